This is an optimization exercise on Yosys and OpenROAD, whose aim is small area, a short achievable clock period and few clock cycles per item, not a production implementation.
Where RTL was checked, it was by simulation tests only, not by an equivalence proof against the original.
The runs stand in the order in which they began. Some may have run side by side, so a run need not build on the results above it, and the first need not be the original design.
Not every run is shown, and edits may drop behaviour that the tests do not exercise.
Only the layout flow was run in runs 2, 4, 7 to 9, 11 and 17; the RTL was not checked for function there.
Power and IR drop assume default switching activity.

==> design/flow/design.v <==
package me_pkg;
	localparam int NUM_CAND        = 16;
	localparam int BLOCK_PIXELS    = 256;
	localparam int BEATS_PER_BLOCK = BLOCK_PIXELS + NUM_CAND - 1;
	localparam int IN_CREDITS  = 4;
	localparam int OUT_CREDITS = 2;
	localparam int IN_PTR_W = (IN_CREDITS > 1) ? $clog2(IN_CREDITS) : 1;
	localparam int IN_CNT_W = $clog2(IN_CREDITS + 1);
	localparam int OUT_CNT_W = $clog2(OUT_CREDITS + 1);
	typedef logic [7:0] pixel_t;
	typedef logic [15:0] sad_t;
	typedef logic [3:0] mv_t;
	typedef logic [8:0] beat_t;
	typedef enum logic [1:0] {
		IDLE,
		SCAN,
		SEND
	} match_state_t;
endpackage
`timescale 1ns/1ps
module pixel_feeder (
	input  logic   clk,
	input  logic   arst_n,
	input  logic   in_valid,
	input  me_pkg::pixel_t c_pix,
	input  me_pkg::pixel_t p_pix,
	output logic   in_credit,
	input  logic   busy,
	output logic   step,
	output me_pkg::pixel_t c,
	output logic   c_valid,
	output logic   c_first,
	output me_pkg::pixel_t p,
	output logic   block_done
);
	me_pkg::pixel_t mem_c [me_pkg::IN_CREDITS];
	me_pkg::pixel_t mem_p [me_pkg::IN_CREDITS];
	logic [me_pkg::IN_PTR_W-1:0] wr_ptr;
	logic [me_pkg::IN_PTR_W-1:0] rd_ptr;
	logic [me_pkg::IN_CNT_W-1:0] fill;
	logic                empty;
	logic                pop;
	me_pkg::beat_t               beat;
	logic                last_beat;
	assign empty = (fill == '0);
	assign pop = !empty && !busy;
	assign step      = pop;
	assign in_credit = pop;
	assign c = mem_c[rd_ptr];
	assign p = mem_p[rd_ptr];
	assign last_beat = (beat == me_pkg::beat_t'(me_pkg::BEATS_PER_BLOCK - 1));
	assign c_valid = (beat < me_pkg::beat_t'(me_pkg::BLOCK_PIXELS));
	assign c_first = (beat == '0);
	always_ff @(posedge clk) begin
		if (in_valid) begin
			mem_c[wr_ptr] <= c_pix;
			mem_p[wr_ptr] <= p_pix;
		end
	end
	always_ff @(posedge clk or negedge arst_n) begin
		if (!arst_n) begin
			wr_ptr <= '0;
		end else if (in_valid) begin
			if (wr_ptr == me_pkg::IN_PTR_W'(me_pkg::IN_CREDITS - 1)) begin
				wr_ptr <= '0;
			end else begin
				wr_ptr <= wr_ptr + 1'b1;
			end
		end
	end
	always_ff @(posedge clk or negedge arst_n) begin
		if (!arst_n) begin
			rd_ptr <= '0;
		end else if (pop) begin
			if (rd_ptr == me_pkg::IN_PTR_W'(me_pkg::IN_CREDITS - 1)) begin
				rd_ptr <= '0;
			end else begin
				rd_ptr <= rd_ptr + 1'b1;
			end
		end
	end
	always_ff @(posedge clk or negedge arst_n) begin
		if (!arst_n) begin
			fill <= '0;
		end else begin
			case ({in_valid, pop})
				2'b10:   fill <= fill + 1'b1;
				2'b01:   fill <= fill - 1'b1;
				default: fill <= fill;
			endcase
		end
	end
	always_ff @(posedge clk or negedge arst_n) begin
		if (!arst_n) begin
			beat <= '0;
		end else if (pop) begin
			beat <= last_beat ? '0 : beat + 1'b1;
		end
	end
	always_ff @(posedge clk or negedge arst_n) begin
		if (!arst_n) begin
			block_done <= 1'b0;
		end else begin
			block_done <= pop && last_beat;
		end
	end
endmodule
`timescale 1ns/1ps
module sad_pe (
	input  logic   clk,
	input  logic   arst_n,
	input  logic   step,
	input  me_pkg::pixel_t c_in,
	input  logic   c_valid_in,
	input  logic   c_first_in,
	input  me_pkg::pixel_t p,
	output me_pkg::pixel_t c_out,
	output logic   c_valid_out,
	output logic   c_first_out,
	output me_pkg::sad_t   sad
);
	me_pkg::pixel_t diff;
	logic   acc_en;
	assign diff = (c_in > p) ? (c_in - p) : (p - c_in);
	assign acc_en = step && c_valid_in;
	always_ff @(posedge clk) begin
		if (step) begin
			c_out <= c_in;
		end
	end
	always_ff @(posedge clk or negedge arst_n) begin
		if (!arst_n) begin
			c_valid_out <= 1'b0;
			c_first_out <= 1'b0;
		end else if (step) begin
			c_valid_out <= c_valid_in;
			c_first_out <= c_first_in;
		end
	end
	always_ff @(posedge clk or negedge arst_n) begin
		if (!arst_n) begin
			sad <= '0;
		end else if (acc_en) begin
			if (c_first_in) begin
				sad <= me_pkg::sad_t'(diff);
			end else begin
				sad <= sad + me_pkg::sad_t'(diff);
			end
		end
	end
endmodule
`timescale 1ns/1ps
module best_match (
	input  logic clk,
	input  logic arst_n,
	input  logic block_done,
	input  logic [me_pkg::NUM_CAND-1:0][15:0] sads,
	output logic busy,
	output logic out_valid,
	output me_pkg::mv_t  mv,
	output me_pkg::sad_t sad,
	input  logic out_credit
);
	me_pkg::match_state_t         state;
	me_pkg::mv_t                  idx;
	me_pkg::mv_t                  best_mv;
	me_pkg::sad_t                 best_sad;
	logic [me_pkg::OUT_CNT_W-1:0] credits;
	logic                 send;
	logic                 scan_last;
	assign busy = block_done || (state != me_pkg::IDLE);
	assign send      = (state == me_pkg::SEND) && (credits != '0);
	assign scan_last = (idx == me_pkg::mv_t'(me_pkg::NUM_CAND - 1));
	always_ff @(posedge clk or negedge arst_n) begin
		if (!arst_n) begin
			state <= me_pkg::IDLE;
			idx   <= '0;
		end else begin
			case (state)
				me_pkg::IDLE: begin
					if (block_done) begin
						state <= me_pkg::SCAN;
						idx   <= '0;
					end
				end
				me_pkg::SCAN: begin
					idx <= idx + 1'b1;
					if (scan_last) begin
						state <= me_pkg::SEND;
					end
				end
				me_pkg::SEND: begin
					if (send) begin
						state <= me_pkg::IDLE;
					end
				end
				default: state <= me_pkg::IDLE;
			endcase
		end
	end
	always_ff @(posedge clk) begin
		if (state == me_pkg::SCAN) begin
			if ((idx == '0) || (sads[idx] < best_sad)) begin
				best_sad <= sads[idx];
				best_mv  <= idx;
			end
		end
	end
	always_ff @(posedge clk or negedge arst_n) begin
		if (!arst_n) begin
			credits <= me_pkg::OUT_CNT_W'(me_pkg::OUT_CREDITS);
		end else begin
			credits <= credits + me_pkg::OUT_CNT_W'(out_credit) - me_pkg::OUT_CNT_W'(send);
		end
	end
	always_ff @(posedge clk or negedge arst_n) begin
		if (!arst_n) begin
			out_valid <= 1'b0;
		end else begin
			out_valid <= send;
		end
	end
	always_ff @(posedge clk) begin
		if (send) begin
			mv  <= best_mv;
			sad <= best_sad;
		end
	end
endmodule
`timescale 1ns/1ps
module mv_search_top (
	input  logic   clk,
	input  logic   arst_n,
	input  logic   in_valid,
	input  me_pkg::pixel_t c_pix,
	input  me_pkg::pixel_t p_pix,
	output logic   in_credit,
	output logic   out_valid,
	output me_pkg::mv_t    mv,
	output me_pkg::sad_t   sad,
	input  logic   out_credit
);
	logic   step;
	me_pkg::pixel_t p;
	logic   block_done;
	logic   busy;
	me_pkg::pixel_t            c_chain [me_pkg::NUM_CAND+1];
	logic [me_pkg::NUM_CAND:0] v_chain;
	logic [me_pkg::NUM_CAND:0] f_chain;
	logic [me_pkg::NUM_CAND-1:0][15:0] sads;
	pixel_feeder u_feeder (
		.clk        (clk),
		.arst_n     (arst_n),
		.in_valid   (in_valid),
		.c_pix      (c_pix),
		.p_pix      (p_pix),
		.in_credit  (in_credit),
		.busy       (busy),
		.step       (step),
		.c          (c_chain[0]),
		.c_valid    (v_chain[0]),
		.c_first    (f_chain[0]),
		.p          (p),
		.block_done (block_done)
	);
	for (genvar d = 0; d < me_pkg::NUM_CAND; d++) begin : g_pe
		sad_pe u_pe (
			.clk         (clk),
			.arst_n      (arst_n),
			.step        (step),
			.c_in        (c_chain[d]),
			.c_valid_in  (v_chain[d]),
			.c_first_in  (f_chain[d]),
			.p           (p),
			.c_out       (c_chain[d+1]),
			.c_valid_out (v_chain[d+1]),
			.c_first_out (f_chain[d+1]),
			.sad         (sads[d])
		);
	end
	best_match u_drain (
		.clk        (clk),
		.arst_n     (arst_n),
		.block_done (block_done),
		.sads       (sads),
		.busy       (busy),
		.out_valid  (out_valid),
		.mv         (mv),
		.sad        (sad),
		.out_credit (out_credit)
	);
endmodule
==> design/flow/run.sh <==
#!/bin/bash
# synth_recipe.tcl (not shown) runs the flow's synth.tcl, then flattens the netlist and writes it again
# the make line also repeats each setting of config.mk as NAME=value (left out here)
make -C /OpenROAD-flow-scripts/flow DESIGN_CONFIG=/design/flow/config.mk WORK_HOME=/design/flow/orfs CLKGATE_MAP_FILE= SYNTH_SCRIPT=/design/flow/synth_recipe.tcl finish
==> design/flow/config.mk <==
export PLATFORM = sky130hd
export DESIGN_NAME = mv_search_top
export DESIGN_NICKNAME = mv_search_top
export VERILOG_FILES = /design/flow/design.v
export SDC_FILE = /design/flow/constraint.sdc
export NUM_CORES = 4
export LEC_CHECK = 0
export CAP_MARGIN = 20
export CORE_MARGIN = 2
export CORE_UTILIZATION = 40
export SLEW_MARGIN = 20
==> design/flow/constraint.sdc <==
create_clock -name core_clock -period 5.5 [get_ports {clk}]
set_input_delay 1.1000 -clock core_clock [delete_from_list [all_inputs] [get_ports {clk}]]
set_output_delay 1.1000 -clock core_clock [all_outputs]
set_load 0.01 [all_outputs]
==> results of run 1 <==
## metal layers
layer  up-vias  GRT usage (%)
met5         -              0
met4         6           7.90
met3       177           3.36
met2       688           33.5
met1     14392           30.8
li1      14410              -
## registers in the layout (all words and copies together), names as in the netlist
signal	count
u_drain.mv	4
g_pe.u_pe.sad	256
g_pe.u_pe.c_first_out	15
u_drain.idx	4
u_feeder.block_done	1
u_feeder.beat	9
u_feeder.fill	3
u_drain.best_sad	16
u_feeder.mem_c	32
u_drain.credits	2
u_drain.best_mv	4
u_drain.state	2
g_pe.u_pe.c_out	120
u_drain.sad	16
u_drain.out_valid	1
u_feeder.wr_ptr	2
g_pe.u_pe.c_valid_out	15
u_feeder.mem_p	32
u_feeder.rd_ptr	2
## worst max-delay path by stage
stage | to | slack [ns] | from
final | g_pe[13].u_pe.sad[10] | 0.26 | u_feeder.rd_ptr[0]
after global routing | g_pe[6].u_pe.sad[14] | 0.0009 | u_feeder.rd_ptr[0]
after CTS | g_pe[0].u_pe.sad[8] | 0.08 | u_feeder.rd_ptr[0]
after detailed placement | g_pe[4].u_pe.sad[7] | -0.01 | u_feeder.rd_ptr[0]
after global placement | g_pe[4].u_pe.sad[7] | 0.07 | u_feeder.rd_ptr[0]
after floorplan | g_pe[4].u_pe.sad[7] | -0.29 | u_feeder.rd_ptr[0]
## cell type report
| type | instances | area share (%) |
|---|---|---|
| antenna | 1 | 0.00570 |
| clock buffer | 94 | 4.28 |
| clock inverter | 28 | 0.639 |
| inverter | 377 | 3.26 |
| multi-input combinational | 2929 | 52.5 |
| sequential | 536 | 33.1 |
| tap | 1287 | 3.67 |
| timing repair buffer | 108 | 2.52 |
## repair_timing
action	4_1_cts	5_1_grt
pin swaps	0	3
endpoints found under the setup margin	1	115
setup buffers	3	5
resized for setup	0	17
## per-stage QoR
stage                     worst slack [ns]  hold slack (ns)  area, um^2  cells
after CTS                           0.0761            0.421       43800   5354
after floorplan                     -0.293            0.400       39600   3987
final                                0.255            0.417       43900   5360
after global routing              0.000893            0.435       43900   5359
after detailed placement           -0.0110            0.405       41600   5229
after global placement              0.0695            0.403       41600   5229
## kinds of logic after synthesis
| group | share of synthesized area (%) |
|---|---|
| fa+ha+maj | 15.6 |
| compound gates | 17.7 |
| xor+xnor | 5.44 |
| buf+inv | 5.15 |
| simple gates | 11.1 |
| mux | 8.14 |
| flops | 36.9 |
## layout by cell type (no fill, tap or decap), types with 40 or more instances in the layout
cell type,synthesis,routed
a21o_1,177,177
xnor2_1,168,168
buf_4,3,52
mux2i_1,75,73
nor3_1,84,84
o21ai_0,257,241
xor2_1,77,77
nor2_1,205,202
clkdlybuf4s50_1,0,40
a211oi_1,54,51
clkbuf_16,0,68
nand2_1,321,321
dfrtp_1,311,308
fa_1,49,46
inv_1,376,373
nor2b_1,77,76
a21oi_1,324,313
mux4_2,96,96
edfxtp_1,224,224
nand3_1,66,66
ha_1,412,411
## worst reg2reg max path, delay by kind of cell, from the launching register on
| kind | cells | cell delay (ns) |
|---|---|---|
| compound gates | 9 | 1.85 |
| xor+xnor | 1 | 0.28 |
| fa+ha+maj | 2 | 0.80 |
| buf+inv | 3 | 0.48 |
| flops | 1 | 0.48 |
| mux | 2 | 0.55 |
| simple gates | 3 | 0.70 |
==> Implementation_results.wiki, run 1 <==
{| class="wikitable"
! Metric !! Value
|-
| TritonCTS sink count || 536
|-
| Top flip-flop cell by instance count after synthesis || dfrtp_1
|-
| Count of flip-flops with a built-in enable after synthesis || 224
|-
| Critical Path End Type || flip-flop
|-
| Insertion delay of the later-clocked pin in the worst-skew pair || 0.63 ns
|-
| Fin Clk Skew || 0.0323 ns
|-
| Hold Vio Cnt, Final || 0
|-
| Min-delay src || u_drain.best_mv[2]
|-
| Count of nets left with antenna violations after detail routing || 0
|-
| NumNets Final || 4500
|-
| End of the worst hold path || u_drain.mv[2]
|-
| Critical path buffer and inverter count || 3
|-
| IO Pins || 42
|-
| H-tree Lvls || 3
|-
| Via count || 29673
|-
| Min-Delay Path Class || reg -> reg
|-
| Via count of the first global-routing pass || 28769
|-
| Type of the setup path with the least slack || reg -> reg
|-
| Share of the synthesized area in the top cell type || 19.7%
|-
| Flop and latch count out of synthesis || 536
|-
| Number of stages on the worst hold path || 0
|-
| Setup TNS Final || 0 ns
|-
| Layout overhead on the synthesized area || 11.2%
|-
| Mapped Area || 39400 um^2
|-
| Peak clock frequency supported by timing || 191 MHz
|-
| Core area || 98100 um^2
|-
| Highest routing layer actually used || met5
|-
| Routed length on met3 || 5990 um
|-
| Max Transition Viols Final || 0
|-
| Buffers from clock root to sink, at most || 3
|-
| Maximum net fanout on the critical path || 32
|-
| Routed met2 length || 48500 um
|-
| Leading cell type by number of instances after synthesis || ha_1
|-
| Top area cells in the synthesized netlist || dfrtp_1 20%, edfxtp_1 17%, ha_1 13%
|-
| Master of the slowest instance on the critical path || dfrtp_2
|-
| Number of distinct library cells after synthesis || 83
|-
| I/O Buffers || 41
|-
| Wirelength, routed || 110000 um
|-
| Wire length of the first global-routing pass || 171000 um
|-
| Multi-input combinational cell area || 23000 um^2
|-
| Largest net degree at the start of global routing || 98
|-
| Chip height || 318 um
|-
| Setup slack, reg-to-reg || 0.26 ns
|-
| Cts-stage hold buffer count || 0
|-
| Fin crit period || 5.24 ns
|-
| Number of CTS-inserted buffers || 67
|-
| 1st-pass router iterations || 5
|-
| Site Rows || 115
|-
| Remaining global-route overflow || 0
|-
| Net count of the mapped netlist || 4468
|-
| DRT met1 WL || 51400 um
|-
| R2r worst-path depth || 20
|-
| Status || complete, no violations
|-
| Detailed-route wire length per cell || 20.4 um
|-
| Commonest cells in the synthesized netlist || 412 x ha_1, 376 x inv_1, 324 x a21oi_1, 321 x nand2_1, 311 x dfrtp_1
|-
| TritonCTS clock tree || built
|-
| Via/cell ratio || 5.54
|-
| Overall routing resource usage || 21.7%
|-
| Seq. cell area || 14500 um^2
|-
| Unrepaired setup endpoints after global routing || false
|-
| DRC viols || 0
|-
| Critical path, cell by cell || buf_4 > mux4_2 > clkinvlp_4 > buf_12 > fa_1 > a21o_1 > a21oi_1 > and3b_1 > o31a_2 > mux2i_1 > xnor2_1 > ha_1 > nor2b_1 > o21a_1 > o21ai_0 > a21oi_1 > o21a_1 > nor2_1 > o311ai_0 > o41ai_1
|-
| Fraction of layout instances using a drive strength above 1 || 8.99%
|-
| Gp weighted congestion || 0.887
|-
| Cell count after synthesis || 3987
|-
| Biggest area consumer among synthesized cells || dfrtp_1
|-
| Period Utilization, post-route || 95.4%
|-
| End of the worst register-to-register path || g_pe[13].u_pe.sad[10]
|-
| Share of flip-flops with an asynchronous set or reset after synthesis || 58.2%
|-
| CP startpoint kind || flip-flop
|-
| Initial antenna violation count || 6
|-
| Initial Util || 40.2%
|-
| Reg clk slew, reported paths || 0.07 ns
|-
| Required time at the worst-slack endpoint || 6.00 ns
|-
| Synthesis Warnings || 5
|-
| Estimated wirelength of the detail-placed design || 80800 um
|-
| Post-route core utilization || 44.7%
|-
| Fraction of the yosys area taken by sequential cells || 36.9%
|-
| Highest cell delay on the worst timing path || 0.48 ns
|-
| Top cell family by delay on the critical path || compound AO/OA/AOI/OAI gates
|-
| Headroom to the max-slew limit || 34.9%
|-
| Floorplan die area || 101000 um^2
|-
| Violation count after the first detailed-routing iteration || 2286
|-
| Max-cap violation count || 0
|-
| Fillcell total || 9276
|-
| CTS Root Buffer Type || clkbuf_16
|-
| Least-Margin Pin Slew || 0.976 ns
|-
| Worst r2r src || u_feeder.rd_ptr[0]
|-
| Critical path data arrival time || 5.75 ns
|-
| Syn avg cell area || 9.89 um^2
|-
| Overall die width || 318 um
|-
| Total setup violations reported at the end of the flow || 0
|-
| Logic depth of the worst path, buffers included || 20
|}
Testbench counts, summed over its fixed seeds: cycles 55,504, items 192.
Power of run 1 is left out: the tool's default activity adds up to more than one toggle a clock period on the data nets, which glitch-free logic cannot reach.
==> inputs of run 2 (changes only) <==
==> design/flow/design.v (replaced) <==
package me_pkg;
	localparam int NUM_CAND        = 16;
	localparam int BLOCK_PIXELS    = 256;
	localparam int BEATS_PER_BLOCK = BLOCK_PIXELS + NUM_CAND - 1;
	localparam int IN_CREDITS  = 4;
	localparam int OUT_CREDITS = 2;
	localparam int IN_CNT_W  = $clog2(IN_CREDITS + 1);
	localparam int OUT_CNT_W = $clog2(OUT_CREDITS + 1);
	typedef logic [7:0] pixel_t;
	typedef logic [15:0] sad_t;
	typedef logic [3:0] mv_t;
	typedef logic [8:0] beat_t;
endpackage
`timescale 1ns/1ps
module pixel_feeder (
	input  logic           clk,
	input  logic           arst_n,
	input  logic           in_valid,
	input  me_pkg::pixel_t c_pix,
	input  me_pkg::pixel_t p_pix,
	output logic           in_credit,
	input  logic           res_pend,
	output logic           step,
	output me_pkg::pixel_t c,
	output me_pkg::pixel_t p,
	output me_pkg::beat_t  beat
);
	logic [me_pkg::IN_CNT_W-1:0] owed;
	me_pkg::beat_t               gpos;
	logic                        grant;
	always_ff @(posedge clk) begin
		c <= c_pix;
		p <= p_pix;
	end
	always_ff @(posedge clk or negedge arst_n) begin
		if (!arst_n) begin
			step <= 1'b0;
		end else begin
			step <= in_valid;
		end
	end
	always_ff @(posedge clk or negedge arst_n) begin
		if (!arst_n) begin
			beat <= '0;
		end else if (step) begin
			beat <= (beat == me_pkg::beat_t'(me_pkg::BEATS_PER_BLOCK - 1)) ? '0 : beat + 1'b1;
		end
	end
	assign grant = (owed != '0) &&
		!(res_pend && (gpos == me_pkg::beat_t'(me_pkg::BLOCK_PIXELS - 1)));
	always_ff @(posedge clk or negedge arst_n) begin
		if (!arst_n) begin
			owed      <= '0;
			gpos      <= me_pkg::beat_t'(me_pkg::IN_CREDITS);
			in_credit <= 1'b0;
		end else begin
			owed      <= owed + me_pkg::IN_CNT_W'(in_valid) - me_pkg::IN_CNT_W'(grant);
			in_credit <= grant;
			if (grant) begin
				gpos <= (gpos == me_pkg::beat_t'(me_pkg::BEATS_PER_BLOCK - 1)) ? '0 : gpos + 1'b1;
			end
		end
	end
endmodule
`timescale 1ns/1ps
module sad_pe (
	input  logic           clk,
	input  logic           step,
	input  me_pkg::pixel_t c_in,
	input  me_pkg::pixel_t p,
	input  logic           first,
	output me_pkg::pixel_t c_out,
	output me_pkg::sad_t   sad
);
	logic [8:0]     x;
	logic           gt;
	me_pkg::pixel_t dv_r;
	logic           dc_r;
	always_ff @(posedge clk) begin
		if (step) begin
			c_out <= c_in;
		end
	end
	assign x  = {1'b0, c_in} + {1'b0, ~p};
	assign gt = x[8];
	always_ff @(posedge clk) begin
		dv_r <= step ? (x[7:0] ^ {8{~gt}}) : '0;
		dc_r <= step & gt;
	end
	always_ff @(posedge clk) begin
		sad <= (first ? '0 : sad) + me_pkg::sad_t'(dv_r) + me_pkg::sad_t'(dc_r);
	end
endmodule
`timescale 1ns/1ps
module best_match (
	input  logic           clk,
	input  logic           arst_n,
	input  logic           scan,
	input  me_pkg::mv_t    idx,
	input  logic [me_pkg::NUM_CAND-1:0][15:0] sads,
	output logic           res_pend,
	output logic           out_valid,
	output me_pkg::mv_t    mv,
	output me_pkg::sad_t   sad,
	input  logic           out_credit
);
	logic [me_pkg::OUT_CNT_W-1:0] credits;
	logic                         send;
	me_pkg::sad_t                 cand;
	assign cand = sads[idx];
	assign send = res_pend && (credits != '0);
	always_ff @(posedge clk) begin
		if (scan && ((idx == '0) || (cand < sad))) begin
			sad <= cand;
			mv  <= idx;
		end
	end
	always_ff @(posedge clk or negedge arst_n) begin
		if (!arst_n) begin
			res_pend  <= 1'b0;
			out_valid <= 1'b0;
			credits   <= me_pkg::OUT_CNT_W'(me_pkg::OUT_CREDITS);
		end else begin
			if (scan && (idx == me_pkg::mv_t'(me_pkg::NUM_CAND - 1))) begin
				res_pend <= 1'b1;
			end else if (send) begin
				res_pend <= 1'b0;
			end
			out_valid <= send;
			credits   <= credits + me_pkg::OUT_CNT_W'(out_credit) - me_pkg::OUT_CNT_W'(send);
		end
	end
endmodule
`timescale 1ns/1ps
module mv_search_top (
	input  logic           clk,
	input  logic           arst_n,
	input  logic           in_valid,
	input  me_pkg::pixel_t c_pix,
	input  me_pkg::pixel_t p_pix,
	output logic           in_credit,
	output logic           out_valid,
	output me_pkg::mv_t    mv,
	output me_pkg::sad_t   sad,
	input  logic           out_credit
);
	logic           step;
	me_pkg::pixel_t p;
	me_pkg::beat_t  beat;
	logic           res_pend;
	logic           acc_v;
	me_pkg::beat_t  acc_beat;
	logic           scan;
	me_pkg::mv_t    scan_idx;
	me_pkg::pixel_t                    c_chain [me_pkg::NUM_CAND+1];
	logic [me_pkg::NUM_CAND-1:0][15:0] sads;
	pixel_feeder u_feeder (
		.clk       (clk),
		.arst_n    (arst_n),
		.in_valid  (in_valid),
		.c_pix     (c_pix),
		.p_pix     (p_pix),
		.in_credit (in_credit),
		.res_pend  (res_pend),
		.step      (step),
		.c         (c_chain[0]),
		.p         (p),
		.beat      (beat)
	);
	always_ff @(posedge clk or negedge arst_n) begin
		if (!arst_n) begin
			acc_v    <= 1'b0;
			acc_beat <= '0;
			scan     <= 1'b0;
			scan_idx <= '0;
		end else begin
			acc_v    <= step;
			acc_beat <= beat;
			scan     <= acc_v && (acc_beat >= me_pkg::beat_t'(me_pkg::BLOCK_PIXELS - 1));
			scan_idx <= me_pkg::mv_t'(acc_beat + 1'b1);
		end
	end
	for (genvar d = 0; d < me_pkg::NUM_CAND; d++) begin : g_pe
		sad_pe u_pe (
			.clk   (clk),
			.step  (step),
			.c_in  (c_chain[d]),
			.p     (p),
			.first (acc_v && (acc_beat == me_pkg::beat_t'(d))),
			.c_out (c_chain[d+1]),
			.sad   (sads[d])
		);
	end
	best_match u_drain (
		.clk        (clk),
		.arst_n     (arst_n),
		.scan       (scan),
		.idx        (scan_idx),
		.sads       (sads),
		.res_pend   (res_pend),
		.out_valid  (out_valid),
		.mv         (mv),
		.sad        (sad),
		.out_credit (out_credit)
	);
endmodule
==> Implementation_results.wiki, run 2 <==
{| class="wikitable"
! Metric !! Value
|-
| Cts-stage hold buffer count || 0 (unchanged)
|-
| Net count of the mapped netlist || 3806 (was 4468)
|-
| Chip height || 299 um (was 318 um)
|-
| Leading cell type by number of instances after synthesis || dfxtp_1 (was ha_1)
|-
| Max FFs per register || 256 (unchanged)
|-
| CP startpoint kind || flip-flop (unchanged)
|-
| NumNets Final || 3875 (was 4500)
|-
| Syn avg cell area || 10.1 um^2 (was 9.89 um^2)
|-
| DRC viols || 0 (unchanged)
|-
| Remaining global-route overflow || 0 (unchanged)
|-
| Critical path data arrival time || 4.61 ns (was 5.75 ns)
|-
| Synthesis Warnings || 5 (unchanged)
|-
| Resize count post-CTS || 0 (unchanged)
|-
| Leakage || 0.0166 uW
|-
| Type of the setup path with the least slack || reg -> reg (unchanged)
|-
| Number of CTS-inserted buffers || 71 (was 67)
|-
| Peak supply drop || 0.246 mV
|-
| Estimated wirelength of the detail-placed design || 71400 um (was 80800 um)
|-
| Commonest cells in the synthesized netlist || 416 x dfxtp_1, 268 x ha_1, 254 x nand2_1, 236 x nor2_1, 200 x inv_1 (was 412 x ha_1, 376 x inv_1, 324 x a21oi_1, 321 x nand2_1, 311 x dfrtp_1)
|-
| Final hold slack || 0.440 ns (was 0.417 ns)
|-
| TritonCTS sink count || 598 (was 536)
|-
| Period Utilization, post-route || 78.7% (was 95.4%)
|-
| Count of nets left with antenna violations after detail routing || 0 (unchanged)
|-
| Required time at the worst-slack endpoint || 5.78 ns (was 6.00 ns)
|-
| Fraction of the yosys area taken by sequential cells || 38.9% (was 36.9%)
|-
| Top library cells by usage in the layout, fill and taps aside || 416 x dfxtp_1, 268 x ha_1, 254 x nand2_1 (was 411 x ha_1, 373 x inv_1, 321 x nand2_1)
|-
| Overall die width || 299 um (was 318 um)
|-
| Post-route insts no fill || 4747 (was 5360)
|-
| Violation count after the first detailed-routing iteration || 2241 (was 2286)
|-
| Highest cell delay on the worst timing path || 0.61 ns (was 0.48 ns)
|-
| Placement-stage worst setup slack || 1.17 ns (was -0.0110 ns)
|-
| CTS Root Buffer Type || clkbuf_16 (unchanged)
|-
| Power per Cell Area || 491 nW/um^2
|-
| 1st-pass router iterations || 6 (was 5)
|-
| Logic depth of the worst path, buffers included || 10 (was 20)
|-
| Top Registers || g_pe.u_pe.sad: 256 flops, g_pe.u_pe.dv_r: 128 flops, g_pe.u_pe.c_out: 120 flops (was g_pe.u_pe.sad: 256 flops, g_pe.u_pe.c_out: 120 flops)
|-
| Largest net degree at the start of global routing || 111 (was 98)
|-
| Critical Path End Type || flip-flop (unchanged)
|-
| Fillcell total || 8125 (was 9276)
|-
| Max Transition Viols Final || 0 (unchanged)
|-
| Switching power || 7110 uW
|-
| Top flip-flop cell by instance count after synthesis || dfxtp_1 (was dfrtp_1)
|-
| Register with the highest flop count || g_pe.u_pe.sad (unchanged)
|-
| Initial Util || 40.3% (was 40.2%)
|-
| Unrepaired setup endpoints after global routing || false (unchanged)
|-
| Biggest area consumer among synthesized cells || dfxtp_1 (was dfrtp_1)
|-
| Insertion delay of the later-clocked pin in the worst-skew pair || 0.61 ns (was 0.63 ns)
|-
| Detailed-route wire length per cell || 19.6 um (was 20.4 um)
|-
| Clock network power share || 25.1%
|-
| Reg clk slew, reported paths || 0.06 ns (was 0.07 ns)
|-
| Critical path buffer and inverter count || 2 (was 3)
|-
| Status || complete, no violations (unchanged)
|-
| TritonCTS clock tree || built (unchanged)
|-
| Gp weighted congestion || 0.920 (was 0.887)
|-
| Master of the slowest instance on the critical path || dfrtp_4 (was dfrtp_2)
|-
| Number of stages on the worst hold path || 0 (unchanged)
|-
| Core area || 86600 um^2 (was 98100 um^2)
|-
| Critical path, cell by cell || buf_12 > mux4_2 > mux4_2 > ha_1 > nand2_1 > nand3_1 > o311ai_0 > a2111oi_0 > a211oi_2 > buf_4 (was buf_4 > mux4_2 > clkinvlp_4 > buf_12 > fa_1 > a21o_1 > a21oi_1 > and3b_1 > o31a_2 > mux2i_1 > xnor2_1 > ha_1 > nor2b_1 > o21a_1 > o21ai_0 > a21oi_1 > o21a_1 > nor2_1 > o311ai_0 > o41ai_1)
|-
| Flop and latch count out of synthesis || 598 (was 536)
|-
| Total setup violations reported at the end of the flow || 0 (unchanged)
|-
| R2r worst-path depth || 10 (was 20)
|-
| Multi-input combinational cell area || 20200 um^2 (was 23000 um^2)
|-
| Wire length of the first global-routing pass || 143000 um (was 171000 um)
|-
| Share of the synthesized area in the top cell type || 23.9% (was 19.7%)
|-
| Worst setup slack after layout || 1.17 ns (was 0.255 ns)
|-
| Fin crit period || 4.33 ns (was 5.24 ns)
|-
| Seq. cell area || 13600 um^2 (was 14500 um^2)
|-
| Dpl cells || 4620 (was 5229)
|-
| Top cell family by delay on the critical path || compound AO/OA/AOI/OAI gates (unchanged)
|-
| Least-Margin Pin Slew || 1.01 ns (was 0.976 ns)
|-
| Share of flip-flops with an asynchronous set or reset after synthesis || 7.02% (was 58.2%)
|-
| Comb pwr share || 38.4%
|-
| Site Rows || 108 (was 115)
|-
| Setup TNS Final || 0 ns (unchanged)
|-
| Cell count after synthesis || 3469 (was 3987)
|-
| Via/cell ratio || 5.46 (was 5.54)
|-
| Maximum net fanout on the critical path || 45 (was 32)
|-
| Top area cells in the synthesized netlist || dfxtp_1 24%, edfxtp_1 12%, ha_1 9.6% (was dfrtp_1 20%, edfxtp_1 17%, ha_1 13%)
|-
| Peak clock frequency supported by timing || 231 MHz (was 191 MHz)
|-
| Overall routing resource usage || 20.6% (was 21.7%)
|-
| H-tree Lvls || 3 (unchanged)
|-
| Headroom to the max-slew limit || 32.8% (was 34.9%)
|-
| Min-Delay Path Class || reg -> reg (unchanged)
|-
| Floorplan die area || 89600 um^2 (was 101000 um^2)
|-
| Via count || 25936 (was 29673)
|-
| Hold Vio Cnt, Final || 0 (unchanged)
|-
| I/O Buffers || 41 (unchanged)
|-
| Number of distinct library cells after synthesis || 77 (was 83)
|-
| IO Pins || 42 (unchanged)
|-
| Max-cap violation count || 0 (unchanged)
|-
| Antenna diode instance count || 0 (was 1)
|-
| Share of power burned in registers || 36.5%
|-
| Buffers from clock root to sink, at most || 3 (unchanged)
|-
| Most Frequent Cell on Critical Path || mux4_2
|-
| Fraction of layout instances using a drive strength above 1 || 8.18% (was 8.99%)
|-
| Cell-internal power || 12100 uW
|-
| Via count of the first global-routing pass || 23788 (was 28769)
|-
| Buffers inserted by post-CTS timing repair || 0 (was 3)
|-
| Net switching fraction of the power || 37.1%
|-
| Fin Clk Skew || 0.0242 ns (was 0.0323 ns)
|-
| Initial antenna violation count || 1 (was 6)
|-
| Leading cell type in the layout, fill and taps excluded || dfxtp_1 (was ha_1)
|-
| Count of flip-flops with a built-in enable after synthesis || 140 (was 224)
|-
| Mapped Area || 34900 um^2 (was 39400 um^2)
|-
| Layout overhead on the synthesized area || 12.0% (was 11.2%)
|-
| Wirelength, routed || 93100 um (was 110000 um)
|}
==> run 2: worst register-to-register path, cell delays in order, from the launching register on <==
cell,delay (ns)
dfrtp_4,0.61
buf_12,0.35
mux4_2,0.58
mux4_2,0.50
ha_1,0.31
nand2_1,0.09
nand3_1,0.12
o311ai_0,0.36
a2111oi_0,0.15
a211oi_2,0.61
buf_4,0.35
==> run 2: cell type report <==
| class | count | share of cell area (%) |
|---|---|---|
| Tap cell | 1155 | 3.70 |
| Clock inverter | 24 | 0.544 |
| Multi-Input combinational cell | 2594 | 51.7 |
| Sequential cell | 598 | 34.8 |
| Clock buffer | 103 | 5.62 |
| Timing Repair Buffer | 72 | 1.73 |
| Inverter | 201 | 1.94 |
==> run 2: through the flow <==
step | util [%] | area (um^2) | total power (uW)
2_1_floorplan | - | 34900 | 12200
3_3_place_gp | 42.3 | 36700 | 14300
5_1_grt | 45.1 | 39100 | 20400
4_1_cts | 45.1 | 39100 | 19200
6_report | 45.1 | 39100 | 19200
3_5_place_dp | 42.3 | 36700 | 14400
==> run 2: logic make-up (layout without fill, tap and decap cells) <==
kind of cell,after synthesis,in the layout,synth area share [%]
adders and majority gates,317,317,12.4
xor gates and xnor gates,279,279,7.00
muxes,168,168,7.65
AOI/OAI and AO/OA,773,773,15.2
DFF,598,598,38.9
and+or+nand+nor,1057,1057,15.6
buffers and inverters,277,400,3.24
==> run 2: path summary, 6_finish.rpt <==
kind	slack, ns	end	from
setup / recovery	1.17	u_drain.mv[3]	scan_idx[0]
hold / removal	0.44	g_pe[0].u_pe.c_out[2]	u_feeder.c[2]
setup reg to reg	1.17	u_drain.mv[3]	scan_idx[0]
hold reg to reg	0.44	g_pe[0].u_pe.c_out[2]	u_feeder.c[2]
max in group asynchronous	4.13	u_feeder.step	arst_n
min in group asynchronous	0.65	u_drain.res_pend	arst_n
==> run 2: power by group through the flow <==
stage	clock network [uW]	logic, uW	registers [uW]
floorplan	0	5980	6240
global placement	0	7180	7080
detailed placement	0	7300	7070
CTS	4940	7320	6990
global route	5120	8250	7070
finish	4820	7370	7000
==> run 2: per-layer routing <==
metal  wire length (um)  part of all wire, %  track usage (%)
met1              46400                   50             31.0
met2              37900                   41             29.4
met3               4500                  4.8             2.34
met4               4190                  4.5             9.12
met5                  0                    0                0
==> inputs of run 3 (changes only) <==
--- a/design/flow/design.v
+++ b/design/flow/design.v
@@ -65,54 +65,138 @@
 `timescale 1ns/1ps
 module sad_pe (
 	input  logic           clk,
+	input  logic           arst_n,
 	input  logic           step,
+	input  logic           en,
 	input  me_pkg::pixel_t c_in,
+	input  logic [3:0]     c_nx_hi,
 	input  me_pkg::pixel_t p,
-	input  logic           first,
+	input  logic [3:0]     p_hi_d,
+	input  logic           clr,
 	output me_pkg::pixel_t c_out,
 	output me_pkg::sad_t   sad
 );
-	logic [8:0]     x;
-	logic           gt;
-	me_pkg::pixel_t dv_r;
-	logic           dc_r;
 	always_ff @(posedge clk) begin
 		if (step) begin
 			c_out <= c_in;
 		end
 	end
-	assign x  = {1'b0, c_in} + {1'b0, ~p};
-	assign gt = x[8];
-	always_ff @(posedge clk) begin
-		dv_r <= step ? (x[7:0] ^ {8{~gt}}) : '0;
-		dc_r <= step & gt;
-	end
-	always_ff @(posedge clk) begin
-		sad <= (first ? '0 : sad) + me_pkg::sad_t'(dv_r) + me_pkg::sad_t'(dc_r);
+	logic [4:0] ac;
+	logic [3:0] xl;
+	logic [4:0] gc;
+	logic       hp;
+	logic       gt;
+	assign ac[0] = 1'b0;
+	for (genvar i = 0; i < 4; i++) begin : g_a
+		assign xl[i]   = c_in[i] ^ ~p[i] ^ ac[i];
+		assign ac[i+1] = (c_in[i] & ~p[i]) | (ac[i] & (c_in[i] ^ ~p[i]));
+	end
+	assign gc[0] = 1'b0;
+	for (genvar i = 4; i < 8; i++) begin : g_g
+		assign gc[i-3] = (c_in[i] & ~p[i]) | (gc[i-4] & (c_in[i] ^ ~p[i]));
+	end
+	assign hp = (c_in[7:4] == p[7:4]);
+	assign gt = gc[4] | (hp & ac[4]);
+	logic [3:0] xl_r;
+	logic       k_r;
+	logic       gt_r;
+	logic       en_r;
+	always_ff @(posedge clk) begin
+		xl_r <= xl | {4{~en}};
+		k_r  <= ac[4];
+		gt_r <= gt & en;
+	end
+	always_ff @(posedge clk or negedge arst_n) begin
+		if (!arst_n) begin
+			en_r <= 1'b0;
+		end else begin
+			en_r <= en;
+		end
+	end
+	logic [4:0] bc;
+	logic [3:0] xh;
+	logic [3:0] dl;
+	logic [4:0] lc;
+	logic [3:0] s0;
+	logic [3:0] dh_r;
+	logic       cy4_r;
+	assign bc[0] = k_r;
+	for (genvar i = 0; i < 4; i++) begin : g_b
+		assign xh[i]   = c_nx_hi[i] ^ ~p_hi_d[i] ^ bc[i];
+		assign bc[i+1] = (c_nx_hi[i] & ~p_hi_d[i]) | (bc[i] & (c_nx_hi[i] ^ ~p_hi_d[i]));
+	end
+	assign dl    = xl_r ^ {4{~gt_r}};
+	assign lc[0] = gt_r;
+	for (genvar i = 0; i < 4; i++) begin : g_s0
+		assign s0[i]   = sad[i] ^ dl[i] ^ lc[i];
+		assign lc[i+1] = (sad[i] & dl[i]) | (lc[i] & (sad[i] ^ dl[i]));
+	end
+	always_ff @(posedge clk) begin
+		dh_r  <= en_r ? (xh ^ {4{~gt_r}}) : 4'd0;
+		cy4_r <= lc[4];
+	end
+	logic [4:0] mc;
+	logic [3:0] s1;
+	logic       cy8_r;
+	assign mc[0] = cy4_r;
+	for (genvar i = 0; i < 4; i++) begin : g_s1
+		assign s1[i]   = sad[i+4] ^ dh_r[i] ^ mc[i];
+		assign mc[i+1] = (sad[i+4] & dh_r[i]) | (mc[i] & (sad[i+4] ^ dh_r[i]));
+	end
+	always_ff @(posedge clk) begin
+		cy8_r <= mc[4];
+	end
+	logic [7:0] s2;
+	assign s2 = sad[15:8] + {7'd0, cy8_r};
+	always_ff @(posedge clk) begin
+		sad <= clr ? '0 : {s2, s1, s0};
 	end
 endmodule
 `timescale 1ns/1ps
 module best_match (
 	input  logic           clk,
 	input  logic           arst_n,
-	input  logic           scan,
-	input  me_pkg::mv_t    idx,
+	input  logic           fin,
 	input  logic [me_pkg::NUM_CAND-1:0][15:0] sads,
+	output logic [me_pkg::NUM_CAND-1:0] rd,
 	output logic           res_pend,
 	output logic           out_valid,
 	output me_pkg::mv_t    mv,
 	output me_pkg::sad_t   sad,
 	input  logic           out_credit
 );
+	logic [3:0]                   fin_d;
+	me_pkg::mv_t                  ridx;
+	logic                         cmp;
+	me_pkg::sad_t                 cand_r;
+	me_pkg::mv_t                  cidx;
 	logic [me_pkg::OUT_CNT_W-1:0] credits;
 	logic                         send;
-	me_pkg::sad_t                 cand;
-	assign cand = sads[idx];
+	always_ff @(posedge clk or negedge arst_n) begin
+		if (!arst_n) begin
+			fin_d <= '0;
+			ridx  <= '0;
+			cmp   <= 1'b0;
+		end else begin
+			fin_d <= {fin_d[2:0], fin};
+			cmp   <= fin_d[3];
+			if (fin_d[3]) begin
+				ridx <= ridx + 1'b1;
+			end
+		end
+	end
+	for (genvar d = 0; d < me_pkg::NUM_CAND; d++) begin : g_rd
+		assign rd[d] = fin_d[3] && (ridx == me_pkg::mv_t'(d));
+	end
+	always_ff @(posedge clk) begin
+		cand_r <= sads[ridx];
+	end
+	assign cidx = ridx - 1'b1;
 	assign send = res_pend && (credits != '0);
 	always_ff @(posedge clk) begin
-		if (scan && ((idx == '0) || (cand < sad))) begin
-			sad <= cand;
-			mv  <= idx;
+		if (cmp && ((cidx == '0) || (cand_r < sad))) begin
+			sad <= cand_r;
+			mv  <= cidx;
 		end
 	end
 	always_ff @(posedge clk or negedge arst_n) begin
@@ -121,7 +205,7 @@
 			out_valid <= 1'b0;
 			credits   <= me_pkg::OUT_CNT_W'(me_pkg::OUT_CREDITS);
 		end else begin
-			if (scan && (idx == me_pkg::mv_t'(me_pkg::NUM_CAND - 1))) begin
+			if (cmp && (cidx == me_pkg::mv_t'(me_pkg::NUM_CAND - 1))) begin
 				res_pend <= 1'b1;
 			end else if (send) begin
 				res_pend <= 1'b0;
@@ -146,14 +230,16 @@
 );
 	logic           step;
 	me_pkg::pixel_t p;
+	logic [3:0]     p_hi_d;
 	me_pkg::beat_t  beat;
 	logic           res_pend;
-	logic           acc_v;
-	me_pkg::beat_t  acc_beat;
-	logic           scan;
-	me_pkg::mv_t    scan_idx;
+	logic           fin;
+	logic [1:0]     rst_q;
+	logic           clr_all;
 	me_pkg::pixel_t                    c_chain [me_pkg::NUM_CAND+1];
 	logic [me_pkg::NUM_CAND-1:0][15:0] sads;
+	logic [me_pkg::NUM_CAND-1:0]       en;
+	logic [me_pkg::NUM_CAND-1:0]       rd;
 	pixel_feeder u_feeder (
 		.clk       (clk),
 		.arst_n    (arst_n),
@@ -167,36 +253,43 @@
 		.p         (p),
 		.beat      (beat)
 	);
-	always_ff @(posedge clk or negedge arst_n) begin
-		if (!arst_n) begin
-			acc_v    <= 1'b0;
-			acc_beat <= '0;
-			scan     <= 1'b0;
-			scan_idx <= '0;
-		end else begin
-			acc_v    <= step;
-			acc_beat <= beat;
-			scan     <= acc_v && (acc_beat >= me_pkg::beat_t'(me_pkg::BLOCK_PIXELS - 1));
-			scan_idx <= me_pkg::mv_t'(acc_beat + 1'b1);
-		end
-	end
+	always_ff @(posedge clk) begin
+		p_hi_d <= p[7:4];
+	end
+	always_ff @(posedge clk or negedge arst_n) begin
+		if (!arst_n) begin
+			rst_q <= 2'b11;
+		end else begin
+			rst_q <= {rst_q[0], 1'b0};
+		end
+	end
+	assign clr_all = rst_q[1];
+	for (genvar d = 0; d < me_pkg::NUM_CAND; d++) begin : g_en
+		assign en[d] = step && (beat >= me_pkg::beat_t'(d)) &&
+			(beat <= me_pkg::beat_t'(me_pkg::BLOCK_PIXELS - 1 + d));
+	end
+	assign fin = step && (beat >= me_pkg::beat_t'(me_pkg::BLOCK_PIXELS - 1));
 	for (genvar d = 0; d < me_pkg::NUM_CAND; d++) begin : g_pe
 		sad_pe u_pe (
-			.clk   (clk),
-			.step  (step),
-			.c_in  (c_chain[d]),
-			.p     (p),
-			.first (acc_v && (acc_beat == me_pkg::beat_t'(d))),
-			.c_out (c_chain[d+1]),
-			.sad   (sads[d])
+			.clk     (clk),
+			.arst_n  (arst_n),
+			.step    (step),
+			.en      (en[d]),
+			.c_in    (c_chain[d]),
+			.c_nx_hi (c_chain[d+1][7:4]),
+			.p       (p),
+			.p_hi_d  (p_hi_d),
+			.clr     (clr_all || rd[d]),
+			.c_out   (c_chain[d+1]),
+			.sad     (sads[d])
 		);
 	end
 	best_match u_drain (
 		.clk        (clk),
 		.arst_n     (arst_n),
-		.scan       (scan),
-		.idx        (scan_idx),
+		.fin        (fin),
 		.sads       (sads),
+		.rd         (rd),
 		.res_pend   (res_pend),
 		.out_valid  (out_valid),
 		.mv         (mv),
==> Implementation_results.wiki, run 3 <==
{| class="wikitable"
! Metric !! Value
|-
| TritonCTS sink count || 682 (was 598)
|-
| Setup TNS Final || 0 ns (unchanged)
|-
| Critical path buffer and inverter count || 3 (was 2)
|-
| Critical Path End Type || flip-flop (unchanged)
|-
| Period Utilization, post-route || 59.2% (was 78.7%)
|-
| Reg clk slew, reported paths || 0.06 ns (about the same)
|-
| Max-cap violation count || 0 (unchanged)
|-
| Via count || 17881 (was 25936)
|-
| Initial Util || 40.2% (was 40.3%)
|-
| Antenna diode instance count || 0 (unchanged)
|-
| Xor and xnor area share after synthesis || 7.60% (was 7.00%)
|-
| Min-Delay Path Class || reg -> reg (unchanged)
|-
| Remaining global-route overflow || 0 (unchanged)
|-
| Leading cell type in the layout, fill and taps excluded || dfxtp_1 (unchanged)
|-
| Leakage || 0.0146 uW (was 0.0166 uW)
|-
| Count of flip-flops with a built-in enable after synthesis || 144 (was 140)
|-
| Chip height || 285 um (was 299 um)
|-
| Critical path, cell by cell || inv_1 > fa_1 > inv_1 > fa_1 > inv_1 > fa_1 > a21o_1 > a21oi_1 > o21ai_0 > o211a_1 (was buf_12 > mux4_2 > mux4_2 > ha_1 > nand2_1 > nand3_1 > o311ai_0 > a2111oi_0 > a211oi_2 > buf_4)
|-
| Wire length of the first global-routing pass || 111000 um (was 143000 um)
|-
| CP startpoint kind || flip-flop (unchanged)
|-
| Net count of the mapped netlist || 2927 (was 3806)
|-
| Synthesis Warnings || 5 (unchanged)
|-
| Top cell family by delay on the critical path || adder cells (was compound AO/OA/AOI/OAI gates)
|-
| CTS Root Buffer Type || clkbuf_16 (unchanged)
|-
| Headroom to the max-slew limit || 26.5% (was 32.8%)
|-
| Via/cell ratio || 4.80 (was 5.46)
|-
| Unrepaired setup endpoints after global routing || false (unchanged)
|-
| Max Transition Viols Final || 0 (unchanged)
|-
| 1st-pass router iterations || 6 (unchanged)
|-
| Buffers inserted by post-CTS timing repair || 0 (unchanged)
|-
| Compound-cell area share of the yosys netlist || 4.04% (was 15.2%)
|-
| Detailed-route wire length per cell || 18.8 um (was 19.6 um)
|-
| H-tree Lvls || 3 (unchanged)
|-
| Fin crit period || 3.26 ns (was 4.33 ns)
|-
| Register with the highest flop count || g_pe.u_pe.sad (unchanged)
|-
| Via count of the first global-routing pass || 18785 (was 23788)
|-
| Biggest area consumer among synthesized cells || dfxtp_1 (unchanged)
|-
| Simple-gate share of the synthesized area || 9.96% (was 15.6%)
|-
| Fillcell total || 7020 (was 8125)
|-
| Peak supply drop || 0.225 mV (was 0.246 mV)
|-
| Post-route insts no fill || 3727 (was 4747)
|-
| Violation count after the first detailed-routing iteration || 1117 (was 2241)
|-
| Insertion delay of the later-clocked pin in the worst-skew pair || 0.61 ns (about the same)
|-
| Hold Vio Cnt, Final || 0 (unchanged)
|-
| Floorplan die area || 81200 um^2 (was 89600 um^2)
|-
| I/O Buffers || 41 (unchanged)
|-
| Share of flip-flops with an asynchronous set or reset after synthesis || 7.92% (was 7.02%)
|-
| Core area || 78500 um^2 (was 86600 um^2)
|-
| NumNets Final || 2991 (was 3875)
|-
| Flop and latch count out of synthesis || 682 (was 598)
|-
| Least-Margin Pin Slew || 1.10 ns (was 1.01 ns)
|-
| Estimated wirelength of the detail-placed design || 53800 um (was 71400 um)
|-
| Top Registers || g_pe.u_pe.sad: 256 flops, g_pe.u_pe.c_out: 124 flops (was g_pe.u_pe.sad: 256 flops, g_pe.u_pe.dv_r: 128 flops, g_pe.u_pe.c_out: 120 flops)
|-
| Leading cell type by number of instances after synthesis || dfxtp_1 (unchanged)
|-
| Cts-stage hold buffer count || 0 (unchanged)
|-
| Portion of netlist area occupied by mux cells || 6.25% (was 7.65%)
|-
| Layout overhead on the synthesized area || 12.4% (was 12.0%)
|-
| Commonest cells in the synthesized netlist || 484 x dfxtp_1, 303 x inv_1, 209 x fa_1, 174 x nor2_1, 165 x and2_1 (was 416 x dfxtp_1, 268 x ha_1, 254 x nand2_1, 236 x nor2_1, 200 x inv_1)
|-
| Site Rows || 103 (was 108)
|-
| Share of the synthesized area in the top cell type || 30.7% (was 23.9%)
|-
| Max FFs per register || 256 (unchanged)
|-
| Count of nets left with antenna violations after detail routing || 0 (unchanged)
|-
| Share of synthesized cell area in full adder, half adder and majority cells || 18.9% (was 12.4%)
|-
| Top library cells by usage in the layout, fill and taps aside || 484 x dfxtp_1, 303 x inv_1, 209 x fa_1 (was 416 x dfxtp_1, 268 x ha_1, 254 x nand2_1)
|-
| Gp weighted congestion || 0.822 (was 0.920)
|-
| Initial antenna violation count || 2 (was 1)
|-
| Fraction of layout instances using a drive strength above 1 || 8.89% (was 8.18%)
|-
| Cell count after synthesis || 2555 (was 3469)
|-
| Overall die width || 285 um (was 299 um)
|-
| Fraction of the yosys area taken by sequential cells || 48.7% (was 38.9%)
|-
| Combinational family with the most area after synthesis || adder cells (was simple AND/OR/NAND/NOR gates)
|-
| Syn avg cell area || 12.4 um^2 (was 10.1 um^2)
|-
| Status || complete, no violations (unchanged)
|-
| Number of distinct library cells after synthesis || 67 (was 77)
|-
| Number of CTS-inserted buffers || 74 (was 71)
|-
| Overall routing resource usage || 17.6% (was 20.6%)
|-
| Total setup violations reported at the end of the flow || 0 (unchanged)
|-
| Mapped Area || 31600 um^2 (was 34900 um^2)
|-
| Highest cell delay on the worst timing path || 0.84 ns (was 0.61 ns)
|-
| Dpl cells || 3593 (was 4620)
|-
| Fin Clk Skew || 0.0179 ns (was 0.0242 ns)
|-
| Type of the setup path with the least slack || reg -> reg (unchanged)
|-
| Maximum net fanout on the critical path || 11 (was 45)
|-
| Resize count post-CTS || 0 (unchanged)
|-
| IO Pins || 42 (unchanged)
|-
| Peak clock frequency supported by timing || 307 MHz (was 231 MHz)
|-
| Critical path data arrival time || 3.75 ns (was 4.61 ns)
|-
| Power per Cell Area || 456 nW/um^2 (was 491 nW/um^2)
|-
| Wirelength, routed || 69900 um (was 93100 um)
|-
| DRC viols || 0 (unchanged)
|-
| Master of the slowest instance on the critical path || dfxtp_1 (was dfrtp_4)
|-
| Buffers from clock root to sink, at most || 3 (unchanged)
|-
| Required time at the worst-slack endpoint || 5.99 ns (was 5.78 ns)
|-
| TritonCTS clock tree || built (unchanged)
|-
| Top area cells in the synthesized netlist || dfxtp_1 31%, edfxtp_1 14%, fa_1 13% (was dfxtp_1 24%, edfxtp_1 12%, ha_1 9.6%)
|-
| Top flip-flop cell by instance count after synthesis || dfxtp_1 (unchanged)
|-
| Largest net degree at the start of global routing || 70 (was 111)
|}
run 3: power breakdown:
part | switching [uW] | leakage (uW) | internal [uW]
combinational | 2140 | 0.00745 | 1940
clock | 2000 | 0.00115 | 2820
sequential | 1090 | 0.00603 | 6170
run 3: cells by family after synthesis:
group           count (synthesis)
fa+ha+maj                     352
compound gates                175
mux                            97
buf+inv                       369
flops                         682
simple gates                  605
xor+xnor                      274
other cells                     1
run 3: metal layers:
metal  track usage, %  routed length, um
met2             28.3              32400
met5                0                  0
met1             24.1              32500
met4             6.21               2120
met3             2.74               2920
run 3: final cells by class:
cell class	count	area [um^2]	share of cell area, %
Sequential cell	682	15400	43.4
Multi-Input combinational cell	1504	14800	41.7
Clock buffer	110	2160	6.09
Tap cell	1050	1310	3.70
Inverter	303	1140	3.21
Timing Repair Buffer	54	503	1.42
Clock inverter	24	184	0.519
run 3: metrics by stage:
stage / utilization (%) / power [uW] / worst slack (ns) / area (um^2) / hold slack [ns]
after global routing: 45.2 / 17200 / 1.93 / 35500 / 0.357
final: 45.2 / 16200 / 2.24 / 35500 / 0.349
after global placement: 42.2 / 11300 / 2.23 / 33100 / 0.336
after floorplan: - / 10100 / 1.26 / 31600 / 0.331
after detailed placement: 42.2 / 11500 / 2.16 / 33100 / 0.336
after CTS: 45.2 / 16300 / 2.13 / 35500 / 0.349
run 3: worst paths after layout:
kind / end / start / cells after the start / slack, ns
max: g_pe[9].u_pe.gt_r / u_feeder.p[1] / 10 / 2.24
min: u_drain.fin_d[3] / u_drain.fin_d[2] / 0 / 0.35
max reg2reg: g_pe[9].u_pe.gt_r / u_feeder.p[1] / 10 / 2.24
min reg2reg: u_drain.fin_d[3] / u_drain.fin_d[2] / 0 / 0.35
max in group asynchronous: u_feeder.step / arst_n / 2 / 3.82
min in group asynchronous: u_drain.out_valid / arst_n / 1 / 0.64
Testbench counts for the RTL of run 3, summed over its fixed seeds: cycles 52,096, items 192.
==> inputs of run 4 (changes only) <==
==> design/flow/design.v (replaced) <==
package me_pkg;
	localparam int NUM_CAND        = 16;
	localparam int BLOCK_PIXELS    = 256;
	localparam int BEATS_PER_BLOCK = BLOCK_PIXELS + NUM_CAND - 1;
	localparam int IN_CREDITS  = 4;
	localparam int OUT_CREDITS = 2;
	localparam int IN_CNT_W  = $clog2(IN_CREDITS + 1);
	localparam int OUT_CNT_W = $clog2(OUT_CREDITS + 1);
	typedef logic [7:0] pixel_t;
	typedef logic [15:0] sad_t;
	typedef logic [3:0] mv_t;
	typedef logic [8:0] beat_t;
endpackage
`timescale 1ns/1ps
module pixel_feeder (
	input  logic           clk,
	input  logic           arst_n,
	input  logic           in_valid,
	input  me_pkg::pixel_t c_pix,
	input  me_pkg::pixel_t p_pix,
	output logic           in_credit,
	input  logic           res_pend,
	output logic           step,
	output me_pkg::pixel_t c,
	output me_pkg::pixel_t p,
	output me_pkg::beat_t  beat
);
	logic [me_pkg::IN_CNT_W-1:0] owed;
	me_pkg::beat_t               gpos;
	logic                        grant;
	always_ff @(posedge clk) begin
		c <= c_pix;
		p <= p_pix;
	end
	always_ff @(posedge clk or negedge arst_n) begin
		if (!arst_n) begin
			step <= 1'b0;
		end else begin
			step <= in_valid;
		end
	end
	always_ff @(posedge clk or negedge arst_n) begin
		if (!arst_n) begin
			beat <= '0;
		end else if (step) begin
			beat <= (beat == me_pkg::beat_t'(me_pkg::BEATS_PER_BLOCK - 1)) ? '0 : beat + 1'b1;
		end
	end
	assign grant = (owed != '0) &&
		!(res_pend && (gpos == me_pkg::beat_t'(me_pkg::BLOCK_PIXELS - 1)));
	always_ff @(posedge clk or negedge arst_n) begin
		if (!arst_n) begin
			owed      <= '0;
			gpos      <= me_pkg::beat_t'(me_pkg::IN_CREDITS);
			in_credit <= 1'b0;
		end else begin
			owed      <= owed + me_pkg::IN_CNT_W'(in_valid) - me_pkg::IN_CNT_W'(grant);
			in_credit <= grant;
			if (grant) begin
				gpos <= (gpos == me_pkg::beat_t'(me_pkg::BEATS_PER_BLOCK - 1)) ? '0 : gpos + 1'b1;
			end
		end
	end
endmodule
`timescale 1ns/1ps
module sad_pe (
	input  logic           clk,
	input  logic           step,
	input  logic           en,
	input  me_pkg::pixel_t c_in,
	input  me_pkg::pixel_t p,
	input  logic           first,
	output me_pkg::pixel_t c_out,
	output me_pkg::sad_t   sad
);
	logic [8:0]     xc;
	me_pkg::pixel_t x;
	me_pkg::pixel_t x_r;
	logic           gt_r;
	me_pkg::pixel_t dv;
	logic [8:0]     lc;
	me_pkg::pixel_t lo_sum;
	logic           cy_r;
	logic [8:0]     hc;
	me_pkg::pixel_t hi_sum;
	me_pkg::pixel_t lo_q;
	me_pkg::pixel_t hi_q;
	always_ff @(posedge clk) begin
		if (step) begin
			c_out <= c_in;
		end
	end
	assign xc[0] = 1'b0;
	for (genvar i = 0; i < 8; i++) begin : g_sub
		assign x[i]    = c_in[i] ^ ~p[i] ^ xc[i];
		assign xc[i+1] = (c_in[i] & ~p[i]) | (xc[i] & (c_in[i] ^ ~p[i]));
	end
	always_ff @(posedge clk) begin
		x_r  <= x | {8{~en}};
		gt_r <= xc[8] & en;
	end
	assign dv = x_r ^ {8{~gt_r}};
	assign lo_q = first ? 8'd0 : sad[7:0];
	assign hi_q = first ? 8'd0 : sad[15:8];
	assign lc[0] = gt_r;
	for (genvar i = 0; i < 8; i++) begin : g_lo
		assign lo_sum[i] = lo_q[i] ^ dv[i] ^ lc[i];
		assign lc[i+1]   = (lo_q[i] & dv[i]) | (lc[i] & (lo_q[i] ^ dv[i]));
	end
	assign hc[0] = cy_r & ~first;
	for (genvar i = 0; i < 8; i++) begin : g_hi
		assign hi_sum[i] = hi_q[i] ^ hc[i];
		assign hc[i+1]   = hi_q[i] & hc[i];
	end
	always_ff @(posedge clk) begin
		sad  <= {hi_sum, lo_sum};
		cy_r <= lc[8];
	end
endmodule
`timescale 1ns/1ps
module best_match (
	input  logic           clk,
	input  logic           arst_n,
	input  logic           scan,
	input  me_pkg::mv_t    idx,
	input  logic [me_pkg::NUM_CAND-1:0][15:0] sads,
	output logic           res_pend,
	output logic           out_valid,
	output me_pkg::mv_t    mv,
	output me_pkg::sad_t   sad,
	input  logic           out_credit
);
	logic [me_pkg::OUT_CNT_W-1:0] credits;
	logic                         send;
	me_pkg::sad_t                 cand;
	assign cand = sads[idx];
	assign send = res_pend && (credits != '0);
	always_ff @(posedge clk) begin
		if (scan && ((idx == '0) || (cand < sad))) begin
			sad <= cand;
			mv  <= idx;
		end
	end
	always_ff @(posedge clk or negedge arst_n) begin
		if (!arst_n) begin
			res_pend  <= 1'b0;
			out_valid <= 1'b0;
			credits   <= me_pkg::OUT_CNT_W'(me_pkg::OUT_CREDITS);
		end else begin
			if (scan && (idx == me_pkg::mv_t'(me_pkg::NUM_CAND - 1))) begin
				res_pend <= 1'b1;
			end else if (send) begin
				res_pend <= 1'b0;
			end
			out_valid <= send;
			credits   <= credits + me_pkg::OUT_CNT_W'(out_credit) - me_pkg::OUT_CNT_W'(send);
		end
	end
endmodule
`timescale 1ns/1ps
module mv_search_top (
	input  logic           clk,
	input  logic           arst_n,
	input  logic           in_valid,
	input  me_pkg::pixel_t c_pix,
	input  me_pkg::pixel_t p_pix,
	output logic           in_credit,
	output logic           out_valid,
	output me_pkg::mv_t    mv,
	output me_pkg::sad_t   sad,
	input  logic           out_credit
);
	logic           step;
	me_pkg::pixel_t p;
	me_pkg::beat_t  beat;
	logic           res_pend;
	logic           acc_v;
	me_pkg::beat_t  acc_beat;
	logic           scan_v;
	me_pkg::mv_t    scan_i;
	logic           scan;
	me_pkg::mv_t    scan_idx;
	logic [me_pkg::NUM_CAND-1:0] en;
	me_pkg::pixel_t                    c_chain [me_pkg::NUM_CAND+1];
	logic [me_pkg::NUM_CAND-1:0][15:0] sads;
	pixel_feeder u_feeder (
		.clk       (clk),
		.arst_n    (arst_n),
		.in_valid  (in_valid),
		.c_pix     (c_pix),
		.p_pix     (p_pix),
		.in_credit (in_credit),
		.res_pend  (res_pend),
		.step      (step),
		.c         (c_chain[0]),
		.p         (p),
		.beat      (beat)
	);
	always_ff @(posedge clk or negedge arst_n) begin
		if (!arst_n) begin
			acc_v    <= 1'b0;
			acc_beat <= '0;
			scan_v   <= 1'b0;
			scan_i   <= '0;
			scan     <= 1'b0;
			scan_idx <= '0;
		end else begin
			acc_v    <= step;
			acc_beat <= beat;
			scan_v   <= acc_v && (acc_beat >= me_pkg::beat_t'(me_pkg::BLOCK_PIXELS - 1));
			scan_i   <= me_pkg::mv_t'(acc_beat + 1'b1);
			scan     <= scan_v;
			scan_idx <= scan_i;
		end
	end
	for (genvar d = 0; d < me_pkg::NUM_CAND; d++) begin : g_en
		assign en[d] = step && (beat >= me_pkg::beat_t'(d)) &&
			(beat <= me_pkg::beat_t'(me_pkg::BLOCK_PIXELS - 1 + d));
	end
	for (genvar d = 0; d < me_pkg::NUM_CAND; d++) begin : g_pe
		sad_pe u_pe (
			.clk   (clk),
			.step  (step),
			.en    (en[d]),
			.c_in  (c_chain[d]),
			.p     (p),
			.first (acc_v && (acc_beat == me_pkg::beat_t'(d))),
			.c_out (c_chain[d+1]),
			.sad   (sads[d])
		);
	end
	best_match u_drain (
		.clk        (clk),
		.arst_n     (arst_n),
		.scan       (scan),
		.idx        (scan_idx),
		.sads       (sads),
		.res_pend   (res_pend),
		.out_valid  (out_valid),
		.mv         (mv),
		.sad        (sad),
		.out_credit (out_credit)
	);
endmodule
==> Implementation_results.wiki, run 4 <==
{| class="wikitable"
! Metric !! Value
|-
| Status || complete, no violations (unchanged)
|-
| Max-cap violation count || 0 (unchanged)
|-
| R2r worst-path depth || 16 (was 10)
|-
| CTS Root Buffer Type || clkbuf_16 (unchanged)
|-
| Count of nets left with antenna violations after detail routing || 0 (unchanged)
|-
| Placement-stage worst setup slack || 0.861 ns (was 2.16 ns)
|-
| Cts-stage hold buffer count || 0 (unchanged)
|-
| Least-Margin Pin Slew || 1.07 ns (was 1.10 ns)
|-
| TritonCTS sink count || 619 (was 682)
|-
| Critical Path End Type || flip-flop (unchanged)
|-
| DRC viols || 0 (unchanged)
|-
| CP startpoint kind || flip-flop (unchanged)
|-
| Critical path, cell by cell || inv_1 > ha_1 > and2_1 > nand2_1 > nand2_1 > o21a_1 > fa_1 > fa_1 > fa_1 > fa_1 > inv_1 > fa_1 > inv_1 > fa_1 > inv_1 > fa_1 (was inv_1 > fa_1 > inv_1 > fa_1 > inv_1 > fa_1 > a21o_1 > a21oi_1 > o21ai_0 > o211a_1)
|-
| Count of flip-flops with a built-in enable after synthesis || 140 (was 144)
|-
| Leakage || 0.0139 uW (was 0.0146 uW)
|-
| NumNets Final || 2703 (was 2991)
|-
| Overall routing resource usage || 17.0% (was 17.6%)
|-
| Top flip-flop cell by instance count after synthesis || dfxtp_1 (unchanged)
|-
| Biggest area consumer among synthesized cells || dfxtp_1 (unchanged)
|-
| Cell count after synthesis || 2234 (was 2555)
|-
| Via count of the first global-routing pass || 16535 (was 18785)
|-
| Gp weighted congestion || 0.840 (was 0.822)
|-
| Most Frequent Cell on Critical Path || fa_1
|-
| Master of the slowest instance on the critical path || nand2_1 (was dfxtp_1)
|-
| Period Utilization, post-route || 84.2% (was 59.2%)
|-
| Buffers from clock root to sink, at most || 3 (unchanged)
|-
| Peak supply drop || 0.269 mV (was 0.225 mV)
|-
| Fraction of layout instances using a drive strength above 1 || 9.84% (was 8.89%)
|-
| Initial antenna violation count || 0 (was 2)
|-
| Unrepaired setup endpoints after global routing || false (unchanged)
|-
| Syn avg cell area || 12.8 um^2 (was 12.4 um^2)
|-
| Logic depth of the worst path, buffers included || 16 (was 10)
|-
| Detailed-route wire length per cell || 18.3 um (was 18.8 um)
|-
| Wire length of the first global-routing pass || 96000 um (was 111000 um)
|-
| End of the worst hold path || scan_idx[3] (was u_drain.fin_d[3])
|-
| End of the worst register-to-register path || g_pe[0].u_pe.sad[7] (was g_pe[9].u_pe.gt_r)
|-
| Buffers inserted by post-CTS timing repair || 0 (unchanged)
|-
| Floorplan die area || 73400 um^2 (was 81200 um^2)
|-
| Antenna diode instance count || 0 (unchanged)
|-
| Top Registers || g_pe.u_pe.sad: 256 flops, g_pe.u_pe.x_r: 128 flops, g_pe.u_pe.c_out: 120 flops (was g_pe.u_pe.sad: 256 flops, g_pe.u_pe.c_out: 124 flops)
|-
| Required time at the worst-slack endpoint || 5.96 ns (was 5.99 ns)
|-
| Min-delay src || scan_i[3] (was u_drain.fin_d[2])
|-
| Setup TNS Final || 0 ns (unchanged)
|-
| Critical path data arrival time || 5.09 ns (was 3.75 ns)
|-
| Setup slack, reg-to-reg || 0.87 ns (was 2.24 ns)
|-
| Estimated wirelength of the detail-placed design || 46100 um (was 53800 um)
|-
| Fraction of the yosys area taken by sequential cells || 49.2% (was 48.7%)
|-
| Overall die width || 271 um (was 285 um)
|-
| Resize count post-CTS || 0 (unchanged)
|-
| Hold Vio Cnt, Final || 0 (unchanged)
|-
| Peak clock frequency supported by timing || 216 MHz (was 307 MHz)
|-
| Number of distinct library cells after synthesis || 65 (was 67)
|-
| Top area cells in the synthesized netlist || dfxtp_1 30%, fa_1 16%, edfxtp_1 15% (was dfxtp_1 31%, edfxtp_1 14%, fa_1 13%)
|-
| Power per Cell Area || 569 nW/um^2 (was 456 nW/um^2)
|-
| Via/cell ratio || 4.69 (was 4.80)
|-
| Leading cell type in the layout, fill and taps excluded || dfxtp_1 (unchanged)
|-
| Largest net degree at the start of global routing || 71 (was 70)
|-
| Reg clk slew, reported paths || 0.06 ns (about the same)
|-
| Layout overhead on the synthesized area || 13.3% (was 12.4%)
|-
| Mapped Area || 28500 um^2 (was 31600 um^2)
|-
| Maximum net fanout on the critical path || 17 (was 11)
|-
| Net switching fraction of the power || 35.0% (was 32.3%)
|-
| Net count of the mapped netlist || 2637 (was 2927)
|-
| Site Rows || 97 (was 103)
|-
| Max Transition Viols Final || 0 (unchanged)
|-
| Number of CTS-inserted buffers || 69 (was 74)
|-
| Min-Delay Path Class || reg -> reg (unchanged)
|-
| Share of flip-flops with an asynchronous set or reset after synthesis || 7.59% (was 7.92%)
|-
| Core area || 70300 um^2 (was 78500 um^2)
|-
| H-tree Lvls || 3 (unchanged)
|-
| Switching power || 6430 uW (was 5230 uW)
|-
| Type of the setup path with the least slack || reg -> reg (unchanged)
|-
| Number of stages on the worst hold path || 0 (unchanged)
|-
| Clock network power share || 25.3% (was 29.8%)
|-
| Insertion delay of the later-clocked pin in the worst-skew pair || 0.62 ns (was 0.61 ns)
|-
| Via count || 15469 (was 17881)
|-
| IO Pins || 42 (unchanged)
|-
| Worst r2r src || acc_beat[0] (was u_feeder.p[1])
|-
| Commonest cells in the synthesized netlist || 432 x dfxtp_1, 274 x inv_1, 261 x nand2_1, 225 x fa_1, 166 x and2_1 (was 484 x dfxtp_1, 303 x inv_1, 209 x fa_1, 174 x nor2_1, 165 x and2_1)
|-
| Total power || 18400 uW (was 16200 uW)
|-
| Headroom to the max-slew limit || 28.3% (was 26.5%)
|-
| Wirelength, routed || 60300 um (was 69900 um)
|-
| Leading cell type by number of instances after synthesis || dfxtp_1 (unchanged)
|-
| Fin crit period || 4.63 ns (was 3.26 ns)
|-
| Initial Util || 40.5% (was 40.2%)
|-
| 1st-pass router iterations || 5 (was 6)
|-
| Top library cells by usage in the layout, fill and taps aside || 432 x dfxtp_1, 274 x inv_1, 261 x nand2_1 (was 484 x dfxtp_1, 303 x inv_1, 209 x fa_1)
|-
| Top cell family by delay on the critical path || adder cells (unchanged)
|-
| Fillcell total || 6232 (was 7020)
|-
| Share of power burned in registers || 40.1% (was 44.9%)
|-
| Total setup violations reported at the end of the flow || 0 (unchanged)
|-
| Max FFs per register || 256 (unchanged)
|-
| Violation count after the first detailed-routing iteration || 808 (was 1117)
|-
| Worst setup slack after layout || 0.869 ns (was 2.24 ns)
|-
| Register with the highest flop count || g_pe.u_pe.sad (unchanged)
|-
| Flop and latch count out of synthesis || 619 (was 682)
|-
| Share of the synthesized area in the top cell type || 30.4% (was 30.7%)
|-
| Highest cell delay on the worst timing path || 0.46 ns (was 0.84 ns)
|-
| Fin Clk Skew || 0.0344 ns (was 0.0179 ns)
|-
| I/O Buffers || 41 (unchanged)
|-
| TritonCTS clock tree || built (unchanged)
|-
| Critical path buffer and inverter count || 4 (was 3)
|-
| Remaining global-route overflow || 0 (unchanged)
|-
| Synthesis Warnings || 5 (unchanged)
|-
| Cell-internal power || 11900 uW (was 10900 uW)
|-
| Chip height || 271 um (was 285 um)
|-
| Comb pwr share || 34.6% (was 25.2%)
|}
[run 4: changes by cell type in the layout (fill, tap and decap cells not counted), moves of 19 or more]
| cell | delta |
|---|---|
| a21oi_1 | -21 |
| a31oi_1 | -19 |
| and3_1 | -30 |
| dfxtp_1 | -52 |
| inv_1 | -29 |
| nand2_1 | +208 |
| nand3_1 | -62 |
| nor2_1 | -150 |
| o211ai_1 | -19 |
| xnor2_1 | -64 |
| xor2_1 | -51 |
[run 4: per-layer routing]
layer	wire length (um)	part of all wire, %	up-vias	global-route usage, %
met3	2680	4.4	89	2.98
li1	-	-	7336	-
met4	1350	2.2	0	5.22
met1	27800	46	7748	23.3
met2	28500	47	296	27.5
met5	0	0	-	0
[run 4: per-stage QoR]
stage | util, % | hold slack (ns) | cell area [um^2] | std cells
global route | 46.0 | 0.347 | 32300 | 3297
CTS | 46.0 | 0.347 | 32300 | 3297
finish | 46.0 | 0.347 | 32300 | 3297
floorplan | - | 0.331 | 28500 | 2234
global placement | 42.6 | 0.332 | 30000 | 3168
detailed placement | 42.7 | 0.335 | 30000 | 3169
[run 4: power by group through the flow]
stage | combinational (uW) | sequential (uW) | clock [uW]
floorplan | 4770 | 6880 | 0
detailed placement | 6420 | 7470 | 0
CTS | 6450 | 7390 | 4770
finish | 6350 | 7370 | 4650
global placement | 6090 | 7460 | 0
global route | 7290 | 7550 | 4970
[run 4: cells by family (layout without fill, tap and decap cells)]
group | count (synthesis) | in the layout | synth area share [%]
AOI/OAI and AO/OA | 82 | 82 | 2.17
buffers and inverters | 342 | 465 | 4.59
DFF | 619 | 619 | 49.2
adders and majority gates | 383 | 383 | 22.7
and+or+nand+nor | 561 | 561 | 9.89
muxes | 88 | 88 | 6.47
xor gates and xnor gates | 159 | 159 | 4.89
[run 4: cell type report]
class / count / area (um^2) / area share (%)
clock buffers: 106 / 2130 / 6.61
clock inverters: 22 / 185 / 0.573
inverters: 276 / 1040 / 3.21
multi-input cells: 1273 / 13200 / 40.7
flip-flops and latches: 619 / 14000 / 43.5
well taps: 940 / 1180 / 3.64
repair buffers: 61 / 563 / 1.74
[run 4: how the worst max path moves through the flow]
stage	start	to	slack [ns]
floorplan	scan_idx[1]	u_drain.mv[0]	1.13
global placement	acc_beat[0]	g_pe[0].u_pe.sad[7]	1.01
detailed placement	acc_beat[0]	g_pe[0].u_pe.sad[7]	0.86
CTS	acc_beat[0]	g_pe[0].u_pe.sad[7]	0.84
global route	acc_beat[0]	g_pe[0].u_pe.sad[7]	0.61
finish	acc_beat[0]	g_pe[0].u_pe.sad[7]	0.87
==> inputs of run 5 (changes only) <==
==> design/flow/design.v: back to that of run 3 <==
--- a/design/flow/config.mk
+++ b/design/flow/config.mk
@@ -8,4 +8,5 @@
 export CAP_MARGIN = 20
 export CORE_MARGIN = 2
 export CORE_UTILIZATION = 40
+export SETUP_SLACK_MARGIN = 2.5
 export SLEW_MARGIN = 20
==> Implementation_results.wiki, run 5 <==
{| class="wikitable"
! Metric !! Value
|-
| Comb pwr share || 25.1% (was 34.6%)
|-
| Syn avg cell area || 12.4 um^2 (was 12.8 um^2)
|-
| Biggest area consumer among synthesized cells || dfxtp_1 (unchanged)
|-
| End of the worst register-to-register path || g_pe[9].u_pe.gt_r (was g_pe[0].u_pe.sad[7])
|-
| Required time at the worst-slack endpoint || 6.00 ns (was 5.96 ns)
|-
| Max-cap violation count || 0 (unchanged)
|-
| Mapped Area || 31600 um^2 (was 28500 um^2)
|-
| Largest net degree at the start of global routing || 68 (was 71)
|-
| Net count of the mapped netlist || 2927 (was 2637)
|-
| Top library cells by usage in the layout, fill and taps aside || 483 x dfxtp_1, 301 x inv_1, 209 x fa_1 (was 432 x dfxtp_1, 274 x inv_1, 261 x nand2_1)
|-
| Initial Util || 40.2% (was 40.5%)
|-
| Min-delay src || u_feeder.p[5] (was scan_i[3])
|-
| Fraction of layout instances using a drive strength above 1 || 9.54% (was 9.84%)
|-
| Via/cell ratio || 4.82 (was 4.69)
|-
| Commonest cells in the synthesized netlist || 484 x dfxtp_1, 303 x inv_1, 209 x fa_1, 174 x nor2_1, 165 x and2_1 (was 432 x dfxtp_1, 274 x inv_1, 261 x nand2_1, 225 x fa_1, 166 x and2_1)
|-
| Peak clock frequency supported by timing || 355 MHz (was 216 MHz)
|-
| Wire length of the first global-routing pass || 112000 um (was 96000 um)
|-
| NumNets Final || 2993 (was 2703)
|-
| Register with the highest flop count || g_pe.u_pe.sad (unchanged)
|-
| Clock network power share || 31.0% (was 25.3%)
|-
| Total power || 16500 uW (was 18400 uW)
|-
| Top flip-flop cell by instance count after synthesis || dfxtp_1 (unchanged)
|-
| Hold Vio Cnt, Final || 0 (unchanged)
|-
| Detailed-route wire length per cell || 19.0 um (was 18.3 um)
|-
| Site Rows || 103 (was 97)
|-
| Count of nets left with antenna violations after detail routing || 0 (unchanged)
|-
| Fin crit period || 2.82 ns (was 4.63 ns)
|-
| Critical path data arrival time || 3.31 ns (was 5.09 ns)
|-
| Post-route insts no fill || 3734 (was 3297)
|-
| Master of the slowest instance on the critical path || fa_1 (was nand2_1)
|-
| Chip height || 285 um (was 271 um)
|-
| Initial antenna violation count || 0 (unchanged)
|-
| Buffers from clock root to sink, at most || 3 (unchanged)
|-
| Critical path, cell by cell || clkinvlp_4 > ha_1 > fa_1 > inv_1 > fa_1 > inv_1 > fa_1 > a21o_1 > a21oi_1 > o21ai_0 > o211a_1 (was inv_1 > ha_1 > and2_1 > nand2_1 > nand2_1 > o21a_1 > fa_1 > fa_1 > fa_1 > fa_1 > inv_1 > fa_1 > inv_1 > fa_1 > inv_1 > fa_1)
|-
| Dpl cells || 3592 (was 3169)
|-
| Number of CTS-inserted buffers || 75 (was 69)
|-
| Wirelength, routed || 70900 um (was 60300 um)
|-
| End of the worst hold path || p_hi_d[1] (was scan_idx[3])
|-
| Fraction of the yosys area taken by sequential cells || 48.7% (was 49.2%)
|-
| Via count || 18003 (was 15469)
|-
| Most Frequent Cell on Critical Path || fa_1 (unchanged)
|-
| Max FFs per register || 256 (unchanged)
|-
| Power per Cell Area || 462 nW/um^2 (was 569 nW/um^2)
|-
| Total setup violations reported at the end of the flow || 0 (unchanged)
|-
| H-tree Lvls || 3 (unchanged)
|-
| Unrepaired setup endpoints after global routing || false (unchanged)
|-
| TritonCTS sink count || 682 (was 619)
|-
| DRC viols || 0 (unchanged)
|-
| Critical Path End Type || flip-flop (unchanged)
|-
| Via count of the first global-routing pass || 19208 (was 16535)
|-
| Share of the synthesized area in the top cell type || 30.7% (was 30.4%)
|-
| Peak supply drop || 0.261 mV (was 0.269 mV)
|-
| Top area cells in the synthesized netlist || dfxtp_1 31%, edfxtp_1 14%, fa_1 13% (was dfxtp_1 30%, fa_1 16%, edfxtp_1 15%)
|-
| Fillcell total || 6993 (was 6232)
|-
| Fin Clk Skew || 0.0228 ns (was 0.0344 ns)
|-
| Leakage || 0.0147 uW (was 0.0139 uW)
|-
| Net switching fraction of the power || 32.2% (was 35.0%)
|-
| Status || complete, no violations (unchanged)
|-
| Overall routing resource usage || 17.8% (was 17.0%)
|-
| Overall die width || 285 um (was 271 um)
|-
| CTS Root Buffer Type || clkbuf_16 (unchanged)
|-
| Highest cell delay on the worst timing path || 0.46 ns (about the same)
|-
| Setup slack, reg-to-reg || 2.68 ns (was 0.87 ns)
|-
| Estimated wirelength of the detail-placed design || 54400 um (was 46100 um)
|-
| Number of stages on the worst hold path || 0 (unchanged)
|-
| Top Registers || g_pe.u_pe.sad: 256 flops, g_pe.u_pe.c_out: 124 flops (was g_pe.u_pe.sad: 256 flops, g_pe.u_pe.x_r: 128 flops, g_pe.u_pe.c_out: 120 flops)
|-
| CP startpoint kind || flip-flop (unchanged)
|-
| Setup TNS Final || 0 ns (unchanged)
|-
| 1st-pass router iterations || 5 (unchanged)
|-
| Number of distinct library cells after synthesis || 67 (was 65)
|-
| Maximum net fanout on the critical path || 16 (was 17)
|-
| Period Utilization, post-route || 51.2% (was 84.2%)
|-
| Cell-internal power || 11200 uW (was 11900 uW)
|-
| Worst r2r src || u_feeder.p[0] (was acc_beat[0])
|-
| Insertion delay of the later-clocked pin in the worst-skew pair || 0.61 ns (was 0.62 ns)
|-
| Floorplan die area || 81200 um^2 (was 73400 um^2)
|-
| Least-Margin Pin Slew || 1.14 ns (was 1.07 ns)
|-
| Share of flip-flops with an asynchronous set or reset after synthesis || 7.92% (was 7.59%)
|-
| Cell count after synthesis || 2555 (was 2234)
|-
| I/O Buffers || 41 (unchanged)
|-
| Count of flip-flops with a built-in enable after synthesis || 144 (was 140)
|-
| IO Pins || 42 (unchanged)
|-
| Layout overhead on the synthesized area || 13.2% (was 13.3%)
|-
| Leading cell type in the layout, fill and taps excluded || dfxtp_1 (unchanged)
|-
| Remaining global-route overflow || 0 (unchanged)
|-
| Leading cell type by number of instances after synthesis || dfxtp_1 (unchanged)
|-
| Core area || 78500 um^2 (was 70300 um^2)
|-
| Gp weighted congestion || 0.878 (was 0.840)
|-
| Violation count after the first detailed-routing iteration || 1218 (was 808)
|-
| Type of the setup path with the least slack || reg -> reg (unchanged)
|-
| Reg clk slew, reported paths || 0.06 ns (about the same)
|-
| Headroom to the max-slew limit || 23.6% (was 28.3%)
|-
| R2r worst-path depth || 11 (was 16)
|-
| Switching power || 5320 uW (was 6430 uW)
|-
| Synthesis Warnings || 5 (unchanged)
|-
| Max Transition Viols Final || 0 (unchanged)
|-
| Share of power burned in registers || 43.9% (was 40.1%)
|-
| TritonCTS clock tree || built (unchanged)
|-
| Flop and latch count out of synthesis || 682 (was 619)
|-
| Min-Delay Path Class || reg -> reg (unchanged)
|-
| Cts-stage hold buffer count || 0 (unchanged)
|}
==> run 5: cell count changes after synthesis, moves of 19 or more <==
cell      before  now
xor2_1        99  150
nand3_1       19   81
a31oi_1        1   20
dfxtp_1      432  484
xnor2_1       60  124
nor2_1        24  174
inv_1        274  303
and3_1         2   32
a21oi_1       17   38
nand2_1      261   53
o211ai_1       1   20
==> run 5: per-stage QoR <==
| step | hold slack, ns | setup WS (ns) | cell area [um^2] | utilization [%] |
|---|---|---|---|---|
| 2_1_floorplan | 0.331 | 2.77 | 31600 | - |
| 5_1_grt | 0.355 | 2.50 | 35700 | 45.5 |
| 3_5_place_dp | 0.340 | 2.18 | 33100 | 42.2 |
| 3_3_place_gp | 0.337 | 2.25 | 33100 | 42.2 |
| 6_report | 0.346 | 2.68 | 35700 | 45.5 |
| 4_1_cts | 0.346 | 2.59 | 35700 | 45.5 |
==> run 5: repair_timing <==
action                                  in CTS  in global routing
endpoints found under the setup margin      39                 10
setup buffers                                1                  1
pin swaps                                    0                  1
gates resized for setup                      1                  3
==> run 5: cell type report <==
cell class	count	area, um^2	share of cell area [%]
Sequential cell	682	15400	43.1
Multi-Input combinational cell	1504	14800	41.4
Clock buffer	110	2250	6.31
Tap cell	1050	1310	3.68
Inverter	303	1140	3.21
Timing Repair Buffer	55	526	1.47
Clock inverter	29	288	0.806
Antenna cell	1	2.50	0.00701
==> run 5: layer usage <==
layer / share of wire, % / GRT usage [%] / up-vias / routed length [um]
met3: 3.7 / 2.28 / 101 / 2610
met4: 3.3 / 6.62 / 0 / 2310
met1: 46 / 24.4 / 9003 / 32700
met2: 47 / 28.9 / 375 / 33200
met5: 0 / 0 / - / 0
li1: - / - / 8524 / -
==> run 5: power groups by stage <==
stage                     clock network (uW)  logic [uW]  registers, uW
after detailed placement                   0        4140           7390
after global routing                    5430        4690           7380
final                                   5120        4150           7230
after CTS                               5230        4210           7250
after floorplan                            0        3300           6760
after global placement                     0        3930           7350
==> run 5: worst max path at each step <==
stage / start / endpoint / slack [ns]
6_report: u_feeder.p[0] / g_pe[9].u_pe.gt_r / 2.68
5_1_grt: u_drain.ridx[0] / u_drain.cand_r[8] / 2.50
4_1_cts: u_feeder.p[1] / g_pe[9].u_pe.gt_r / 2.59
3_5_place_dp: u_feeder.p[1] / g_pe[9].u_pe.gt_r / 2.18
3_3_place_gp: u_feeder.p[1] / g_pe[9].u_pe.gt_r / 2.25
2_1_floorplan: u_feeder.p[1] / g_pe[9].u_pe.gt_r / 2.77
==> run 5: critical path, delay by kind of cell, from the launching register on <==
| kind | cells | cell delay (ns) |
|---|---|---|
| compound gates | 4 | 0.54 |
| fa+ha+maj | 4 | 1.32 |
| buf+inv | 3 | 0.49 |
| flops | 1 | 0.35 |
==> run 5: logic make-up (layout without fill, tap and decap cells) <==
| logic type | after synthesis | after routing | synth area share [%] |
|---|---|---|---|
| adder cells (fa/ha/maj) | 352 | 352 | 18.9 |
| flip-flops | 682 | 682 | 48.7 |
| other | 1 | 2 | 0.0119 |
| XOR/XNOR | 274 | 274 | 7.60 |
| buffers and inverters | 369 | 497 | 4.50 |
| AND/OR/NAND/NOR | 605 | 605 | 9.96 |
| AO/OA/AOI/OAI | 175 | 175 | 4.04 |
| multiplexers | 97 | 97 | 6.25 |
Testbench counts for the RTL of run 5, summed over its fixed seeds: cycles 52,096, items 192.
==> inputs of run 6 (changes only) <==
--- a/design/flow/config.mk
+++ b/design/flow/config.mk
@@ -8,5 +8,5 @@
 export CAP_MARGIN = 20
 export CORE_MARGIN = 2
 export CORE_UTILIZATION = 40
-export SETUP_SLACK_MARGIN = 2.5
+export SETUP_SLACK_MARGIN = 3.6
 export SLEW_MARGIN = 20
==> Implementation_results.wiki, run 6 <==
{| class="wikitable"
! Metric !! Value
|-
| Syn avg cell area || 12.4 um^2 (unchanged)
|-
| Cell count after synthesis || 2555 (unchanged)
|-
| Switching power || 6170 uW (was 5320 uW)
|-
| R2r worst-path depth || 13 (was 11)
|-
| Combinational family with the most area after synthesis || adder cells (unchanged)
|-
| Via count || 19001 (was 18003)
|-
| Max-cap violation count || 0 (unchanged)
|-
| Layout overhead on the synthesized area || 25.5% (was 13.2%)
|-
| Overall die width || 285 um (unchanged)
|-
| Peak clock frequency supported by timing || 416 MHz (was 355 MHz)
|-
| Post-route core utilization || 50.5% (was 45.5%)
|-
| Max Transition Viols Final || 0 (unchanged)
|-
| Cts-stage hold buffer count || 0 (unchanged)
|-
| Comb pwr share || 32.5% (was 25.1%)
|-
| Critical path, cell by cell || and2_4 > nand3_4 > nor2_4 > ha_2 > nand2_4 > nand2_4 > inv_4 > ha_4 > inv_2 > ha_4 > fa_2 > xor2_2 > xnor2_1 (was clkinvlp_4 > ha_1 > fa_1 > inv_1 > fa_1 > inv_1 > fa_1 > a21o_1 > a21oi_1 > o21ai_0 > o211a_1)
|-
| Required time at the worst-slack endpoint || 5.98 ns (was 6.00 ns)
|-
| Master of the slowest instance on the critical path || dfstp_2 (was fa_1)
|-
| Maximum net fanout on the critical path || 2 (was 16)
|-
| Gp weighted congestion || 0.869 (was 0.878)
|-
| Routed length on met3 || 3540 um (was 2610 um)
|-
| Critical path data arrival time || 2.88 ns (was 3.31 ns)
|-
| Floorplan die area || 81200 um^2 (unchanged)
|-
| Peak supply drop || 0.323 mV (was 0.261 mV)
|-
| Fin Clk Skew || 0.0312 ns (was 0.0228 ns)
|-
| Simple-gate share of the synthesized area || 9.96% (unchanged)
|-
| DRC viols || 0 (unchanged)
|-
| Max FFs per register || 256 (unchanged)
|-
| Clock network power share || 28.3% (was 31.0%)
|-
| Xor and xnor area share after synthesis || 7.60% (unchanged)
|-
| Estimated wirelength of the detail-placed design || 58300 um (was 54400 um)
|-
| Hold Vio Cnt, Final || 0 (unchanged)
|-
| Routed met2 length || 38400 um (was 33200 um)
|-
| Share of synthesized cell area in full adder, half adder and majority cells || 18.9% (unchanged)
|-
| Register with the highest flop count || g_pe.u_pe.sad (unchanged)
|-
| Initial Util || 40.2% (unchanged)
|-
| Number of CTS-inserted buffers || 76 (was 75)
|-
| Core area || 78500 um^2 (unchanged)
|-
| Number of distinct library cells after synthesis || 67 (unchanged)
|-
| Top library cells by usage in the layout, fill and taps aside || 426 x dfxtp_1, 201 x inv_1, 171 x nor2_1 (was 483 x dfxtp_1, 301 x inv_1, 209 x fa_1)
|-
| Seq. cell area || 15500 um^2 (was 15400 um^2)
|-
| End of the worst register-to-register path || u_feeder.owed[2] (was g_pe[9].u_pe.gt_r)
|-
| Buffers from clock root to sink, at most || 3 (unchanged)
|-
| Highest routing layer actually used || met4 (unchanged)
|-
| Insertion delay of the later-clocked pin in the worst-skew pair || 0.62 ns (was 0.61 ns)
|-
| Power per Cell Area || 469 nW/um^2 (was 462 nW/um^2)
|-
| I/O Buffers || 41 (unchanged)
|-
| Fraction of the yosys area taken by sequential cells || 48.7% (unchanged)
|-
| Unrepaired setup endpoints after global routing || true (was false)
|-
| Flop and latch count out of synthesis || 682 (unchanged)
|-
| Via count of the first global-routing pass || 19901 (was 19208)
|-
| Via/cell ratio || 4.87 (was 4.82)
|-
| Fin crit period || 2.40 ns (was 2.82 ns)
|-
| Leakage || 0.0158 uW (was 0.0147 uW)
|-
| Period Utilization, post-route || 43.7% (was 51.2%)
|-
| Net switching fraction of the power || 33.2% (was 32.2%)
|-
| Overall routing resource usage || 20.0% (was 17.8%)
|-
| Site Rows || 103 (unchanged)
|-
| Antenna diode instance count || 0 (was 1)
|-
| TritonCTS clock tree || built (unchanged)
|-
| IO Pins || 42 (unchanged)
|-
| Wire length of the first global-routing pass || 123000 um (was 112000 um)
|-
| Count of nets left with antenna violations after detail routing || 0 (unchanged)
|-
| Min-Delay Path Class || reg -> reg (unchanged)
|-
| Largest net degree at the start of global routing || 124 (was 68)
|-
| CTS Root Buffer Type || clkbuf_16 (unchanged)
|-
| Commonest cells in the synthesized netlist || 484 x dfxtp_1, 303 x inv_1, 209 x fa_1, 174 x nor2_1, 165 x and2_1 (unchanged)
|-
| Type of the setup path with the least slack || reg -> reg (unchanged)
|-
| Leading cell type in the layout, fill and taps excluded || dfxtp_1 (unchanged)
|-
| TritonCTS sink count || 682 (unchanged)
|-
| Top area cells in the synthesized netlist || dfxtp_1 31%, edfxtp_1 14%, fa_1 13% (unchanged)
|-
| Share of the synthesized area in the top cell type || 30.7% (unchanged)
|-
| Share of power burned in registers || 39.2% (was 43.9%)
|-
| Setup slack, reg-to-reg || 3.10 ns (was 2.68 ns)
|-
| Chip height || 285 um (unchanged)
|-
| Headroom to the max-slew limit || 34.5% (was 23.6%)
|-
| CP startpoint kind || flip-flop (unchanged)
|-
| Wirelength, routed || 81100 um (was 70900 um)
|-
| Status || complete, no violations (unchanged)
|-
| Mapped Area || 31600 um^2 (unchanged)
|-
| Violation count after the first detailed-routing iteration || 1128 (was 1218)
|-
| NumNets Final || 3162 (was 2993)
|-
| Initial antenna violation count || 1 (was 0)
|-
| Setup TNS Final || 0 ns (unchanged)
|-
| Share of flip-flops with an asynchronous set or reset after synthesis || 7.92% (unchanged)
|-
| Remaining global-route overflow || 0 (unchanged)
|-
| Portion of netlist area occupied by mux cells || 6.25% (unchanged)
|-
| Synthesis Warnings || 5 (unchanged)
|-
| Fillcell total || 6615 (was 6993)
|-
| Number of stages on the worst hold path || 0 (unchanged)
|-
| Reg clk slew, reported paths || 0.06 ns (about the same)
|-
| Biggest area consumer among synthesized cells || dfxtp_1 (unchanged)
|-
| End of the worst hold path || p_hi_d[0] (was p_hi_d[1])
|-
| 1st-pass router iterations || 7 (was 5)
|-
| Fraction of layout instances using a drive strength above 1 || 33.2% (was 9.54%)
|-
| Critical Path End Type || flip-flop (unchanged)
|-
| Total setup violations reported at the end of the flow || 0 (unchanged)
|-
| Cell-internal power || 12400 uW (was 11200 uW)
|-
| Compound-cell area share of the yosys netlist || 4.04% (unchanged)
|-
| Top flip-flop cell by instance count after synthesis || dfxtp_1 (unchanged)
|-
| Worst r2r src || u_feeder.gpos[2] (was u_feeder.p[0])
|-
| Count of flip-flops with a built-in enable after synthesis || 144 (unchanged)
|-
| DRT met1 WL || 36000 um (was 32700 um)
|-
| Min-delay src || u_feeder.p[4] (was u_feeder.p[5])
|-
| Multi-input combinational cell area || 16700 um^2 (was 14800 um^2)
|-
| Leading cell type by number of instances after synthesis || dfxtp_1 (unchanged)
|-
| Net count of the mapped netlist || 2927 (unchanged)
|-
| Top Registers || g_pe.u_pe.sad: 256 flops, g_pe.u_pe.c_out: 124 flops (unchanged)
|-
| Detailed-route wire length per cell || 20.8 um (was 19.0 um)
|-
| H-tree Lvls || 3 (unchanged)
|-
| Highest cell delay on the worst timing path || 0.53 ns (was 0.46 ns)
|-
| Least-Margin Pin Slew || 0.982 ns (was 1.14 ns)
|}
## run 6: cell count changes in the layout (fill, tap and decap cells not counted), moves of 34 or more
cell     previous run  this run
fa_1              209        44
dfxtp_1           483       426
inv_2               0        92
ha_1              143       109
buf_4              14       113
fa_2                0       165
inv_1             301       201
## run 6: area by class of cell
cell class	count	share of cell area, %
sequential	682	39.3
tap	1050	3.32
clock inverter	32	0.922
clock buffer	109	5.69
timing repair inverter	1	0.0284
inverter	303	2.98
multi-input combinational	1510	42.2
timing repair buffer	216	5.64
## run 6: stage by stage
step           setup WS (ns)  cells  total power (uW)  area (um^2)  hold slack, ns
2_1_floorplan           3.09   2555             10400        32400           0.331
3_3_place_gp            2.61   3589             11600        33700           0.333
3_5_place_dp            2.53   3589             11900        33700           0.342
4_1_cts                 3.09   3837             18200        38500           0.349
5_1_grt                 3.01   3903             19700        39600           0.365
6_report                3.10   3903             18600        39600           0.350
## run 6: critical path: cells and delay by family, from the launching register on
| family | cells | cell delay, ns |
|---|---|---|
| adder cells (fa/ha/maj) | 4 | 0.94 |
| flip-flops | 1 | 0.53 |
| AND/OR/NAND/NOR | 5 | 0.45 |
| XOR/XNOR | 2 | 0.28 |
| buffers and inverters | 2 | 0.09 |
## run 6: power groups by stage
| stage | logic, uW | clock network, uW | registers [uW] |
|---|---|---|---|
| 6_report | 6040 | 5260 | 7300 |
| 3_5_place_dp | 4300 | 0 | 7550 |
| 5_1_grt | 6650 | 5600 | 7400 |
| 2_1_floorplan | 3580 | 0 | 6800 |
| 3_3_place_gp | 4110 | 0 | 7520 |
| 4_1_cts | 5560 | 5370 | 7270 |
## run 6: repair_timing
item / in CTS / in global routing
setup endpoints to repair: 514 / 340
pin swaps: 130 / 83
setup buffers: 97 / 62
gates resized for setup: 450 / 133
gates cloned: 10 / 4
## run 6: worst max-delay path by stage
stage          slack (ns)        startpoint               end  cells after the start
2_1_floorplan        3.09  u_feeder.gpos[2]  u_feeder.owed[2]                     13
3_3_place_gp         2.61   u_drain.ridx[1]    u_drain.sad[8]                      4
3_5_place_dp         2.53   u_drain.ridx[1]   u_drain.sad[12]                      4
4_1_cts              3.09  u_feeder.gpos[2]  u_feeder.owed[2]                     13
5_1_grt              3.01  u_feeder.gpos[2]  u_feeder.owed[2]                     13
6_report             3.10  u_feeder.gpos[2]  u_feeder.owed[2]                     13
## run 6: routing by layer
metal | up-vias | track usage [%]
li1 | 8895 | -
met1 | 9544 | 27.1
met2 | 435 | 32.7
met3 | 127 | 2.49
met4 | 0 | 8.22
met5 | - | 0
## run 6: cell families (layout without fill, tap and decap cells)
logic type,count (synthesis),after routing
compound gates,175,180
mux,97,97
simple gates,605,606
buf+inv,369,661
fa+ha+maj,352,352
xor+xnor,274,274
flops,682,682
other cells,1,1
==> inputs of run 7 (changes only) <==
--- a/design/flow/design.v
+++ b/design/flow/design.v
@@ -26,7 +26,6 @@
 	output me_pkg::beat_t  beat
 );
 	logic [me_pkg::IN_CNT_W-1:0] owed;
-	me_pkg::beat_t               gpos;
 	logic                        grant;
 	always_ff @(posedge clk) begin
 		c <= c_pix;
@@ -46,19 +45,16 @@
 			beat <= (beat == me_pkg::beat_t'(me_pkg::BEATS_PER_BLOCK - 1)) ? '0 : beat + 1'b1;
 		end
 	end
-	assign grant = (owed != '0) &&
-		!(res_pend && (gpos == me_pkg::beat_t'(me_pkg::BLOCK_PIXELS - 1)));
+	assign grant = (owed != '0) && !(res_pend &&
+		(beat >= me_pkg::beat_t'(me_pkg::BLOCK_PIXELS - 7)) &&
+		(beat <= me_pkg::beat_t'(me_pkg::BLOCK_PIXELS - 1)));
 	always_ff @(posedge clk or negedge arst_n) begin
 		if (!arst_n) begin
 			owed      <= '0;
-			gpos      <= me_pkg::beat_t'(me_pkg::IN_CREDITS);
 			in_credit <= 1'b0;
 		end else begin
 			owed      <= owed + me_pkg::IN_CNT_W'(in_valid) - me_pkg::IN_CNT_W'(grant);
 			in_credit <= grant;
-			if (grant) begin
-				gpos <= (gpos == me_pkg::beat_t'(me_pkg::BEATS_PER_BLOCK - 1)) ? '0 : gpos + 1'b1;
-			end
 		end
 	end
 endmodule
--- a/design/flow/config.mk
+++ b/design/flow/config.mk
@@ -8,5 +8,5 @@
 export CAP_MARGIN = 20
 export CORE_MARGIN = 2
 export CORE_UTILIZATION = 40
-export SETUP_SLACK_MARGIN = 3.6
+export SETUP_SLACK_MARGIN = 3.0
 export SLEW_MARGIN = 20
==> Implementation_results.wiki, run 7 <==
{| class="wikitable"
! Metric !! Value
|-
| Status || complete, no violations (unchanged)
|-
| Critical path launch point || u_feeder.p[0] (was u_feeder.gpos[2])
|-
| Unrepaired setup endpoints after global routing || true (unchanged)
|-
| DRC viols || 0 (unchanged)
|-
| Headroom to the max-slew limit || 45.9% (was 34.5%)
|-
| H-tree Lvls || 3 (unchanged)
|-
| Peak clock frequency supported by timing || 386 MHz (was 416 MHz)
|-
| Period Utilization, post-route || 47.1% (was 43.7%)
|-
| Simple-gate share of the synthesized area || 10.1% (was 9.96%)
|-
| R2r worst-path depth || 13 (unchanged)
|-
| Final instance area || 35800 um^2 (was 39600 um^2)
|-
| Count of nets left with antenna violations after detail routing || 0 (unchanged)
|-
| Critical path destination || g_pe[7].u_pe.gt_r (was u_feeder.owed[2])
|-
| Portion of netlist area occupied by mux cells || 6.41% (was 6.25%)
|-
| Core area || 77200 um^2 (was 78500 um^2)
|-
| Detailed-route wire length per cell || 19.1 um (was 20.8 um)
|-
| Fin crit period || 2.59 ns (was 2.40 ns)
|-
| 1st-pass router iterations || 5 (was 7)
|-
| Cts-stage hold buffer count || 0 (unchanged)
|-
| Buffers from clock root to sink, at most || 3 (unchanged)
|-
| Commonest cells in the synthesized netlist || 484 x dfxtp_1, 319 x inv_1, 209 x fa_1, 191 x nor2_1, 166 x and2_1 (was 484 x dfxtp_1, 303 x inv_1, 209 x fa_1, 174 x nor2_1, 165 x and2_1)
|-
| Least-Margin Pin Slew || 0.811 ns (was 0.982 ns)
|-
| Initial antenna violation count || 0 (was 1)
|-
| Fraction of layout instances using a drive strength above 1 || 14.8% (was 33.2%)
|-
| Top library cells by usage in the layout, fill and taps aside || 482 x dfxtp_1, 303 x inv_1, 191 x nor2_1 (was 426 x dfxtp_1, 201 x inv_1, 171 x nor2_1)
|-
| Critical Path End Type || flip-flop (unchanged)
|-
| Syn avg cell area || 12.3 um^2 (was 12.4 um^2)
|-
| Net count of the mapped netlist || 2905 (was 2927)
|-
| Initial Util || 40.2% (about the same)
|-
| Critical path buffer and inverter count || 5 (was 2)
|-
| Via count of the first global-routing pass || 18775 (was 19901)
|-
| Most Frequent Cell on Critical Path || fa_2
|-
| CP startpoint kind || flip-flop (unchanged)
|-
| IO Pins || 42 (unchanged)
|-
| Required time at the worst-slack endpoint || 6.05 ns (was 5.98 ns)
|-
| Flop and latch count out of synthesis || 673 (was 682)
|-
| Wire length of the first global-routing pass || 111000 um (was 123000 um)
|-
| Critical path data arrival time || 3.14 ns (was 2.88 ns)
|-
| Share of flip-flops with an asynchronous set or reset after synthesis || 6.69% (was 7.92%)
|-
| Compound-cell area share of the yosys netlist || 3.36% (was 4.04%)
|-
| Top cell family by delay on the critical path || adder cells (unchanged)
|-
| Leakage || 0.0145 uW (was 0.0158 uW)
|-
| Top flip-flop cell by instance count after synthesis || dfxtp_1 (unchanged)
|-
| Critical path, cell by cell || clkinvlp_4 > buf_12 > buf_8 > ha_4 > inv_2 > fa_2 > fa_2 > fa_2 > inv_2 > a21oi_2 > nor2b_1 > o211ai_1 > a21boi_1 (was and2_4 > nand3_4 > nor2_4 > ha_2 > nand2_4 > nand2_4 > inv_4 > ha_4 > inv_2 > ha_4 > fa_2 > xor2_2 > xnor2_1)
|-
| Highest cell delay on the worst timing path || 0.41 ns (was 0.53 ns)
|-
| Chip height || 283 um (was 285 um)
|-
| Max Transition Viols Final || 0 (unchanged)
|-
| Cell-internal power || 10300 uW (was 12400 uW)
|-
| Master of the slowest instance on the critical path || fa_2 (was dfstp_2)
|-
| Biggest area consumer among synthesized cells || dfxtp_1 (unchanged)
|-
| Maximum net fanout on the critical path || 6 (was 2)
|-
| Top area cells in the synthesized netlist || dfxtp_1 31%, edfxtp_1 14%, fa_1 13% (unchanged)
|-
| Share of power burned in registers || 45.2% (was 39.2%)
|-
| Power per Cell Area || 412 nW/um^2 (was 469 nW/um^2)
|-
| Via count || 17803 (was 19001)
|-
| Net switching fraction of the power || 30.1% (was 33.2%)
|-
| Synthesis Warnings || 5 (unchanged)
|-
| Gp weighted congestion || 0.880 (was 0.869)
|-
| Layout overhead on the synthesized area || 15.4% (was 25.5%)
|-
| Largest net degree at the start of global routing || 82 (was 124)
|-
| NumNets Final || 3010 (was 3162)
|-
| Setup slack, reg-to-reg || 2.91 ns (was 3.10 ns)
|-
| Remaining global-route overflow || 0 (unchanged)
|-
| Comb pwr share || 21.3% (was 32.5%)
|-
| Clock network power share || 33.5% (was 28.3%)
|-
| I/O Buffers || 41 (unchanged)
|-
| Share of the synthesized area in the top cell type || 31.2% (was 30.7%)
|-
| Cell count after synthesis || 2536 (was 2555)
|-
| Via/cell ratio || 4.76 (was 4.87)
|-
| Insertion delay of the later-clocked pin in the worst-skew pair || 0.65 ns (was 0.62 ns)
|-
| Hold Vio Cnt, Final || 0 (unchanged)
|-
| Type of the setup path with the least slack || reg -> reg (unchanged)
|-
| Number of distinct library cells after synthesis || 70 (was 67)
|-
| Xor and xnor area share after synthesis || 7.55% (was 7.60%)
|-
| Max FFs per register || 256 (unchanged)
|-
| TritonCTS clock tree || built (unchanged)
|-
| Share of synthesized cell area in full adder, half adder and majority cells || 19.1% (was 18.9%)
|-
| Peak supply drop || 0.289 mV (was 0.323 mV)
|-
| Floorplan die area || 79900 um^2 (was 81200 um^2)
|-
| Number of CTS-inserted buffers || 75 (was 76)
|-
| Setup TNS Final || 0 ns (unchanged)
|-
| Max-cap violation count || 0 (unchanged)
|-
| Count of flip-flops with a built-in enable after synthesis || 144 (unchanged)
|-
| Worst r2r src || u_feeder.p[0] (was u_feeder.gpos[2])
|-
| End of the worst register-to-register path || g_pe[7].u_pe.gt_r (was u_feeder.owed[2])
|-
| Register with the highest flop count || g_pe.u_pe.sad (unchanged)
|-
| Cell area reported after detailed placement || 32700 um^2 (was 33700 um^2)
|-
| Leading cell type in the layout, fill and taps excluded || dfxtp_1 (unchanged)
|-
| Site Rows || 102 (was 103)
|-
| TritonCTS sink count || 673 (was 682)
|-
| Wirelength, routed || 71500 um (was 81100 um)
|-
| Mapped Area || 31100 um^2 (was 31600 um^2)
|-
| Fin Clk Skew || 0.0339 ns (was 0.0312 ns)
|-
| Overall routing resource usage || 18.4% (was 20.0%)
|-
| Violation count after the first detailed-routing iteration || 1224 (was 1128)
|-
| Min-Delay Path Class || reg -> reg (unchanged)
|-
| Total setup violations reported at the end of the flow || 0 (unchanged)
|-
| Reg clk slew, reported paths || 0.06 ns (about the same)
|-
| Estimated wirelength of the detail-placed design || 53100 um (was 58300 um)
|-
| CTS Root Buffer Type || clkbuf_16 (unchanged)
|-
| Top Registers || g_pe.u_pe.sad: 256 flops, g_pe.u_pe.c_out: 124 flops (unchanged)
|-
| Overall die width || 283 um (was 285 um)
|-
| Logic depth of the worst path, buffers included || 13 (unchanged)
|-
| Combinational family with the most area after synthesis || adder cells (unchanged)
|-
| Switching power || 4450 uW (was 6170 uW)
|-
| Fraction of the yosys area taken by sequential cells || 48.7% (about the same)
|-
| Leading cell type by number of instances after synthesis || dfxtp_1 (unchanged)
|}
## run 7: cell types whose count changed after synthesis, sizes merged, moves of 14 or more
cell	before	now
or2	5	25
xor2	150	126
xnor2	124	142
inv	303	319
nand2b	36	22
mux2	0	16
nor2	174	192
mux2i	17	1
a21oi	38	55
nand3	81	61
## run 7: layout make-up
class	count	area, um^2
Tap cell	1040	1300
Inverter	319	1210
Antenna cell	1	2.50
Timing Repair Buffer	95	947
Sequential cell	673	15200
Clock inverter	42	422
Multi-Input combinational cell	1477	14800
Fill cell	6807	41400
Clock buffer	95	2010
## run 7: worst register-to-register path, cell delays in order, from the launching register on
cell	delay [ns]
dfxtp_2	0.32
clkinvlp_4	0.13
buf_12	0.15
buf_8	0.13
ha_4	0.12
inv_2	0.03
fa_2	0.39
fa_2	0.41
fa_2	0.37
inv_2	0.08
a21oi_2	0.05
nor2b_1	0.11
o211ai_1	0.09
a21boi_1	0.13
## run 7: per-stage QoR
step	util, %	hold slack (ns)	total power, uW	setup slack, ns	cells
final	46.4	0.350	14800	2.91	3742
after detailed placement	42.3	0.337	9820	2.49	3562
after floorplan	-	0.331	8780	2.92	2536
after global placement	42.3	0.337	9620	2.50	3562
after global routing	46.4	0.351	15700	2.83	3741
after CTS	46.0	0.350	14900	2.91	3732
## run 7: how the worst min path moves through the flow
stage                startpoint                to  cells after the start
2_1_floorplan     u_feeder.p[4]         p_hi_d[0]                      0
3_3_place_gp   u_drain.fin_d[0]  u_drain.fin_d[1]                      0
3_5_place_dp      u_feeder.p[7]         p_hi_d[3]                      0
4_1_cts                  arst_n  u_drain.fin_d[3]                      1
5_1_grt           u_feeder.p[7]         p_hi_d[3]                      0
6_report          u_feeder.p[4]         p_hi_d[0]                      0
## run 7: cell families after synthesis
group,after synthesis
flip-flops,673
buffers and inverters,387
AO/OA/AOI/OAI,156
other,1
multiplexers,97
XOR/XNOR,268
adder cells (fa/ha/maj),349
AND/OR/NAND/NOR,605
## run 7: repair_timing
item	4_1_cts	5_1_grt
pin swaps	6	20
gates resized for setup	73	65
endpoints found under the hold margin	0	0
endpoints found under the setup margin	291	100
cloned	1	1
setup buffers	32	8
## run 7: routing by layer
metal	vias to the layer above	GRT usage [%]	part of all wire (%)
met3	121	2.51	4.2
met1	8828	24.6	45
li1	8485	-	-
met4	0	7.57	3.8
met5	-	0	0
met2	369	30.1	47
## run 7: power by group through the flow
stage / clock, uW / combinational [uW] / sequential (uW)
final: 4950 / 3140 / 6680
after detailed placement: 0 / 2970 / 6850
after CTS: 5070 / 3120 / 6690
after global placement: 0 / 2800 / 6820
after floorplan: 0 / 2310 / 6480
after global routing: 5270 / 3610 / 6790
==> inputs of run 8 (changes only) <==
--- a/design/flow/config.mk
+++ b/design/flow/config.mk
@@ -5,8 +5,9 @@
 export SDC_FILE = /design/flow/constraint.sdc
 export NUM_CORES = 4
 export LEC_CHECK = 0
+export ABC_CLOCK_PERIOD_IN_PS = 2000
 export CAP_MARGIN = 20
 export CORE_MARGIN = 2
 export CORE_UTILIZATION = 40
-export SETUP_SLACK_MARGIN = 3.0
+export SETUP_SLACK_MARGIN = 3.2
 export SLEW_MARGIN = 20
==> Implementation_results.wiki, run 8 <==
{| class="wikitable"
! Metric !! Value
|-
| Status || complete, no violations (unchanged)
|-
| Total setup violations reported at the end of the flow || 0 (unchanged)
|-
| Number of CTS-inserted buffers || 74 (was 75)
|-
| Gp weighted congestion || 0.843 (was 0.880)
|-
| Least-Margin Pin Slew || 0.866 ns (was 0.811 ns)
|-
| Routing usage on met1 || 25.1% (was 24.6%)
|-
| Period Utilization, post-route || 46.4% (was 47.1%)
|-
| Required time at the worst-slack endpoint || 5.99 ns (was 6.05 ns)
|-
| Type of the setup path with the least slack || reg -> reg (unchanged)
|-
| Share of flip-flops with an asynchronous set or reset after synthesis || 6.69% (unchanged)
|-
| Number of distinct library cells after synthesis || 70 (unchanged)
|-
| Floorplan die area || 79900 um^2 (unchanged)
|-
| Fin crit period || 2.55 ns (was 2.59 ns)
|-
| Cell count after synthesis || 2536 (unchanged)
|-
| Busiest grt layer || met2 (unchanged)
|-
| TritonCTS clock tree || built (unchanged)
|-
| CP startpoint kind || flip-flop (unchanged)
|-
| Via count || 17820 (was 17803)
|-
| Fillcell total || 6820 (was 6807)
|-
| Initial antenna violation count || 0 (unchanged)
|-
| Reg clk slew, reported paths || 0.05 ns (was 0.06 ns)
|-
| IO Pins || 42 (unchanged)
|-
| CTS Root Buffer Type || clkbuf_16 (unchanged)
|-
| Hold Vio Cnt, Final || 0 (unchanged)
|-
| Net count of the mapped netlist || 2905 (unchanged)
|-
| H-tree Lvls || 3 (unchanged)
|-
| Remaining global-route overflow || 0 (unchanged)
|-
| Peak supply drop || 0.249 mV (was 0.289 mV)
|-
| Setup TNS Final || 0 ns (unchanged)
|-
| Min-Delay Path Class || reg -> reg (unchanged)
|-
| DRC viols || 0 (unchanged)
|-
| Setup slack, reg-to-reg || 2.95 ns (was 2.91 ns)
|-
| Register with the highest flop count || g_pe.u_pe.sad (unchanged)
|-
| Fraction of layout instances using a drive strength above 1 || 17.7% (was 14.8%)
|-
| Via count of the first global-routing pass || 18681 (was 18775)
|-
| Highest cell delay on the worst timing path || 0.40 ns (was 0.41 ns)
|-
| Violation count after the first detailed-routing iteration || 1048 (was 1224)
|-
| Max Transition Viols Final || 0 (unchanged)
|-
| Critical path, cell by cell || and4_4 > and3_1 > ha_1 > o21ai_1 > o32a_1 > ha_1 > inv_1 > ha_2 > fa_2 > xnor2_2 > xnor2_1 (was clkinvlp_4 > buf_12 > buf_8 > ha_4 > inv_2 > fa_2 > fa_2 > fa_2 > inv_2 > a21oi_2 > nor2b_1 > o211ai_1 > a21boi_1)
|-
| Headroom to the max-slew limit || 42.3% (was 45.9%)
|-
| Largest net degree at the start of global routing || 78 (was 82)
|-
| Leakage || 0.0146 uW (was 0.0145 uW)
|-
| Estimated wirelength of the detail-placed design || 52800 um (was 53100 um)
|-
| Fraction of the yosys area taken by sequential cells || 48.7% (unchanged)
|-
| Layout overhead on the synthesized area || 16.3% (was 15.4%)
|-
| Chip height || 283 um (unchanged)
|-
| Global-route met3 utilization || 2.33% (was 2.51%)
|-
| Synthesis Warnings || 5 (unchanged)
|-
| NumNets Final || 3015 (was 3010)
|-
| Leading cell type in the layout, fill and taps excluded || dfxtp_1 (unchanged)
|-
| Met2 Use GR || 29.5% (was 30.1%)
|-
| Top library cells by usage in the layout, fill and taps aside || 477 x dfxtp_1, 301 x inv_1, 190 x nor2_1 (was 482 x dfxtp_1, 303 x inv_1, 191 x nor2_1)
|-
| Buffers from clock root to sink, at most || 3 (unchanged)
|-
| Unrepaired setup endpoints after global routing || true (unchanged)
|-
| Share of the synthesized area in the top cell type || 31.2% (unchanged)
|-
| Count of flip-flops with a built-in enable after synthesis || 144 (unchanged)
|-
| Mapped Area || 31100 um^2 (unchanged)
|-
| Total power || 15100 uW (was 14800 uW)
|-
| Site Rows || 102 (unchanged)
|-
| Max-cap violation count || 0 (unchanged)
|-
| Insertion delay of the later-clocked pin in the worst-skew pair || 0.62 ns (was 0.65 ns)
|-
| Initial Util || 40.2% (unchanged)
|-
| Via/cell ratio || 4.76 (about the same)
|-
| I/O Buffers || 41 (unchanged)
|-
| Detailed-route wire length per cell || 18.7 um (was 19.1 um)
|-
| Count of nets left with antenna violations after detail routing || 0 (unchanged)
|-
| Overall die width || 283 um (unchanged)
|-
| Core area || 77200 um^2 (unchanged)
|-
| Top flip-flop cell by instance count after synthesis || dfxtp_1 (unchanged)
|-
| Leading cell type by number of instances after synthesis || dfxtp_1 (unchanged)
|-
| Antenna diode instance count || 0 (was 1)
|-
| Peak clock frequency supported by timing || 392 MHz (was 386 MHz)
|-
| Cts-stage hold buffer count || 0 (unchanged)
|-
| Biggest area consumer among synthesized cells || dfxtp_1 (unchanged)
|-
| Flop and latch count out of synthesis || 673 (unchanged)
|-
| Overall routing resource usage || 18.1% (was 18.4%)
|-
| Syn avg cell area || 12.3 um^2 (unchanged)
|-
| Post-route core utilization || 46.8% (was 46.4%)
|-
| Most Frequent Cell on Critical Path || ha_1 (was fa_2)
|-
| Top Registers || g_pe.u_pe.sad: 256 flops, g_pe.u_pe.c_out: 124 flops (unchanged)
|-
| Fin Clk Skew || 0.0285 ns (was 0.0339 ns)
|-
| Master of the slowest instance on the critical path || dfrtp_2 (was fa_2)
|-
| TritonCTS sink count || 673 (unchanged)
|-
| 1st-pass router iterations || 5 (unchanged)
|-
| Top area cells in the synthesized netlist || dfxtp_1 31%, edfxtp_1 14%, fa_1 13% (unchanged)
|-
| Critical Path End Type || flip-flop (unchanged)
|-
| Commonest cells in the synthesized netlist || 484 x dfxtp_1, 319 x inv_1, 209 x fa_1, 191 x nor2_1, 166 x and2_1 (unchanged)
|-
| Critical path data arrival time || 3.04 ns (was 3.14 ns)
|-
| Wire length of the first global-routing pass || 110000 um (was 111000 um)
|-
| Power per Cell Area || 417 nW/um^2 (was 412 nW/um^2)
|-
| Maximum net fanout on the critical path || 4 (was 6)
|-
| Wirelength, routed || 70200 um (was 71500 um)
|-
| Max FFs per register || 256 (unchanged)
|}
-- run 8: changes by cell type in the layout (fill, tap and decap cells not counted), moves of 7 or more --
cell / before / now
clkinv_2: 14 / 7
fa_2: 46 / 71
fa_1: 163 / 138
dlygate4sd2_1: 16 / 0
buf_6: 4 / 12
clkinv_1: 9 / 0
buf_2: 3 / 19
-- run 8: cells by family (layout without fill, tap and decap cells) --
family	Yosys count	in the layout	share of synthesized area, %
flops	673	673	48.7
simple gates	605	605	10.1
buf+inv	387	555	4.76
fa+ha+maj	349	349	19.1
xor+xnor	268	268	7.55
compound gates	156	157	3.36
mux	97	97	6.41
other cells	1	1	0.0121
-- run 8: worst max-delay path, delay by kind of cell, from the launching register on --
kind | cells | cell delay [ns]
and+or+nand+nor | 2 | 0.41
xor gates and xnor gates | 2 | 0.28
DFF | 1 | 0.40
AOI/OAI and AO/OA | 2 | 0.29
adders and majority gates | 4 | 1.00
buffers and inverters | 1 | 0.05
-- run 8: routing by layer --
layer / vias to the layer above / wire, um
li1: 8475 / -
met1: 8879 / 32500
met2: 356 / 33100
met3: 110 / 2730
met4: 0 / 1830
met5: - / 0
-- run 8: final timing paths --
path / start / endpoint / cells after the start
min in group asynchronous: arst_n / g_pe[2].u_pe.en_r / 2
setup / recovery: u_feeder.beat[6] / u_feeder.owed[2] / 11
hold reg to reg: u_feeder.p[7] / p_hi_d[3] / 0
setup reg to reg: u_feeder.beat[6] / u_feeder.owed[2] / 11
max in group asynchronous: arst_n / u_drain.ridx[0] / 2
hold / removal: u_feeder.p[7] / p_hi_d[3] / 0
-- run 8: where the power goes --
part | switching, uW | internal [uW]
logic | 1630 | 1490
registers | 734 | 5990
clock network | 2050 | 3180
-- run 8: metrics by stage --
| stage | std cells | cell area, um^2 | worst slack, ns | hold slack [ns] |
|---|---|---|---|---|
| 4_1_cts | 3729 | 35900 | 2.89 | 0.353 |
| 6_report | 3745 | 36100 | 2.95 | 0.351 |
| 2_1_floorplan | 2536 | 31300 | 2.91 | 0.331 |
| 3_3_place_gp | 3562 | 32800 | 2.45 | 0.336 |
| 5_1_grt | 3745 | 36100 | 2.86 | 0.367 |
| 3_5_place_dp | 3562 | 32800 | 2.37 | 0.341 |
-- run 8: cell type report --
cell class                      count  area (um^2)  area share (%)
Sequential cell                   673        15200            42.0
Multi-Input combinational cell   1477        14900            41.2
Clock buffer                      106         2170            6.00
Clock inverter                     29          417            1.15
Tap cell                         1040         1300            3.60
Timing Repair Buffer              100          926            2.56
Timing Repair inverter              1         11.3          0.0312
Inverter                          319         1230            3.40
-- run 8: timing repair --
action / CTS / global route
pin swaps: 24 / 20
setup endpoints to repair: 353 / 102
gates resized for setup: 189 / 46
gates cloned: 2 / 2
setup buffers: 30 / 14
==> inputs of run 9 (changes only) <==
--- a/design/flow/config.mk
+++ b/design/flow/config.mk
@@ -5,9 +5,10 @@
 export SDC_FILE = /design/flow/constraint.sdc
 export NUM_CORES = 4
 export LEC_CHECK = 0
-export ABC_CLOCK_PERIOD_IN_PS = 2000
 export CAP_MARGIN = 20
 export CORE_MARGIN = 2
 export CORE_UTILIZATION = 40
+export CTS_CLUSTER_DIAMETER = 100
+export CTS_CLUSTER_SIZE = 24
 export SETUP_SLACK_MARGIN = 3.2
 export SLEW_MARGIN = 20
==> Implementation_results.wiki, run 9 <==
{| class="wikitable"
! Metric !! Value
|-
| Master of the slowest instance on the critical path || dfrtp_2 (unchanged)
|-
| Detailed-route wire length per cell || 18.9 um (was 18.7 um)
|-
| Register with the highest flop count || g_pe.u_pe.sad (unchanged)
|-
| Hold Vio Cnt, Final || 0 (unchanged)
|-
| Min-delay src || u_feeder.p[7] (unchanged)
|-
| Commonest cells in the synthesized netlist || 484 x dfxtp_1, 319 x inv_1, 209 x fa_1, 191 x nor2_1, 166 x and2_1 (unchanged)
|-
| Maximum net fanout on the critical path || 4 (unchanged)
|-
| Synthesis Warnings || 5 (unchanged)
|-
| Type of the setup path with the least slack || reg -> reg (unchanged)
|-
| Count of flip-flops with a built-in enable after synthesis || 144 (unchanged)
|-
| Top cell family by delay on the critical path || adder cells (unchanged)
|-
| Headroom to the max-slew limit || 41.3% (was 42.3%)
|-
| Cell-internal power || 8750 uW (was 10700 uW)
|-
| Setup TNS Final || 0 ns (unchanged)
|-
| Number of stages on the worst hold path || 0 (unchanged)
|-
| Share of power burned in registers || 52.7% (was 44.6%)
|-
| Status || complete, no violations (unchanged)
|-
| Unrepaired setup endpoints after global routing || true (unchanged)
|-
| Flop and latch count out of synthesis || 673 (unchanged)
|-
| End of the worst hold path || p_hi_d[3] (unchanged)
|-
| Initial Util || 40.2% (unchanged)
|-
| Final hold slack || 0.356 ns (was 0.351 ns)
|-
| TritonCTS clock tree || built (unchanged)
|-
| Cell count after synthesis || 2536 (unchanged)
|-
| Critical Path End Type || flip-flop (unchanged)
|-
| Biggest area consumer among synthesized cells || dfxtp_1 (unchanged)
|-
| TritonCTS sink count || 673 (unchanged)
|-
| Max Transition Viols Final || 0 (unchanged)
|-
| Overall die width || 283 um (unchanged)
|-
| Layout overhead on the synthesized area || 12.0% (was 16.3%)
|-
| Remaining global-route overflow || 0 (unchanged)
|-
| I/O Buffers || 41 (unchanged)
|-
| Setup slack, reg-to-reg || 2.89 ns (was 2.95 ns)
|-
| Top library cells by usage in the layout, fill and taps aside || 478 x dfxtp_1, 300 x inv_1, 190 x nor2_1 (was 477 x dfxtp_1, 301 x inv_1, 190 x nor2_1)
|-
| Peak supply drop || 0.244 mV (was 0.249 mV)
|-
| Estimated wirelength of the detail-placed design || 52800 um (unchanged)
|-
| Via count of the first global-routing pass || 18193 (was 18681)
|-
| Critical path data arrival time || 3.06 ns (was 3.04 ns)
|-
| Leading cell type by number of instances after synthesis || dfxtp_1 (unchanged)
|-
| Dpl cells || 3562 (unchanged)
|-
| 1st-pass router iterations || 4 (was 5)
|-
| Comb pwr share || 24.6% (was 20.7%)
|-
| Leading cell type in the layout, fill and taps excluded || dfxtp_1 (unchanged)
|-
| Critical path, cell by cell || and4_4 > and3_1 > ha_1 > o21ai_0 > o32a_1 > ha_1 > inv_1 > ha_2 > fa_2 > xnor2_2 > xnor2_1 (was and4_4 > and3_1 > ha_1 > o21ai_1 > o32a_1 > ha_1 > inv_1 > ha_2 > fa_2 > xnor2_2 > xnor2_1)
|-
| CTS Root Buffer Type || clkbuf_16 (unchanged)
|-
| Fraction of the yosys area taken by sequential cells || 48.7% (unchanged)
|-
| Fin Clk Skew || 0.0261 ns (was 0.0285 ns)
|-
| Count of nets left with antenna violations after detail routing || 0 (unchanged)
|-
| Top flip-flop cell by instance count after synthesis || dfxtp_1 (unchanged)
|-
| Top Registers || g_pe.u_pe.sad: 256 flops, g_pe.u_pe.c_out: 124 flops (unchanged)
|-
| Total setup violations reported at the end of the flow || 0 (unchanged)
|-
| Post-route insts no fill || 3678 (was 3745)
|-
| Via/cell ratio || 4.76 (about the same)
|-
| CP startpoint kind || flip-flop (unchanged)
|-
| Period Utilization, post-route || 47.4% (was 46.4%)
|-
| Least-Margin Pin Slew || 0.880 ns (was 0.866 ns)
|-
| H-tree Lvls || 2 (was 3)
|-
| End of the worst register-to-register path || u_feeder.owed[2] (unchanged)
|-
| Share of the synthesized area in the top cell type || 31.2% (unchanged)
|-
| Fillcell total || 6939 (was 6820)
|-
| Mapped Area || 31100 um^2 (unchanged)
|-
| Wire length of the first global-routing pass || 109000 um (was 110000 um)
|-
| Gp weighted congestion || 0.843 (unchanged)
|-
| Post-route core utilization || 45.0% (was 46.8%)
|-
| R2r worst-path depth || 11 (unchanged)
|-
| Overall routing resource usage || 17.9% (was 18.1%)
|-
| Chip height || 283 um (unchanged)
|-
| NumNets Final || 2989 (was 3015)
|-
| Antenna diode instance count || 0 (unchanged)
|-
| Most Frequent Cell on Critical Path || ha_1 (unchanged)
|-
| Share of flip-flops with an asynchronous set or reset after synthesis || 6.69% (unchanged)
|-
| Max-cap violation count || 0 (unchanged)
|-
| Leakage || 0.0139 uW (was 0.0146 uW)
|-
| Via count || 17514 (was 17820)
|-
| Insertion delay of the later-clocked pin in the worst-skew pair || 0.59 ns (was 0.62 ns)
|-
| Number of distinct library cells after synthesis || 70 (unchanged)
|-
| Net switching fraction of the power || 31.3% (was 29.3%)
|-
| DRC viols || 0 (unchanged)
|-
| Total power || 12700 uW (was 15100 uW)
|-
| Initial antenna violation count || 0 (unchanged)
|-
| Largest net degree at the start of global routing || 78 (unchanged)
|-
| Core area || 77200 um^2 (unchanged)
|-
| Violation count after the first detailed-routing iteration || 1243 (was 1048)
|-
| Clock network power share || 22.7% (was 34.7%)
|-
| Worst r2r src || u_feeder.beat[6] (unchanged)
|-
| Syn avg cell area || 12.3 um^2 (unchanged)
|-
| Number of CTS-inserted buffers || 34 (was 74)
|-
| Power per Cell Area || 366 nW/um^2 (was 417 nW/um^2)
|-
| IO Pins || 42 (unchanged)
|-
| Switching power || 3980 uW (was 4410 uW)
|-
| Required time at the worst-slack endpoint || 5.96 ns (was 5.99 ns)
|-
| Floorplan die area || 79900 um^2 (unchanged)
|-
| Highest cell delay on the worst timing path || 0.42 ns (was 0.40 ns)
|-
| Critical path buffer and inverter count || 1 (unchanged)
|-
| Max FFs per register || 256 (unchanged)
|-
| Net count of the mapped netlist || 2905 (unchanged)
|-
| Buffers from clock root to sink, at most || 3 (unchanged)
|-
| Reg clk slew, reported paths || 0.09 ns (was 0.05 ns)
|-
| Min-Delay Path Class || reg -> reg (unchanged)
|-
| Site Rows || 102 (unchanged)
|-
| Wirelength, routed || 69600 um (was 70200 um)
|-
| Fraction of layout instances using a drive strength above 1 || 16.1% (was 17.7%)
|-
| Fin crit period || 2.61 ns (was 2.55 ns)
|-
| Top area cells in the synthesized netlist || dfxtp_1 31%, edfxtp_1 14%, fa_1 13% (unchanged)
|-
| Peak clock frequency supported by timing || 384 MHz (was 392 MHz)
|}
[run 9: cell counts after synthesis]
No cell type changed its count.
[run 9: layout make-up]
type / count / area (um^2) / share of cell area [%]
clock buffer: 50 / 953 / 2.74
clock inverter: 4 / 56.3 / 0.162
inverter: 319 / 1220 / 3.51
multi-input combinational: 1477 / 15000 / 43.0
sequential: 673 / 15200 / 43.6
tap: 1040 / 1300 / 3.74
timing repair buffer: 115 / 1110 / 3.19
[run 9: logic make-up after synthesis]
group | Yosys count | synth area share (%)
adders and majority gates | 349 | 19.1
AOI/OAI and AO/OA | 156 | 3.36
buffers and inverters | 387 | 4.76
DFF | 673 | 48.7
muxes | 97 | 6.41
xor gates and xnor gates | 268 | 7.55
other | 1 | 0.0121
and+or+nand+nor | 605 | 10.1
[run 9: timing repair]
item / in CTS / in global routing
setup buffers: 46 / 13
endpoints found under the setup margin: 355 / 118
hold buffers: 0 / 0
pin swaps: 32 / 24
gates cloned: 1 / 2
resized for setup: 206 / 47
[run 9: power by group through the flow]
stage	registers [uW]	logic [uW]	clock network (uW)
after floorplan	6480	2320	0
after global placement	6850	2790	0
after detailed placement	6880	2970	0
after CTS	6720	3130	3000
after global routing	6810	3620	3160
final	6710	3130	2890
[run 9: worst max path at each step]
stage,startpoint,to,slack [ns],cells past startpoint
5_1_grt,u_feeder.beat[6],u_feeder.owed[2],2.83,11
2_1_floorplan,u_feeder.beat[1],u_feeder.owed[2],2.91,12
3_3_place_gp,u_feeder.beat[8],u_feeder.owed[2],2.45,10
3_5_place_dp,u_feeder.beat[8],u_feeder.owed[2],2.37,10
6_report,u_feeder.beat[6],u_feeder.owed[2],2.89,11
4_1_cts,u_feeder.beat[0],u_feeder.owed[2],2.85,12
[run 9: worst register-to-register path, cell delays in order (launching register included)]
cell and delay (ns):
dfrtp_2 0.42, and4_4 0.25, and3_1 0.17, ha_1 0.20
o21ai_0 0.11, o32a_1 0.21, ha_1 0.29, inv_1 0.05
ha_2 0.17, fa_2 0.35, xnor2_2 0.15, xnor2_1 0.13
[run 9: per-stage QoR]
step | setup WS [ns] | cell area [um^2]
finish | 2.89 | 34800
global route | 2.83 | 34800
CTS | 2.85 | 34500
detailed placement | 2.37 | 32800
global placement | 2.45 | 32800
floorplan | 2.91 | 31300
[run 9: layer usage]
layer | global-route usage [%] | routed length [um] | share of wire, %
met2 | 29.8 | 33500 | 48
met3 | 1.84 | 1990 | 2.9
met5 | 0 | 0 | 0
met1 | 25.1 | 32700 | 47
met4 | 4.21 | 1500 | 2.2
==> inputs of run 10 (changes only) <==
--- a/design/flow/design.v
+++ b/design/flow/design.v
@@ -26,6 +26,7 @@
 	output me_pkg::beat_t  beat
 );
 	logic [me_pkg::IN_CNT_W-1:0] owed;
+	me_pkg::beat_t               gpos;
 	logic                        grant;
 	always_ff @(posedge clk) begin
 		c <= c_pix;
@@ -45,16 +46,19 @@
 			beat <= (beat == me_pkg::beat_t'(me_pkg::BEATS_PER_BLOCK - 1)) ? '0 : beat + 1'b1;
 		end
 	end
-	assign grant = (owed != '0) && !(res_pend &&
-		(beat >= me_pkg::beat_t'(me_pkg::BLOCK_PIXELS - 7)) &&
-		(beat <= me_pkg::beat_t'(me_pkg::BLOCK_PIXELS - 1)));
+	assign grant = (owed != '0) &&
+		!(res_pend && (gpos == me_pkg::beat_t'(me_pkg::BLOCK_PIXELS - 1)));
 	always_ff @(posedge clk or negedge arst_n) begin
 		if (!arst_n) begin
 			owed      <= '0;
+			gpos      <= me_pkg::beat_t'(me_pkg::IN_CREDITS);
 			in_credit <= 1'b0;
 		end else begin
 			owed      <= owed + me_pkg::IN_CNT_W'(in_valid) - me_pkg::IN_CNT_W'(grant);
 			in_credit <= grant;
+			if (grant) begin
+				gpos <= (gpos == me_pkg::beat_t'(me_pkg::BEATS_PER_BLOCK - 1)) ? '0 : gpos + 1'b1;
+			end
 		end
 	end
 endmodule
--- a/design/flow/config.mk
+++ b/design/flow/config.mk
@@ -8,7 +8,5 @@
 export CAP_MARGIN = 20
 export CORE_MARGIN = 2
 export CORE_UTILIZATION = 40
-export CTS_CLUSTER_DIAMETER = 100
-export CTS_CLUSTER_SIZE = 24
 export SETUP_SLACK_MARGIN = 3.2
 export SLEW_MARGIN = 20
==> Implementation_results.wiki, run 10 <==
{| class="wikitable"
! Metric !! Value
|-
| Cell count after synthesis || 2555 (was 2536)
|-
| Critical Path End Type || flip-flop (unchanged)
|-
| Overall routing resource usage || 18.0% (was 17.9%)
|-
| Fraction of the yosys area taken by sequential cells || 48.7% (about the same)
|-
| Setup TNS Final || 0 ns (unchanged)
|-
| Share of synthesized cell area in full adder, half adder and majority cells || 18.9% (was 19.1%)
|-
| Compound-cell area share of the yosys netlist || 4.04% (was 3.36%)
|-
| Max-cap violation count || 0 (unchanged)
|-
| Site Rows || 103 (was 102)
|-
| NumNets Final || 3033 (was 2989)
|-
| Mapped Area || 31600 um^2 (was 31100 um^2)
|-
| Largest net degree at the start of global routing || 70 (was 78)
|-
| TritonCTS clock tree || built (unchanged)
|-
| TritonCTS sink count || 682 (was 673)
|-
| Portion of netlist area occupied by mux cells || 6.25% (was 6.41%)
|-
| Layout overhead on the synthesized area || 16.1% (was 12.0%)
|-
| Via/cell ratio || 4.81 (was 4.76)
|-
| Peak supply drop || 0.222 mV (was 0.244 mV)
|-
| Register with the highest flop count || g_pe.u_pe.sad (unchanged)
|-
| DRC viols || 0 (unchanged)
|-
| Placement-stage worst setup slack || 2.40 ns (was 2.37 ns)
|-
| Insertion delay of the later-clocked pin in the worst-skew pair || 0.61 ns (was 0.59 ns)
|-
| Reg clk slew, reported paths || 0.06 ns (was 0.09 ns)
|-
| Routing usage on met1 || 25.0% (was 25.1%)
|-
| Unrepaired setup endpoints after global routing || true (unchanged)
|-
| Combinational family with the most area after synthesis || adder cells (unchanged)
|-
| Commonest cells in the synthesized netlist || 484 x dfxtp_1, 303 x inv_1, 209 x fa_1, 174 x nor2_1, 165 x and2_1 (was 484 x dfxtp_1, 319 x inv_1, 209 x fa_1, 191 x nor2_1, 166 x and2_1)
|-
| CP startpoint kind || flip-flop (unchanged)
|-
| Required time at the worst-slack endpoint || 5.98 ns (was 5.96 ns)
|-
| Number of distinct library cells after synthesis || 67 (was 70)
|-
| Estimated wirelength of the detail-placed design || 54100 um (was 52800 um)
|-
| Least-Margin Pin Slew || 0.997 ns (was 0.880 ns)
|-
| CTS Root Buffer Type || clkbuf_16 (unchanged)
|-
| Top Registers || g_pe.u_pe.sad: 256 flops, g_pe.u_pe.c_out: 124 flops (unchanged)
|-
| Floorplan die area || 81200 um^2 (was 79900 um^2)
|-
| Total setup violations reported at the end of the flow || 0 (unchanged)
|-
| Net count of the mapped netlist || 2927 (was 2905)
|-
| Final hold slack || 0.347 ns (was 0.356 ns)
|-
| Gp weighted congestion || 0.838 (was 0.843)
|-
| Wire length of the first global-routing pass || 113000 um (was 109000 um)
|-
| Via count || 18150 (was 17514)
|-
| Worst setup slack after layout || 3.13 ns (was 2.89 ns)
|-
| Fillcell total || 6908 (was 6939)
|-
| Wirelength, routed || 72800 um (was 69600 um)
|-
| Busiest grt layer || met2 (unchanged)
|-
| Maximum net fanout on the critical path || 2 (was 4)
|-
| Core area || 78500 um^2 (was 77200 um^2)
|-
| Synthesis Warnings || 5 (unchanged)
|-
| Leading cell type in the layout, fill and taps excluded || dfxtp_1 (unchanged)
|-
| Status || complete, no violations (unchanged)
|-
| Count of nets left with antenna violations after detail routing || 0 (unchanged)
|-
| IO Pins || 42 (unchanged)
|-
| Leading cell type by number of instances after synthesis || dfxtp_1 (unchanged)
|-
| Antenna diode instance count || 0 (unchanged)
|-
| Number of CTS-inserted buffers || 76 (was 34)
|-
| Syn avg cell area || 12.4 um^2 (was 12.3 um^2)
|-
| Peak clock frequency supported by timing || 421 MHz (was 384 MHz)
|-
| Min-Delay Path Class || reg -> reg (unchanged)
|-
| Max FFs per register || 256 (unchanged)
|-
| Critical path data arrival time || 2.85 ns (was 3.06 ns)
|-
| Flop and latch count out of synthesis || 682 (was 673)
|-
| Top flip-flop cell by instance count after synthesis || dfxtp_1 (unchanged)
|-
| Type of the setup path with the least slack || reg -> reg (unchanged)
|-
| I/O Buffers || 41 (unchanged)
|-
| Post-route core utilization || 46.7% (was 45.0%)
|-
| Biggest area consumer among synthesized cells || dfxtp_1 (unchanged)
|-
| Fin Clk Skew || 0.0254 ns (was 0.0261 ns)
|-
| Met2 Use GR || 29.1% (was 29.8%)
|-
| Total power || 16800 uW (was 12700 uW)
|-
| Detailed-route wire length per cell || 19.3 um (was 18.9 um)
|-
| Leakage || 0.0149 uW (was 0.0139 uW)
|-
| H-tree Lvls || 3 (was 2)
|-
| Fraction of layout instances using a drive strength above 1 || 17.9% (was 16.1%)
|-
| Max Transition Viols Final || 0 (unchanged)
|-
| Count of flip-flops with a built-in enable after synthesis || 144 (unchanged)
|-
| Period Utilization, post-route || 43.2% (was 47.4%)
|-
| Chip height || 285 um (was 283 um)
|-
| Share of flip-flops with an asynchronous set or reset after synthesis || 7.92% (was 6.69%)
|-
| Violation count after the first detailed-routing iteration || 1058 (was 1243)
|-
| Fin crit period || 2.37 ns (was 2.61 ns)
|-
| Overall die width || 285 um (was 283 um)
|-
| Headroom to the max-slew limit || 33.5% (was 41.3%)
|-
| Xor and xnor area share after synthesis || 7.60% (was 7.55%)
|-
| Multi-input combinational cell area || 15400 um^2 (was 15000 um^2)
|-
| Hold Vio Cnt, Final || 0 (unchanged)
|-
| Share of the synthesized area in the top cell type || 30.7% (was 31.2%)
|-
| Simple-gate share of the synthesized area || 9.96% (was 10.1%)
|-
| Power per Cell Area || 460 nW/um^2 (was 366 nW/um^2)
|-
| 1st-pass router iterations || 5 (was 4)
|-
| Initial antenna violation count || 1 (was 0)
|-
| Via count of the first global-routing pass || 19071 (was 18193)
|-
| Global-route met3 utilization || 2.38% (was 1.84%)
|-
| Top area cells in the synthesized netlist || dfxtp_1 31%, edfxtp_1 14%, fa_1 13% (unchanged)
|-
| Buffers from clock root to sink, at most || 3 (unchanged)
|-
| Top library cells by usage in the layout, fill and taps aside || 472 x dfxtp_1, 262 x inv_1, 173 x nor2_1 (was 478 x dfxtp_1, 300 x inv_1, 190 x nor2_1)
|-
| Remaining global-route overflow || 0 (unchanged)
|-
| Initial Util || 40.2% (about the same)
|-
| Seq. cell area || 15400 um^2 (was 15200 um^2)
|}
==> run 10: changes by cell type in the layout (fill, tap and decap cells not counted), moves of 15 or more <==
| cell | change |
|---|---|
| nor2_1 | -17 |
| a21oi_1 | -17 |
| nand3_1 | +19 |
| clkbuf_16 | +42 |
| xor2_1 | +25 |
| xnor2_1 | -19 |
| inv_1 | -38 |
| mux2i_1 | +16 |
| buf_6 | -15 |
| inv_2 | +23 |
| mux2_2 | -16 |
==> run 10: layout make-up <==
type / count / share of cell area, %
Sequential cell: 682 / 42.1
Multi-Input combinational cell: 1506 / 42.0
Clock buffer: 114 / 6.11
Tap cell: 1050 / 3.59
Inverter: 303 / 3.18
Timing Repair Buffer: 91 / 2.26
Clock inverter: 24 / 0.748
Timing Repair inverter: 1 / 0.0307
==> run 10: report_power, final <==
| group | internal (uW) | switching, uW |
|---|---|---|
| Sequential | 6190 | 1070 |
| Combinational | 2130 | 2370 |
| Clock | 3060 | 2040 |
| Total | 11400 | 5480 |
==> run 10: path summary, 6_finish.rpt <==
path	from	to	slack, ns	cells after the start
worst min register to register	u_feeder.p[4]	p_hi_d[0]	0.35	0
max in group asynchronous	arst_n	u_feeder.step	4.09	2
min in group asynchronous	arst_n	u_drain.out_valid	0.70	2
worst max register to register	u_feeder.gpos[2]	u_feeder.owed[2]	3.13	13
worst max-delay path	u_feeder.gpos[2]	u_feeder.owed[2]	3.13	13
worst min-delay path	u_feeder.p[4]	p_hi_d[0]	0.35	0
==> run 10: worst max-delay path: stages (launching register included) <==
cell	delay, ns
dfstp_2	0.53
and2_4	0.15
nand3_2	0.08
nor2_2	0.10
ha_2	0.19
nand2_4	0.06
nand2_4	0.07
inv_4	0.05
ha_4	0.25
inv_2	0.04
ha_4	0.15
fa_2	0.33
xor2_1	0.15
xnor2_1	0.12
==> run 10: cell families (layout without fill, tap and decap cells) <==
kind of cell,count (synthesis),in the layout
and+or+nand+nor,605,605
other,1,1
DFF,682,682
muxes,97,97
AOI/OAI and AO/OA,175,177
xor gates and xnor gates,274,274
adders and majority gates,352,352
buffers and inverters,369,533
==> run 10: timing repair <==
action	CTS	global route
pin swaps	20	69
setup buffers	28	11
hold buffers	0	0
endpoints found under the setup margin	388	130
gates cloned	2	2
gates resized for setup	146	146
==> run 10: metrics by stage <==
step / cell area (um^2) / std cells
2_1_floorplan: 31700 / 2555
3_3_place_gp: 33200 / 3590
3_5_place_dp: 33200 / 3590
4_1_cts: 36100 / 3758
5_1_grt: 36600 / 3771
6_report: 36600 / 3771
==> run 10: per-layer routing <==
metal  up-vias  wire (um)
met5         -          0
met4         0       2160
met3       100       3140
met2       402      34100
met1      9024      33300
li1       8624          -
Testbench counts for the RTL of run 10, summed over its fixed seeds: cycles 52,096, items 192.
==> inputs of run 11 (changes only) <==
--- a/design/flow/design.v
+++ b/design/flow/design.v
@@ -22,15 +22,14 @@
 	input  logic           res_pend,
 	output logic           step,
 	output me_pkg::pixel_t c,
-	output me_pkg::pixel_t p,
+	output me_pkg::pixel_t pn,
 	output me_pkg::beat_t  beat
 );
-	logic [me_pkg::IN_CNT_W-1:0] owed;
-	me_pkg::beat_t               gpos;
-	logic                        grant;
+	logic [me_pkg::IN_CREDITS-1:0] owed;
+	logic                          grant;
 	always_ff @(posedge clk) begin
 		c <= c_pix;
-		p <= p_pix;
+		pn <= ~p_pix;
 	end
 	always_ff @(posedge clk or negedge arst_n) begin
 		if (!arst_n) begin
@@ -46,23 +45,51 @@
 			beat <= (beat == me_pkg::beat_t'(me_pkg::BEATS_PER_BLOCK - 1)) ? '0 : beat + 1'b1;
 		end
 	end
-	assign grant = (owed != '0) &&
-		!(res_pend && (gpos == me_pkg::beat_t'(me_pkg::BLOCK_PIXELS - 1)));
+	assign grant = owed[0] && !(res_pend &&
+		(beat >= me_pkg::beat_t'(me_pkg::BLOCK_PIXELS - 7)) &&
+		(beat <= me_pkg::beat_t'(me_pkg::BLOCK_PIXELS - 1)));
 	always_ff @(posedge clk or negedge arst_n) begin
 		if (!arst_n) begin
 			owed      <= '0;
-			gpos      <= me_pkg::beat_t'(me_pkg::IN_CREDITS);
 			in_credit <= 1'b0;
 		end else begin
-			owed      <= owed + me_pkg::IN_CNT_W'(in_valid) - me_pkg::IN_CNT_W'(grant);
-			in_credit <= grant;
-			if (grant) begin
-				gpos <= (gpos == me_pkg::beat_t'(me_pkg::BEATS_PER_BLOCK - 1)) ? '0 : gpos + 1'b1;
+			if (in_valid && !grant) begin
+				owed <= {owed[me_pkg::IN_CREDITS-2:0], 1'b1};
+			end else if (!in_valid && grant) begin
+				owed <= {1'b0, owed[me_pkg::IN_CREDITS-1:1]};
 			end
+			in_credit <= grant;
 		end
 	end
 endmodule
 `timescale 1ns/1ps
+module me_fa (
+	input  logic a,
+	input  logic b,
+	input  logic c,
+	output logic s,
+	output logic co
+);
+	assign s  = a ^ b ^ c;
+	assign co = (a & b) | (c & (a ^ b));
+endmodule
+module me_ha (
+	input  logic a,
+	input  logic b,
+	output logic s,
+	output logic co
+);
+	assign s  = a ^ b;
+	assign co = a & b;
+endmodule
+module me_maj (
+	input  logic a,
+	input  logic b,
+	input  logic c,
+	output logic co
+);
+	assign co = (a & b) | (a & c) | (b & c);
+endmodule
 module sad_pe (
 	input  logic           clk,
 	input  logic           arst_n,
@@ -70,8 +97,8 @@
 	input  logic           en,
 	input  me_pkg::pixel_t c_in,
 	input  logic [3:0]     c_nx_hi,
-	input  me_pkg::pixel_t p,
-	input  logic [3:0]     p_hi_d,
+	input  me_pkg::pixel_t pn,
+	input  logic [3:0]     pn_hi_d,
 	input  logic           clr,
 	output me_pkg::pixel_t c_out,
 	output me_pkg::sad_t   sad
@@ -87,15 +114,16 @@
 	logic       hp;
 	logic       gt;
 	assign ac[0] = 1'b0;
-	for (genvar i = 0; i < 4; i++) begin : g_a
-		assign xl[i]   = c_in[i] ^ ~p[i] ^ ac[i];
-		assign ac[i+1] = (c_in[i] & ~p[i]) | (ac[i] & (c_in[i] ^ ~p[i]));
+	me_ha u_a0 (.a(c_in[0]), .b(pn[0]), .s(xl[0]), .co(ac[1]));
+	for (genvar i = 1; i < 4; i++) begin : g_a
+		me_fa u_a (.a(c_in[i]), .b(pn[i]), .c(ac[i]), .s(xl[i]), .co(ac[i+1]));
 	end
 	assign gc[0] = 1'b0;
-	for (genvar i = 4; i < 8; i++) begin : g_g
-		assign gc[i-3] = (c_in[i] & ~p[i]) | (gc[i-4] & (c_in[i] ^ ~p[i]));
+	assign gc[1] = c_in[4] & pn[4];
+	for (genvar i = 5; i < 8; i++) begin : g_g
+		me_maj u_g (.a(c_in[i]), .b(pn[i]), .c(gc[i-4]), .co(gc[i-3]));
 	end
-	assign hp = (c_in[7:4] == p[7:4]);
+	assign hp = ((c_in[7:4] ^ pn[7:4]) == 4'hf);
 	assign gt = gc[4] | (hp & ac[4]);
 	logic [3:0] xl_r;
 	logic       k_r;
@@ -122,14 +150,12 @@
 	logic       cy4_r;
 	assign bc[0] = k_r;
 	for (genvar i = 0; i < 4; i++) begin : g_b
-		assign xh[i]   = c_nx_hi[i] ^ ~p_hi_d[i] ^ bc[i];
-		assign bc[i+1] = (c_nx_hi[i] & ~p_hi_d[i]) | (bc[i] & (c_nx_hi[i] ^ ~p_hi_d[i]));
+		me_fa u_b (.a(c_nx_hi[i]), .b(pn_hi_d[i]), .c(bc[i]), .s(xh[i]), .co(bc[i+1]));
 	end
 	assign dl    = xl_r ^ {4{~gt_r}};
 	assign lc[0] = gt_r;
 	for (genvar i = 0; i < 4; i++) begin : g_s0
-		assign s0[i]   = sad[i] ^ dl[i] ^ lc[i];
-		assign lc[i+1] = (sad[i] & dl[i]) | (lc[i] & (sad[i] ^ dl[i]));
+		me_fa u_s0 (.a(sad[i]), .b(dl[i]), .c(lc[i]), .s(s0[i]), .co(lc[i+1]));
 	end
 	always_ff @(posedge clk) begin
 		dh_r  <= en_r ? (xh ^ {4{~gt_r}}) : 4'd0;
@@ -140,14 +166,17 @@
 	logic       cy8_r;
 	assign mc[0] = cy4_r;
 	for (genvar i = 0; i < 4; i++) begin : g_s1
-		assign s1[i]   = sad[i+4] ^ dh_r[i] ^ mc[i];
-		assign mc[i+1] = (sad[i+4] & dh_r[i]) | (mc[i] & (sad[i+4] ^ dh_r[i]));
+		me_fa u_s1 (.a(sad[i+4]), .b(dh_r[i]), .c(mc[i]), .s(s1[i]), .co(mc[i+1]));
 	end
 	always_ff @(posedge clk) begin
 		cy8_r <= mc[4];
 	end
+	logic [8:0] uc;
 	logic [7:0] s2;
-	assign s2 = sad[15:8] + {7'd0, cy8_r};
+	assign uc[0] = cy8_r;
+	for (genvar i = 0; i < 8; i++) begin : g_s2
+		me_ha u_s2 (.a(sad[i+8]), .b(uc[i]), .s(s2[i]), .co(uc[i+1]));
+	end
 	always_ff @(posedge clk) begin
 		sad <= clr ? '0 : {s2, s1, s0};
 	end
@@ -229,8 +258,8 @@
 	input  logic           out_credit
 );
 	logic           step;
-	me_pkg::pixel_t p;
-	logic [3:0]     p_hi_d;
+	me_pkg::pixel_t pn;
+	logic [3:0]     pn_hi_d;
 	me_pkg::beat_t  beat;
 	logic           res_pend;
 	logic           fin;
@@ -250,11 +279,11 @@
 		.res_pend  (res_pend),
 		.step      (step),
 		.c         (c_chain[0]),
-		.p         (p),
+		.pn        (pn),
 		.beat      (beat)
 	);
 	always_ff @(posedge clk) begin
-		p_hi_d <= p[7:4];
+		pn_hi_d <= pn[7:4];
 	end
 	always_ff @(posedge clk or negedge arst_n) begin
 		if (!arst_n) begin
@@ -277,8 +306,8 @@
 			.en      (en[d]),
 			.c_in    (c_chain[d]),
 			.c_nx_hi (c_chain[d+1][7:4]),
-			.p       (p),
-			.p_hi_d  (p_hi_d),
+			.pn      (pn),
+			.pn_hi_d (pn_hi_d),
 			.clr     (clr_all || rd[d]),
 			.c_out   (c_chain[d+1]),
 			.sad     (sads[d])
--- a/design/flow/config.mk
+++ b/design/flow/config.mk
@@ -8,5 +8,9 @@
 export CAP_MARGIN = 20
 export CORE_MARGIN = 2
 export CORE_UTILIZATION = 40
+export CTS_CLUSTER_DIAMETER = 100
+export CTS_CLUSTER_SIZE = 24
 export SETUP_SLACK_MARGIN = 3.2
 export SLEW_MARGIN = 20
+export SYNTH_HIERARCHICAL = 1
+export SYNTH_MINIMUM_KEEP_SIZE = 0
==> Implementation_results.wiki, run 11 <==
{| class="wikitable"
! Metric !! Value
|-
| Status || complete, no violations (unchanged)
|-
| Setup TNS Final || 0 ns (unchanged)
|-
| Final instance area || 34700 um^2 (was 36600 um^2)
|-
| Largest net degree at the start of global routing || 77 (was 70)
|-
| Hold Vio Cnt, Final || 0 (unchanged)
|-
| R2r worst-path depth || 7 (was 13)
|-
| Cell count after synthesis || 2119 (was 2555)
|-
| Least-Margin Pin Slew || 1.02 ns (was 0.997 ns)
|-
| Min-delay src || rst_q[0] (was u_feeder.p[4])
|-
| Via count of the first global-routing pass || 16616 (was 19071)
|-
| Count of nets left with antenna violations after detail routing || 0 (unchanged)
|-
| H-tree Lvls || 2 (was 3)
|-
| Detailed-route wire length per cell || 20.8 um (was 19.3 um)
|-
| Overall routing resource usage || 17.6% (was 18.0%)
|-
| Maximum net fanout on the critical path || 7 (was 2)
|-
| Wirelength, routed || 68300 um (was 72800 um)
|-
| Initial Util || 40.5% (was 40.2%)
|-
| Master of the slowest instance on the critical path || fa_1 (was dfstp_2)
|-
| Cell area reported after detailed placement || 32500 um^2 (was 33200 um^2)
|-
| Violation count after the first detailed-routing iteration || 1019 (was 1058)
|-
| Core area || 76100 um^2 (was 78500 um^2)
|-
| Peak clock frequency supported by timing || 398 MHz (was 421 MHz)
|-
| Cell-internal power || 9110 uW (was 11400 uW)
|-
| Layout overhead on the synthesized area || 12.6% (was 16.1%)
|-
| End of the worst register-to-register path || g_pe[13].u_pe.dh_r[3] (was u_feeder.owed[2])
|-
| Remaining global-route overflow || 0 (unchanged)
|-
| Seq. cell area || 15300 um^2 (was 15400 um^2)
|-
| Total power || 13200 uW (was 16800 uW)
|-
| Max Transition Viols Final || 0 (unchanged)
|-
| End of the worst hold path || rst_q[1] (was p_hi_d[0])
|-
| CTS Root Buffer Type || clkbuf_16 (unchanged)
|-
| Max FFs per register || 256 (unchanged)
|-
| Reg clk slew, reported paths || 0.10 ns (was 0.06 ns)
|-
| Insertion delay of the later-clocked pin in the worst-skew pair || 0.59 ns (was 0.61 ns)
|-
| Critical Path End Type || flip-flop (unchanged)
|-
| Syn avg cell area || 14.5 um^2 (was 12.4 um^2)
|-
| Via count || 15704 (was 18150)
|-
| Unrepaired setup endpoints after global routing || true (unchanged)
|-
| Multi-input combinational cell area || 15700 um^2 (was 15400 um^2)
|-
| I/O Buffers || 41 (unchanged)
|-
| TritonCTS clock tree || built (unchanged)
|-
| Fin Clk Skew || 0.0199 ns (was 0.0254 ns)
|-
| DRC viols || 0 (unchanged)
|-
| Fin crit period || 2.51 ns (was 2.37 ns)
|-
| Floorplan die area || 79200 um^2 (was 81200 um^2)
|-
| TritonCTS sink count || 674 (was 682)
|-
| Headroom to the max-slew limit || 32.0% (was 33.5%)
|-
| CP startpoint kind || flip-flop (unchanged)
|-
| Most Frequent Cell on Critical Path || fa_2
|-
| Initial antenna violation count || 1 (unchanged)
|-
| Fraction of layout instances using a drive strength above 1 || 24.5% (was 17.9%)
|-
| Critical path data arrival time || 2.99 ns (was 2.85 ns)
|-
| Net count of the mapped netlist || 2566 (was 2927)
|-
| Chip height || 281 um (was 285 um)
|-
| Overall die width || 281 um (was 285 um)
|-
| Net switching fraction of the power || 31.2% (was 32.5%)
|-
| IO Pins || 42 (unchanged)
|-
| 1st-pass router iterations || 5 (unchanged)
|-
| Period Utilization, post-route || 45.7% (was 43.2%)
|-
| Type of the setup path with the least slack || reg -> reg (unchanged)
|-
| Required time at the worst-slack endpoint || 5.98 ns (about the same)
|-
| Total setup violations reported at the end of the flow || 0 (unchanged)
|-
| Max-cap violation count || 0 (unchanged)
|-
| Leading cell type in the layout, fill and taps excluded || dfxtp_1 (unchanged)
|-
| Min-Delay Path Class || reg -> reg (unchanged)
|-
| Top library cells by usage in the layout, fill and taps aside || 451 x dfxtp_1, 185 x ha_1, 180 x xnor2_1 (was 472 x dfxtp_1, 262 x inv_1, 173 x nor2_1)
|-
| Buffers from clock root to sink, at most || 3 (unchanged)
|-
| Number of stages on the worst hold path || 0 (unchanged)
|-
| Comb pwr share || 25.8% (was 26.7%)
|-
| Fillcell total || 6763 (was 6908)
|-
| Share of power burned in registers || 52.8% (was 43.1%)
|-
| Worst r2r src || pn_hi_d[0] (was u_feeder.gpos[2])
|-
| Dpl cells || 3135 (was 3590)
|-
| Peak supply drop || 0.203 mV (was 0.222 mV)
|-
| Placement-stage worst setup slack || 2.50 ns (was 2.40 ns)
|-
| Cts-stage hold buffer count || 0 (unchanged)
|-
| Switching power || 4130 uW (was 5480 uW)
|-
| Setup slack, reg-to-reg || 2.99 ns (was 3.13 ns)
|-
| Mapped Area || 30800 um^2 (was 31600 um^2)
|-
| Gp weighted congestion || 0.801 (was 0.838)
|-
| Site Rows || 101 (was 103)
|-
| Leakage || 0.0141 uW (was 0.0149 uW)
|-
| Via/cell ratio || 4.78 (was 4.81)
|-
| Post-route insts no fill || 3286 (was 3771)
|-
| Wire length of the first global-routing pass || 105000 um (was 113000 um)
|-
| Estimated wirelength of the detail-placed design || 51100 um (was 54100 um)
|-
| Critical path, cell by cell || buf_12 > fa_2 > fa_2 > fa_2 > fa_1 > xnor2_1 > and2_4 (was and2_4 > nand3_2 > nor2_2 > ha_2 > nand2_4 > nand2_4 > inv_4 > ha_4 > inv_2 > ha_4 > fa_2 > xor2_1 > xnor2_1)
|-
| Highest cell delay on the worst timing path || 0.48 ns (was 0.53 ns)
|-
| Number of CTS-inserted buffers || 34 (was 76)
|-
| Register with the highest flop count || g_pe.u_pe.sad (unchanged)
|-
| NumNets Final || 2684 (was 3033)
|-
| Worst setup slack after layout || 2.99 ns (was 3.13 ns)
|-
| Top Registers || g_pe.u_pe.sad: 256 flops, g_pe.u_pe.c_out: 124 flops (unchanged)
|-
| Clock network power share || 21.4% (was 30.2%)
|-
| Synthesis Warnings || 11 (was 5)
|-
| Power per Cell Area || 382 nW/um^2 (was 460 nW/um^2)
|}
[run 11: through the flow]
step           util (%)  hold WS [ns]
6_report           45.6         0.358
5_1_grt            45.6         0.364
4_1_cts            44.9         0.362
3_5_place_dp       42.7         0.349
3_3_place_gp       42.7         0.341
2_1_floorplan         -         0.331
[run 11: worst max-delay path by stage]
stage / start / end / slack, ns / cells after the start
floorplan: g_pe[6].u_pe.c_out[4] / g_pe[6].u_pe.dh_r[3] / 3.11 / 6
global placement: u_drain.ridx[0] / g_pe[3].u_pe.sad[0] / 2.49 / 6
detailed placement: u_drain.ridx[0] / g_pe[3].u_pe.sad[0] / 2.50 / 6
CTS: pn_hi_d[0] / g_pe[7].u_pe.dh_r[3] / 3.02 / 7
global route: pn_hi_d[0] / g_pe[7].u_pe.dh_r[3] / 2.92 / 7
finish: pn_hi_d[0] / g_pe[13].u_pe.dh_r[3] / 2.99 / 7
[run 11: routing by layer]
layer / up-vias / part of all wire (%) / track usage, % / wire (um)
met5: - / 0 / 0 / 0
met4: 0 / 2.3 / 4.60 / 1600
met3: 71 / 3.7 / 2.40 / 2550
met2: 248 / 47 / 28.1 / 31700
met1: 8034 / 47 / 25.3 / 32400
li1: 7351 / - / - / -
[run 11: worst max-delay path, delay by kind of cell (launching register included)]
kind                     cells  cell delay (ns)
adder cells (fa/ha/maj)      4             1.53
flip-flops                   1             0.38
AND/OR/NAND/NOR              1             0.18
buffers and inverters        1             0.15
XOR/XNOR                     1             0.15
[run 11: layout make-up]
type                    instances  share of cell area [%]
diodes                          1                 0.00722
clock buffers                  50                    2.69
clock inverters                 4                   0.112
inverters                      38                   0.419
multi-input cells            1345                    45.3
flip-flops and latches        674                    44.1
well taps                    1030                    3.72
repair buffers                144                    3.71
[run 11: power groups by stage]
stage / Clock, uW / Sequential, uW / Combinational (uW)
after floorplan: 0 / 6700 / 2390
after global placement: 0 / 7130 / 2820
after detailed placement: 0 / 7160 / 3060
after CTS: 2910 / 7030 / 3260
after global routing: 3080 / 7130 / 3850
final: 2830 / 6990 / 3420
[run 11: timing repair]
item | CTS | global route
setup buffers | 54 | 40
pin swaps | 7 | 8
resized for setup | 164 | 60
setup endpoints to repair | 446 | 100
cloned | 2 | 0
==> inputs of run 12 (changes only) <==
--- a/design/flow/design.v
+++ b/design/flow/design.v
@@ -63,33 +63,6 @@
 	end
 endmodule
 `timescale 1ns/1ps
-module me_fa (
-	input  logic a,
-	input  logic b,
-	input  logic c,
-	output logic s,
-	output logic co
-);
-	assign s  = a ^ b ^ c;
-	assign co = (a & b) | (c & (a ^ b));
-endmodule
-module me_ha (
-	input  logic a,
-	input  logic b,
-	output logic s,
-	output logic co
-);
-	assign s  = a ^ b;
-	assign co = a & b;
-endmodule
-module me_maj (
-	input  logic a,
-	input  logic b,
-	input  logic c,
-	output logic co
-);
-	assign co = (a & b) | (a & c) | (b & c);
-endmodule
 module sad_pe (
 	input  logic           clk,
 	input  logic           arst_n,
@@ -114,14 +87,13 @@
 	logic       hp;
 	logic       gt;
 	assign ac[0] = 1'b0;
-	me_ha u_a0 (.a(c_in[0]), .b(pn[0]), .s(xl[0]), .co(ac[1]));
-	for (genvar i = 1; i < 4; i++) begin : g_a
-		me_fa u_a (.a(c_in[i]), .b(pn[i]), .c(ac[i]), .s(xl[i]), .co(ac[i+1]));
+	for (genvar i = 0; i < 4; i++) begin : g_a
+		assign xl[i]   = c_in[i] ^ pn[i] ^ ac[i];
+		assign ac[i+1] = (c_in[i] & pn[i]) | (ac[i] & (c_in[i] ^ pn[i]));
 	end
 	assign gc[0] = 1'b0;
-	assign gc[1] = c_in[4] & pn[4];
-	for (genvar i = 5; i < 8; i++) begin : g_g
-		me_maj u_g (.a(c_in[i]), .b(pn[i]), .c(gc[i-4]), .co(gc[i-3]));
+	for (genvar i = 4; i < 8; i++) begin : g_g
+		assign gc[i-3] = (c_in[i] & pn[i]) | (gc[i-4] & (c_in[i] ^ pn[i]));
 	end
 	assign hp = ((c_in[7:4] ^ pn[7:4]) == 4'hf);
 	assign gt = gc[4] | (hp & ac[4]);
@@ -150,12 +122,14 @@
 	logic       cy4_r;
 	assign bc[0] = k_r;
 	for (genvar i = 0; i < 4; i++) begin : g_b
-		me_fa u_b (.a(c_nx_hi[i]), .b(pn_hi_d[i]), .c(bc[i]), .s(xh[i]), .co(bc[i+1]));
+		assign xh[i]   = c_nx_hi[i] ^ pn_hi_d[i] ^ bc[i];
+		assign bc[i+1] = (c_nx_hi[i] & pn_hi_d[i]) | (bc[i] & (c_nx_hi[i] ^ pn_hi_d[i]));
 	end
 	assign dl    = xl_r ^ {4{~gt_r}};
 	assign lc[0] = gt_r;
 	for (genvar i = 0; i < 4; i++) begin : g_s0
-		me_fa u_s0 (.a(sad[i]), .b(dl[i]), .c(lc[i]), .s(s0[i]), .co(lc[i+1]));
+		assign s0[i]   = sad[i] ^ dl[i] ^ lc[i];
+		assign lc[i+1] = (sad[i] & dl[i]) | (lc[i] & (sad[i] ^ dl[i]));
 	end
 	always_ff @(posedge clk) begin
 		dh_r  <= en_r ? (xh ^ {4{~gt_r}}) : 4'd0;
@@ -166,17 +140,14 @@
 	logic       cy8_r;
 	assign mc[0] = cy4_r;
 	for (genvar i = 0; i < 4; i++) begin : g_s1
-		me_fa u_s1 (.a(sad[i+4]), .b(dh_r[i]), .c(mc[i]), .s(s1[i]), .co(mc[i+1]));
+		assign s1[i]   = sad[i+4] ^ dh_r[i] ^ mc[i];
+		assign mc[i+1] = (sad[i+4] & dh_r[i]) | (mc[i] & (sad[i+4] ^ dh_r[i]));
 	end
 	always_ff @(posedge clk) begin
 		cy8_r <= mc[4];
 	end
-	logic [8:0] uc;
 	logic [7:0] s2;
-	assign uc[0] = cy8_r;
-	for (genvar i = 0; i < 8; i++) begin : g_s2
-		me_ha u_s2 (.a(sad[i+8]), .b(uc[i]), .s(s2[i]), .co(uc[i+1]));
-	end
+	assign s2 = sad[15:8] + {7'd0, cy8_r};
 	always_ff @(posedge clk) begin
 		sad <= clr ? '0 : {s2, s1, s0};
 	end
--- a/design/flow/config.mk
+++ b/design/flow/config.mk
@@ -12,5 +12,3 @@
 export CTS_CLUSTER_SIZE = 24
 export SETUP_SLACK_MARGIN = 3.2
 export SLEW_MARGIN = 20
-export SYNTH_HIERARCHICAL = 1
-export SYNTH_MINIMUM_KEEP_SIZE = 0
==> Implementation_results.wiki, run 12 <==
{| class="wikitable"
! Metric !! Value
|-
| Top Registers || g_pe.u_pe.sad: 256 flops, g_pe.u_pe.c_out: 124 flops (unchanged)
|-
| CTS Root Buffer Type || clkbuf_16 (unchanged)
|-
| End of the worst register-to-register path || g_pe[12].u_pe.gt_r (was g_pe[13].u_pe.dh_r[3])
|-
| Initial Util || 40.4% (was 40.5%)
|-
| Dpl cells || 3567 (was 3135)
|-
| Type of the setup path with the least slack || reg -> out (was reg -> reg)
|-
| Final instance area || 34700 um^2 (about the same)
|-
| 1st-pass router iterations || 5 (unchanged)
|-
| Status || complete, no violations (unchanged)
|-
| Count of flip-flops with a built-in enable after synthesis || 144
|-
| Syn avg cell area || 12.3 um^2 (was 14.5 um^2)
|-
| Fin Clk Skew || 0.0273 ns (was 0.0199 ns)
|-
| Cell area reported after detailed placement || 32800 um^2 (was 32500 um^2)
|-
| Max-cap violation count || 0 (unchanged)
|-
| Commonest cells in the synthesized netlist || 484 x dfxtp_1, 319 x inv_1, 208 x fa_1, 170 x nor2_1, 167 x and2_1
|-
| Power per Cell Area || 369 nW/um^2 (was 382 nW/um^2)
|-
| Top area cells in the synthesized netlist || dfxtp_1 31%, edfxtp_1 14%, fa_1 13%
|-
| Fraction of the yosys area taken by sequential cells || 48.6%
|-
| Cts-stage hold buffer count || 0 (unchanged)
|-
| Unrepaired setup endpoints after global routing || true (unchanged)
|-
| Setup TNS Final || 0 ns (unchanged)
|-
| Least-Margin Pin Slew || 1.03 ns (was 1.02 ns)
|-
| Violation count after the first detailed-routing iteration || 1295 (was 1019)
|-
| Share of the synthesized area in the top cell type || 31.0%
|-
| Wire length of the first global-routing pass || 112000 um (was 105000 um)
|-
| Final hold slack || 0.337 ns (was 0.358 ns)
|-
| Number of distinct library cells after synthesis || 66
|-
| Synthesis Warnings || 5 (was 11)
|-
| Number of stages on the worst hold path || 0 (unchanged)
|-
| Max Transition Viols Final || 0 (unchanged)
|-
| Setup slack, reg-to-reg || 3.15 ns (was 2.99 ns)
|-
| Leading cell type in the layout, fill and taps excluded || dfxtp_1 (unchanged)
|-
| Maximum net fanout on the critical path || 1 (was 7)
|-
| Leakage || 0.0142 uW (was 0.0141 uW)
|-
| Estimated wirelength of the detail-placed design || 54600 um (was 51100 um)
|-
| H-tree Lvls || 2 (unchanged)
|-
| Master of the slowest instance on the critical path || edfxtp_1 (was fa_1)
|-
| Min-Delay Path Class || reg -> reg (unchanged)
|-
| Number of CTS-inserted buffers || 36 (was 34)
|-
| Layout overhead on the synthesized area || 11.3% (was 12.6%)
|-
| Placement-stage worst setup slack || 2.40 ns (was 2.50 ns)
|-
| NumNets Final || 2985 (was 2684)
|-
| Top flip-flop cell by instance count after synthesis || dfxtp_1
|-
| Critical Path End Type || output port (was flip-flop)
|-
| Critical path buffer and inverter count || 1 (unchanged)
|-
| Overall die width || 283 um (was 281 um)
|-
| Peak supply drop || 0.183 mV (was 0.203 mV)
|-
| Critical path, cell by cell || buf_2 (was buf_12 > fa_2 > fa_2 > fa_2 > fa_1 > xnor2_1 > and2_4)
|-
| Share of flip-flops with an asynchronous set or reset after synthesis || 6.82%
|-
| Worst setup slack after layout || 3.11 ns (was 2.99 ns)
|-
| Via count of the first global-routing pass || 18513 (was 16616)
|-
| Insertion delay of the later-clocked pin in the worst-skew pair || 0.58 ns (was 0.59 ns)
|-
| Core area || 77300 um^2 (was 76100 um^2)
|-
| Min-delay src || u_drain.fin_d[0] (was rst_q[0])
|-
| R2r worst-path depth || 11 (was 7)
|-
| Net count of the mapped netlist || 2913 (was 2566)
|-
| Wirelength, routed || 71800 um (was 68300 um)
|-
| Mapped Area || 31200 um^2 (was 30800 um^2)
|-
| Top library cells by usage in the layout, fill and taps aside || 467 x dfxtp_1, 302 x inv_1, 169 x nor2_1 (was 451 x dfxtp_1, 185 x ha_1, 180 x xnor2_1)
|-
| Hold Vio Cnt, Final || 0 (unchanged)
|-
| Via count || 17760 (was 15704)
|-
| Buffers from clock root to sink, at most || 3 (unchanged)
|-
| End of the worst hold path || u_drain.fin_d[1] (was rst_q[1])
|-
| Gp weighted congestion || 0.848 (was 0.801)
|-
| Leading cell type by number of instances after synthesis || dfxtp_1
|-
| Fillcell total || 7030 (was 6763)
|-
| TritonCTS clock tree || built (unchanged)
|-
| Top cell family by delay on the critical path || flip-flops (was adder cells)
|-
| Post-route insts no fill || 3680 (was 3286)
|-
| Via/cell ratio || 4.83 (was 4.78)
|-
| Overall routing resource usage || 18.0% (was 17.6%)
|-
| Max FFs per register || 256 (unchanged)
|-
| DRC viols || 0 (unchanged)
|-
| Biggest area consumer among synthesized cells || dfxtp_1
|-
| Floorplan die area || 80300 um^2 (was 79200 um^2)
|-
| Worst r2r src || u_feeder.pn[0] (was pn_hi_d[0])
|-
| Chip height || 283 um (was 281 um)
|-
| Headroom to the max-slew limit || 31.3% (was 32.0%)
|-
| IO Pins || 42 (unchanged)
|-
| Highest cell delay on the worst timing path || 0.51 ns (was 0.48 ns)
|-
| Initial antenna violation count || 5 (was 1)
|-
| Site Rows || 102 (was 101)
|-
| Peak clock frequency supported by timing || 419 MHz (was 398 MHz)
|-
| TritonCTS sink count || 674 (unchanged)
|-
| Period Utilization, post-route || 43.4% (was 45.7%)
|-
| Reg clk slew, reported paths || 0.10 ns (about the same)
|-
| I/O Buffers || 41 (unchanged)
|-
| Critical path data arrival time || 1.29 ns (was 2.99 ns)
|-
| Register with the highest flop count || g_pe.u_pe.sad (unchanged)
|-
| Fraction of layout instances using a drive strength above 1 || 14.1% (was 24.5%)
|-
| Required time at the worst-slack endpoint || 4.40 ns (was 5.98 ns)
|-
| Flop and latch count out of synthesis || 674
|-
| Largest net degree at the start of global routing || 71 (was 77)
|-
| CP startpoint kind || flip-flop (unchanged)
|-
| Count of nets left with antenna violations after detail routing || 0 (unchanged)
|-
| Total setup violations reported at the end of the flow || 0 (unchanged)
|-
| Cell count after synthesis || 2546 (was 2119)
|-
| Detailed-route wire length per cell || 19.5 um (was 20.8 um)
|-
| Remaining global-route overflow || 0 (unchanged)
|-
| Fin crit period || 2.39 ns (was 2.51 ns)
|}
[run 12: kinds of logic after synthesis]
family	after synthesis	share of synthesized area (%)
AO/OA/AOI/OAI	174	3.86
XOR/XNOR	266	7.46
adder cells (fa/ha/maj)	347	18.9
buffers and inverters	388	4.80
flip-flops	674	48.6
multiplexers	98	6.35
other	1	0.0120
AND/OR/NAND/NOR	598	10.0
[run 12: worst max-delay path by stage]
| stage | start | end | slack, ns | depth (start not counted) |
|---|---|---|---|---|
| 3_5_place_dp | u_drain.ridx[1] | g_pe[15].u_pe.sad[12] | 2.40 | 5 |
| 4_1_cts | u_drain.mv[2] | mv[2] | 3.05 | 1 |
| 3_3_place_gp | u_drain.ridx[1] | g_pe[15].u_pe.sad[12] | 2.50 | 5 |
| 5_1_grt | u_feeder.pn[0] | g_pe[12].u_pe.gt_r | 3.03 | 11 |
| 2_1_floorplan | u_feeder.step | g_pe[9].u_pe.gt_r | 3.17 | 4 |
| 6_report | u_drain.mv[2] | mv[2] | 3.11 | 1 |
[run 12: per-stage QoR]
stage | total power (uW) | utilization, %
after global placement | 9670 | 42.4
after CTS | 12900 | 44.5
final | 12800 | 44.9
after global routing | 13600 | 44.9
after detailed placement | 9850 | 42.4
after floorplan | 8750 | -
[run 12: timing repair]
item                       in CTS  in global routing
cloned                          2                  1
setup buffers                  35                 15
pin swaps                      14                 28
resized for setup             183                 61
setup endpoints to repair     482                 90
[run 12: worst register-to-register path, cell delays in order (launching register included)]
cell and delay [ns]:
dfxtp_4 0.37, buf_12 0.15, ha_4 0.17, fa_2 0.33, inv_2 0.08, fa_2 0.17
inv_1 0.05, fa_2 0.40, a21o_1 0.18, a21oi_2 0.11, o21ai_1 0.06, and3_1 0.18
[run 12: metal layers]
metal  track usage [%]  vias up  wire length (um)
li1                  -     8446                 -
met1              25.7     8863             33900
met2              29.1      367             33500
met3              2.35       84              2840
met4              4.44        0              1690
met5                 0        -                 0
[run 12: power by group]
group	internal [uW]	total, uW	switching (uW)
Clock	1300	2970	1670
Combinational	1440	3030	1590
Sequential	5990	6830	841
Total	8730	12800	4100
[run 12: layout make-up]
cell class | count | area [um^2] | area share, %
Antenna cell | 1 | 2.50 | 0.00720
Sequential cell | 674 | 15200 | 43.8
Inverter | 319 | 1210 | 3.49
Clock inverter | 6 | 91.3 | 0.263
Clock buffer | 53 | 997 | 2.87
Timing Repair Buffer | 102 | 943 | 2.72
Multi-Input combinational cell | 1485 | 15000 | 43.1
Tap cell | 1040 | 1300 | 3.75
Testbench counts for the RTL of run 12, summed over its fixed seeds: cycles 52,096, items 192.
==> inputs of run 13 (changes only) <==
--- a/design/flow/config.mk
+++ b/design/flow/config.mk
@@ -7,7 +7,7 @@
 export LEC_CHECK = 0
 export CAP_MARGIN = 20
 export CORE_MARGIN = 2
-export CORE_UTILIZATION = 40
+export CORE_UTILIZATION = 55
 export CTS_CLUSTER_DIAMETER = 100
 export CTS_CLUSTER_SIZE = 24
 export SETUP_SLACK_MARGIN = 3.2
==> Implementation_results.wiki, run 13 <==
{| class="wikitable"
! Metric !! Value
|-
| Status || complete, no violations (unchanged)
|-
| NumNets Final || 2987 (was 2985)
|-
| Max FFs per register || 256 (unchanged)
|-
| Number of stages on the worst hold path || 0 (unchanged)
|-
| Initial antenna violation count || 2 (was 5)
|-
| Headroom to the max-slew limit || 22.2% (was 31.3%)
|-
| CP startpoint kind || flip-flop (unchanged)
|-
| Critical Path End Type || flip-flop (was output port)
|-
| Cts-stage hold buffer count || 0 (unchanged)
|-
| Fraction of the yosys area taken by sequential cells || 48.6% (unchanged)
|-
| Logic depth of the worst path, buffers included || 11 (was 1)
|-
| R2r worst-path depth || 11 (unchanged)
|-
| Overall die width || 242 um (was 283 um)
|-
| Hold Vio Cnt, Final || 0 (unchanged)
|-
| Share of the synthesized area in the top cell type || 31.0% (unchanged)
|-
| Top flip-flop cell by instance count after synthesis || dfxtp_1 (unchanged)
|-
| Max Transition Viols Final || 0 (unchanged)
|-
| Leading cell type by number of instances after synthesis || dfxtp_1 (unchanged)
|-
| Critical path buffer and inverter count || 3 (was 1)
|-
| Initial Util || 55.5% (was 40.4%)
|-
| Via/cell ratio || 5.26 (was 4.83)
|-
| Register with the highest flop count || g_pe.u_pe.sad (unchanged)
|-
| Overall routing resource usage || 25.7% (was 18.0%)
|-
| Highest cell delay on the worst timing path || 0.38 ns (was 0.51 ns)
|-
| TritonCTS clock tree || built (unchanged)
|-
| Unrepaired setup endpoints after global routing || true (unchanged)
|-
| Chip height || 242 um (was 283 um)
|-
| Insertion delay of the later-clocked pin in the worst-skew pair || 0.59 ns (was 0.58 ns)
|-
| Synthesis Warnings || 5 (unchanged)
|-
| Detailed-route wire length per cell || 21.9 um (was 19.5 um)
|-
| Period Utilization, post-route || 42.4% (was 43.4%)
|-
| Reg clk slew, reported paths || 0.10 ns (about the same)
|-
| Leakage || 0.0142 uW (about the same)
|-
| Biggest area consumer among synthesized cells || dfxtp_1 (unchanged)
|-
| Mapped Area || 31200 um^2 (unchanged)
|-
| Fin Clk Skew || 0.0291 ns (was 0.0273 ns)
|-
| Core area || 56300 um^2 (was 77300 um^2)
|-
| Leading cell type in the layout, fill and taps excluded || dfxtp_1 (unchanged)
|-
| Fin crit period || 2.33 ns (was 2.39 ns)
|-
| Largest net degree at the start of global routing || 73 (was 71)
|-
| Commonest cells in the synthesized netlist || 484 x dfxtp_1, 319 x inv_1, 208 x fa_1, 170 x nor2_1, 167 x and2_1 (unchanged)
|-
| I/O Buffers || 41 (unchanged)
|-
| Power per Cell Area || 372 nW/um^2 (was 369 nW/um^2)
|-
| Count of flip-flops with a built-in enable after synthesis || 144 (unchanged)
|-
| Buffers from clock root to sink, at most || 3 (unchanged)
|-
| Setup TNS Final || 0 ns (unchanged)
|-
| Maximum net fanout on the critical path || 8 (was 1)
|-
| Min-Delay Path Class || reg -> reg (unchanged)
|-
| DRC viols || 0 (unchanged)
|-
| Estimated wirelength of the detail-placed design || 55500 um (was 54600 um)
|-
| Peak clock frequency supported by timing || 429 MHz (was 419 MHz)
|-
| Critical path data arrival time || 2.80 ns (was 1.29 ns)
|-
| Master of the slowest instance on the critical path || dfxtp_4 (was edfxtp_1)
|-
| Top cell family by delay on the critical path || adder cells (was flip-flops)
|-
| Via count || 17861 (was 17760)
|-
| Violation count after the first detailed-routing iteration || 1253 (was 1295)
|-
| Layout overhead on the synthesized area || 10.2% (was 11.3%)
|-
| Site Rows || 87 (was 102)
|-
| Share of flip-flops with an asynchronous set or reset after synthesis || 6.82% (unchanged)
|-
| Total setup violations reported at the end of the flow || 0 (unchanged)
|-
| Wire length of the first global-routing pass || 113000 um (was 112000 um)
|-
| CTS Root Buffer Type || clkbuf_16 (unchanged)
|-
| Gp weighted congestion || 0.901 (was 0.848)
|-
| Net count of the mapped netlist || 2913 (unchanged)
|-
| Top Registers || g_pe.u_pe.sad: 256 flops, g_pe.u_pe.c_out: 124 flops (unchanged)
|-
| Required time at the worst-slack endpoint || 5.97 ns (was 4.40 ns)
|-
| 1st-pass router iterations || 5 (unchanged)
|-
| Max-cap violation count || 0 (unchanged)
|-
| H-tree Lvls || 2 (unchanged)
|-
| Remaining global-route overflow || 0 (unchanged)
|-
| Cell count after synthesis || 2546 (unchanged)
|-
| Most Frequent Cell on Critical Path || fa_2
|-
| Top library cells by usage in the layout, fill and taps aside || 468 x dfxtp_1, 304 x inv_1, 169 x nor2_1 (was 467 x dfxtp_1, 302 x inv_1, 169 x nor2_1)
|-
| Via count of the first global-routing pass || 18308 (was 18513)
|-
| Placement-stage worst setup slack || 2.56 ns (was 2.40 ns)
|-
| Least-Margin Pin Slew || 1.16 ns (was 1.03 ns)
|-
| Critical path, cell by cell || buf_12 > ha_2 > fa_2 > inv_2 > fa_2 > inv_1 > fa_2 > a21oi_2 > nor2b_1 > o211ai_1 > a21boi_2 (was buf_2)
|-
| TritonCTS sink count || 674 (unchanged)
|-
| Floorplan die area || 58700 um^2 (was 80300 um^2)
|-
| Number of CTS-inserted buffers || 34 (was 36)
|-
| Worst setup slack after layout || 3.17 ns (was 3.11 ns)
|-
| Syn avg cell area || 12.3 um^2 (unchanged)
|-
| Number of distinct library cells after synthesis || 66 (unchanged)
|-
| Count of nets left with antenna violations after detail routing || 0 (unchanged)
|-
| IO Pins || 42 (unchanged)
|-
| Antenna diode instance count || 0 (was 1)
|-
| Top area cells in the synthesized netlist || dfxtp_1 31%, edfxtp_1 14%, fa_1 13% (unchanged)
|-
| Wirelength, routed || 74300 um (was 71800 um)
|-
| Flop and latch count out of synthesis || 674 (unchanged)
|-
| Type of the setup path with the least slack || reg -> reg (was reg -> out)
|-
| Fraction of layout instances using a drive strength above 1 || 14.2% (was 14.1%)
|-
| Peak supply drop || 0.292 mV (was 0.183 mV)
|}
[run 13: worst reg2reg max path, stage by stage, from the launching register on]
cell,delay (ns)
dfxtp_4,0.38
buf_12,0.15
ha_2,0.19
fa_2,0.33
inv_2,0.06
fa_2,0.17
inv_1,0.05
fa_2,0.37
a21oi_2,0.17
nor2b_1,0.06
o211ai_1,0.20
a21boi_2,0.09
[run 13: kinds of logic (layout without fill, tap and decap cells)]
| kind of cell | count (synthesis) | after routing | synth area share, % |
|---|---|---|---|
| AOI/OAI and AO/OA | 174 | 175 | 3.86 |
| xor gates and xnor gates | 266 | 266 | 7.46 |
| adders and majority gates | 347 | 347 | 18.9 |
| buffers and inverters | 388 | 482 | 4.80 |
| DFF | 674 | 674 | 48.6 |
| muxes | 98 | 98 | 6.35 |
| other | 1 | 1 | 0.0120 |
| and+or+nand+nor | 598 | 598 | 10.0 |
[run 13: worst paths after layout]
check / from / to / slack (ns)
min in group asynchronous: arst_n / g_pe[15].u_pe.en_r / 0.63
max: u_feeder.pn[0] / g_pe[2].u_pe.gt_r / 3.17
min: rst_q[0] / rst_q[1] / 0.36
max in group asynchronous: arst_n / g_pe[0].u_pe.en_r / 3.87
min reg2reg: rst_q[0] / rst_q[1] / 0.36
max reg2reg: u_feeder.pn[0] / g_pe[2].u_pe.gt_r / 3.17
[run 13: what timing repair did]
action	in CTS	in global routing
setup buffers	38	16
pin swaps	24	25
cloned	1	0
resized for setup	180	61
setup endpoints to repair	430	195
hold endpoints to repair	0	0
[run 13: layer usage]
metal	part of all wire (%)	routed length, um	global-route usage [%]	vias up
li1	-	-	-	8456
met1	47	35200	37.5	8902
met2	44	32800	39.5	384
met3	3.8	2810	2.84	119
met4	4.8	3540	10.7	0
met5	0	0	0	-
[run 13: cell type report]
class                   instances  area [um^2]
inverters                     319         1210
clock inverters                 2         25.0
fillers                      4499        21900
repair buffers                106          960
multi-input cells            1485        15000
flip-flops and latches        674        15200
well taps                     756          946
clock buffers                  55         1010
[run 13: through the flow]
step,cell area [um^2],instances,hold slack [ns],total power [uW],utilization (%)
floorplan,31300,2546,0.331,8750,-
global placement,32400,3285,0.334,9720,57.6
detailed placement,32400,3285,0.345,9870,57.6
CTS,34100,3381,0.365,12800,60.5
global route,34400,3397,0.370,13600,61.1
finish,34400,3397,0.362,12800,61.1
[run 13: power by group]
part / switching (uW) / internal (uW) / leakage [uW]
clock network: 1620 / 1290 / 0.000499
registers: 862 / 5980 / 0.00595
logic: 1600 / 1450 / 0.00777
==> inputs of run 14 (changes only) <==
--- a/design/flow/config.mk
+++ b/design/flow/config.mk
@@ -7,8 +7,8 @@
 export LEC_CHECK = 0
 export CAP_MARGIN = 20
 export CORE_MARGIN = 2
-export CORE_UTILIZATION = 55
+export CORE_UTILIZATION = 40
 export CTS_CLUSTER_DIAMETER = 100
 export CTS_CLUSTER_SIZE = 24
-export SETUP_SLACK_MARGIN = 3.2
+export SETUP_SLACK_MARGIN = 3.4
 export SLEW_MARGIN = 20
==> Implementation_results.wiki, run 14 <==
{| class="wikitable"
! Metric !! Value
|-
| Status || complete, no violations (unchanged)
|-
| Remaining global-route overflow || 0 (unchanged)
|-
| Setup TNS Final || 0 ns (unchanged)
|-
| Min-delay src || u_drain.fin_d[2] (was rst_q[0])
|-
| NumNets Final || 3009 (was 2987)
|-
| Fin Clk Skew || 0.0160 ns (was 0.0291 ns)
|-
| Synthesis Warnings || 5 (unchanged)
|-
| Unrepaired setup endpoints after global routing || true (unchanged)
|-
| End of the worst hold path || u_drain.fin_d[3] (was rst_q[1])
|-
| Commonest cells in the synthesized netlist || 484 x dfxtp_1, 319 x inv_1, 208 x fa_1, 170 x nor2_1, 167 x and2_1 (unchanged)
|-
| CP startpoint kind || flip-flop (unchanged)
|-
| Via/cell ratio || 4.86 (was 5.26)
|-
| Setup slack, reg-to-reg || 3.18 ns (was 3.17 ns)
|-
| Type of the setup path with the least slack || reg -> reg (unchanged)
|-
| Least-Margin Pin Slew || 1.05 ns (was 1.16 ns)
|-
| Max Transition Viols Final || 0 (unchanged)
|-
| Top library cells by usage in the layout, fill and taps aside || 457 x dfxtp_1, 250 x inv_1, 168 x nor2_1 (was 468 x dfxtp_1, 304 x inv_1, 169 x nor2_1)
|-
| H-tree Lvls || 2 (unchanged)
|-
| Core area || 77300 um^2 (was 56300 um^2)
|-
| Mapped Area || 31200 um^2 (unchanged)
|-
| Count of nets left with antenna violations after detail routing || 0 (unchanged)
|-
| Via count || 17992 (was 17861)
|-
| Leading cell type in the layout, fill and taps excluded || dfxtp_1 (unchanged)
|-
| IO Pins || 42 (unchanged)
|-
| Layout overhead on the synthesized area || 15.0% (was 10.2%)
|-
| Violation count after the first detailed-routing iteration || 1199 (was 1253)
|-
| Top Registers || g_pe.u_pe.sad: 256 flops, g_pe.u_pe.c_out: 124 flops (unchanged)
|-
| Net count of the mapped netlist || 2913 (unchanged)
|-
| Worst setup slack after layout || 3.18 ns (was 3.17 ns)
|-
| TritonCTS clock tree || built (unchanged)
|-
| Number of CTS-inserted buffers || 34 (unchanged)
|-
| I/O Buffers || 41 (unchanged)
|-
| Floorplan die area || 80300 um^2 (was 58700 um^2)
|-
| Detailed-route wire length per cell || 19.8 um (was 21.9 um)
|-
| Maximum net fanout on the critical path || 8 (unchanged)
|-
| Hold Vio Cnt, Final || 0 (unchanged)
|-
| Gp weighted congestion || 0.868 (was 0.901)
|-
| Most Frequent Cell on Critical Path || fa_2 (unchanged)
|-
| Max-cap violation count || 0 (unchanged)
|-
| Initial Util || 40.4% (was 55.5%)
|-
| Via count of the first global-routing pass || 18454 (was 18308)
|-
| End of the worst register-to-register path || g_pe[7].u_pe.gt_r (was g_pe[2].u_pe.gt_r)
|-
| CTS Root Buffer Type || clkbuf_16 (unchanged)
|-
| Highest cell delay on the worst timing path || 0.40 ns (was 0.38 ns)
|-
| Peak clock frequency supported by timing || 431 MHz (was 429 MHz)
|-
| Critical Path End Type || flip-flop (unchanged)
|-
| Period Utilization, post-route || 42.2% (was 42.4%)
|-
| Fraction of layout instances using a drive strength above 1 || 22.6% (was 14.2%)
|-
| Biggest area consumer among synthesized cells || dfxtp_1 (unchanged)
|-
| Top area cells in the synthesized netlist || dfxtp_1 31%, edfxtp_1 14%, fa_1 13% (unchanged)
|-
| Buffers from clock root to sink, at most || 3 (unchanged)
|-
| Critical path, cell by cell || buf_12 > ha_4 > fa_2 > inv_2 > fa_2 > inv_2 > fa_2 > a21oi_2 > nor2b_1 > o211ai_1 > a21boi_1 (was buf_12 > ha_2 > fa_2 > inv_2 > fa_2 > inv_1 > fa_2 > a21oi_2 > nor2b_1 > o211ai_1 > a21boi_2)
|-
| Antenna diode instance count || 0 (unchanged)
|-
| Fraction of the yosys area taken by sequential cells || 48.6% (unchanged)
|-
| Reg clk slew, reported paths || 0.10 ns (about the same)
|-
| Min-Delay Path Class || reg -> reg (unchanged)
|-
| Required time at the worst-slack endpoint || 5.97 ns (about the same)
|-
| Leading cell type by number of instances after synthesis || dfxtp_1 (unchanged)
|-
| Syn avg cell area || 12.3 um^2 (unchanged)
|-
| Peak supply drop || 0.172 mV (was 0.292 mV)
|-
| Total power || 13100 uW (was 12800 uW)
|-
| Count of flip-flops with a built-in enable after synthesis || 144 (unchanged)
|-
| Placement-stage worst setup slack || 2.34 ns (was 2.56 ns)
|-
| Power per Cell Area || 366 nW/um^2 (was 372 nW/um^2)
|-
| Wirelength, routed || 73400 um (was 74300 um)
|-
| Max FFs per register || 256 (unchanged)
|-
| Chip height || 283 um (was 242 um)
|-
| R2r worst-path depth || 11 (unchanged)
|-
| DRC viols || 0 (unchanged)
|-
| 1st-pass router iterations || 5 (unchanged)
|-
| Largest net degree at the start of global routing || 77 (was 73)
|-
| Share of flip-flops with an asynchronous set or reset after synthesis || 6.82% (unchanged)
|-
| Number of distinct library cells after synthesis || 66 (unchanged)
|-
| Site Rows || 102 (was 87)
|-
| Number of stages on the worst hold path || 0 (unchanged)
|-
| Critical path data arrival time || 2.79 ns (was 2.80 ns)
|-
| TritonCTS sink count || 674 (unchanged)
|-
| Headroom to the max-slew limit || 29.8% (was 22.2%)
|-
| Initial antenna violation count || 1 (was 2)
|-
| Leakage || 0.0144 uW (was 0.0142 uW)
|-
| Register with the highest flop count || g_pe.u_pe.sad (unchanged)
|-
| Wire length of the first global-routing pass || 112000 um (was 113000 um)
|-
| Overall die width || 283 um (was 242 um)
|-
| Insertion delay of the later-clocked pin in the worst-skew pair || 0.59 ns (about the same)
|-
| Share of the synthesized area in the top cell type || 31.0% (unchanged)
|-
| Fin crit period || 2.32 ns (was 2.33 ns)
|-
| Worst r2r src || u_feeder.pn[0] (unchanged)
|-
| Total setup violations reported at the end of the flow || 0 (unchanged)
|-
| Estimated wirelength of the detail-placed design || 55300 um (was 55500 um)
|-
| Cell count after synthesis || 2546 (unchanged)
|-
| Top flip-flop cell by instance count after synthesis || dfxtp_1 (unchanged)
|-
| Overall routing resource usage || 18.1% (was 25.7%)
|-
| Flop and latch count out of synthesis || 674 (unchanged)
|-
| Master of the slowest instance on the critical path || fa_2 (was dfxtp_4)
|}
==> run 14: cell families after synthesis <==
| family | share of synthesized area [%] |
|---|---|
| flip-flops | 48.6 |
| multiplexers | 6.35 |
| XOR/XNOR | 7.46 |
| AO/OA/AOI/OAI | 3.86 |
| AND/OR/NAND/NOR | 10.0 |
| buffers and inverters | 4.80 |
| other | 0.0120 |
| adder cells (fa/ha/maj) | 18.9 |
==> run 14: cell type report <==
cell class / count / area, um^2
sequential: 674 / 15300
tap: 1040 / 1300
fill: 6926 / 41400
clock inverter: 3 / 22.5
timing repair buffer: 126 / 1220
clock buffer: 55 / 1010
inverter: 319 / 1220
multi-input combinational: 1487 / 15900
==> run 14: metal layers <==
layer / global-route usage [%] / routed length [um] / up-vias
met5: 0 / 0 / -
met4: 4.66 / 1630 / 0
met3: 2.11 / 2210 / 86
met2: 29.6 / 34900 / 306
met1: 25.6 / 34600 / 9111
li1: - / - / 8489
==> run 14: how the worst max path moves through the flow <==
stage	end	cells past startpoint	from
2_1_floorplan	g_pe[14].u_pe.gt_r	5	u_feeder.step
3_3_place_gp	g_pe[7].u_pe.sad[0]	5	u_drain.ridx[0]
3_5_place_dp	g_pe[7].u_pe.sad[10]	5	u_drain.ridx[0]
4_1_cts	mv[3]	1	u_drain.mv[3]
5_1_grt	g_pe[6].u_pe.gt_r	11	u_feeder.pn[0]
6_report	g_pe[7].u_pe.gt_r	11	u_feeder.pn[0]
==> run 14: timing repair <==
item                                    CTS  global route
hold buffers                              0             0
cloned                                    1             4
gates resized for setup                 229           201
pin swaps                                25           100
setup buffers                            46            27
endpoints found under the setup margin  527           280
hold endpoints to repair                  0             0
==> run 14: worst max-delay path, delay by kind of cell (launching register included) <==
| kind | cells | cell delay, ns |
|---|---|---|
| adders and majority gates | 4 | 1.15 |
| AOI/OAI and AO/OA | 3 | 0.39 |
| DFF | 1 | 0.37 |
| buffers and inverters | 3 | 0.26 |
| and+or+nand+nor | 1 | 0.05 |
==> run 14: metrics by stage <==
step / utilization, % / cell area (um^2) / std cells / hold WS [ns]
finish: 46.4 / 35900 / 3704 / 0.356
global route: 46.4 / 35900 / 3704 / 0.367
CTS: 45.1 / 34800 / 3672 / 0.357
detailed placement: 42.6 / 33000 / 3567 / 0.335
global placement: 42.6 / 33000 / 3567 / 0.334
floorplan: - / 31500 / 2546 / 0.331
==> run 14: power by group <==
part / switching, uW / total (uW) / internal [uW] / leakage, uW
logic: 1700 / 3360 / 1660 / 0.00790
registers: 873 / 6870 / 6000 / 0.00596
clock network: 1620 / 2910 / 1290 / 0.000501
total: 4200 / 13100 / 8950 / 0.0144
==> inputs of run 15 (changes only) <==
--- a/design/flow/config.mk
+++ b/design/flow/config.mk
@@ -10,5 +10,5 @@
 export CORE_UTILIZATION = 40
 export CTS_CLUSTER_DIAMETER = 100
 export CTS_CLUSTER_SIZE = 24
-export SETUP_SLACK_MARGIN = 3.4
+export SETUP_SLACK_MARGIN = 3.0
 export SLEW_MARGIN = 20
==> Implementation_results.wiki, run 15 <==
{| class="wikitable"
! Metric !! Value
|-
| Net count of the mapped netlist || 2913 (unchanged)
|-
| Maximum net fanout on the critical path || 16 (was 8)
|-
| Mapped Area || 31200 um^2 (unchanged)
|-
| Top area cells in the synthesized netlist || dfxtp_1 31%, edfxtp_1 14%, fa_1 13% (unchanged)
|-
| Insertion delay of the later-clocked pin in the worst-skew pair || 0.59 ns (about the same)
|-
| Critical Path End Type || flip-flop (unchanged)
|-
| Required time at the worst-slack endpoint || 5.99 ns (was 5.97 ns)
|-
| Combinational family with the most area after synthesis || adder cells (unchanged)
|-
| Fraction of layout instances using a drive strength above 1 || 8.23% (was 22.6%)
|-
| Post-route core utilization || 44.1% (was 46.4%)
|-
| H-tree Lvls || 2 (unchanged)
|-
| Status || complete, no violations (unchanged)
|-
| Buffers from clock root to sink, at most || 3 (unchanged)
|-
| Max-cap violation count || 0 (unchanged)
|-
| Leading cell type by number of instances after synthesis || dfxtp_1 (unchanged)
|-
| Violation count after the first detailed-routing iteration || 1199 (unchanged)
|-
| Biggest area consumer among synthesized cells || dfxtp_1 (unchanged)
|-
| Leading cell type in the layout, fill and taps excluded || dfxtp_1 (unchanged)
|-
| Synthesis Warnings || 5 (unchanged)
|-
| Worst setup slack after layout || 3.04 ns (was 3.18 ns)
|-
| Wire length of the first global-routing pass || 115000 um (was 112000 um)
|-
| Share of the synthesized area in the top cell type || 31.0% (unchanged)
|-
| R2r worst-path depth || 10 (was 11)
|-
| Gp weighted congestion || 0.859 (was 0.868)
|-
| Antenna diode instance count || 0 (unchanged)
|-
| Comb pwr share || 23.3% (was 25.6%)
|-
| Dpl cells || 3573 (was 3567)
|-
| Simple-gate share of the synthesized area || 10.0% (unchanged)
|-
| Floorplan die area || 80300 um^2 (unchanged)
|-
| Largest net degree at the start of global routing || 55 (was 77)
|-
| Number of stages on the worst hold path || 0 (unchanged)
|-
| Power per Cell Area || 376 nW/um^2 (was 366 nW/um^2)
|-
| DRC viols || 0 (unchanged)
|-
| Min-Delay Path Class || reg -> reg (unchanged)
|-
| Peak clock frequency supported by timing || 407 MHz (was 431 MHz)
|-
| Count of nets left with antenna violations after detail routing || 0 (unchanged)
|-
| Cts-stage hold buffer count || 0 (unchanged)
|-
| Share of synthesized cell area in full adder, half adder and majority cells || 18.9% (unchanged)
|-
| Fin Clk Skew || 0.0230 ns (was 0.0160 ns)
|-
| Cell-internal power || 8710 uW (was 8950 uW)
|-
| Via/cell ratio || 4.85 (was 4.86)
|-
| Register with the highest flop count || g_pe.u_pe.sad (unchanged)
|-
| Xor and xnor area share after synthesis || 7.46% (unchanged)
|-
| Period Utilization, post-route || 44.6% (was 42.2%)
|-
| Syn avg cell area || 12.3 um^2 (unchanged)
|-
| Detailed-route wire length per cell || 20.2 um (was 19.8 um)
|-
| Top Registers || g_pe.u_pe.sad: 256 flops, g_pe.u_pe.c_out: 124 flops (unchanged)
|-
| CTS Root Buffer Type || clkbuf_16 (unchanged)
|-
| Type of the setup path with the least slack || reg -> reg (unchanged)
|-
| Clock network power share || 23.5% (was 22.2%)
|-
| Hold Vio Cnt, Final || 0 (unchanged)
|-
| CP startpoint kind || flip-flop (unchanged)
|-
| Portion of netlist area occupied by mux cells || 6.35% (unchanged)
|-
| Chip height || 283 um (unchanged)
|-
| Fillcell total || 7113 (was 6926)
|-
| Critical path data arrival time || 2.95 ns (was 2.79 ns)
|-
| Via count || 17711 (was 17992)
|-
| Fin crit period || 2.46 ns (was 2.32 ns)
|-
| Headroom to the max-slew limit || 27.4% (was 29.8%)
|-
| I/O Buffers || 41 (unchanged)
|-
| Least-Margin Pin Slew || 1.09 ns (was 1.05 ns)
|-
| Max FFs per register || 256 (unchanged)
|-
| Cell count after synthesis || 2546 (unchanged)
|-
| Overall routing resource usage || 18.7% (was 18.1%)
|-
| Number of CTS-inserted buffers || 35 (was 34)
|-
| Share of flip-flops with an asynchronous set or reset after synthesis || 6.82% (unchanged)
|-
| Switching power || 4120 uW (was 4200 uW)
|-
| Commonest cells in the synthesized netlist || 484 x dfxtp_1, 319 x inv_1, 208 x fa_1, 170 x nor2_1, 167 x and2_1 (unchanged)
|-
| Top library cells by usage in the layout, fill and taps aside || 477 x dfxtp_1, 316 x inv_1, 208 x fa_1 (was 457 x dfxtp_1, 250 x inv_1, 168 x nor2_1)
|-
| Share of power burned in registers || 53.2% (was 52.3%)
|-
| Compound-cell area share of the yosys netlist || 3.86% (unchanged)
|-
| Layout overhead on the synthesized area || 9.33% (was 15.0%)
|-
| Core area || 77300 um^2 (unchanged)
|-
| NumNets Final || 2956 (was 3009)
|-
| Unrepaired setup endpoints after global routing || true (unchanged)
|-
| Initial Util || 40.4% (unchanged)
|-
| IO Pins || 42 (unchanged)
|-
| Via count of the first global-routing pass || 18663 (was 18454)
|-
| 1st-pass router iterations || 4 (was 5)
|-
| TritonCTS clock tree || built (unchanged)
|-
| Flop and latch count out of synthesis || 674 (unchanged)
|-
| Site Rows || 102 (unchanged)
|-
| Count of flip-flops with a built-in enable after synthesis || 144 (unchanged)
|-
| Post-route insts no fill || 3651 (was 3704)
|-
| Leakage || 0.0141 uW (was 0.0144 uW)
|-
| Overall die width || 283 um (unchanged)
|-
| TritonCTS sink count || 674 (unchanged)
|-
| Placement-stage worst setup slack || 2.56 ns (was 2.34 ns)
|-
| Remaining global-route overflow || 0 (unchanged)
|-
| Max Transition Viols Final || 0 (unchanged)
|-
| Setup TNS Final || 0 ns (unchanged)
|-
| Peak supply drop || 0.200 mV (was 0.172 mV)
|-
| Number of distinct library cells after synthesis || 66 (unchanged)
|-
| Fraction of the yosys area taken by sequential cells || 48.6% (unchanged)
|-
| Net switching fraction of the power || 32.1% (was 32.0%)
|-
| Initial antenna violation count || 1 (unchanged)
|-
| Reg clk slew, reported paths || 0.10 ns (about the same)
|-
| Total setup violations reported at the end of the flow || 0 (unchanged)
|-
| Total power || 12800 uW (was 13100 uW)
|-
| Top flip-flop cell by instance count after synthesis || dfxtp_1 (unchanged)
|-
| Wirelength, routed || 73900 um (was 73400 um)
|-
| Estimated wirelength of the detail-placed design || 57200 um (was 55300 um)
|}
run 15: cell counts after synthesis:
No cell type changed its count.
run 15: cells by family after synthesis:
| kind of cell | count (synthesis) |
|---|---|
| adders and majority gates | 347 |
| buffers and inverters | 388 |
| muxes | 98 |
| xor gates and xnor gates | 266 |
| other | 1 |
| AOI/OAI and AO/OA | 174 |
| and+or+nand+nor | 598 |
| DFF | 674 |
run 15: path summary, 6_finish.rpt:
path                                start            endpoint  slack [ns]
setup / recovery           u_feeder.pn[0]  g_pe[12].u_pe.gt_r        3.04
hold / removal                   rst_q[0]            rst_q[1]        0.35
setup reg to reg           u_feeder.pn[0]  g_pe[12].u_pe.gt_r        3.04
hold reg to reg                  rst_q[0]            rst_q[1]        0.35
max in group asynchronous          arst_n            rst_q[0]        3.87
min in group asynchronous          arst_n     u_drain.ridx[1]        0.64
run 15: what timing repair did:
item                                    CTS  global route
gates cloned                              1             0
gates resized for setup                  50             9
setup buffers                            11             7
pin swaps                                 2             0
endpoints found under the setup margin  247            75
run 15: area by class of cell:
cell class              count  area (um^2)  area share, %
flip-flops and latches    674        15200           44.5
multi-input cells        1485        14600           42.9
well taps                1040         1300           3.81
inverters                 319         1210           3.54
clock buffers              54         1000           2.93
repair buffers             74          706           2.07
clock inverters             5         78.8          0.231
run 15: critical path, stage by stage (launching register included):
cell and delay [ns]:
dfxtp_4 0.43, ha_1 0.24, fa_1 0.39, inv_1 0.09
fa_1 0.16, inv_1 0.05, fa_1 0.41, a21o_1 0.20
a21oi_1 0.13, o21ai_0 0.09, and3_1 0.18
run 15: power groups by stage:
stage	Sequential [uW]	Combinational, uW	Clock, uW
6_report	6830	2990	3020
4_1_cts	6850	2990	3100
3_5_place_dp	6960	2960	0
3_3_place_gp	6950	2790	0
5_1_grt	6940	3430	3260
2_1_floorplan	6490	2250	0
run 15: stage by stage:
step	hold WS [ns]	instance area (um^2)
3_5_place_dp	0.335	32800
3_3_place_gp	0.338	32800
4_1_cts	0.351	34000
2_1_floorplan	0.331	31200
5_1_grt	0.357	34100
6_report	0.347	34100
run 15: routing by layer:
metal,track usage [%],part of all wire (%),vias to the layer above
li1,-,-,8392
met1,26.3,47,8927
met2,29.7,46,306
met3,2.58,4.0,86
met4,6.14,3.2,0
met5,0,0,-
==> inputs of run 16 (changes only) <==
--- a/design/flow/config.mk
+++ b/design/flow/config.mk
@@ -10,5 +10,6 @@
 export CORE_UTILIZATION = 40
 export CTS_CLUSTER_DIAMETER = 100
 export CTS_CLUSTER_SIZE = 24
-export SETUP_SLACK_MARGIN = 3.0
+export SETUP_SLACK_MARGIN = 3.2
 export SLEW_MARGIN = 20
+export TNS_END_PERCENT = 5
==> Implementation_results.wiki, run 16 <==
{| class="wikitable"
! Metric !! Value
|-
| Gp weighted congestion || 0.837 (was 0.859)
|-
| Critical Path End Type || output port (was flip-flop)
|-
| Cell count after synthesis || 2546 (unchanged)
|-
| Max Transition Viols Final || 0 (unchanged)
|-
| Largest net degree at the start of global routing || 78 (was 55)
|-
| Initial antenna violation count || 1 (unchanged)
|-
| Floorplan die area || 80300 um^2 (unchanged)
|-
| Fraction of layout instances using a drive strength above 1 || 9.80% (was 8.23%)
|-
| Leading cell type by number of instances after synthesis || dfxtp_1 (unchanged)
|-
| NumNets Final || 2959 (was 2956)
|-
| Share of flip-flops with an asynchronous set or reset after synthesis || 6.82% (unchanged)
|-
| Estimated wirelength of the detail-placed design || 54700 um (was 57200 um)
|-
| Maximum net fanout on the critical path || 1 (was 16)
|-
| Fin crit period || 2.56 ns (was 2.46 ns)
|-
| IO Pins || 42 (unchanged)
|-
| Top library cells by usage in the layout, fill and taps aside || 479 x dfxtp_1, 313 x inv_1, 184 x fa_1 (was 477 x dfxtp_1, 316 x inv_1, 208 x fa_1)
|-
| I/O Buffers || 41 (unchanged)
|-
| Antenna diode instance count || 0 (unchanged)
|-
| Via count || 17573 (was 17711)
|-
| Layout overhead on the synthesized area || 10.1% (was 9.33%)
|-
| TritonCTS sink count || 674 (unchanged)
|-
| Routed met2 length || 32300 um (was 33700 um)
|-
| Insertion delay of the later-clocked pin in the worst-skew pair || 0.60 ns (was 0.59 ns)
|-
| Overall routing resource usage || 17.6% (was 18.7%)
|-
| Top cell family by delay on the critical path || buffers and inverters (was adder cells)
|-
| Setup TNS Final || 0 ns (unchanged)
|-
| Fraction of the yosys area taken by sequential cells || 48.6% (unchanged)
|-
| Critical path data arrival time || 1.46 ns (was 2.95 ns)
|-
| Master of the slowest instance on the critical path || clkdlybuf4s50_1 (was dfxtp_4)
|-
| Number of distinct library cells after synthesis || 66 (unchanged)
|-
| Count of flip-flops with a built-in enable after synthesis || 144 (unchanged)
|-
| DRC viols || 0 (unchanged)
|-
| Fillcell total || 7064 (was 7113)
|-
| Detailed-route wire length per cell || 19.4 um (was 20.2 um)
|-
| Site Rows || 102 (unchanged)
|-
| Net count of the mapped netlist || 2913 (unchanged)
|-
| Final hold slack || 0.368 ns (was 0.347 ns)
|-
| Period Utilization, post-route || 46.5% (was 44.6%)
|-
| Chip height || 283 um (unchanged)
|-
| Least-Margin Pin Slew || 1.01 ns (was 1.09 ns)
|-
| Via/cell ratio || 4.81 (was 4.85)
|-
| Power per Cell Area || 370 nW/um^2 (was 376 nW/um^2)
|-
| Core area || 77300 um^2 (unchanged)
|-
| Type of the setup path with the least slack || reg -> out (was reg -> reg)
|-
| Top flip-flop cell by instance count after synthesis || dfxtp_1 (unchanged)
|-
| CTS Root Buffer Type || clkbuf_16 (unchanged)
|-
| Critical path buffer and inverter count || 1 (was 2)
|-
| Routed length on met3 || 2600 um (was 2940 um)
|-
| Total setup violations reported at the end of the flow || 0 (unchanged)
|-
| DRT met1 WL || 34200 um (was 34900 um)
|-
| Min-Delay Path Class || reg -> reg (unchanged)
|-
| Syn avg cell area || 12.3 um^2 (unchanged)
|-
| Remaining global-route overflow || 0 (unchanged)
|-
| Register with the highest flop count || g_pe.u_pe.sad (unchanged)
|-
| Count of nets left with antenna violations after detail routing || 0 (unchanged)
|-
| Wirelength, routed || 70700 um (was 73900 um)
|-
| Leakage || 0.0143 uW (was 0.0141 uW)
|-
| Peak supply drop || 0.194 mV (was 0.200 mV)
|-
| Required time at the worst-slack endpoint || 4.40 ns (was 5.99 ns)
|-
| Cts-stage hold buffer count || 0 (unchanged)
|-
| Flop and latch count out of synthesis || 674 (unchanged)
|-
| Biggest area consumer among synthesized cells || dfxtp_1 (unchanged)
|-
| CP startpoint kind || flip-flop (unchanged)
|-
| Seq. cell area || 15200 um^2 (about the same)
|-
| Multi-input combinational cell area || 14800 um^2 (was 14600 um^2)
|-
| H-tree Lvls || 2 (unchanged)
|-
| Highest cell delay on the worst timing path || 0.53 ns (was 0.43 ns)
|-
| Unrepaired setup endpoints after global routing || true (unchanged)
|-
| Initial Util || 40.4% (unchanged)
|-
| Top area cells in the synthesized netlist || dfxtp_1 31%, edfxtp_1 14%, fa_1 13% (unchanged)
|-
| Fin Clk Skew || 0.0265 ns (was 0.0230 ns)
|-
| Critical path, cell by cell || clkdlybuf4s50_1 (was ha_1 > fa_1 > inv_1 > fa_1 > inv_1 > fa_1 > a21o_1 > a21oi_1 > o21ai_0 > and3_1)
|-
| Synthesis Warnings || 5 (unchanged)
|-
| Max FFs per register || 256 (unchanged)
|-
| Headroom to the max-slew limit || 32.6% (was 27.4%)
|-
| TritonCTS clock tree || built (unchanged)
|-
| Leading cell type in the layout, fill and taps excluded || dfxtp_1 (unchanged)
|-
| Highest routing layer actually used || met4 (unchanged)
|-
| Commonest cells in the synthesized netlist || 484 x dfxtp_1, 319 x inv_1, 208 x fa_1, 170 x nor2_1, 167 x and2_1 (unchanged)
|-
| Wire length of the first global-routing pass || 110000 um (was 115000 um)
|-
| Overall die width || 283 um (unchanged)
|-
| Top Registers || g_pe.u_pe.sad: 256 flops, g_pe.u_pe.c_out: 124 flops (unchanged)
|-
| Share of the synthesized area in the top cell type || 31.0% (unchanged)
|-
| Status || complete, no violations (unchanged)
|-
| Violation count after the first detailed-routing iteration || 1125 (was 1199)
|-
| 1st-pass router iterations || 5 (was 4)
|-
| Mapped Area || 31200 um^2 (unchanged)
|-
| Reg clk slew, reported paths || 0.10 ns (about the same)
|-
| Via count of the first global-routing pass || 18233 (was 18663)
|-
| Max-cap violation count || 0 (unchanged)
|-
| Hold Vio Cnt, Final || 0 (unchanged)
|-
| Buffers from clock root to sink, at most || 3 (unchanged)
|-
| Peak clock frequency supported by timing || 391 MHz (was 407 MHz)
|-
| Number of CTS-inserted buffers || 34 (was 35)
|}
[run 16: cell count changes in the layout (fill, tap and decap cells not counted), moves of 4 or more]
cell	previous run	this run
dlymetal6s2s_1	0	21
o21bai_4	0	4
fa_2	0	24
dlygate4sd2_1	22	0
fa_1	208	184
ha_1	138	133
[run 16: path summary, 6_finish.rpt]
kind	from	end	slack (ns)	cells past startpoint
worst min register to register	rst_q[0]	rst_q[1]	0.37	0
max in group asynchronous	arst_n	u_drain.credits[1]	4.34	2
worst min-delay path	rst_q[0]	rst_q[1]	0.37	0
worst max-delay path	u_drain.out_valid	out_valid	2.94	1
worst max register to register	u_drain.ridx[1]	u_drain.sad[4]	2.97	5
min in group asynchronous	arst_n	g_pe[9].u_pe.en_r	0.45	1
[run 16: routing by layer]
layer,global-route usage (%),vias up
met5,0,-
met4,4.05,0
met3,2.31,82
met2,28.3,347
met1,25.5,8748
li1,-,8396
[run 16: report_power, final]
group | internal, uW | switching [uW] | leakage (uW) | total (uW)
combinational | 1420 | 1570 | 0.00782 | 2990
sequential | 5980 | 842 | 0.00595 | 6820
clock | 1290 | 1620 | 0.000500 | 2910
[run 16: what timing repair did]
action                                  CTS  global route
gates resized for setup                  11            82
pin swaps                                 0             6
gates cloned                              0             1
endpoints found under the setup margin  412           403
setup buffers                             5            21
[run 16: layout make-up]
cell class                 instances  share of cell area (%)
clock buffer                      55                    2.95
clock inverter                     2                  0.0728
inverter                         319                    3.53
multi-input combinational       1485                    43.1
sequential                       674                    44.2
tap                             1040                    3.79
timing repair buffer              78                    2.39
[run 16: logic make-up after synthesis]
| group | after synthesis | share of synthesized area, % |
|---|---|---|
| multiplexers | 98 | 6.35 |
| XOR/XNOR | 266 | 7.46 |
| AO/OA/AOI/OAI | 174 | 3.86 |
| buffers and inverters | 388 | 4.80 |
| flip-flops | 674 | 48.6 |
| other | 1 | 0.0120 |
| AND/OR/NAND/NOR | 598 | 10.0 |
| adder cells (fa/ha/maj) | 347 | 18.9 |
[run 16: through the flow]
step / area [um^2] / instances / total power [uW] / setup slack (ns) / util (%)
6_report: 34400 / 3653 / 12700 / 2.94 / 44.4
5_1_grt: 34400 / 3653 / 13500 / 2.88 / 44.4
4_1_cts: 33900 / 3630 / 12800 / 2.72 / 43.9
3_5_place_dp: 32800 / 3568 / 9870 / 2.35 / 42.4
3_3_place_gp: 32800 / 3568 / 9670 / 2.47 / 42.4
2_1_floorplan: 31300 / 2546 / 8750 / 3.16 / -
==> inputs of run 17 (changes only) <==
--- a/design/flow/design.v
+++ b/design/flow/design.v
@@ -23,7 +23,9 @@
 	output logic           step,
 	output me_pkg::pixel_t c,
 	output me_pkg::pixel_t pn,
-	output me_pkg::beat_t  beat
+	output me_pkg::beat_t  beat,
+	output logic           beat_lo,
+	output logic           beat_hi
 );
 	logic [me_pkg::IN_CREDITS-1:0] owed;
 	logic                          grant;
@@ -38,11 +40,17 @@
 			step <= in_valid;
 		end
 	end
+	me_pkg::beat_t beat_nx;
+	assign beat_nx = (beat == me_pkg::beat_t'(me_pkg::BEATS_PER_BLOCK - 1)) ? '0 : beat + 1'b1;
 	always_ff @(posedge clk or negedge arst_n) begin
 		if (!arst_n) begin
-			beat <= '0;
+			beat    <= '0;
+			beat_lo <= 1'b1;
+			beat_hi <= 1'b0;
 		end else if (step) begin
-			beat <= (beat == me_pkg::beat_t'(me_pkg::BEATS_PER_BLOCK - 1)) ? '0 : beat + 1'b1;
+			beat    <= beat_nx;
+			beat_lo <= (beat_nx < me_pkg::beat_t'(me_pkg::NUM_CAND));
+			beat_hi <= (beat_nx >= me_pkg::beat_t'(me_pkg::BLOCK_PIXELS));
 		end
 	end
 	assign grant = owed[0] && !(res_pend &&
@@ -96,7 +104,11 @@
 		assign gc[i-3] = (c_in[i] & pn[i]) | (gc[i-4] & (c_in[i] ^ pn[i]));
 	end
 	assign hp = ((c_in[7:4] ^ pn[7:4]) == 4'hf);
-	assign gt = gc[4] | (hp & ac[4]);
+	logic ge;
+	logic he;
+	assign ge = gc[4] & en;
+	assign he = hp & en;
+	assign gt = ge | (he & ac[4]);
 	logic [3:0] xl_r;
 	logic       k_r;
 	logic       gt_r;
@@ -104,7 +116,7 @@
 	always_ff @(posedge clk) begin
 		xl_r <= xl | {4{~en}};
 		k_r  <= ac[4];
-		gt_r <= gt & en;
+		gt_r <= gt;
 	end
 	always_ff @(posedge clk or negedge arst_n) begin
 		if (!arst_n) begin
@@ -131,8 +143,14 @@
 		assign s0[i]   = sad[i] ^ dl[i] ^ lc[i];
 		assign lc[i+1] = (sad[i] & dl[i]) | (lc[i] & (sad[i] ^ dl[i]));
 	end
+	logic dh1;
+	logic dh0;
+	assign dh1 = en_r & gt_r;
+	assign dh0 = en_r & ~gt_r;
 	always_ff @(posedge clk) begin
-		dh_r  <= en_r ? (xh ^ {4{~gt_r}}) : 4'd0;
+		for (int i = 0; i < 4; i++) begin
+			dh_r[i] <= xh[i] ? dh1 : dh0;
+		end
 		cy4_r <= lc[4];
 	end
 	logic [4:0] mc;
@@ -232,6 +250,8 @@
 	me_pkg::pixel_t pn;
 	logic [3:0]     pn_hi_d;
 	me_pkg::beat_t  beat;
+	logic           beat_lo;
+	logic           beat_hi;
 	logic           res_pend;
 	logic           fin;
 	logic [1:0]     rst_q;
@@ -251,7 +271,9 @@
 		.step      (step),
 		.c         (c_chain[0]),
 		.pn        (pn),
-		.beat      (beat)
+		.beat      (beat),
+		.beat_lo   (beat_lo),
+		.beat_hi   (beat_hi)
 	);
 	always_ff @(posedge clk) begin
 		pn_hi_d <= pn[7:4];
@@ -265,10 +287,11 @@
 	end
 	assign clr_all = rst_q[1];
 	for (genvar d = 0; d < me_pkg::NUM_CAND; d++) begin : g_en
-		assign en[d] = step && (beat >= me_pkg::beat_t'(d)) &&
-			(beat <= me_pkg::beat_t'(me_pkg::BLOCK_PIXELS - 1 + d));
+		assign en[d] = step &&
+			!(beat_lo && (beat[3:0] < 4'(d))) &&
+			!(beat_hi && (beat[3:0] >= 4'(d)));
 	end
-	assign fin = step && (beat >= me_pkg::beat_t'(me_pkg::BLOCK_PIXELS - 1));
+	assign fin = step && (beat_hi || (beat == me_pkg::beat_t'(me_pkg::BLOCK_PIXELS - 1)));
 	for (genvar d = 0; d < me_pkg::NUM_CAND; d++) begin : g_pe
 		sad_pe u_pe (
 			.clk     (clk),
--- a/design/flow/config.mk
+++ b/design/flow/config.mk
@@ -12,4 +12,3 @@
 export CTS_CLUSTER_SIZE = 24
 export SETUP_SLACK_MARGIN = 3.2
 export SLEW_MARGIN = 20
-export TNS_END_PERCENT = 5
==> Implementation_results.wiki, run 17 <==
{| class="wikitable"
! Metric !! Value
|-
| Final hold slack || 0.356 ns (was 0.368 ns)
|-
| Total power || 12100 uW (was 12700 uW)
|-
| Headroom to the max-slew limit || 23.6% (was 32.6%)
|-
| Highest cell delay on the worst timing path || 0.50 ns (was 0.53 ns)
|-
| Leading cell type by number of instances after synthesis || dfxtp_1 (unchanged)
|-
| Violation count after the first detailed-routing iteration || 1230 (was 1125)
|-
| Post-route insts no fill || 3642 (was 3653)
|-
| Number of distinct library cells after synthesis || 61 (was 66)
|-
| Number of CTS-inserted buffers || 34 (unchanged)
|-
| Period Utilization, post-route || 43.2% (was 46.5%)
|-
| Initial Util || 40.2% (was 40.4%)
|-
| Fraction of the yosys area taken by sequential cells || 49.0% (was 48.6%)
|-
| Core area || 77100 um^2 (was 77300 um^2)
|-
| Initial antenna violation count || 1 (unchanged)
|-
| DRC viols || 0 (unchanged)
|-
| Master of the slowest instance on the critical path || edfxtp_1 (was clkdlybuf4s50_1)
|-
| Max-cap violation count || 0 (unchanged)
|-
| Syn avg cell area || 12.3 um^2 (about the same)
|-
| Maximum net fanout on the critical path || 2 (was 1)
|-
| Critical path, cell by cell || buf_2 (was clkdlybuf4s50_1)
|-
| Reg clk slew, reported paths || 0.10 ns (about the same)
|-
| I/O Buffers || 41 (unchanged)
|-
| Fillcell total || 7084 (was 7064)
|-
| Post-route core utilization || 44.5% (was 44.4%)
|-
| Via count of the first global-routing pass || 17883 (was 18233)
|-
| TritonCTS sink count || 675 (was 674)
|-
| Max FFs per register || 256 (unchanged)
|-
| Share of the synthesized area in the top cell type || 31.2% (was 31.0%)
|-
| Fin crit period || 2.38 ns (was 2.56 ns)
|-
| Via count || 17303 (was 17573)
|-
| Top flip-flop cell by instance count after synthesis || dfxtp_1 (unchanged)
|-
| Critical path buffer and inverter count || 1 (unchanged)
|-
| Top library cells by usage in the layout, fill and taps aside || 471 x dfxtp_1, 272 x inv_1, 180 x nor2_1 (was 479 x dfxtp_1, 313 x inv_1, 184 x fa_1)
|-
| Floorplan die area || 79800 um^2 (was 80300 um^2)
|-
| Least-Margin Pin Slew || 1.14 ns (was 1.01 ns)
|-
| Total setup violations reported at the end of the flow || 0 (unchanged)
|-
| Setup TNS Final || 0 ns (unchanged)
|-
| Wire length of the first global-routing pass || 108000 um (was 110000 um)
|-
| 1st-pass router iterations || 5 (unchanged)
|-
| CTS Root Buffer Type || clkbuf_16 (unchanged)
|-
| Estimated wirelength of the detail-placed design || 52500 um (was 54700 um)
|-
| Layout overhead on the synthesized area || 10.6% (was 10.1%)
|-
| Leading cell type in the layout, fill and taps excluded || dfxtp_1 (unchanged)
|-
| Via/cell ratio || 4.75 (was 4.81)
|-
| Register with the highest flop count || g_pe.u_pe.sad (unchanged)
|-
| TritonCTS clock tree || built (unchanged)
|-
| Power per Cell Area || 353 nW/um^2 (was 370 nW/um^2)
|-
| Detailed-route wire length per cell || 19.1 um (was 19.4 um)
|-
| Biggest area consumer among synthesized cells || dfxtp_1 (unchanged)
|-
| NumNets Final || 2951 (was 2959)
|-
| Insertion delay of the later-clocked pin in the worst-skew pair || 0.60 ns (about the same)
|-
| Overall routing resource usage || 17.7% (was 17.6%)
|-
| Overall die width || 282 um (was 283 um)
|-
| Count of nets left with antenna violations after detail routing || 0 (unchanged)
|-
| Flop and latch count out of synthesis || 675 (was 674)
|-
| Top cell family by delay on the critical path || flip-flops (was buffers and inverters)
|-
| Buffers from clock root to sink, at most || 3 (unchanged)
|-
| Peak clock frequency supported by timing || 420 MHz (was 391 MHz)
|-
| Min-Delay Path Class || reg -> reg (unchanged)
|-
| Status || complete, no violations (unchanged)
|-
| Cts-stage hold buffer count || 0 (unchanged)
|-
| Remaining global-route overflow || 0 (unchanged)
|-
| Required time at the worst-slack endpoint || 4.40 ns (about the same)
|-
| Max Transition Viols Final || 0 (unchanged)
|-
| Commonest cells in the synthesized netlist || 484 x dfxtp_1, 309 x inv_1, 208 x fa_1, 182 x nor2_1, 161 x and2_1 (was 484 x dfxtp_1, 319 x inv_1, 208 x fa_1, 170 x nor2_1, 167 x and2_1)
|-
| Largest net degree at the start of global routing || 69 (was 78)
|-
| Top Registers || g_pe.u_pe.sad: 256 flops, g_pe.u_pe.c_out: 124 flops (unchanged)
|-
| Gp weighted congestion || 0.834 (was 0.837)
|-
| Synthesis Warnings || 5 (unchanged)
|-
| Critical path data arrival time || 1.28 ns (was 1.46 ns)
|-
| Share of flip-flops with an asynchronous set or reset after synthesis || 6.96% (was 6.82%)
|-
| Wirelength, routed || 69400 um (was 70700 um)
|-
| Unrepaired setup endpoints after global routing || true (unchanged)
|-
| Mapped Area || 31000 um^2 (was 31200 um^2)
|-
| Count of flip-flops with a built-in enable after synthesis || 144 (unchanged)
|-
| CP startpoint kind || flip-flop (unchanged)
|-
| Type of the setup path with the least slack || reg -> out (unchanged)
|-
| Site Rows || 102 (unchanged)
|-
| Chip height || 282 um (was 283 um)
|-
| Critical Path End Type || output port (unchanged)
|-
| Net count of the mapped netlist || 2892 (was 2913)
|-
| Cell count after synthesis || 2523 (was 2546)
|-
| Peak supply drop || 0.215 mV (was 0.194 mV)
|-
| Fraction of layout instances using a drive strength above 1 || 13.3% (was 9.80%)
|-
| Hold Vio Cnt, Final || 0 (unchanged)
|-
| Top area cells in the synthesized netlist || dfxtp_1 31%, edfxtp_1 14%, fa_1 13% (unchanged)
|-
| Dpl cells || 3548 (was 3568)
|-
| Leakage || 0.0141 uW (was 0.0143 uW)
|-
| Fin Clk Skew || 0.0417 ns (was 0.0265 ns)
|-
| IO Pins || 42 (unchanged)
|-
| H-tree Lvls || 2 (unchanged)
|}
-- run 17: through the flow --
step / setup slack [ns] / instance area [um^2]
2_1_floorplan: 3.19 / 31100
5_1_grt: 3.06 / 34300
3_5_place_dp: 2.49 / 32600
6_report: 3.12 / 34300
4_1_cts: 3.06 / 33800
3_3_place_gp: 2.65 / 32600
-- run 17: power breakdown --
part / internal, uW / total [uW] / switching (uW)
Clock: 1220 / 2840 / 1630
Combinational: 1250 / 2590 / 1340
Sequential: 5920 / 6670 / 747
Total: 8390 / 12100 / 3710
-- run 17: final cells by class --
class                   instances  area, um^2  area share [%]
flip-flops and latches        675       15200            44.4
diodes                          1        2.50         0.00729
clock buffers                  52         950            2.77
multi-input cells            1473       14700            42.9
repair buffers                 88         887            2.58
well taps                    1040        1300            3.79
clock inverters                 3        30.0          0.0875
inverters                     310        1170            3.42
-- run 17: logic make-up after synthesis --
logic type | synth area share, %
AO/OA/AOI/OAI | 3.17
XOR/XNOR | 7.54
adder cells (fa/ha/maj) | 19.1
buffers and inverters | 4.74
flip-flops | 49.0
multiplexers | 6.49
other | 0.0121
AND/OR/NAND/NOR | 9.95
-- run 17: timing repair --
| item | CTS | global route |
|---|---|---|
| setup buffers | 18 | 17 |
| pin swaps | 3 | 33 |
| resized for setup | 124 | 131 |
| endpoints found under the setup margin | 442 | 120 |
| cloned | 1 | 2 |
-- run 17: layer usage --
metal | part of all wire [%] | track usage (%) | vias up | routed length (um)
li1 | - | - | 8289 | -
met1 | 48 | 25.4 | 8669 | 33100
met2 | 46 | 28.3 | 282 | 32300
met3 | 3.7 | 2.51 | 63 | 2570
met4 | 2.2 | 4.18 | 0 | 1520
met5 | 0 | 0 | - | 0
-- run 17: worst paths after layout --
path,depth (start not counted),startpoint,endpoint,slack [ns]
worst min register to register,0,u_drain.fin_d[1],u_drain.fin_d[2],0.36
worst min-delay path,0,u_drain.fin_d[1],u_drain.fin_d[2],0.36
max in group asynchronous,2,arst_n,u_drain.ridx[0],4.03
min in group asynchronous,1,arst_n,u_feeder.in_credit,0.46
worst max register to register,14,u_feeder.pn[0],g_pe[2].u_pe.gt_r,3.21
worst max-delay path,1,u_drain.sad[7],sad[7],3.12
==> inputs of run 18 (changes only) <==
--- a/design/flow/design.v
+++ b/design/flow/design.v
@@ -104,11 +104,7 @@
 		assign gc[i-3] = (c_in[i] & pn[i]) | (gc[i-4] & (c_in[i] ^ pn[i]));
 	end
 	assign hp = ((c_in[7:4] ^ pn[7:4]) == 4'hf);
-	logic ge;
-	logic he;
-	assign ge = gc[4] & en;
-	assign he = hp & en;
-	assign gt = ge | (he & ac[4]);
+	assign gt = gc[4] | (hp & ac[4]);
 	logic [3:0] xl_r;
 	logic       k_r;
 	logic       gt_r;
@@ -116,7 +112,7 @@
 	always_ff @(posedge clk) begin
 		xl_r <= xl | {4{~en}};
 		k_r  <= ac[4];
-		gt_r <= gt;
+		gt_r <= gt & en;
 	end
 	always_ff @(posedge clk or negedge arst_n) begin
 		if (!arst_n) begin
==> Implementation_results.wiki, run 18 <==
{| class="wikitable"
! Metric !! Value
|-
| Status || complete, no violations (unchanged)
|-
| Floorplan die area || 79600 um^2 (was 79800 um^2)
|-
| Remaining global-route overflow || 0 (unchanged)
|-
| CP startpoint kind || flip-flop (unchanged)
|-
| Violation count after the first detailed-routing iteration || 1231 (was 1230)
|-
| Top library cells by usage in the layout, fill and taps aside || 474 x dfxtp_1, 283 x inv_1, 189 x nor2_1 (was 471 x dfxtp_1, 272 x inv_1, 180 x nor2_1)
|-
| Top cell family by delay on the critical path || adder cells (was flip-flops)
|-
| Via count || 17351 (was 17303)
|-
| Layout overhead on the synthesized area || 9.95% (was 10.6%)
|-
| R2r worst-path depth || 13 (was 14)
|-
| Chip height || 282 um (about the same)
|-
| Net count of the mapped netlist || 2883 (was 2892)
|-
| Hold Vio Cnt, Final || 0 (unchanged)
|-
| Required time at the worst-slack endpoint || 5.97 ns (was 4.40 ns)
|-
| Fraction of layout instances using a drive strength above 1 || 11.6% (was 13.3%)
|-
| Final instance area || 34000 um^2 (was 34300 um^2)
|-
| H-tree Lvls || 2 (unchanged)
|-
| Routed met2 length || 32200 um (was 32300 um)
|-
| Fin Clk Skew || 0.0277 ns (was 0.0417 ns)
|-
| Antenna diode instance count || 0 (was 1)
|-
| Count of flip-flops with a built-in enable after synthesis || 144 (unchanged)
|-
| 1st-pass router iterations || 8 (was 5)
|-
| Worst setup slack after layout || 3.22 ns (was 3.12 ns)
|-
| Number of distinct library cells after synthesis || 52 (was 61)
|-
| DRT met1 WL || 33200 um (was 33100 um)
|-
| Wirelength, routed || 70100 um (was 69400 um)
|-
| Total setup violations reported at the end of the flow || 0 (unchanged)
|-
| Setup TNS Final || 0 ns (unchanged)
|-
| Fraction of the yosys area taken by sequential cells || 49.1% (was 49.0%)
|-
| Highest cell delay on the worst timing path || 0.37 ns (was 0.50 ns)
|-
| Core area || 76200 um^2 (was 77100 um^2)
|-
| Fillcell total || 6873 (was 7084)
|-
| Buffers from clock root to sink, at most || 3 (unchanged)
|-
| Overall routing resource usage || 18.1% (was 17.7%)
|-
| Leading cell type by number of instances after synthesis || dfxtp_1 (unchanged)
|-
| Type of the setup path with the least slack || reg -> reg (was reg -> out)
|-
| Cell area reported after detailed placement || 32500 um^2 (was 32600 um^2)
|-
| Peak supply drop || 0.221 mV (was 0.215 mV)
|-
| NumNets Final || 2933 (was 2951)
|-
| Share of the synthesized area in the top cell type || 31.3% (was 31.2%)
|-
| Power per Cell Area || 364 nW/um^2 (was 353 nW/um^2)
|-
| Peak clock frequency supported by timing || 439 MHz (was 420 MHz)
|-
| I/O Buffers || 41 (unchanged)
|-
| Biggest area consumer among synthesized cells || dfxtp_1 (unchanged)
|-
| Insertion delay of the later-clocked pin in the worst-skew pair || 0.58 ns (was 0.60 ns)
|-
| Number of stages on the worst hold path || 0 (unchanged)
|-
| Via count of the first global-routing pass || 18335 (was 17883)
|-
| Max FFs per register || 256 (unchanged)
|-
| Multi-input combinational cell area || 14600 um^2 (was 14700 um^2)
|-
| Gp weighted congestion || 0.881 (was 0.834)
|-
| Critical path, cell by cell || buf_12 > ha_1 > inv_1 > fa_2 > inv_1 > fa_1 > inv_2 > fa_1 > inv_2 > a21o_1 > a21o_1 > a21oi_2 > o21ai_1 (was buf_2)
|-
| Unrepaired setup endpoints after global routing || true (unchanged)
|-
| Reg clk slew, reported paths || 0.10 ns (about the same)
|-
| Period Utilization, post-route || 41.4% (was 43.2%)
|-
| Cts-stage hold buffer count || 0 (unchanged)
|-
| Site Rows || 101 (was 102)
|-
| Seq. cell area || 15200 um^2 (about the same)
|-
| Top area cells in the synthesized netlist || dfxtp_1 31%, edfxtp_1 14%, fa_1 13% (unchanged)
|-
| Initial antenna violation count || 3 (was 1)
|-
| Critical path data arrival time || 2.75 ns (was 1.28 ns)
|-
| Cell count after synthesis || 2514 (was 2523)
|-
| Maximum net fanout on the critical path || 8 (was 2)
|-
| Count of nets left with antenna violations after detail routing || 0 (unchanged)
|-
| Highest routing layer actually used || met4 (unchanged)
|-
| Fin crit period || 2.28 ns (was 2.38 ns)
|-
| Number of CTS-inserted buffers || 34 (unchanged)
|-
| Synthesis Warnings || 5 (unchanged)
|-
| Detailed-route wire length per cell || 19.4 um (was 19.1 um)
|-
| CTS Root Buffer Type || clkbuf_16 (unchanged)
|-
| Via/cell ratio || 4.80 (was 4.75)
|-
| DRC viols || 0 (unchanged)
|-
| Mapped Area || 30900 um^2 (was 31000 um^2)
|-
| Max-cap violation count || 0 (unchanged)
|-
| Routed length on met3 || 2780 um (was 2570 um)
|-
| Leakage || 0.0140 uW (was 0.0141 uW)
|-
| Initial Util || 40.6% (was 40.2%)
|-
| Min-Delay Path Class || reg -> reg (unchanged)
|-
| Flop and latch count out of synthesis || 675 (unchanged)
|-
| Logic depth of the worst path, buffers included || 13 (was 1)
|-
| Least-Margin Pin Slew || 1.08 ns (was 1.14 ns)
|-
| Largest net degree at the start of global routing || 83 (was 69)
|-
| Overall die width || 282 um (about the same)
|-
| Critical path buffer and inverter count || 5 (was 1)
|-
| Commonest cells in the synthesized netlist || 484 x dfxtp_1, 301 x inv_1, 208 x fa_1, 190 x nor2_1, 161 x and2_1 (was 484 x dfxtp_1, 309 x inv_1, 208 x fa_1, 182 x nor2_1, 161 x and2_1)
|-
| Share of flip-flops with an asynchronous set or reset after synthesis || 6.96% (unchanged)
|-
| Critical Path End Type || flip-flop (was output port)
|-
| Top Registers || g_pe.u_pe.sad: 256 flops, g_pe.u_pe.c_out: 124 flops (unchanged)
|-
| Max Transition Viols Final || 0 (unchanged)
|-
| Register with the highest flop count || g_pe.u_pe.sad (unchanged)
|-
| TritonCTS sink count || 675 (unchanged)
|-
| Estimated wirelength of the detail-placed design || 54200 um (was 52500 um)
|-
| Headroom to the max-slew limit || 27.7% (was 23.6%)
|-
| Syn avg cell area || 12.3 um^2 (about the same)
|-
| IO Pins || 42 (unchanged)
|-
| TritonCTS clock tree || built (unchanged)
|-
| Top flip-flop cell by instance count after synthesis || dfxtp_1 (unchanged)
|-
| Master of the slowest instance on the critical path || dfxtp_4 (was edfxtp_1)
|-
| Placement-stage worst setup slack || 2.43 ns (was 2.49 ns)
|-
| Leading cell type in the layout, fill and taps excluded || dfxtp_1 (unchanged)
|-
| Wire length of the first global-routing pass || 110000 um (was 108000 um)
|}
-- run 18: cell count changes in the layout (fill, tap and decap cells not counted), sizes merged, moves of 5 or more --
cell   delta
buf       -9
a21oi     -5
xnor2     +6
xor2      -5
nand3     -6
nor2      +8
inv       -6
or2       +5
-- run 18: cells by family (layout without fill, tap and decap cells) --
kind of cell	Yosys count	count (layout)	synth area share, %
adder cells (fa/ha/maj)	349	349	19.2
XOR/XNOR	268	268	7.59
other	1	1	0.0121
flip-flops	675	675	49.1
buffers and inverters	367	437	4.63
multiplexers	99	99	6.51
AO/OA/AOI/OAI	142	143	3.05
AND/OR/NAND/NOR	613	613	9.94
-- run 18: power breakdown --
group | internal (uW) | switching, uW
logic | 1300 | 1410
registers | 5980 | 791
clock network | 1270 | 1620
total | 8540 | 3820
-- run 18: routing by layer --
| layer | up-vias | global-route usage [%] |
|---|---|---|
| li1 | 8229 | - |
| met1 | 8663 | 25.6 |
| met2 | 376 | 28.9 |
| met3 | 83 | 2.21 |
| met4 | 0 | 5.51 |
| met5 | - | 0 |
-- run 18: repair_timing --
item                                    CTS  global route
gates cloned                              1             1
endpoints found under the setup margin  376            76
pin swaps                                 2            18
setup buffers                            25             3
gates resized for setup                 122            99
-- run 18: path summary, 6_finish.rpt --
check	endpoint	from	slack, ns
min	u_drain.fin_d[1]	u_drain.fin_d[0]	0.36
max	g_pe[0].u_pe.gt_r	u_feeder.pn[0]	3.22
min in group asynchronous	u_feeder.owed[2]	arst_n	0.69
min reg2reg	u_drain.fin_d[1]	u_drain.fin_d[0]	0.36
max in group asynchronous	u_drain.ridx[1]	arst_n	4.17
max reg2reg	g_pe[0].u_pe.gt_r	u_feeder.pn[0]	3.22
-- run 18: per-stage QoR --
step	power, uW	util (%)	std cells	hold slack [ns]
6_report	12400	44.6	3615	0.356
5_1_grt	13100	44.6	3615	0.367
3_5_place_dp	9560	42.6	3528	0.337
4_1_cts	12400	44.3	3611	0.358
2_1_floorplan	8510	-	2514	0.331
3_3_place_gp	9370	42.6	3528	0.337
-- run 18: area by class of cell --
type,instances,area share (%)
clock buffer,52,2.85
multi-input combinational,1473,42.9
tap,1030,3.79
sequential,675,44.8
timing repair buffer,79,2.17
inverter,301,3.34
clock inverter,5,0.132
Testbench counts for the RTL of run 18, summed over its fixed seeds: cycles 52,096, items 192.
==> inputs of run 19 (changes only) <==
--- a/design/flow/config.mk
+++ b/design/flow/config.mk
@@ -7,7 +7,7 @@
 export LEC_CHECK = 0
 export CAP_MARGIN = 20
 export CORE_MARGIN = 2
-export CORE_UTILIZATION = 40
+export CORE_UTILIZATION = 50
 export CTS_CLUSTER_DIAMETER = 100
 export CTS_CLUSTER_SIZE = 24
 export SETUP_SLACK_MARGIN = 3.2
==> Implementation_results.wiki, run 19 <==
{| class="wikitable"
! Metric !! Value
|-
| Status || complete, no violations (unchanged)
|-
| Fin crit period || 2.28 ns (about the same)
|-
| Leakage || 0.0141 uW (was 0.0140 uW)
|-
| Antenna diode instance count || 0 (unchanged)
|-
| Initial antenna violation count || 3 (unchanged)
|-
| Type of the setup path with the least slack || reg -> reg (unchanged)
|-
| Number of distinct library cells after synthesis || 52 (unchanged)
|-
| Headroom to the max-slew limit || 26.3% (was 27.7%)
|-
| I/O Buffers || 41 (unchanged)
|-
| Required time at the worst-slack endpoint || 6.01 ns (was 5.97 ns)
|-
| IO Pins || 42 (unchanged)
|-
| Setup TNS Final || 0 ns (unchanged)
|-
| TritonCTS clock tree || built (unchanged)
|-
| Top Registers || g_pe.u_pe.sad: 256 flops, g_pe.u_pe.c_out: 124 flops (unchanged)
|-
| Min-delay src || rst_q[0] (was u_drain.fin_d[0])
|-
| Mapped Area || 30900 um^2 (unchanged)
|-
| Multi-input combinational cell area || 14600 um^2 (about the same)
|-
| Via count of the first global-routing pass || 17571 (was 18335)
|-
| Seq. cell area || 15200 um^2 (about the same)
|-
| Max Transition Viols Final || 0 (unchanged)
|-
| CP startpoint kind || flip-flop (unchanged)
|-
| Max-cap violation count || 0 (unchanged)
|-
| Detailed-route wire length per cell || 20.5 um (was 19.4 um)
|-
| Min-Delay Path Class || reg -> reg (unchanged)
|-
| Top area cells in the synthesized netlist || dfxtp_1 31%, edfxtp_1 14%, fa_1 13% (unchanged)
|-
| Via count || 17216 (was 17351)
|-
| Share of the synthesized area in the top cell type || 31.3% (unchanged)
|-
| Share of power burned in registers || 54.6% (was 54.7%)
|-
| Largest net degree at the start of global routing || 60 (was 83)
|-
| Share of flip-flops with an asynchronous set or reset after synthesis || 6.96% (unchanged)
|-
| Leading cell type by number of instances after synthesis || dfxtp_1 (unchanged)
|-
| Cts-stage hold buffer count || 0 (unchanged)
|-
| NumNets Final || 2945 (was 2933)
|-
| Estimated wirelength of the detail-placed design || 53400 um (was 54200 um)
|-
| Wire length of the first global-routing pass || 108000 um (was 110000 um)
|-
| CTS Root Buffer Type || clkbuf_16 (unchanged)
|-
| Count of flip-flops with a built-in enable after synthesis || 144 (unchanged)
|-
| Comb pwr share || 21.7% (was 21.9%)
|-
| Leading cell type in the layout, fill and taps excluded || dfxtp_1 (unchanged)
|-
| Peak supply drop || 0.300 mV (was 0.221 mV)
|-
| Initial Util || 50.3% (was 40.6%)
|-
| Register with the highest flop count || g_pe.u_pe.sad (unchanged)
|-
| End of the worst hold path || rst_q[1] (was u_drain.fin_d[1])
|-
| Insertion delay of the later-clocked pin in the worst-skew pair || 0.58 ns (about the same)
|-
| Critical Path End Type || flip-flop (unchanged)
|-
| DRC viols || 0 (unchanged)
|-
| Fillcell total || 5241 (was 6873)
|-
| Buffers from clock root to sink, at most || 3 (unchanged)
|-
| Overall die width || 253 um (was 282 um)
|-
| Top library cells by usage in the layout, fill and taps aside || 472 x dfxtp_1, 280 x inv_1, 188 x nor2_1 (was 474 x dfxtp_1, 283 x inv_1, 189 x nor2_1)
|-
| R2r worst-path depth || 13 (unchanged)
|-
| Biggest area consumer among synthesized cells || dfxtp_1 (unchanged)
|-
| Least-Margin Pin Slew || 1.10 ns (was 1.08 ns)
|-
| Fraction of the yosys area taken by sequential cells || 49.1% (unchanged)
|-
| End of the worst register-to-register path || g_pe[10].u_pe.gt_r (was g_pe[0].u_pe.gt_r)
|-
| TritonCTS sink count || 675 (unchanged)
|-
| Top flip-flop cell by instance count after synthesis || dfxtp_1 (unchanged)
|-
| Critical path data arrival time || 2.78 ns (was 2.75 ns)
|-
| Clock network power share || 23.7% (was 23.4%)
|-
| Maximum net fanout on the critical path || 4 (was 8)
|-
| Violation count after the first detailed-routing iteration || 1037 (was 1231)
|-
| Cell-internal power || 8610 uW (was 8540 uW)
|-
| 1st-pass router iterations || 5 (was 8)
|-
| Hold Vio Cnt, Final || 0 (unchanged)
|-
| Setup slack, reg-to-reg || 3.22 ns (about the same)
|-
| Chip height || 253 um (was 282 um)
|-
| Reg clk slew, reported paths || 0.10 ns (about the same)
|-
| Unrepaired setup endpoints after global routing || true (unchanged)
|-
| Number of stages on the worst hold path || 0 (unchanged)
|-
| Peak clock frequency supported by timing || 439 MHz (about the same)
|-
| Flop and latch count out of synthesis || 675 (unchanged)
|-
| Core area || 61500 um^2 (was 76200 um^2)
|-
| Worst r2r src || u_feeder.pn[0] (unchanged)
|-
| Max FFs per register || 256 (unchanged)
|-
| Power per Cell Area || 367 nW/um^2 (was 364 nW/um^2)
|-
| Wirelength, routed || 69300 um (was 70100 um)
|-
| Fin Clk Skew || 0.0205 ns (was 0.0277 ns)
|-
| Via/cell ratio || 5.08 (was 4.80)
|-
| Cell count after synthesis || 2514 (unchanged)
|-
| Fraction of layout instances using a drive strength above 1 || 12.1% (was 11.6%)
|-
| Final hold slack || 0.359 ns (was 0.356 ns)
|-
| Net switching fraction of the power || 30.7% (was 30.9%)
|-
| Switching power || 3810 uW (was 3820 uW)
|-
| Commonest cells in the synthesized netlist || 484 x dfxtp_1, 301 x inv_1, 208 x fa_1, 190 x nor2_1, 161 x and2_1 (unchanged)
|-
| Number of CTS-inserted buffers || 34 (unchanged)
|-
| Total setup violations reported at the end of the flow || 0 (unchanged)
|-
| Floorplan die area || 63900 um^2 (was 79600 um^2)
|-
| Period Utilization, post-route || 41.4% (about the same)
|-
| Final instance area || 33800 um^2 (was 34000 um^2)
|-
| Layout overhead on the synthesized area || 9.28% (was 9.95%)
|-
| Count of nets left with antenna violations after detail routing || 0 (unchanged)
|-
| Remaining global-route overflow || 0 (unchanged)
|-
| Net count of the mapped netlist || 2883 (unchanged)
|-
| H-tree Lvls || 2 (unchanged)
|-
| Site Rows || 91 (was 101)
|-
| Syn avg cell area || 12.3 um^2 (unchanged)
|-
| Gp weighted congestion || 0.879 (was 0.881)
|-
| Synthesis Warnings || 5 (unchanged)
|-
| Cell area reported after detailed placement || 32100 um^2 (was 32500 um^2)
|-
| Overall routing resource usage || 22.4% (was 18.1%)
|}
-- run 19: changes by cell type in the layout (fill, tap and decap cells not counted), moves of 3 or more --
cell / delta
buf_6: -4
ha_2: -3
ha_1: +3
a31oi_1: -4
inv_1: -3
buf_2: +4
clkbuf_1: +3
a31oi_2: +4
buf_4: +12
-- run 19: power groups by stage --
stage / registers, uW / clock network [uW] / logic (uW)
after floorplan: 6480 / 0 / 2030
after global placement: 6920 / 0 / 2470
after detailed placement: 6930 / 0 / 2620
after CTS: 6800 / 3040 / 2660
after global routing: 6890 / 3210 / 3150
final: 6780 / 2940 / 2690
-- run 19: worst max-delay path by stage --
stage,start,to,slack (ns),cells past startpoint
finish,u_feeder.pn[0],g_pe[10].u_pe.gt_r,3.22,13
global route,u_feeder.pn[0],g_pe[11].u_pe.gt_r,3.07,13
CTS,u_drain.sad[2],u_drain.mv[1],3.15,8
detailed placement,u_drain.ridx[0],g_pe[11].u_pe.sad[0],2.52,5
global placement,u_drain.ridx[0],g_pe[7].u_pe.sad[12],2.59,5
floorplan,u_feeder.step,g_pe[13].u_pe.xl_r[3],3.20,6
-- run 19: repair_timing --
| action | CTS | global route |
|---|---|---|
| resized for setup | 123 | 92 |
| setup buffers | 28 | 14 |
| pin swaps | 1 | 17 |
| cloned | 1 | 0 |
| endpoints found under the setup margin | 393 | 154 |
-- run 19: layout make-up --
cell class	instances	share of cell area, %
Clock buffer	57	3.09
Clock inverter	1	0.0481
Inverter	301	3.36
Multi-Input combinational cell	1473	43.1
Sequential cell	675	45.1
Tap cell	790	2.92
Timing Repair Buffer	91	2.38
-- run 19: stage by stage --
stage / power, uW / util [%] / instances / setup WS [ns]
floorplan: 8510 / - / 2514 / 3.20
global placement: 9390 / 52.3 / 3287 / 2.59
detailed placement: 9550 / 52.3 / 3287 / 2.52
CTS: 12500 / 54.5 / 3374 / 3.15
global route: 13200 / 55.0 / 3388 / 3.07
finish: 12400 / 55.0 / 3388 / 3.22
-- run 19: cells by family after synthesis --
logic type	after synthesis	share of synthesized area, %
compound gates	142	3.05
xor+xnor	268	7.59
fa+ha+maj	349	19.2
buf+inv	367	4.63
flops	675	49.1
mux	99	6.51
other cells	1	0.0121
simple gates	613	9.94
-- run 19: critical path: stages (launching register included) --
cell and delay, ns:
dfxtp_4 0.38, buf_6 0.13, ha_1 0.14, inv_1 0.04
fa_1 0.36, inv_1 0.08, fa_1 0.16, inv_1 0.06
fa_1 0.36, inv_1 0.08, a21oi_1 0.06, nor2b_1 0.11
o211ai_1 0.10, a21boi_1 0.15
-- run 19: layer usage --
metal	routed length (um)	track usage [%]	vias up
li1	-	-	8235
met1	33800	32.9	8632
met2	31500	35.3	271
met3	2050	2.53	78
met4	2020	6.31	0
met5	0	0	-
==> inputs of run 20 (changes only) <==
--- a/design/flow/config.mk
+++ b/design/flow/config.mk
@@ -7,8 +7,8 @@
 export LEC_CHECK = 0
 export CAP_MARGIN = 20
 export CORE_MARGIN = 2
-export CORE_UTILIZATION = 50
-export CTS_CLUSTER_DIAMETER = 100
-export CTS_CLUSTER_SIZE = 24
+export CORE_UTILIZATION = 40
+export CTS_CLUSTER_DIAMETER = 80
+export CTS_CLUSTER_SIZE = 20
 export SETUP_SLACK_MARGIN = 3.2
 export SLEW_MARGIN = 20
==> Implementation_results.wiki, run 20 <==
{| class="wikitable"
! Metric !! Value
|-
| Critical Path End Type || flip-flop (unchanged)
|-
| Fraction of layout instances using a drive strength above 1 || 11.8% (was 12.1%)
|-
| Power per Cell Area || 371 nW/um^2 (was 367 nW/um^2)
|-
| Count of flip-flops with a built-in enable after synthesis || 144 (unchanged)
|-
| Seq. cell area || 15200 um^2 (about the same)
|-
| NumNets Final || 2943 (was 2945)
|-
| Leakage || 0.0141 uW (about the same)
|-
| Via count of the first global-routing pass || 18409 (was 17571)
|-
| DRC viols || 0 (unchanged)
|-
| Required time at the worst-slack endpoint || 5.99 ns (was 6.01 ns)
|-
| Fraction of the yosys area taken by sequential cells || 49.1% (unchanged)
|-
| Reg clk slew, reported paths || 0.09 ns (was 0.10 ns)
|-
| Headroom to the max-slew limit || 27.7% (was 26.3%)
|-
| Core area || 76200 um^2 (was 61500 um^2)
|-
| IO Pins || 42 (unchanged)
|-
| Leading cell type by number of instances after synthesis || dfxtp_1 (unchanged)
|-
| Top library cells by usage in the layout, fill and taps aside || 472 x dfxtp_1, 283 x inv_1, 189 x nor2_1 (was 472 x dfxtp_1, 280 x inv_1, 188 x nor2_1)
|-
| Antenna diode instance count || 0 (unchanged)
|-
| Top flip-flop cell by instance count after synthesis || dfxtp_1 (unchanged)
|-
| Max-cap violation count || 0 (unchanged)
|-
| Share of the synthesized area in the top cell type || 31.3% (unchanged)
|-
| Detailed-route wire length per cell || 19.4 um (was 20.5 um)
|-
| Flop and latch count out of synthesis || 675 (unchanged)
|-
| Mapped Area || 30900 um^2 (unchanged)
|-
| Share of power burned in registers || 53.4% (was 54.6%)
|-
| Overall routing resource usage || 18.2% (was 22.4%)
|-
| Switching power || 3900 uW (was 3810 uW)
|-
| Layout overhead on the synthesized area || 10.6% (was 9.28%)
|-
| Peak clock frequency supported by timing || 437 MHz (was 439 MHz)
|-
| I/O Buffers || 41 (unchanged)
|-
| Fin Clk Skew || 0.0160 ns (was 0.0205 ns)
|-
| Top cell family by delay on the critical path || adder cells (unchanged)
|-
| Critical path, cell by cell || buf_12 > buf_4 > ha_1 > inv_1 > fa_2 > inv_2 > fa_1 > inv_1 > fa_2 > inv_2 > a21oi_2 > nor2b_1 > o211ai_1 > a21boi_1 (was buf_6 > ha_1 > inv_1 > fa_1 > inv_1 > fa_1 > inv_1 > fa_1 > inv_1 > a21oi_1 > nor2b_1 > o211ai_1 > a21boi_1)
|-
| Register with the highest flop count || g_pe.u_pe.sad (unchanged)
|-
| Status || complete, no violations (unchanged)
|-
| 1st-pass router iterations || 5 (unchanged)
|-
| Wire length of the first global-routing pass || 110000 um (was 108000 um)
|-
| Min-Delay Path Class || reg -> reg (unchanged)
|-
| Wirelength, routed || 70500 um (was 69300 um)
|-
| Floorplan die area || 79600 um^2 (was 63900 um^2)
|-
| Fillcell total || 6864 (was 5241)
|-
| Via count || 17373 (was 17216)
|-
| CP startpoint kind || flip-flop (unchanged)
|-
| Estimated wirelength of the detail-placed design || 54200 um (was 53400 um)
|-
| Hold Vio Cnt, Final || 0 (unchanged)
|-
| Initial antenna violation count || 2 (was 3)
|-
| Commonest cells in the synthesized netlist || 484 x dfxtp_1, 301 x inv_1, 208 x fa_1, 190 x nor2_1, 161 x and2_1 (unchanged)
|-
| Number of CTS-inserted buffers || 41 (was 34)
|-
| Violation count after the first detailed-routing iteration || 1113 (was 1037)
|-
| Via/cell ratio || 4.79 (was 5.08)
|-
| Leading cell type in the layout, fill and taps excluded || dfxtp_1 (unchanged)
|-
| Overall die width || 282 um (was 253 um)
|-
| Worst setup slack after layout || 3.21 ns (was 3.22 ns)
|-
| Initial Util || 40.6% (was 50.3%)
|-
| Number of distinct library cells after synthesis || 52 (unchanged)
|-
| Site Rows || 101 (was 91)
|-
| Clock network power share || 25.3% (was 23.7%)
|-
| Placement-stage worst setup slack || 2.43 ns (was 2.52 ns)
|-
| Type of the setup path with the least slack || reg -> reg (unchanged)
|-
| Share of flip-flops with an asynchronous set or reset after synthesis || 6.96% (unchanged)
|-
| Peak supply drop || 0.194 mV (was 0.300 mV)
|-
| H-tree Lvls || 2 (unchanged)
|-
| Synthesis Warnings || 5 (unchanged)
|-
| Fin crit period || 2.29 ns (was 2.28 ns)
|-
| Largest net degree at the start of global routing || 83 (was 60)
|-
| Total setup violations reported at the end of the flow || 0 (unchanged)
|-
| Gp weighted congestion || 0.881 (was 0.879)
|-
| Comb pwr share || 21.3% (was 21.7%)
|-
| Insertion delay of the later-clocked pin in the worst-skew pair || 0.60 ns (was 0.58 ns)
|-
| Least-Margin Pin Slew || 1.08 ns (was 1.10 ns)
|-
| Syn avg cell area || 12.3 um^2 (unchanged)
|-
| Max FFs per register || 256 (unchanged)
|-
| Maximum net fanout on the critical path || 8 (was 4)
|-
| TritonCTS clock tree || built (unchanged)
|-
| Critical path buffer and inverter count || 6 (was 5)
|-
| Setup TNS Final || 0 ns (unchanged)
|-
| Top area cells in the synthesized netlist || dfxtp_1 31%, edfxtp_1 14%, fa_1 13% (unchanged)
|-
| Multi-input combinational cell area || 14600 um^2 (about the same)
|-
| Max Transition Viols Final || 0 (unchanged)
|-
| Net count of the mapped netlist || 2883 (unchanged)
|-
| Critical path data arrival time || 2.78 ns (about the same)
|-
| Highest cell delay on the worst timing path || 0.37 ns (was 0.38 ns)
|-
| Buffers from clock root to sink, at most || 3 (unchanged)
|-
| Chip height || 282 um (was 253 um)
|-
| TritonCTS sink count || 675 (unchanged)
|-
| Unrepaired setup endpoints after global routing || true (unchanged)
|-
| Post-route core utilization || 44.9% (was 55.0%)
|-
| Period Utilization, post-route || 41.6% (was 41.4%)
|-
| Master of the slowest instance on the critical path || dfxtp_4 (unchanged)
|-
| Count of nets left with antenna violations after detail routing || 0 (unchanged)
|-
| Remaining global-route overflow || 0 (unchanged)
|-
| Cell-internal power || 8780 uW (was 8610 uW)
|-
| Net switching fraction of the power || 30.8% (was 30.7%)
|-
| Cell count after synthesis || 2514 (unchanged)
|-
| CTS Root Buffer Type || clkbuf_16 (unchanged)
|-
| Biggest area consumer among synthesized cells || dfxtp_1 (unchanged)
|-
| Top Registers || g_pe.u_pe.sad: 256 flops, g_pe.u_pe.c_out: 124 flops (unchanged)
|}
==> run 20: cell types whose count changed in the layout (fill, tap and decap cells not counted), sizes merged <==
cell,before,now
clkinv,1,2
buf,73,62
clkbuf,57,65
inv,299,301
==> run 20: cell families (layout without fill, tap and decap cells) <==
kind of cell	count (synthesis)	after routing	share of synthesized area, %
buf+inv	367	450	4.63
other cells	1	1	0.0121
fa+ha+maj	349	349	19.2
flops	675	675	49.1
compound gates	142	143	3.05
mux	99	99	6.51
simple gates	613	613	9.94
xor+xnor	268	268	7.59
==> run 20: power groups by stage <==
stage          logic, uW  registers (uW)  clock network [uW]
2_1_floorplan       2030            6480                   0
3_3_place_gp        2480            6890                   0
3_5_place_dp        2650            6910                   0
4_1_cts             2670            6800                3300
5_1_grt             3130            6880                3480
6_report            2700            6770                3210
==> run 20: area by class of cell <==
class                      instances  area share [%]
sequential                       675            44.5
multi-input combinational       1473            42.6
tap                             1030            3.77
clock buffer                      63            3.48
inverter                         301            3.32
timing repair buffer              82            2.22
clock inverter                     4           0.106
==> run 20: worst paths after layout <==
kind | startpoint | end | slack [ns] | depth (start not counted)
max | u_feeder.pn[0] | g_pe[5].u_pe.gt_r | 3.21 | 14
min | u_drain.fin_d[0] | u_drain.fin_d[1] | 0.35 | 0
max reg2reg | u_feeder.pn[0] | g_pe[5].u_pe.gt_r | 3.21 | 14
min reg2reg | u_drain.fin_d[0] | u_drain.fin_d[1] | 0.35 | 0
max in group asynchronous | arst_n | u_drain.ridx[1] | 4.17 | 2
min in group asynchronous | arst_n | u_feeder.owed[2] | 0.67 | 2
==> run 20: routing by layer <==
metal	track usage (%)	wire, um	up-vias
met5	0	0	-
met3	2.54	2860	83
met1	25.6	33100	8700
li1	-	-	8260
met2	28.9	32000	330
met4	6.10	2490	0
==> run 20: what timing repair did <==
| item | CTS | global route |
|---|---|---|
| gates resized for setup | 117 | 92 |
| setup endpoints to repair | 376 | 80 |
| cloned | 1 | 1 |
| setup buffers | 26 | 5 |
| hold buffers | 0 | 0 |
| pin swaps | 2 | 14 |
==> run 20: stage by stage <==
step / instances / hold WS, ns / power (uW) / area (um^2)
final: 3628 / 0.353 / 12700 / 34200
after global routing: 3628 / 0.363 / 13500 / 34200
after CTS: 3622 / 0.357 / 12800 / 34000
after detailed placement: 3528 / 0.337 / 9560 / 32500
after global placement: 3528 / 0.337 / 9370 / 32400
after floorplan: 2514 / 0.331 / 8510 / 31000
==> inputs of run 21 (changes only) <==
--- a/design/flow/config.mk
+++ b/design/flow/config.mk
@@ -8,7 +8,8 @@
 export CAP_MARGIN = 20
 export CORE_MARGIN = 2
 export CORE_UTILIZATION = 40
-export CTS_CLUSTER_DIAMETER = 80
-export CTS_CLUSTER_SIZE = 20
+export CTS_CLUSTER_DIAMETER = 100
+export CTS_CLUSTER_SIZE = 24
+export PLACE_DENSITY = 0.75
 export SETUP_SLACK_MARGIN = 3.2
 export SLEW_MARGIN = 20
==> Implementation_results.wiki, run 21 <==
{| class="wikitable"
! Metric !! Value
|-
| DRT met1 WL || 30000 um (was 33100 um)
|-
| Worst setup slack after layout || 3.14 ns (was 3.21 ns)
|-
| Status || complete, no violations (unchanged)
|-
| Share of flip-flops with an asynchronous set or reset after synthesis || 6.96% (unchanged)
|-
| Switching power || 3760 uW (was 3900 uW)
|-
| Headroom to the max-slew limit || 28.5% (was 27.7%)
|-
| Count of nets left with antenna violations after detail routing || 0 (unchanged)
|-
| Number of CTS-inserted buffers || 35 (was 41)
|-
| Antenna diode instance count || 0 (unchanged)
|-
| Max-cap violation count || 0 (unchanged)
|-
| Gp weighted congestion || 0.896 (was 0.881)
|-
| 1st-pass router iterations || 6 (was 5)
|-
| Register with the highest flop count || g_pe.u_pe.sad (unchanged)
|-
| Buffers from clock root to sink, at most || 3 (unchanged)
|-
| Critical path buffer and inverter count || 6 (unchanged)
|-
| I/O Buffers || 41 (unchanged)
|-
| Chip height || 282 um (unchanged)
|-
| Remaining global-route overflow || 0 (unchanged)
|-
| DRC viols || 0 (unchanged)
|-
| NumNets Final || 2949 (was 2943)
|-
| Total setup violations reported at the end of the flow || 0 (unchanged)
|-
| Reg clk slew, reported paths || 0.10 ns (was 0.09 ns)
|-
| Initial Util || 40.6% (unchanged)
|-
| Share of the synthesized area in the top cell type || 31.3% (unchanged)
|-
| Critical Path End Type || flip-flop (unchanged)
|-
| Most Frequent Cell on Critical Path || inv_1
|-
| Biggest area consumer among synthesized cells || dfxtp_1 (unchanged)
|-
| Unrepaired setup endpoints after global routing || true (unchanged)
|-
| Max FFs per register || 256 (unchanged)
|-
| Violation count after the first detailed-routing iteration || 1316 (was 1113)
|-
| Fraction of the yosys area taken by sequential cells || 49.1% (unchanged)
|-
| Master of the slowest instance on the critical path || dfxtp_4 (unchanged)
|-
| Largest net degree at the start of global routing || 81 (was 83)
|-
| Power per Cell Area || 359 nW/um^2 (was 371 nW/um^2)
|-
| Floorplan die area || 79600 um^2 (unchanged)
|-
| Detailed-route wire length per cell || 17.9 um (was 19.4 um)
|-
| Top library cells by usage in the layout, fill and taps aside || 474 x dfxtp_1, 281 x inv_1, 189 x nor2_1 (was 472 x dfxtp_1, 283 x inv_1, 189 x nor2_1)
|-
| Min-Delay Path Class || reg -> reg (unchanged)
|-
| TritonCTS clock tree || built (unchanged)
|-
| Fraction of layout instances using a drive strength above 1 || 11.9% (was 11.8%)
|-
| Highest routing layer actually used || met4 (unchanged)
|-
| Clock network power share || 23.3% (was 25.3%)
|-
| Leakage || 0.0141 uW (about the same)
|-
| Net count of the mapped netlist || 2883 (unchanged)
|-
| Cts-stage hold buffer count || 0 (unchanged)
|-
| TritonCTS sink count || 675 (unchanged)
|-
| Post-route core utilization || 44.8% (was 44.9%)
|-
| Syn avg cell area || 12.3 um^2 (unchanged)
|-
| Routed met2 length || 29400 um (was 32000 um)
|-
| Via/cell ratio || 4.77 (was 4.79)
|-
| CTS Root Buffer Type || clkbuf_16 (unchanged)
|-
| Peak clock frequency supported by timing || 424 MHz (was 437 MHz)
|-
| Estimated wirelength of the detail-placed design || 48600 um (was 54200 um)
|-
| Critical path data arrival time || 2.88 ns (was 2.78 ns)
|-
| Maximum net fanout on the critical path || 6 (was 8)
|-
| Comb pwr share || 21.8% (was 21.3%)
|-
| Total power || 12300 uW (was 12700 uW)
|-
| IO Pins || 42 (unchanged)
|-
| Flop and latch count out of synthesis || 675 (unchanged)
|-
| Cell-internal power || 8490 uW (was 8780 uW)
|-
| Overall die width || 282 um (unchanged)
|-
| Placement-stage worst setup slack || 2.52 ns (was 2.43 ns)
|-
| Site Rows || 101 (unchanged)
|-
| Routed length on met3 || 3130 um (was 2860 um)
|-
| Leading cell type by number of instances after synthesis || dfxtp_1 (unchanged)
|-
| Leading cell type in the layout, fill and taps excluded || dfxtp_1 (unchanged)
|-
| Setup TNS Final || 0 ns (unchanged)
|-
| Max Transition Viols Final || 0 (unchanged)
|-
| Period Utilization, post-route || 42.9% (was 41.6%)
|-
| Least-Margin Pin Slew || 1.07 ns (was 1.08 ns)
|-
| CP startpoint kind || flip-flop (unchanged)
|-
| Initial antenna violation count || 1 (was 2)
|-
| Hold Vio Cnt, Final || 0 (unchanged)
|-
| Overall routing resource usage || 16.5% (was 18.2%)
|-
| Core area || 76200 um^2 (unchanged)
|-
| Mapped Area || 30900 um^2 (unchanged)
|-
| Critical path, cell by cell || buf_12 > buf_6 > ha_1 > inv_1 > fa_1 > inv_1 > fa_1 > inv_1 > fa_1 > inv_1 > a21oi_1 > nor2b_1 > o211ai_1 > a21boi_1 (was buf_12 > buf_4 > ha_1 > inv_1 > fa_2 > inv_2 > fa_1 > inv_1 > fa_2 > inv_2 > a21oi_2 > nor2b_1 > o211ai_1 > a21boi_1)
|-
| Top flip-flop cell by instance count after synthesis || dfxtp_1 (unchanged)
|-
| Top Registers || g_pe.u_pe.sad: 256 flops, g_pe.u_pe.c_out: 124 flops (unchanged)
|-
| Commonest cells in the synthesized netlist || 484 x dfxtp_1, 301 x inv_1, 208 x fa_1, 190 x nor2_1, 161 x and2_1 (unchanged)
|-
| Net switching fraction of the power || 30.7% (was 30.8%)
|-
| Via count of the first global-routing pass || 17347 (was 18409)
|-
| Share of power burned in registers || 54.9% (was 53.4%)
|-
| Highest cell delay on the worst timing path || 0.39 ns (was 0.37 ns)
|-
| Number of distinct library cells after synthesis || 52 (unchanged)
|-
| Layout overhead on the synthesized area || 10.3% (was 10.6%)
|-
| Insertion delay of the later-clocked pin in the worst-skew pair || 0.59 ns (was 0.60 ns)
|-
| Fillcell total || 6732 (was 6864)
|-
| Type of the setup path with the least slack || reg -> reg (unchanged)
|-
| Peak supply drop || 0.180 mV (was 0.194 mV)
|-
| Synthesis Warnings || 5 (unchanged)
|-
| Fin Clk Skew || 0.0250 ns (was 0.0160 ns)
|-
| Required time at the worst-slack endpoint || 6.02 ns (was 5.99 ns)
|-
| Wirelength, routed || 64900 um (was 70500 um)
|-
| Wire length of the first global-routing pass || 101000 um (was 110000 um)
|-
| H-tree Lvls || 2 (unchanged)
|-
| Via count || 17316 (was 17373)
|-
| Fin crit period || 2.36 ns (was 2.29 ns)
|-
| Top area cells in the synthesized netlist || dfxtp_1 31%, edfxtp_1 14%, fa_1 13% (unchanged)
|-
| Cell count after synthesis || 2514 (unchanged)
|-
| Top cell family by delay on the critical path || adder cells (unchanged)
|-
| Count of flip-flops with a built-in enable after synthesis || 144 (unchanged)
|}
run 21: cell counts after synthesis:
Identical to the previous run, type by type.
run 21: final cells by class:
class / instances / area [um^2] / area share [%]
inverter: 301 / 1140 / 3.34
timing repair buffer: 94 / 847 / 2.48
clock inverter: 4 / 67.6 / 0.198
tap: 1030 / 1290 / 3.78
clock buffer: 51 / 936 / 2.74
sequential: 675 / 15200 / 44.6
multi-input combinational: 1473 / 14600 / 42.8
run 21: power by group through the flow:
stage | clock network [uW] | logic [uW] | registers [uW]
finish | 2850 | 2670 | 6730
global route | 3100 | 3090 | 6840
CTS | 2920 | 2650 | 6730
detailed placement | 0 | 2590 | 6870
global placement | 0 | 2430 | 6850
floorplan | 0 | 2030 | 6480
run 21: cells by family (layout without fill, tap and decap cells):
| family | after synthesis | count (layout) | share of synthesized area, % |
|---|---|---|---|
| flip-flops | 675 | 675 | 49.1 |
| AND/OR/NAND/NOR | 613 | 613 | 9.94 |
| buffers and inverters | 367 | 450 | 4.63 |
| adder cells (fa/ha/maj) | 349 | 349 | 19.2 |
| XOR/XNOR | 268 | 268 | 7.59 |
| AO/OA/AOI/OAI | 142 | 143 | 3.05 |
| multiplexers | 99 | 99 | 6.51 |
| other | 1 | 1 | 0.0121 |
run 21: final timing paths:
check / endpoint / slack (ns) / cells past startpoint / start
max reg2reg: g_pe[7].u_pe.gt_r / 3.14 / 14 / u_feeder.pn[0]
min: rst_q[1] / 0.36 / 0 / rst_q[0]
max: g_pe[7].u_pe.gt_r / 3.14 / 14 / u_feeder.pn[0]
min in group asynchronous: g_pe[5].u_pe.en_r / 0.70 / 1 / arst_n
min reg2reg: rst_q[1] / 0.36 / 0 / rst_q[0]
max in group asynchronous: u_drain.ridx[0] / 3.90 / 2 / arst_n
run 21: repair_timing:
item / CTS / global route
setup buffers: 29 / 14
pin swaps: 2 / 19
setup endpoints to repair: 355 / 96
gates cloned: 1 / 0
resized for setup: 116 / 98
run 21: metrics by stage:
step	cells	hold WS, ns	cell area, um^2
floorplan	2514	0.331	31000
global route	3628	0.368	34100
CTS	3614	0.360	33800
detailed placement	3529	0.337	32500
finish	3628	0.362	34100
global placement	3529	0.335	32500
run 21: worst register-to-register path: cells and delay by family (launching register included):
| family | cells | cell delay (ns) |
|---|---|---|
| AO/OA/AOI/OAI | 3 | 0.26 |
| buffers and inverters | 6 | 0.53 |
| adder cells (fa/ha/maj) | 4 | 1.04 |
| flip-flops | 1 | 0.39 |
| AND/OR/NAND/NOR | 1 | 0.10 |
run 21: per-layer routing:
layer  global-route usage, %  vias up
met1                    23.4     8587
met2                    25.7      364
li1                        -     8264
met3                    2.30      101
met5                       0        -
met4                    6.30        0
==> inputs of run 22 (changes only) <==
--- a/design/flow/config.mk
+++ b/design/flow/config.mk
@@ -5,11 +5,11 @@
 export SDC_FILE = /design/flow/constraint.sdc
 export NUM_CORES = 4
 export LEC_CHECK = 0
+export ABC_AREA = 1
 export CAP_MARGIN = 20
 export CORE_MARGIN = 2
 export CORE_UTILIZATION = 40
 export CTS_CLUSTER_DIAMETER = 100
 export CTS_CLUSTER_SIZE = 24
-export PLACE_DENSITY = 0.75
 export SETUP_SLACK_MARGIN = 3.2
 export SLEW_MARGIN = 20
==> Implementation_results.wiki, run 22 <==
{| class="wikitable"
! Metric !! Value
|-
| Status || complete, no violations (unchanged)
|-
| Max Transition Viols Final || 0 (unchanged)
|-
| Worst r2r src || pn_hi_d[0] (was u_feeder.pn[0])
|-
| Fin Clk Skew || 0.0180 ns (was 0.0250 ns)
|-
| Fillcell total || 7499 (was 6732)
|-
| Seq. cell area || 15200 um^2 (about the same)
|-
| Peak supply drop || 0.213 mV (was 0.180 mV)
|-
| Leading cell type in the layout, fill and taps excluded || inv_1 (was dfxtp_1)
|-
| Overall routing resource usage || 17.8% (was 16.5%)
|-
| Period Utilization, post-route || 40.7% (was 42.9%)
|-
| Reg clk slew, reported paths || 0.10 ns (about the same)
|-
| Via count of the first global-routing pass || 20136 (was 17347)
|-
| End of the worst register-to-register path || g_pe[8].u_pe.dh_r[2] (was g_pe[7].u_pe.gt_r)
|-
| End of the worst hold path || rst_q[1] (unchanged)
|-
| Violation count after the first detailed-routing iteration || 1444 (was 1316)
|-
| Share of flip-flops with an asynchronous set or reset after synthesis || 6.96% (unchanged)
|-
| Largest net degree at the start of global routing || 106 (was 81)
|-
| I/O Buffers || 41 (unchanged)
|-
| Mapped Area || 31500 um^2 (was 30900 um^2)
|-
| Total power || 12800 uW (was 12300 uW)
|-
| Via/cell ratio || 4.64 (was 4.77)
|-
| Wire length of the first global-routing pass || 113000 um (was 101000 um)
|-
| Count of nets left with antenna violations after detail routing || 0 (unchanged)
|-
| Flop and latch count out of synthesis || 675 (unchanged)
|-
| Wirelength, routed || 71400 um (was 64900 um)
|-
| IO Pins || 42 (unchanged)
|-
| Count of flip-flops with a built-in enable after synthesis || 144 (unchanged)
|-
| Register with the highest flop count || g_pe.u_pe.sad (unchanged)
|-
| TritonCTS sink count || 675 (unchanged)
|-
| Setup slack, reg-to-reg || 3.26 ns (was 3.14 ns)
|-
| Required time at the worst-slack endpoint || 4.40 ns (was 6.02 ns)
|-
| Top flip-flop cell by instance count after synthesis || dfxtp_1 (unchanged)
|-
| TritonCTS clock tree || built (unchanged)
|-
| Share of the synthesized area in the top cell type || 30.8% (was 31.3%)
|-
| Overall die width || 284 um (was 282 um)
|-
| Critical Path End Type || output port (was flip-flop)
|-
| Critical path buffer and inverter count || 1 (was 6)
|-
| Peak clock frequency supported by timing || 446 MHz (was 424 MHz)
|-
| Highest cell delay on the worst timing path || 0.41 ns (was 0.39 ns)
|-
| Headroom to the max-slew limit || 37.7% (was 28.5%)
|-
| Gp weighted congestion || 0.831 (was 0.896)
|-
| Final instance area || 34400 um^2 (was 34100 um^2)
|-
| CP startpoint kind || flip-flop (unchanged)
|-
| Unrepaired setup endpoints after global routing || true (unchanged)
|-
| Fin crit period || 2.24 ns (was 2.36 ns)
|-
| Leading cell type by number of instances after synthesis || inv_1 (was dfxtp_1)
|-
| Cts-stage hold buffer count || 0 (unchanged)
|-
| Initial Util || 40.5% (was 40.6%)
|-
| Syn avg cell area || 9.55 um^2 (was 12.3 um^2)
|-
| Via count || 20330 (was 17316)
|-
| Number of distinct library cells after synthesis || 42 (was 52)
|-
| Top cell family by delay on the critical path || flip-flops (was adder cells)
|-
| Cell count after synthesis || 3294 (was 2514)
|-
| Synthesis Warnings || 5 (unchanged)
|-
| Total setup violations reported at the end of the flow || 0 (unchanged)
|-
| Critical path, cell by cell || buf_2 (was buf_12 > buf_6 > ha_1 > inv_1 > fa_1 > inv_1 > fa_1 > inv_1 > fa_1 > inv_1 > a21oi_1 > nor2b_1 > o211ai_1 > a21boi_1)
|-
| Estimated wirelength of the detail-placed design || 53100 um (was 48600 um)
|-
| Critical path data arrival time || 1.14 ns (was 2.88 ns)
|-
| Buffers from clock root to sink, at most || 3 (unchanged)
|-
| Leakage || 0.0149 uW (was 0.0141 uW)
|-
| Initial antenna violation count || 1 (unchanged)
|-
| Fraction of the yosys area taken by sequential cells || 48.3% (was 49.1%)
|-
| Commonest cells in the synthesized netlist || 607 x inv_1, 484 x dfxtp_1, 369 x nand2_1, 366 x nor2_1, 271 x o21ai_0 (was 484 x dfxtp_1, 301 x inv_1, 208 x fa_1, 190 x nor2_1, 161 x and2_1)
|-
| Biggest area consumer among synthesized cells || dfxtp_1 (unchanged)
|-
| R2r worst-path depth || 7 (was 14)
|-
| Detailed-route wire length per cell || 16.3 um (was 17.9 um)
|-
| Multi-input combinational cell area || 13600 um^2 (was 14600 um^2)
|-
| Net count of the mapped netlist || 3663 (was 2883)
|-
| Number of CTS-inserted buffers || 34 (was 35)
|-
| Cell area reported after detailed placement || 32900 um^2 (was 32500 um^2)
|-
| Hold Vio Cnt, Final || 0 (unchanged)
|-
| Setup TNS Final || 0 ns (unchanged)
|-
| Min-Delay Path Class || reg -> reg (unchanged)
|-
| CTS Root Buffer Type || clkbuf_16 (unchanged)
|-
| Number of stages on the worst hold path || 0 (unchanged)
|-
| Power per Cell Area || 373 nW/um^2 (was 359 nW/um^2)
|-
| 1st-pass router iterations || 5 (was 6)
|-
| Min-delay src || rst_q[0] (unchanged)
|-
| H-tree Lvls || 2 (unchanged)
|-
| Site Rows || 102 (was 101)
|-
| Type of the setup path with the least slack || reg -> out (was reg -> reg)
|-
| Insertion delay of the later-clocked pin in the worst-skew pair || 0.58 ns (was 0.59 ns)
|-
| Max FFs per register || 256 (unchanged)
|-
| Floorplan die area || 80900 um^2 (was 79600 um^2)
|-
| Remaining global-route overflow || 0 (unchanged)
|-
| Antenna diode instance count || 0 (unchanged)
|-
| Top library cells by usage in the layout, fill and taps aside || 600 x inv_1, 479 x dfxtp_1, 368 x nand2_1 (was 474 x dfxtp_1, 281 x inv_1, 189 x nor2_1)
|-
| Fraction of layout instances using a drive strength above 1 || 6.97% (was 11.9%)
|-
| Master of the slowest instance on the critical path || edfxtp_1 (was dfxtp_4)
|-
| DRC viols || 0 (unchanged)
|-
| Max-cap violation count || 0 (unchanged)
|-
| Top Registers || g_pe.u_pe.sad: 256 flops, g_pe.u_pe.c_out: 124 flops (unchanged)
|-
| Layout overhead on the synthesized area || 9.26% (was 10.3%)
|-
| Top area cells in the synthesized netlist || dfxtp_1 31%, edfxtp_1 14%, fa_1 13% (unchanged)
|-
| Core area || 77600 um^2 (was 76200 um^2)
|-
| Chip height || 284 um (was 282 um)
|-
| Least-Margin Pin Slew || 0.935 ns (was 1.07 ns)
|-
| Maximum net fanout on the critical path || 2 (was 6)
|-
| NumNets Final || 3692 (was 2949)
|}
run 22: cell count changes after synthesis, sizes merged, moves of 120 or more:
cell / before / now
nor2: 190 / 368
inv: 301 / 640
o21ai: 22 / 288
and2: 161 / 0
a21oi: 35 / 189
xor2: 151 / 31
nand2: 79 / 371
run 22: cells by family after synthesis:
| logic type | share of synthesized area, % |
|---|---|
| flops | 48.3 |
| xor+xnor | 2.95 |
| compound gates | 8.98 |
| fa+ha+maj | 18.8 |
| buf+inv | 8.93 |
| other cells | 0.0119 |
| simple gates | 12.0 |
run 22: worst max path at each step:
| stage | cells after the start | to | startpoint |
|---|---|---|---|
| global route | 9 | g_pe[5].u_pe.sad[14] | u_drain.ridx[1] |
| global placement | 7 | u_drain.sad[3] | u_drain.ridx[0] |
| detailed placement | 7 | u_drain.sad[2] | u_drain.ridx[0] |
| CTS | 1 | sad[4] | u_drain.sad[4] |
| finish | 1 | sad[7] | u_drain.sad[7] |
| floorplan | 13 | g_pe[0].u_pe.gt_r | u_feeder.pn[1] |
run 22: cell type report:
cell class | count | share of cell area, %
Sequential cell | 675 | 44.3
Multi-Input combinational cell | 1889 | 39.5
Inverter | 640 | 7.05
Tap cell | 1040 | 3.79
Clock buffer | 55 | 2.98
Timing Repair Buffer | 83 | 2.30
Clock inverter | 2 | 0.0473
run 22: routing by layer:
metal | vias up | track usage, % | share of wire, %
met4 | 0 | 5.13 | 2.8
met2 | 324 | 28.4 | 45
li1 | 10343 | - | -
met3 | 88 | 2.09 | 3.5
met5 | - | 0 | 0
met1 | 9575 | 25.4 | 49
run 22: what timing repair did:
action | CTS | global route
pin swaps | 1 | 7
cloned | 1 | 1
setup buffers | 18 | 5
hold endpoints to repair | 0 | 0
endpoints found under the setup margin | 376 | 92
resized for setup | 99 | 38
run 22: through the flow:
| step | hold slack (ns) | worst slack [ns] | util [%] | cells |
|---|---|---|---|---|
| after floorplan | 0.331 | 3.21 | - | 3294 |
| final | 0.361 | 3.26 | 44.3 | 4384 |
| after CTS | 0.363 | 3.21 | 43.9 | 4378 |
| after global routing | 0.374 | 3.15 | 44.3 | 4384 |
| after global placement | 0.341 | 2.57 | 42.4 | 4302 |
| after detailed placement | 0.346 | 2.53 | 42.4 | 4302 |
run 22: where the power goes:
group	leakage, uW	internal [uW]	switching [uW]
Sequential	0.00598	6040	678
Clock	0.000503	1300	1620
Combinational	0.00846	1320	1880

## separate check: timing with driven ports
How much do the figures lean on ideal ports? The routed layouts below were timed once more, with nothing changed but the port constraints. Step 1 (the two cells are an assumption about what drives the block):
set clk [get_ports {clk}]
set_driving_cell -lib_cell sky130_fd_sc_hd__clkbuf_16 $clk
set_driving_cell -lib_cell sky130_fd_sc_hd__buf_2 [delete_from_list [all_inputs] $clk]
Step 2 moves the port delays by t, midway between the first and last clock arrival at a register: inputs arrive t later, outputs are due t later. That takes back most of the time a late clock gives input paths. Slacks: ideal ports / drivers / drivers and shift; pairs: ideal ports / drivers.
| run | t, ns | setup WS [ns] | clock arrival spread, ns | slew at the worst register clock pin (ns) | pins driven straight from the clock port |
|---|---|---|---|---|---|
| run 1 | 0.685 | 0.255 / 0.255 / 0.255 | 0.032 / 0.033 | 0.07 / 0.07 | 1 |
| run 2 | 0.667 | 1.170 / 1.170 / 1.170 | 0.028 / 0.027 | 0.06 / 0.06 | 1 |
| run 3 | 0.664 | 2.243 / 2.243 / 2.243 | 0.019 / 0.020 | 0.06 / 0.06 | 1 |
| run 4 | 0.665 | 0.869 / 0.869 / 0.869 | 0.037 / 0.036 | 0.07 / 0.07 | 1 |
| run 5 | 0.666 | 2.683 / 2.683 / 2.683 | 0.025 / 0.024 | 0.06 / 0.06 | 1 |
| run 6 | 0.665 | 3.097 / 3.097 / 2.948 | 0.033 / 0.033 | 0.06 / 0.06 | 1 |
| run 7 | 0.692 | 2.908 / 2.908 / 2.908 | 0.034 / 0.034 | 0.06 / 0.06 | 1 |
| run 8 | 0.668 | 2.949 / 2.949 / 2.949 | 0.029 / 0.030 | 0.07 / 0.07 | 1 |
| run 9 | 0.643 | 2.895 / 2.895 / 2.895 | 0.027 / 0.027 | 0.10 / 0.10 | 1 |
| run 10 | 0.665 | 3.125 / 3.125 / 2.969 | 0.026 / 0.026 | 0.06 / 0.06 | 1 |
| run 11 | 0.639 | 2.987 / 2.987 / 2.987 | 0.021 / 0.021 | 0.10 / 0.10 | 1 |
| run 12 | 0.631 | 3.113 / 3.052 / 3.151 | 0.030 / 0.030 | 0.10 / 0.10 | 1 |
| run 13 | 0.635 | 3.167 / 3.137 / 3.167 | 0.030 / 0.030 | 0.10 / 0.10 | 1 |
| run 14 | 0.637 | 3.180 / 3.141 / 3.180 | 0.017 / 0.017 | 0.10 / 0.10 | 1 |
| run 15 | 0.643 | 3.045 / 3.014 / 3.045 | 0.029 / 0.029 | 0.10 / 0.10 | 1 |
| run 16 | 0.643 | 2.941 / 2.884 / 2.974 | 0.029 / 0.029 | 0.11 / 0.11 | 1 |
| run 17 | 0.645 | 3.122 / 3.058 / 3.210 | 0.045 / 0.044 | 0.11 / 0.11 | 1 |
| run 18 | 0.633 | 3.224 / 3.164 / 3.206 | 0.036 / 0.036 | 0.11 / 0.11 | 1 |
| run 19 | 0.629 | 3.222 / 3.167 / 3.222 | 0.025 / 0.025 | 0.10 / 0.10 | 1 |
| run 20 | 0.652 | 3.210 / 3.160 / 3.210 | 0.018 / 0.018 | 0.09 / 0.09 | 1 |
| run 21 | 0.637 | 3.143 / 3.143 / 3.143 | 0.029 / 0.029 | 0.10 / 0.10 | 1 |
| run 22 | 0.635 | 3.259 / 3.196 / 3.226 | 0.020 / 0.020 | 0.10 / 0.10 | 1 |
After both steps setup and hold are still met in every run listed. For run 10, which loses most, drivers alone change the setup slack by 0.000 ns; drivers and shift together by -0.156 ns.
